This design comes from an exercise in tuning for small area on the open sky130 flow, not from production work. At most, simulation tests tie the RTL to the original design; equivalence was not proved. Runs are listed by start time; runs that overlapped did not see each other's results, and the first one shown may already differ from the original design. Not every run is shown, and edits may drop behaviour that the tests do not exercise. Function not checked in runs 3 to 7, 10 and 12: the RTL went through the layout flow alone.

==> flow/design.v <==
package dsp_link_pkg;
  localparam int WORD_W      = 32;
  localparam int FRAME_WORDS = 20;   
  localparam int BUF_ADDR_W  = 6;    
  localparam int BANK1_BASE  = 32;   
  localparam int BIT_CNT_W   = 5;
  typedef logic [WORD_W-1:0]     word_t;
  typedef logic [2:0]            step_t;
  typedef logic [BUF_ADDR_W-1:0] buf_addr_t;
  typedef enum logic [WORD_W-1:0] {
    OPC_STEP0       = 32'hAAAA_0000,
    OPC_STEP1       = 32'hAAAA_1111,
    OPC_STEP2       = 32'hAAAA_2222,
    OPC_STEP3       = 32'hAAAA_3333,
    OPC_STEP4       = 32'hAAAA_4444,
    OPC_STEP5       = 32'hAAAA_5555,
    OPC_STEP6       = 32'hAAAA_6666,
    OPC_STEP7       = 32'hAAAA_7777,
    OPC_PART_SYN    = 32'hAAAA_AAAA,   
    OPC_FINE_DATA   = 32'h6666_6666,
    OPC_DECODE_DATA = 32'h5555_5555,
    OPC_LOSE        = 32'h1111_1111,
    OPC_COARSE_SYN  = 32'h4444_4444,
    OPC_FINE_SYN    = 32'h3333_3333,
    OPC_TX_DATA     = 32'h6666_9999    
  } opcode_t;
  typedef enum logic {RX_IDLE, RX_SHIFT} rx_state_t;
endpackage
module mcbsp_rx (
  input  logic                mcbsp0_slaver_clkx,
  input  logic                cfg_rst,
  input  logic                fsx,
  input  logic                mosi,
  output dsp_link_pkg::word_t rx_word,
  output logic                rx_valid
);
  typedef logic [dsp_link_pkg::BIT_CNT_W-1:0] cnt_t;
  dsp_link_pkg::rx_state_t state;
  cnt_t                    bit_cnt;   
  always_ff @(posedge mcbsp0_slaver_clkx) begin
    if ((state == dsp_link_pkg::RX_SHIFT) || fsx) begin
      rx_word <= {rx_word[dsp_link_pkg::WORD_W-2:0], mosi};
    end
  end
  always_ff @(posedge mcbsp0_slaver_clkx or posedge cfg_rst) begin
    if (cfg_rst) begin
      state    <= dsp_link_pkg::RX_IDLE;
      bit_cnt  <= '0;
      rx_valid <= 1'b0;
    end else begin
      rx_valid <= 1'b0;
      case (state)
        dsp_link_pkg::RX_IDLE: begin
          if (fsx) begin   
            state   <= dsp_link_pkg::RX_SHIFT;
            bit_cnt <= '0;
          end
        end
        dsp_link_pkg::RX_SHIFT: begin
          bit_cnt <= bit_cnt + cnt_t'(1);
          if (int'(bit_cnt) == dsp_link_pkg::WORD_W - 2) begin   
            state    <= dsp_link_pkg::RX_IDLE;
            rx_valid <= 1'b1;
          end
        end
        default: state <= dsp_link_pkg::RX_IDLE;
      endcase
    end
  end
endmodule
module dsp_cmd_decode (
  input  logic                mcbsp0_slaver_clkx,
  input  logic                cfg_rst,
  input  dsp_link_pkg::word_t rx_word,
  input  logic                rx_valid,
  output logic                start_send,
  output dsp_link_pkg::step_t send_step,
  output logic                part_syn_start,
  output logic                lose,
  output logic                flag_croase,
  output logic                flag_fine,
  output logic                croase_data_flag,
  output logic                fine_data_flag,
  output logic                decode_data_flag,
  output logic                tx_data_flag,
  output logic                dsp_start_send
);
  dsp_link_pkg::opcode_t opc;
  logic                  send_start;
  logic                  send_start_d;
  assign opc = dsp_link_pkg::opcode_t'(rx_word);
  assign start_send = send_start || send_start_d;
  always_ff @(posedge mcbsp0_slaver_clkx or posedge cfg_rst) begin
    if (cfg_rst) begin
      send_start_d <= 1'b0;
    end else begin
      send_start_d <= send_start;
    end
  end
  always_ff @(posedge mcbsp0_slaver_clkx or posedge cfg_rst) begin
    if (cfg_rst) begin
      send_start       <= 1'b0;
      send_step        <= '0;
      part_syn_start   <= 1'b0;
      lose             <= 1'b0;
      flag_croase      <= 1'b0;
      flag_fine        <= 1'b0;
      croase_data_flag <= 1'b0;
      fine_data_flag   <= 1'b0;
      decode_data_flag <= 1'b0;
      tx_data_flag     <= 1'b0;
      dsp_start_send   <= 1'b0;
    end else begin
      send_start       <= 1'b0;   
      part_syn_start   <= 1'b0;
      lose             <= 1'b0;
      flag_croase      <= 1'b0;
      flag_fine        <= 1'b0;
      croase_data_flag <= 1'b0;
      fine_data_flag   <= 1'b0;
      decode_data_flag <= 1'b0;
      tx_data_flag     <= 1'b0;
      if (rx_valid) begin
        case (opc)
          dsp_link_pkg::OPC_STEP0, dsp_link_pkg::OPC_STEP1,
          dsp_link_pkg::OPC_STEP2, dsp_link_pkg::OPC_STEP3,
          dsp_link_pkg::OPC_STEP4, dsp_link_pkg::OPC_STEP5,
          dsp_link_pkg::OPC_STEP6, dsp_link_pkg::OPC_STEP7: begin
            send_start <= 1'b1;
            send_step  <= dsp_link_pkg::step_t'(rx_word[2:0]);   
          end
          dsp_link_pkg::OPC_PART_SYN: begin
            send_start       <= 1'b1;
            send_step        <= '0;
            part_syn_start   <= 1'b1;
            croase_data_flag <= 1'b1;
          end
          dsp_link_pkg::OPC_FINE_DATA: begin   
            send_start     <= 1'b1;
            fine_data_flag <= 1'b1;
          end
          dsp_link_pkg::OPC_DECODE_DATA: begin
            send_start       <= 1'b1;
            decode_data_flag <= 1'b1;
          end
          dsp_link_pkg::OPC_LOSE:       lose        <= 1'b1;
          dsp_link_pkg::OPC_COARSE_SYN: flag_croase <= 1'b1;
          dsp_link_pkg::OPC_FINE_SYN:   flag_fine   <= 1'b1;
          dsp_link_pkg::OPC_TX_DATA: begin
            tx_data_flag   <= 1'b1;
            dsp_start_send <= 1'b1;   
          end
          default: ;   
        endcase
      end
    end
  end
endmodule
module sync_pos_capture (
  input  logic                mcbsp0_slaver_clkx,
  input  logic                cfg_rst,
  input  logic                arm,
  input  dsp_link_pkg::word_t rx_word,
  input  logic                rx_valid,
  output dsp_link_pkg::word_t pos,
  output logic                end_pulse
);
  logic armed;
  always_ff @(posedge mcbsp0_slaver_clkx or posedge cfg_rst) begin
    if (cfg_rst) begin
      armed <= 1'b0;
    end else if (end_pulse) begin
      armed <= 1'b0;
    end else if (arm) begin
      armed <= 1'b1;
    end
  end
  always_ff @(posedge mcbsp0_slaver_clkx or posedge cfg_rst) begin
    if (cfg_rst) begin
      pos       <= '0;
      end_pulse <= 1'b0;
    end else if (armed && rx_valid) begin
      pos       <= rx_word;
      end_pulse <= 1'b1;
    end else begin
      end_pulse <= 1'b0;   
    end
  end
endmodule
module tx_frame_buffer (
  input  logic                    mcbsp0_slaver_clkx,
  input  logic                    cfg_rst,
  input  logic                    arm,
  input  dsp_link_pkg::word_t     rx_word,
  input  logic                    rx_valid,
  input  dsp_link_pkg::buf_addr_t read_addr,
  output dsp_link_pkg::word_t     send_data,
  output logic                    tx_send_start
);
  dsp_link_pkg::word_t     mem [0:(1 << dsp_link_pkg::BUF_ADDR_W)-1];
  dsp_link_pkg::buf_addr_t wr_ptr;
  dsp_link_pkg::buf_addr_t next_base;
  logic                    send_en;
  logic                    wr_en;
  logic                    frame_done;
  assign wr_en = send_en && rx_valid;
  assign frame_done =
    (wr_ptr == dsp_link_pkg::buf_addr_t'(dsp_link_pkg::FRAME_WORDS - 1)) ||
    (wr_ptr == dsp_link_pkg::buf_addr_t'(dsp_link_pkg::BANK1_BASE +
                                         dsp_link_pkg::FRAME_WORDS - 1));
  assign next_base = (wr_ptr < dsp_link_pkg::buf_addr_t'(dsp_link_pkg::BANK1_BASE)) ?
                     dsp_link_pkg::buf_addr_t'(dsp_link_pkg::BANK1_BASE) : '0;
  always_ff @(posedge mcbsp0_slaver_clkx or posedge cfg_rst) begin
    if (cfg_rst) begin
      send_en <= 1'b0;
    end else if (tx_send_start) begin   
      send_en <= 1'b0;
    end else if (arm) begin
      send_en <= 1'b1;
    end
  end
  always_ff @(posedge mcbsp0_slaver_clkx or posedge cfg_rst) begin
    if (cfg_rst) begin
      wr_ptr        <= '0;
      tx_send_start <= 1'b0;
    end else if (wr_en && frame_done) begin
      wr_ptr        <= next_base;   
      tx_send_start <= 1'b1;
    end else if (wr_en) begin
      wr_ptr        <= wr_ptr + dsp_link_pkg::buf_addr_t'(1);
      tx_send_start <= 1'b0;
    end else begin
      tx_send_start <= 1'b0;
    end
  end
  always_ff @(posedge mcbsp0_slaver_clkx) begin
    if (wr_en) begin
      mem[wr_ptr] <= rx_word;
    end
    send_data <= mem[read_addr];   
  end
endmodule
module dsp_fpga_data (
  input  logic                    mcbsp0_slaver_clkx,
  input  logic                    cfg_rst,
  input  logic                    mcbsp0_slaver_fsx,
  input  logic                    mcbsp0_slaver_mosi,
  input  dsp_link_pkg::buf_addr_t read_addr,
  output dsp_link_pkg::word_t     send_data,
  output logic                    tx_send_start,
  output logic                    start_send,
  output dsp_link_pkg::step_t     send_step,
  output logic                    part_syn_start,
  output logic                    lose,
  output logic                    corase_end,
  output logic                    fine_end,
  output dsp_link_pkg::word_t     corase_syn_pos,
  output dsp_link_pkg::word_t     fine_syn_pos,
  output logic                    dsp_start_send,
  output logic                    flag_croase,
  output logic                    flag_fine,
  output logic                    croase_data_flag,
  output logic                    fine_data_flag,
  output logic                    decode_data_flag,
  output logic                    tx_data_flag
);
  dsp_link_pkg::word_t rx_word;
  logic                rx_valid;
  mcbsp_rx u_rx (
    .mcbsp0_slaver_clkx (mcbsp0_slaver_clkx),
    .cfg_rst            (cfg_rst),
    .fsx                (mcbsp0_slaver_fsx),
    .mosi               (mcbsp0_slaver_mosi),
    .rx_word            (rx_word),
    .rx_valid           (rx_valid)
  );
  dsp_cmd_decode u_decode (
    .mcbsp0_slaver_clkx (mcbsp0_slaver_clkx),
    .cfg_rst            (cfg_rst),
    .rx_word            (rx_word),
    .rx_valid           (rx_valid),
    .start_send         (start_send),
    .send_step          (send_step),
    .part_syn_start     (part_syn_start),
    .lose               (lose),
    .flag_croase        (flag_croase),
    .flag_fine          (flag_fine),
    .croase_data_flag   (croase_data_flag),
    .fine_data_flag     (fine_data_flag),
    .decode_data_flag   (decode_data_flag),
    .tx_data_flag       (tx_data_flag),
    .dsp_start_send     (dsp_start_send)
  );
  sync_pos_capture coarse_cap (
    .mcbsp0_slaver_clkx (mcbsp0_slaver_clkx),
    .cfg_rst            (cfg_rst),
    .arm                (flag_croase),
    .rx_word            (rx_word),
    .rx_valid           (rx_valid),
    .pos                (corase_syn_pos),
    .end_pulse          (corase_end)
  );
  sync_pos_capture fine_cap (
    .mcbsp0_slaver_clkx (mcbsp0_slaver_clkx),
    .cfg_rst            (cfg_rst),
    .arm                (flag_fine),
    .rx_word            (rx_word),
    .rx_valid           (rx_valid),
    .pos                (fine_syn_pos),
    .end_pulse          (fine_end)
  );
  tx_frame_buffer u_buf (
    .mcbsp0_slaver_clkx (mcbsp0_slaver_clkx),
    .cfg_rst            (cfg_rst),
    .arm                (tx_data_flag),   
    .rx_word            (rx_word),
    .rx_valid           (rx_valid),
    .read_addr          (read_addr),
    .send_data          (send_data),
    .tx_send_start      (tx_send_start)
  );
endmodule
==> flow/run.sh <==
#!/bin/bash
# synth_recipe.tcl (not shown) runs the flow's synth.tcl, then flattens the netlist and writes it again
# the make line also repeats each setting of config.mk as NAME=value (left out here)
make -C /OpenROAD-flow-scripts/flow DESIGN_CONFIG=/design/flow/config.mk WORK_HOME=/design/flow/orfs CLKGATE_MAP_FILE= SYNTH_SCRIPT=/design/flow/synth_recipe.tcl finish
==> flow/config.mk <==
export PLATFORM = sky130hd
export DESIGN_NAME = dsp_fpga_data
export DESIGN_NICKNAME = dsp_fpga_data
export VERILOG_FILES = /design/flow/design.v
export SDC_FILE = /design/flow/constraint.sdc
export NUM_CORES = 4
export LEC_CHECK = 0
export CAP_MARGIN = 20
export CORE_MARGIN = 2
export CORE_UTILIZATION = 40
export SLEW_MARGIN = 20
==> flow/constraint.sdc <==
create_clock -name core_clock -period 5.0 [get_ports {mcbsp0_slaver_clkx}]
set_input_delay 1.0000 -clock core_clock [delete_from_list [all_inputs] [get_ports {mcbsp0_slaver_clkx}]]
set_output_delay 1.0000 -clock core_clock [all_outputs]
set_load 0.01 [all_outputs]
==> notes.md, run 1 <==
run status: complete, no violations
antenna violations before repair: 18
# IOs: 122
Hold Fails Final Rpt: 0
first-iteration detailed-routing DRC count: 6371
NumNets Final: 4094
Worst-Skew Late Latency: 0.86 ns
row count: 167
startpoint types: register
Routed WL per cell: 33.03 um
DP Wirelength: 140800 um
Max FO, Critical Path: 19
mapped cell area: 0.08326 mm2
Top FF cell, synth: edfxtp_1
Congestion Overflow GR: 0
DIE HEIGHT: 460.2 um
Post-synth EDFFs: 2080
met3 routed WL: 21560 um
largest net degree at the start of global routing: 73
Mapped Nets: 3715
# setup viols final: 0
vias in the first global route: 40688
vias per cell: 5.859
area grow syn2layout: 15.90%
Final Cycle Share: 74.44%
Mean Syn Cell Area: 22.49 um2
WL met1: 96760 um
DR WL met2: 107400 um
normalized max-slew margin: 20.74%
Synth Warn #: 4
H-tree depth: 4
via count: 41397
DRC Markers: 0
sequential area share after synthesis: 78.68%
Yosys cell types: 58
Worst EP required: 5.56 ns
Synth area leader: edfxtp_1
# hold bufs at CTS: 0
Mapped Cells: 3702
CP Capture Type: register
Yosys top cell area share: 75.02%
top cells by area, synth: edfxtp_1 75%, mux4_2 14%, dfrtp_1 2.9%, mux2_2 1.2%, o22ai_1 0.78%
FFs w/ async S/R, synth: 4.348%
setup TNS: 0 ns
drt first pass iters: 6
Hold Path Sink: u_decode.send_start_d$_DFF_PP0_
CP Cell Sequence: and3_1 -> nand3_1 -> nor2_4 -> buf_4
clk sink count: 2208
Final Routed Wirelength: 233400 um
Final Skew: 0.03585 ns
slowest CP cell: nor2_4
Hold Path Stages: 0
clk slew on worst S/H paths: 0.06 ns
Routed Antenna Nets: 0
total of max-cap violations: 0
worst-case clock buffer depth: 3
Max stage delay on crit path: 1.11 ns
Setup CP Type: reg2reg
Worst Reg2Reg Path Length in Cells: 4
highest routed layer: met5
All-Layer GR Usage: 22.01%
CTS root buf: clkbuf_16
port bufs: 121
Max Clk Rate: 268.7 MHz
RSZ-0062 raised after global routing: no
Layout fillers: 16941
RR Startpoint: u_rx.rx_valid$_DFF_PP0_
Worst Path Arrival: 4.28 ns
Core ar.: 0.2071 mm2
TritonCTS clock tree: done
fraction of layout cells with a size suffix above 1: 29.05%
Die Footprint: 0.2118 mm2
post-CTS setup repair buffer count: 0
min-delay worst type: reg2reg
GP Congestion: 0.9325
post_cts resized: 0
Max Transition Viols Final: 0
Initial Util: 40.21%
reg-to-reg setup timing slack: 1.28 ns
Seq cells post-synth: 2208
CTS buffer count: 218
hold path start: u_decode.send_start$_DFF_PP0_
Worst-Margin Slew: 1.186 ns
first-pass GRT wire length: 325200 um
clock period minus worst slack: 3.722 ns
Die Wd: 460.2 um
R2R Path End: u_buf.mem[23][0]$_DFFE_PP_
[worst max-delay path: cells and delay by family, from the launching register on]
kind,cells,cell delay [ns]
flip-flops,1,0.86
AND/OR/NAND/NOR,3,2.18
buffers and inverters,1,0.36
[sequential cells by signal (all words and copies together) (netlist names), 3 cells and up]
| signal | flops |
|---|---|
| u_rx.rx_word | 32 |
| u_buf.wr_ptr | 6 |
| fine_cap.pos | 32 |
| u_buf.send_data | 32 |
| coarse_cap.pos | 32 |
| u_decode.send_step | 3 |
| u_buf.mem | 2048 |
| u_rx.bit_cnt | 5 |
[layout make-up]
| class | count | area, um2 | area share [%] |
|---|---|---|---|
| antenna | 6 | 15.01 | 0.01556 |
| clock buffer | 319 | 6106 | 6.327 |
| clock inverter | 92 | 975.9 | 1.011 |
| inverter | 11 | 43.79 | 0.04538 |
| multi-input combinational | 1285 | 17140 | 17.76 |
| sequential | 2208 | 65500 | 67.88 |
| tap | 2788 | 3488 | 3.615 |
| timing repair buffer | 357 | 3223 | 3.340 |
[logic make-up (layout without fill, tap and decap cells)]
group	Yosys count	in the layout	synth area share [%]
AOI/OAI and AO/OA	266	266	2.190
xor gates and xnor gates	3	3	0.03156
adders and majority gates	3	3	0.04509
buffers and inverters	209	779	1.341
DFF	2208	2208	78.68
muxes	649	649	15.65
other	0	6	0
and+or+nand+nor	364	364	2.072
[layout by cell type, fill, tap and decap left out, types with 24 or more instances in the layout]
cell type | Yosys | routed
clkinv_2 | 0 | 38
dfrtp_1 | 96 | 96
buf_4 | 61 | 218
clkbuf_1 | 57 | 75
clkbuf_8 | 0 | 25
mux4_2 | 513 | 513
a22oi_1 | 60 | 60
mux2i_1 | 47 | 47
edfxtp_1 | 2080 | 2080
dfxtp_1 | 32 | 32
clkdlybuf4s50_1 | 0 | 115
nor2_1 | 106 | 43
mux2_2 | 89 | 89
nand3_1 | 42 | 42
nor4_1 | 27 | 24
nand2_1 | 113 | 113
nor2_4 | 0 | 62
clkbuf_16 | 0 | 219
o211ai_1 | 24 | 24
o22ai_1 | 104 | 104
[routing by layer]
metal  vias up  global-route usage (%)
met2      2104                   33.51
li1      16428                       -
met3       330                   4.359
met4         6                   6.979
met1     22529                   32.06
met5         -                       0
[cell usage after synthesis (4+ instances only)]
master,instances
inv_1,10
buf_2,50
nor2b_1,12
nor3_1,8
nor2_1,106
nor4_1,27
a21oi_1,10
and4_1,6
nand2b_1,8
a211o_1,4
a31oi_1,5
clkbuf_1,57
o21ai_0,23
nand4_1,9
dfxtp_1,32
mux2_2,89
and2_1,6
a22oi_1,60
mux2i_1,47
or4_1,4
buf_1,23
nand2_1,113
o22ai_1,104
a2bb2oi_1,17
edfxtp_1,2080
mux4_2,513
buf_6,5
buf_4,61
nand3_1,42
or3_1,6
dfrtp_1,96
o211ai_1,24
[stage by stage]
stage          setup WS [ns]  utilization (%)  cell area, um2  std cells  hold WS (ns)
3_3_place_gp          0.6172            43.17           89390       6649        0.3632
4_1_cts                1.351            46.59           96480       7060        0.3642
2_1_floorplan          1.331                -           83260       3702        0.3461
5_1_grt                1.215            46.60           96490       7062        0.3678
3_5_place_dp          0.9631            43.17           89400       6649        0.3618
6_report               1.278            46.60           96500       7066        0.3576
[worst max-delay path by stage]
| stage | from | to | depth (start not counted) |
|---|---|---|---|
| after floorplan | u_buf.wr_ptr[3]$_DFFE_PP0P_ | u_buf.mem[40][0]$_DFFE_PP_ | 5 |
| after global placement | read_addr[0] | u_buf.send_data[29]$_DFF_P_ | 7 |
| after detailed placement | read_addr[0] | u_buf.send_data[21]$_DFF_P_ | 7 |
| after CTS | u_rx.rx_valid$_DFF_PP0_ | u_buf.mem[23][16]$_DFFE_PP_ | 4 |
| after global routing | u_rx.rx_valid$_DFF_PP0_ | u_buf.mem[23][12]$_DFFE_PP_ | 4 |
| final | u_rx.rx_valid$_DFF_PP0_ | u_buf.mem[23][0]$_DFFE_PP_ | 4 |
Power of run 1 is not shown: the default activity estimate is doubtful for this run.
==> inputs of run 2 (changes only) <==
--- a/flow/design.v
+++ b/flow/design.v
@@ -40,5 +40,3 @@
   always_ff @(posedge mcbsp0_slaver_clkx) begin
-    if ((state == dsp_link_pkg::RX_SHIFT) || fsx) begin
-      rx_word <= {rx_word[dsp_link_pkg::WORD_W-2:0], mosi};
-    end
+    rx_word <= {rx_word[dsp_link_pkg::WORD_W-2:0], mosi};
   end
@@ -199,15 +197,23 @@
 );
-  dsp_link_pkg::word_t     mem [0:(1 << dsp_link_pkg::BUF_ADDR_W)-1];
-  dsp_link_pkg::buf_addr_t wr_ptr;
-  dsp_link_pkg::buf_addr_t next_base;
-  logic                    send_en;
-  logic                    wr_en;
-  logic                    frame_done;
-  assign wr_en = send_en && rx_valid;
-  assign frame_done =
-    (wr_ptr == dsp_link_pkg::buf_addr_t'(dsp_link_pkg::FRAME_WORDS - 1)) ||
-    (wr_ptr == dsp_link_pkg::buf_addr_t'(dsp_link_pkg::BANK1_BASE +
-                                         dsp_link_pkg::FRAME_WORDS - 1));
-  assign next_base = (wr_ptr < dsp_link_pkg::buf_addr_t'(dsp_link_pkg::BANK1_BASE)) ?
-                     dsp_link_pkg::buf_addr_t'(dsp_link_pkg::BANK1_BASE) : '0;
+  localparam int NW = dsp_link_pkg::FRAME_WORDS;
+  dsp_link_pkg::word_t ring0 [0:NW-1];
+  dsp_link_pkg::word_t ring1 [0:NW-1];
+  dsp_link_pkg::word_t hold_word;
+  logic [4:0] phase;        
+  logic [4:0] phase_nx;
+  logic [4:0] wr_idx;       
+  logic       wr_bank;      
+  logic       pend;         
+  logic       send_en;
+  logic       wr_en;
+  logic       ins;
+  logic [5:0] wr_sum;
+  logic [5:0] rd_sum;
+  logic [4:0] rd_pos;
+  logic       rd_bank;
+  logic       rd_hold;
+  assign wr_en    = send_en && rx_valid;
+  assign phase_nx = (phase == 5'(NW - 1)) ? 5'd0 : phase + 5'd1;
+  assign wr_sum   = {1'b0, wr_idx} + {1'b0, phase};
+  assign ins      = pend && ((wr_sum == 6'(NW - 1)) || (wr_sum == 6'(2 * NW - 1)));
   always_ff @(posedge mcbsp0_slaver_clkx or posedge cfg_rst) begin
@@ -223,12 +229,21 @@
     if (cfg_rst) begin
-      wr_ptr        <= '0;
-      tx_send_start <= 1'b0;
-    end else if (wr_en && frame_done) begin
-      wr_ptr        <= next_base;   
-      tx_send_start <= 1'b1;
-    end else if (wr_en) begin
-      wr_ptr        <= wr_ptr + dsp_link_pkg::buf_addr_t'(1);
+      phase         <= '0;
+      wr_idx        <= '0;
+      wr_bank       <= 1'b0;
+      pend          <= 1'b0;
       tx_send_start <= 1'b0;
     end else begin
-      tx_send_start <= 1'b0;
+      phase         <= phase_nx;
+      tx_send_start <= wr_en && (wr_idx == 5'(NW - 1));
+      if (wr_en) begin
+        pend <= 1'b1;
+      end else if (ins) begin
+        pend <= 1'b0;
+        if (wr_idx == 5'(NW - 1)) begin   
+          wr_idx  <= '0;
+          wr_bank <= ~wr_bank;
+        end else begin
+          wr_idx <= wr_idx + 5'd1;
+        end
+      end
     end
@@ -236,7 +251,19 @@
   always_ff @(posedge mcbsp0_slaver_clkx) begin
+    for (int k = 1; k < NW; k++) begin
+      ring0[k] <= ring0[k-1];
+      ring1[k] <= ring1[k-1];
+    end
+    ring0[0] <= (ins && !wr_bank) ? hold_word : ring0[NW-1];
+    ring1[0] <= (ins &&  wr_bank) ? hold_word : ring1[NW-1];
     if (wr_en) begin
-      mem[wr_ptr] <= rx_word;
+      hold_word <= rx_word;
     end
-    send_data <= mem[read_addr];   
   end
+  assign rd_sum = {1'b0, read_addr[4:0]} + {1'b0, phase_nx};
+  always_ff @(posedge mcbsp0_slaver_clkx) begin
+    rd_pos  <= (rd_sum >= 6'(NW)) ? 5'(rd_sum - 6'(NW)) : rd_sum[4:0];
+    rd_bank <= read_addr[5];
+    rd_hold <= pend && (read_addr == {wr_bank, wr_idx});
+  end
+  assign send_data = rd_hold ? hold_word : (rd_bank ? ring1[rd_pos] : ring0[rd_pos]);
 endmodule
==> run 2 against run 1 <==
Area after synthesis fell by 49%; register-to-register slack gained 0.46 ns; non-clock buffer count is 66 lower; critical path depth is 4 higher; via count fell by 31%; global-route usage is 3.2 points higher.
==> notes.md, run 2 <==
Mapped Nets: 3274
row count: 119
via count: 28639
fraction of layout cells with a size suffix above 1: 16.69%
min-delay worst type: reg2reg
Routed Antenna Nets: 0
Critical path destination: send_data[12]
Worst EP required: 4.00 ns
normalized max-slew margin: 31.47%
Yosys top cell area share: 62.61%
largest net degree at the start of global routing: 65
ant diodes: 0
critical path's top delay family: buffers and inverters
Top FF cell, synth: dfxtp_1
Crit. Startpoint: u_buf.rd_pos[1]$_DFF_P_
DRC Markers: 0
Mapped Cells: 3246
Compound-Gate Fraction of Synth Area: 14.13%
WP buf/inv: 2
# IOs: 122
worst-case clock buffer depth: 3
adder-cell share of the synthesized area: 0.5696%
DP Area: 0.04564 mm2
Post-synth EDFFs: 32
Worst-Skew Late Latency: 0.75 ns
synthesized-area fraction occupied by and/or/nand/nor cells: 7.431%
# setup viols final: 0
Routed WL per cell: 27.81 um
Worst-Margin Slew: 1.025 ns
top cells by area, synth: dfxtp_1 63%, a22oi_1 6.9%, dfrtp_1 6.1%, mux2_2 2.8%, edfxtp_1 2.3%
cell count along the critical path: 8
mapped cell area: 0.04218 mm2
Yosys cell types: 83
FFs w/ async S/R, synth: 7.020%
CTS buffer count: 139
CTS root buf: clkbuf_16
Congestion Overflow GR: 0
R2R Path End: u_buf.rd_pos[3]$_DFF_P_
count leader, synth: dfxtp_1
antenna violations before repair: 3
All-Layer GR Usage: 25.24%
most frequent cells in the layout: 1313 x dfxtp_1, 388 x a22oi_1, 141 x clkbuf_16
Synth top cells by count: 1319 x dfxtp_1, 388 x a22oi_1, 134 x nand2_1
DP Wirelength: 87030 um
Max Clk Rate: 201.7 MHz
Mean Syn Cell Area: 12.99 um2
CP Capture Type: output port
vias per cell: 5.745
Seq cells post-synth: 1453
Setup CP Type: reg2out
first-iteration detailed-routing DRC count: 3557
sequential area share after synthesis: 70.94%
DIE HEIGHT: 328.7 um
Initial Util: 40.18%
run status: complete, no violations
Final Cycle Share: 99.15%
Worst Hold Margin: 0.3314 ns
biggest regs: u_buf.ring0: 640 flops, u_buf.ring1: 640 flops
CP Cell Sequence: or3b_4 -> nor2_4 -> buf_4 -> a22oi_1 -> nand4_1 -> nor3_1 -> o2bb2ai_1 -> clkdlybuf4s50_1
TritonCTS clock tree: done
Hold Fails Final Rpt: 0
post-route cell area: 0.05076 mm2
clk sink count: 1453
Final Skew: 0.02711 ns
Worst Reg2Reg Path Length in Cells: 9
Die Wd: 328.7 um
XOR/XNOR Fraction of Synth Area: 0.3323%
reg-to-reg setup timing slack: 1.74 ns
Final Routed Wirelength: 138600 um
clock period minus worst slack: 4.957 ns
Place WS: 0.4353 ns
Max Transition Viols Final: 0
NumNets Final: 3515
PnR worst setup slack: 0.04263 ns
Synth Warn #: 6
Worst Path Arrival: 3.96 ns
port bufs: 121
GP Congestion: 0.8742
Max stage delay on crit path: 0.62 ns
first-pass GRT wire length: 199700 um
Max FO, Critical Path: 28
drt first pass iters: 6
Synth area leader: dfxtp_1
commonest non-fill, non-tap cell in the layout: dfxtp_1
hold path start: u_buf.ring0[7][25]$_DFF_P_
slowest CP cell: clkdlybuf4s50_1
Die Footprint: 0.1081 mm2
vias in the first global route: 28385
startpoint types: register
mux cell area share after synthesis: 4.091%
H-tree depth: 4
area grow syn2layout: 20.37%
RR Startpoint: u_buf.phase[1]$_DFF_PP0_
clk slew on worst S/H paths: 0.07 ns
largest family of logic cells by synthesized area: compound AO/OA/AOI/OAI gates
Core ar.: 0.1050 mm2
total of max-cap violations: 0
==> run 2: cell types whose count changed in the layout (fill, tap and decap cells not counted), sizes merged, moves of 95 or more <==
cell and delta:
edfxtp -2048, a22oi +328, mux4 -513, dfxtp +1287, and3 +95, clkbuf -126
==> run 2: area by class of cell <==
class | count | area (um2)
clock inverter | 55 | 646.9
clock buffer | 193 | 4024
timing repair buffer | 291 | 2878
multi-input combinational | 1577 | 11450
tap | 1391 | 1740
fill | 9220 | 54200
sequential | 1453 | 29930
inverter | 25 | 96.34
==> run 2: worst register-to-register path: stages, from the launching register on <==
cell     delay (ns)
dfrtp_1        0.44
ha_1           0.27
o21ai_0        0.25
ha_1           0.31
a21oi_1        0.20
xor2_1         0.26
ha_1           0.24
nand2_1        0.06
a21oi_1        0.28
mux2i_1        0.74
==> run 2: how the worst min path moves through the flow <==
stage                                  endpoint  slack [ns]  depth (start not counted)
floorplan           u_buf.ring0[17][14]$_DFF_P_        0.32                          0
global placement    u_buf.ring0[13][12]$_DFF_P_        0.33                          0
detailed placement  u_buf.ring0[17][27]$_DFF_P_        0.33                          0
CTS                  u_buf.ring0[8][25]$_DFF_P_        0.33                          0
global route         u_buf.ring0[1][12]$_DFF_P_        0.34                          0
finish               u_buf.ring0[8][25]$_DFF_P_        0.33                          0
==> run 2: repair_timing <==
item / CTS / global route
pin swaps: 10 / 1
resized for setup: 17 / 13
setup endpoints to repair: 29 / 15
setup buffers: 34 / 3
hold buffers: 0 / 0
cloned: 0 / 0
==> run 2: stage by stage <==
stage          cells  util, %    TNS, ns
2_1_floorplan   3246        -          0
3_3_place_gp    4700    43.47          0
3_5_place_dp    4700    43.47          0
4_1_cts         4982    48.29          0
5_1_grt         4985    48.36  -0.005786
6_report        4985    48.36          0
==> run 2: routing by layer <==
metal / global-route usage [%] / wire length (um) / up-vias
li1: - / - / 12470
met1: 35.73 / 61040 / 14361
met2: 38.19 / 60560 / 1533
met3: 5.681 / 12960 / 273
met4: 8.140 / 4048 / 2
met5: 0 / 13 / -
==> run 2: kinds of logic (layout without fill, tap and decap cells) <==
kind of cell	Yosys count	count (layout)
AOI/OAI and AO/OA	826	826
xor gates and xnor gates	16	16
adders and majority gates	18	18
buffers and inverters	216	564
DFF	1453	1453
muxes	144	144
and+or+nand+nor	573	573
Power of run 2 is not shown: the default activity estimate is doubtful for this run.
==> inputs of run 3 (changes only) <==
--- a/flow/design.v
+++ b/flow/design.v
@@ -39,5 +39,7 @@
   cnt_t                    bit_cnt;   
+  dsp_link_pkg::word_t     sr_n;      
   always_ff @(posedge mcbsp0_slaver_clkx) begin
-    rx_word <= {rx_word[dsp_link_pkg::WORD_W-2:0], mosi};
+    sr_n <= {sr_n[dsp_link_pkg::WORD_W-2:0], ~mosi};
   end
+  assign rx_word = ~sr_n;
   always_ff @(posedge mcbsp0_slaver_clkx or posedge cfg_rst) begin
@@ -165,3 +167,5 @@
 );
-  logic armed;
+  logic                armed;
+  logic                none;     
+  dsp_link_pkg::word_t pos_n;    
   always_ff @(posedge mcbsp0_slaver_clkx or posedge cfg_rst) begin
@@ -177,11 +181,17 @@
     if (cfg_rst) begin
-      pos       <= '0;
+      none      <= 1'b1;
       end_pulse <= 1'b0;
-    end else if (armed && rx_valid) begin
-      pos       <= rx_word;
-      end_pulse <= 1'b1;
     end else begin
-      end_pulse <= 1'b0;   
+      end_pulse <= armed && rx_valid;
+      if (armed && rx_valid) begin
+        none <= 1'b0;
+      end
+    end
+  end
+  always_ff @(posedge mcbsp0_slaver_clkx) begin
+    if (armed && rx_valid) begin
+      pos_n <= ~rx_word;
     end
   end
+  assign pos = ~(pos_n | {dsp_link_pkg::WORD_W{none}});
 endmodule
@@ -211,5 +221,2 @@
   logic [5:0] rd_sum;
-  logic [4:0] rd_pos;
-  logic       rd_bank;
-  logic       rd_hold;
   assign wr_en    = send_en && rx_valid;
@@ -261,9 +268,26 @@
   end
-  assign rd_sum = {1'b0, read_addr[4:0]} + {1'b0, phase_nx};
+  logic [2*NW:0] rd_sel;      
+  logic [2*NW:0] rd_sel_nx;
+  logic [4:0]    rd_pos_nx;
+  logic          rd_hold_nx;
+  assign rd_sum     = {1'b0, read_addr[4:0]} + {1'b0, phase_nx};
+  assign rd_pos_nx  = (rd_sum >= 6'(NW)) ? 5'(rd_sum - 6'(NW)) : rd_sum[4:0];
+  assign rd_hold_nx = pend && (read_addr == {wr_bank, wr_idx});
+  always_comb begin
+    rd_sel_nx = '0;
+    for (int k = 0; k < NW; k++) begin
+      rd_sel_nx[k]      = !rd_hold_nx && !read_addr[5] && (rd_pos_nx == 5'(k));
+      rd_sel_nx[NW + k] = !rd_hold_nx &&  read_addr[5] && (rd_pos_nx == 5'(k));
+    end
+    rd_sel_nx[2*NW] = rd_hold_nx;
+  end
   always_ff @(posedge mcbsp0_slaver_clkx) begin
-    rd_pos  <= (rd_sum >= 6'(NW)) ? 5'(rd_sum - 6'(NW)) : rd_sum[4:0];
-    rd_bank <= read_addr[5];
-    rd_hold <= pend && (read_addr == {wr_bank, wr_idx});
+    rd_sel <= rd_sel_nx;
+  end
+  always_comb begin
+    send_data = {32{rd_sel[2*NW]}} & hold_word;
+    for (int k = 0; k < NW; k++) begin
+      send_data = send_data | ({32{rd_sel[k]}} & ring0[k]) | ({32{rd_sel[NW + k]}} & ring1[k]);
+    end
   end
-  assign send_data = rd_hold ? hold_word : (rd_bank ? ring1[rd_pos] : ring0[rd_pos]);
 endmodule
--- a/flow/config.mk
+++ b/flow/config.mk
@@ -10,2 +10,3 @@
 export CORE_UTILIZATION = 40
+export CTS_BUF_LIST = sky130_fd_sc_hd__clkbuf_8
 export SLEW_MARGIN = 20
==> run 3 against run 2 <==
Still clean on timing, DRC and antenna; first-iteration DRC count is 1.7% higher; utilization is 0.66 points lower; cell count is 6.8% lower; sequential share of layout area is 5.8 points higher; area after synthesis is 3.6% lower; critical path depth is 3 lower; flip-flop and latch count is 36 higher; via count is 5.5% lower; maximum frequency is 4.9% higher; highest routed layer is now met4.
==> notes.md, run 3 <==
run status: complete, no violations
slowest CP cell: or4_1
Yosys cell types: 63
Final Cycle Share: 94.52%
sequential area share after synthesis: 76.22%
drt first pass iters: 8
area grow syn2layout: 17.89%
Place WS: 0.4092 ns
port bufs: 121
antenna violations before repair: 2
row count: 116
Setup CP Type: reg2out
Die Footprint: 0.1042 mm2
DIE HEIGHT: 322.7 um
adder-cell share of the synthesized area: 0.5912%
Top FF cell, synth: dfxtp_1
post_cts resized: 0
vias per cell: 5.828
R2R Path End: u_buf.rd_sel[25]$_DFF_P_
H-tree depth: 4
Max FO, Critical Path: 23
Max Clk Rate: 211.6 MHz
NumNets Final: 3137
mux cell area share after synthesis: 2.054%
Core ar.: 0.1004 mm2
Post-synth EDFFs: 96
post-route cell area: 0.04791 mm2
Mapped Cells: 2860
reg-to-reg setup timing slack: 0.72 ns
Critical path destination: send_data[7]
Die Wd: 322.7 um
startpoint types: register
Routed WL per cell: 28.72 um
# setup viols final: 0
top cells by area, synth: dfxtp_1 67%, edfxtp_1 7.1%, a22oi_1 5.5%, a22o_1 3.4%, a221oi_1 3.4%
# IOs: 122
Worst-Margin Slew: 1.285 ns
Crit. Startpoint: u_buf.rd_sel[40]$_DFF_P_
Worst-Skew Late Latency: 0.90 ns
Compound-Gate Fraction of Synth Area: 13.61%
Yosys top cell area share: 66.65%
setup TNS: 0 ns
TritonCTS clock tree: done
largest net degree at the start of global routing: 41
mapped cell area: 0.04064 mm2
DP Wirelength: 76760 um
post-CTS setup repair buffer count: 0
Synth Warn #: 6
Congestion Overflow GR: 0
Routed Antenna Nets: 0
Worst Reg2Reg Path Length in Cells: 15
# hold bufs at CTS: 0
commonest non-fill, non-tap cell in the layout: dfxtp_1
Worst EP required: 4.00 ns
Mean Syn Cell Area: 14.21 um2
clk sink count: 1489
largest family of logic cells by synthesized area: compound AO/OA/AOI/OAI gates
Synth top cells by count: 1353 x dfxtp_1, 296 x a22oi_1, 158 x a22o_1
Max stage delay on crit path: 0.71 ns
FFs w/ async S/R, synth: 2.686%
vias in the first global route: 27634
PnR worst setup slack: 0.2742 ns
DRC Markers: 0
DP Area: 0.04343 mm2
CTS buffer count: 217
Synth area leader: dfxtp_1
Worst Path Arrival: 3.73 ns
normalized max-slew margin: 14.30%
Layout fillers: 8862
CP Capture Type: output port
clk slew on worst S/H paths: 0.06 ns
first-iteration detailed-routing DRC count: 3616
min-delay worst type: reg2reg
All-Layer GR Usage: 25.08%
RR Startpoint: u_buf.phase[1]$_DFF_PP0_
CP Cell Sequence: buf_4 -> a221oi_1 -> nand4_1 -> or4_1 -> clkdlybuf4s50_1
CTS root buf: clkbuf_8
most frequent cells in the layout: 1312 x dfxtp_1, 296 x a22oi_1, 266 x clkbuf_8
worst-case clock buffer depth: 3
first-pass GRT wire length: 189700 um
Max Transition Viols Final: 0
Mapped Nets: 2888
Final Routed Wirelength: 133400 um
GP Congestion: 0.8682
Initial Util: 40.46%
fraction of layout cells with a size suffix above 1: 14.99%
count leader, synth: dfxtp_1
total of max-cap violations: 0
Final Skew: 0.05187 ns
Seq cells post-synth: 1489
biggest regs: u_buf.ring0: 640 flops, u_buf.ring1: 640 flops, u_buf.rd_sel: 41 flops
synthesized-area fraction occupied by and/or/nand/nor cells: 5.259%
Hold Fails Final Rpt: 0
RSZ-0062 raised after global routing: no
Worst Hold Margin: 0.3202 ns
via count: 27071
XOR/XNOR Fraction of Synth Area: 0.3572%
clock period minus worst slack: 4.726 ns
## run 3: cell type report
cell class                 instances  area (um2)  area share (%)
tap                             1357        1698           3.544
inverter                          46       172.7          0.3604
sequential                      1489       31030           64.77
clock buffer                     266        3661           7.642
clock inverter                   127       804.5           1.679
timing repair buffer             177        1632           3.406
antenna                            5       12.51         0.02612
multi-input combinational       1178        8895           18.57
## run 3: stage by stage
step	std cells	utilization (%)
floorplan	2860	-
global placement	4247	43.24
detailed placement	4247	43.24
CTS	4640	47.69
global route	4642	47.69
finish	4645	47.70
## run 3: worst min-delay path by stage
stage	startpoint	to	slack, ns	cells past startpoint
after detailed placement	u_buf.ring0[18][22]$_DFF_P_	u_buf.ring0[19][22]$_DFF_P_	0.34	0
after global placement	u_buf.ring1[2][15]$_DFF_P_	u_buf.ring1[3][15]$_DFF_P_	0.33	0
after CTS	u_buf.ring0[10][26]$_DFF_P_	u_buf.ring0[11][26]$_DFF_P_	0.32	0
final	u_buf.ring0[10][26]$_DFF_P_	u_buf.ring0[11][26]$_DFF_P_	0.32	0
after floorplan	u_buf.ring1[7][30]$_DFF_P_	u_buf.ring1[8][30]$_DFF_P_	0.33	0
after global routing	u_buf.ring0[10][26]$_DFF_P_	u_buf.ring0[11][26]$_DFF_P_	0.33	0
## run 3: layer usage
| layer | vias up | routed length (um) | GRT usage [%] |
|---|---|---|---|
| met5 | - | 0 | 0 |
| met4 | 0 | 4656 | 10.28 |
| met3 | 339 | 13310 | 5.688 |
| met2 | 1812 | 58860 | 38.28 |
| met1 | 13604 | 56580 | 34.41 |
| li1 | 11316 | - | - |
## run 3: critical path: cells and delay by family (launching register included)
| kind | cells | cell delay (ns) |
|---|---|---|
| AOI/OAI and AO/OA | 1 | 0.36 |
| buffers and inverters | 2 | 0.96 |
| DFF | 1 | 0.69 |
| and+or+nand+nor | 2 | 0.83 |
## run 3: logic make-up after synthesis
| family | count (synthesis) |
|---|---|
| buffers and inverters | 193 |
| AOI/OAI and AO/OA | 678 |
| and+or+nand+nor | 394 |
| xor gates and xnor gates | 15 |
| DFF | 1489 |
| adders and majority gates | 18 |
| muxes | 73 |
Power of run 3 is not shown: the default activity estimate is doubtful for this run.
==> inputs of run 4 (changes only) <==
--- a/flow/config.mk
+++ b/flow/config.mk
@@ -10,3 +10,3 @@
 export CORE_UTILIZATION = 40
-export CTS_BUF_LIST = sky130_fd_sc_hd__clkbuf_8
+export CTS_BUF_LIST = sky130_fd_sc_hd__clkbuf_4
 export SLEW_MARGIN = 20
==> run 4 against run 3 <==
Still clean; clock skew rose by 0.068 ns; utilization about the same; worst setup slack worse by 0.18 ns; clock-buffer cell count rose by 263; area after synthesis unchanged; global-route usage rose by 0.30 points; cell area about the same; sequential share of layout area is 0.087 points higher; die area is the same; synthesized cell count unchanged; cell count rose by 4.8%.
==> notes.md, run 4 <==
run status: complete, no violations
Initial Util: 40.46%
Synth Warn #: 6
port bufs: 121
largest net degree at the start of global routing: 41
Final Skew: 0.1194 ns
Worst-Skew Late Latency: 1.21 ns
Hold Fails Final Rpt: 0
count leader, synth: dfxtp_1
# setup viols final: 0
Max stage delay on crit path: 0.62 ns
Congestion Overflow GR: 0
biggest regs: u_buf.ring0: 640 flops, u_buf.ring1: 640 flops, u_buf.rd_sel: 41 flops
Routed Antenna Nets: 0
Mapped Cells: 2860
post-CTS setup repair buffer count: 0
Worst EP required: 4.00 ns
Place WS: 0.4092 ns
via count: 27951
setup TNS: 0 ns
normalized max-slew margin: 16.48%
Final Routed Wirelength: 134500 um
vias per cell: 5.743
clk slew on worst S/H paths: 0.06 ns
total of max-cap violations: 0
most frequent cells in the layout: 1312 x dfxtp_1, 529 x clkbuf_4, 296 x a22oi_1
Final Cycle Share: 98.17%
row count: 116
Setup CP Type: reg2out
All-Layer GR Usage: 25.38%
H-tree depth: 5
CTS root buf: clkbuf_4
worst-case clock buffer depth: 4
Layout fillers: 8931
Mapped Nets: 2888
Synth top cells by count: 1353 x dfxtp_1, 296 x a22oi_1, 158 x a22o_1
CP Capture Type: output port
Die Footprint: 0.1042 mm2
commonest non-fill, non-tap cell in the layout: dfxtp_1
fraction of layout cells with a size suffix above 1: 20.71%
clk sink count: 1489
FFs w/ async S/R, synth: 2.686%
Core ar.: 0.1004 mm2
Mean Syn Cell Area: 14.21 um2
drt first pass iters: 7
vias in the first global route: 29069
CTS buffer count: 369
startpoint types: register
DRC Markers: 0
Max Clk Rate: 203.7 MHz
Top FF cell, synth: dfxtp_1
slowest CP cell: or4_1
Worst Path Arrival: 3.91 ns
Seq cells post-synth: 1489
mapped cell area: 0.04064 mm2
antenna violations before repair: 3
Yosys cell types: 63
# IOs: 122
CP Cell Sequence: buf_4 -> a22o_1 -> a221oi_1 -> nand3_1 -> or4_1 -> clkdlybuf4s50_1
Yosys top cell area share: 66.65%
Max Transition Viols Final: 0
PnR worst setup slack: 0.09134 ns
sequential area share after synthesis: 76.22%
Routed WL per cell: 27.64 um
NumNets Final: 3289
first-iteration detailed-routing DRC count: 3436
clock period minus worst slack: 4.909 ns
min-delay worst type: reg2reg
GP Congestion: 0.8682
Die Wd: 322.7 um
area grow syn2layout: 17.80%
DIE HEIGHT: 322.7 um
top cells by area, synth: dfxtp_1 67%, edfxtp_1 7.1%, a22oi_1 5.5%, a22o_1 3.4%, a221oi_1 3.4%
first-pass GRT wire length: 192700 um
Synth area leader: dfxtp_1
Post-synth EDFFs: 96
Max FO, Critical Path: 19
# hold bufs at CTS: 0
TritonCTS clock tree: done
Worst-Margin Slew: 1.253 ns
DP Wirelength: 76760 um
==> run 4: changes by cell type in the layout (fill, tap and decap cells not counted), moves of 8 or more <==
cell / before / now
clkbuf_8: 266 / 0
dfxtp_2: 38 / 30
dfxtp_4: 3 / 11
inv_1: 120 / 44
clkinv_1: 3 / 68
clkbuf_4: 0 / 529
clkinv_2: 27 / 7
==> run 4: cell families (layout without fill, tap and decap cells) <==
family	Yosys count	in the layout	share of synthesized area, %
AO/OA/AOI/OAI	678	678	13.61
other	0	4	0
multiplexers	73	73	2.054
flip-flops	1489	1489	76.22
AND/OR/NAND/NOR	394	394	5.259
adder cells (fa/ha/maj)	18	18	0.5912
buffers and inverters	193	839	1.909
XOR/XNOR	15	15	0.3571
==> run 4: final timing paths <==
path,from,end,slack (ns),depth (start not counted)
hold / removal,u_buf.ring1[8][13]$_DFF_P_,u_buf.ring1[9][13]$_DFF_P_,0.27,0
setup / recovery,u_buf.rd_sel[15]$_DFF_P_,send_data[18],0.09,6
max in group asynchronous,cfg_rst,u_buf.wr_idx[1]$_DFFE_PP0P_,4.28,3
min in group asynchronous,cfg_rst,u_decode.decode_data_flag$_DFF_PP0_,0.30,3
hold reg to reg,u_buf.ring1[8][13]$_DFF_P_,u_buf.ring1[9][13]$_DFF_P_,0.27,0
setup reg to reg,u_buf.phase[1]$_DFF_PP0_,u_buf.rd_sel[9]$_DFF_P_,0.77,15
==> run 4: what timing repair did <==
| action | in CTS | in global routing |
|---|---|---|
| hold endpoints to repair | 0 | 0 |
| setup endpoints to repair | 6 | 2 |
| cloned | 0 | 0 |
| pin swaps | 0 | 0 |
| gates resized for setup | 6 | 2 |
==> run 4: layer usage <==
layer  share of wire, %  track usage (%)  vias up
met1                 41            33.76    13943
met2                 44            38.69     1924
met4                3.1            10.67        2
met5             0.0097                0        -
met3                 11            7.290      298
li1                   -                -    11784
==> run 4: layout make-up <==
type                            count  area (um2)  share of cell area, %
Multi-Input combinational cell   1178        8895                  18.58
Sequential cell                  1489       31050                  64.86
Clock inverter                     87       439.2                 0.9174
Clock buffer                      529        3971                  8.296
Antenna cell                        4       10.01                0.02091
Inverter                           46       172.7                 0.3607
Tap cell                         1357        1698                  3.547
Timing Repair Buffer              177        1635                  3.416
==> run 4: per-stage QoR <==
step                      cells  hold WS [ns]  area [um2]  util [%]
after floorplan            2860        0.3298       40640         -
final                      4867        0.2734       47870     47.66
after detailed placement   4247        0.3371       43430     43.24
after global placement     4247        0.3328       43430     43.24
after CTS                  4863        0.2154       47850     47.65
after global routing       4865        0.2785       47870     47.66
==> run 4: worst max-delay path: cells and delay by family, from the launching register on <==
family / cells / cell delay, ns
AO/OA/AOI/OAI: 2 / 0.50
buffers and inverters: 2 / 0.96
flip-flops: 1 / 0.55
AND/OR/NAND/NOR: 2 / 0.74
Power of run 4 is not shown: the default activity estimate is doubtful for this run.
==> inputs of run 5 (changes only) <==
==> flow/flow/run.sh (new file) <==
#!/bin/bash
# The standard layout, with two changes: the port buffers are buf_1 cells, and
# clock tree synthesis uses clkbuf_4 buffers without dummy loads.
set -euo pipefail
cd "$(dirname "$0")/.."
export BUFFER_PORTS_ARGS="-buffer_cell sky130_fd_sc_hd__buf_1"
export CTS_ARGS="-sink_clustering_enable -repair_clock_nets -dont_use_dummy_load -buf_list sky130_fd_sc_hd__clkbuf_4"
bash standard.sh > standard.log 2>&1
==> flow/standard.sh (new file) <==
#!/bin/bash
# synth_recipe.tcl (not shown) runs the flow's synth.tcl, then flattens the netlist and writes it again
# the make line also repeats each setting of config.mk as NAME=value (left out here)
make -C /OpenROAD-flow-scripts/flow DESIGN_CONFIG=/design/flow/config.mk WORK_HOME=/design/flow/orfs CLKGATE_MAP_FILE= SYNTH_SCRIPT=/design/flow/synth_recipe.tcl "${@:-finish}"
--- a/flow/config.mk
+++ b/flow/config.mk
@@ -10,3 +10,2 @@
 export CORE_UTILIZATION = 40
-export CTS_BUF_LIST = sky130_fd_sc_hd__clkbuf_4
 export SLEW_MARGIN = 20
removed: flow/run.sh
==> run 5 against run 4 <==
Still clean; wire length shrank 2.5%; critical path depth is the same; worst setup slack gained 0.22 ns; first-iteration DRC count shrank 20%; cell count shrank 5.2%; register-to-register slack lost 0.03 ns; hold slack lost 0.10 ns; area after synthesis is the same; flip-flop and latch count is the same; cell area shrank 5.2%; non-clock buffer count shrank 3; critical endpoint is now send_data[11].
==> notes.md, run 5 <==
largest net degree at the start of global routing: 41
Post-synth EDFFs: 96
port bufs: 121
Die Footprint: 0.1042 mm2
R2R Path End: u_buf.rd_sel[20]$_DFF_P_
NumNets Final: 3280
first-pass GRT wire length: 184600 um
normalized max-slew margin: 20.47%
Seq cells post-synth: 1489
Mean Syn Cell Area: 14.21 um2
biggest regs: u_buf.ring0: 640 flops, u_buf.ring1: 640 flops, u_buf.rd_sel: 41 flops
Routed Antenna Nets: 0
Final Cycle Share: 93.69%
via count: 26744
Die Wd: 322.7 um
Layout fillers: 9266
commonest non-fill, non-tap cell in the layout: dfxtp_1
setup TNS: 0 ns
CTS root buf: clkbuf_4
CP Capture Type: output port
Synth area leader: dfxtp_1
Yosys cell types: 63
Setup CP Type: reg2out
Mapped Nets: 2888
clock period minus worst slack: 4.685 ns
slowest CP cell: dfxtp_2
fraction of layout cells with a size suffix above 1: 16.46%
Hold Path Stages: 2
total of max-cap violations: 0
top cells by area, synth: dfxtp_1 67%, edfxtp_1 7.1%, a22oi_1 5.5%, a22o_1 3.4%, a221oi_1 3.4%
TritonCTS clock tree: done
DIE HEIGHT: 322.7 um
DRC Markers: 0
Final Routed Wirelength: 131100 um
clk sink count: 1489
Worst-Margin Slew: 1.193 ns
Mapped Cells: 2860
reg-to-reg setup timing slack: 0.74 ns
area grow syn2layout: 11.68%
Worst Path Arrival: 3.68 ns
sequential area share after synthesis: 76.22%
Worst EP required: 4.00 ns
# setup viols final: 0
most frequent cells in the layout: 1312 x dfxtp_1, 363 x clkbuf_4, 296 x a22oi_1
GP Congestion: 0.8346
row count: 116
vias per cell: 5.796
Max stage delay on crit path: 0.69 ns
antenna violations before repair: 4
drt first pass iters: 8
Congestion Overflow GR: 0
RR Startpoint: u_buf.phase[1]$_DFF_PP0_
mapped cell area: 0.04064 mm2
count leader, synth: dfxtp_1
Worst-Skew Late Latency: 1.17 ns
first-iteration detailed-routing DRC count: 2737
Hold Fails Final Rpt: 0
Max Transition Viols Final: 0
# IOs: 122
Core ar.: 0.1004 mm2
RSZ-0062 raised after global routing: no
Crit. Startpoint: u_buf.rd_sel[8]$_DFF_P_
Worst Reg2Reg Path Length in Cells: 15
Initial Util: 40.46%
post-CTS setup repair buffer count: 0
Top FF cell, synth: dfxtp_1
Max FO, Critical Path: 21
min-delay worst type: in2reg
clk slew on worst S/H paths: 0.05 ns
Synth Warn #: 6
Yosys top cell area share: 66.65%
startpoint types: register
CTS buffer count: 363
All-Layer GR Usage: 24.79%
hold path start: mcbsp0_slaver_fsx
Routed WL per cell: 28.41 um
DP Wirelength: 75680 um
run status: complete, no violations
Hold Path Sink: u_rx.bit_cnt[3]$_DFFE_PP0P_
worst-case clock buffer depth: 4
CP Cell Sequence: buf_4 -> a22o_1 -> a221oi_1 -> nand4_1 -> or4_1 -> buf_1
Synth top cells by count: 1353 x dfxtp_1, 296 x a22oi_1, 158 x a22o_1
H-tree depth: 5
FFs w/ async S/R, synth: 2.686%
Max Clk Rate: 213.5 MHz
vias in the first global route: 27486
Final Skew: 0.1216 ns
[run 5: worst max-delay path by stage]
stage               slack (ns)                       end
CTS                       0.28             send_data[11]
finish                    0.32             send_data[11]
detailed placement        0.79  u_buf.rd_sel[20]$_DFF_P_
global route              0.19             send_data[11]
global placement          0.88  u_buf.rd_sel[27]$_DFF_P_
floorplan                 1.28  u_buf.rd_sel[30]$_DFF_P_
[run 5: what timing repair did]
action | CTS | global route
hold endpoints to repair | 39 | 0
hold buffers | 2 | 0
gates resized for setup | 0 | 0
setup endpoints to repair | 0 | 0
[run 5: worst max-delay path, delay by kind of cell (launching register included)]
| kind | cells | cell delay, ns |
|---|---|---|
| buffers and inverters | 2 | 0.62 |
| DFF | 1 | 0.69 |
| and+or+nand+nor | 2 | 0.81 |
| AOI/OAI and AO/OA | 2 | 0.45 |
[run 5: per-layer routing]
layer / share of wire (%) / vias to the layer above / global-route usage, %
li1: - / 11516 / -
met1: 43 / 13307 / 33.39
met2: 44 / 1640 / 37.13
met3: 10 / 279 / 7.365
met4: 3.1 / 2 / 10.45
met5: 0.0099 / - / 0
[run 5: final cells by class]
| cell class | instances | area [um2] | area share [%] |
|---|---|---|---|
| diodes | 7 | 17.52 | 0.03860 |
| clock buffers | 363 | 2725 | 6.004 |
| inverters | 46 | 172.7 | 0.3804 |
| multi-input cells | 1178 | 8891 | 19.59 |
| flip-flops and latches | 1489 | 31020 | 68.36 |
| well taps | 1357 | 1698 | 3.741 |
| repair buffers | 174 | 857.1 | 1.888 |
[run 5: kinds of logic (layout without fill, tap and decap cells)]
group,after synthesis,count (layout),share of synthesized area [%]
DFF,1489,1489,76.22
AOI/OAI and AO/OA,678,678,13.61
and+or+nand+nor,394,394,5.259
buffers and inverters,193,583,1.909
muxes,73,73,2.054
adders and majority gates,18,18,0.5912
xor gates and xnor gates,15,15,0.3571
other,0,7,0
[run 5: through the flow]
stage / cells / setup WS [ns] / hold WS [ns] / area, um2 / util (%)
floorplan: 2860 / 1.277 / 0.3298 / 40640 / -
global placement: 4242 / 0.8819 / 0.3329 / 42620 / 42.44
global route: 4612 / 0.1947 / 0.1443 / 45380 / 45.18
finish: 4614 / 0.3155 / 0.1699 / 45380 / 45.19
CTS: 4607 / 0.2761 / 0.08716 / 45370 / 45.17
detailed placement: 4242 / 0.7946 / 0.3359 / 42620 / 42.44
Power of run 5 is not shown: the default activity estimate is doubtful for this run.
==> inputs of run 6 (changes only) <==
==> flow/flow/run.sh (replaced) <==
#!/bin/bash
# The standard layout, with two changes: the port buffers are buf_1 cells, and
# clock tree synthesis uses clkbuf_8 buffers in clusters of at most 18 sinks,
# without dummy loads.
set -euo pipefail
cd "$(dirname "$0")/.."
export BUFFER_PORTS_ARGS="-buffer_cell sky130_fd_sc_hd__buf_1"
export CTS_ARGS="-sink_clustering_enable -repair_clock_nets -dont_use_dummy_load -buf_list sky130_fd_sc_hd__clkbuf_8 -sink_clustering_size 18 -sink_clustering_max_diameter 60"
bash standard.sh > standard.log 2>&1
--- a/flow/config.mk
+++ b/flow/config.mk
@@ -9,3 +9,4 @@
 export CORE_MARGIN = 2
-export CORE_UTILIZATION = 40
+export CORE_UTILIZATION = 75
+export PLACE_DENSITY = 0.85
 export SLEW_MARGIN = 20
==> run 6 against run 5 <==
Cell count shrank 20%; utilization grew 35 points; register-to-register slack worse by 0.09 ns; worst setup slack improved by 0.33 ns; clock-buffer cell count down 271; synthesized cell count unchanged; cell area down 5.1%; clock skew shrank 0.034 ns; via count grew 1.3%; wire length fell by 8.0%; largest cell class unchanged.
==> notes.md, run 6 <==
Synth Warn #: 6
Worst EP required: 5.55 ns
Mapped Nets: 2888
Setup CP Type: reg2reg
Synth area leader: dfxtp_1
FFs w/ async S/R, synth: 2.686%
synthesized-area fraction occupied by and/or/nand/nor cells: 5.259%
Die Wd: 236.8 um
drt first pass iters: 6
Final Cycle Share: 87.03%
worst-case clock buffer depth: 3
sequential area share after synthesis: 76.22%
DRC Markers: 0
Compound-Gate Fraction of Synth Area: 13.61%
fraction of layout cells with a size suffix above 1: 8.776%
Final Routed Wirelength: 120600 um
Post-synth EDFFs: 96
commonest non-fill, non-tap cell in the layout: dfxtp_1
mapped cell area: 0.04064 mm2
count leader, synth: dfxtp_1
H-tree depth: 3
Worst Path Arrival: 4.90 ns
DP Wirelength: 69880 um
min-delay worst type: reg2reg
Seq cells post-synth: 1489
TritonCTS clock tree: done
setup TNS: 0 ns
hold path start: u_buf.ring0[17][22]$_DFF_P_
reg-to-reg setup timing slack: 0.65 ns
post-CTS setup repair buffer count: 0
Worst Hold Margin: 0.2931 ns
largest family of logic cells by synthesized area: compound AO/OA/AOI/OAI gates
Initial Util: 75.66%
Mean Syn Cell Area: 14.21 um2
post_cts resized: 0
first-pass GRT wire length: 174300 um
Congestion Overflow GR: 0
All-Layer GR Usage: 42.58%
post-route insts no fill: 3677
Core ar.: 0.05371 mm2
row count: 85
clk slew on worst S/H paths: 0.11 ns
Routed WL per cell: 32.80 um
NumNets Final: 3004
normalized max-slew margin: 23.15%
top cells by area, synth: dfxtp_1 67%, edfxtp_1 7.1%, a22oi_1 5.5%, a22o_1 3.4%, a221oi_1 3.4%
run status: complete, no violations
# hold bufs at CTS: 0
Mapped Cells: 2860
Final Skew: 0.08730 ns
Yosys top cell area share: 66.65%
Synth top cells by count: 1353 x dfxtp_1, 296 x a22oi_1, 158 x a22o_1
CTS buffer count: 92
CTS root buf: clkbuf_8
antenna violations before repair: 6
Hold Path Sink: u_buf.ring0[18][22]$_DFF_P_
XOR/XNOR Fraction of Synth Area: 0.3572%
CP Capture Type: register
# IOs: 122
GP Congestion: 0.9257
Worst Reg2Reg Path Length in Cells: 15
Hold Path Stages: 0
total of max-cap violations: 0
area grow syn2layout: 5.952%
clk sink count: 1489
first-iteration detailed-routing DRC count: 4523
RR Startpoint: u_buf.phase[1]$_DFF_PP0_
Hold Fails Final Rpt: 0
DIE HEIGHT: 236.8 um
adder-cell share of the synthesized area: 0.5912%
Worst-Margin Slew: 1.153 ns
vias per cell: 7.368
via count: 27091
largest net degree at the start of global routing: 41
clock period minus worst slack: 4.351 ns
Yosys cell types: 63
Die Footprint: 0.05606 mm2
vias in the first global route: 27331
placed cells: 3578
RSZ-0062 raised after global routing: no
Max FO, Critical Path: 8
Max Clk Rate: 229.8 MHz
# setup viols final: 0
Max Transition Viols Final: 0
R2R Path End: u_buf.rd_sel[26]$_DFF_P_
port bufs: 121
Top FF cell, synth: dfxtp_1
biggest regs: u_buf.ring0: 640 flops, u_buf.ring1: 640 flops, u_buf.rd_sel: 41 flops
most frequent cells in the layout: 1312 x dfxtp_1, 296 x a22oi_1, 158 x a22o_1
Routed Antenna Nets: 0
Worst-Skew Late Latency: 0.76 ns
mux cell area share after synthesis: 2.054%
startpoint types: register
[run 6: cell counts after synthesis]
No cell type changed its count.
[run 6: through the flow]
| step | util (%) | setup WS, ns | cell area [um2] |
|---|---|---|---|
| finish | 80.17 | 0.6486 | 43060 |
| global route | 80.14 | 0.4577 | 43040 |
| CTS | 80.14 | 0.7350 | 43040 |
| detailed placement | 77.78 | 0.7773 | 41770 |
| global placement | 77.78 | 0.9392 | 41770 |
| floorplan | - | 1.277 | 40640 |
[run 6: routing by layer]
| metal | track usage, % | vias up | wire length [um] |
|---|---|---|---|
| met5 | 0 | - | 31 |
| met4 | 26.58 | 4 | 8331 |
| met3 | 11.95 | 640 | 16670 |
| met2 | 63.72 | 2507 | 52670 |
| met1 | 55.36 | 13087 | 42910 |
| li1 | - | 10853 | - |
[run 6: cells by family after synthesis]
logic type      after synthesis
compound gates              678
xor+xnor                     15
fa+ha+maj                    18
buf+inv                     193
flops                      1489
mux                          73
simple gates                394
[run 6: area by class of cell]
class	instances	area, um2
diodes	7	17.52
clock buffers	92	1266
fillers	2870	10650
inverters	46	172.7
multi-input cells	1178	8891
flip-flops and latches	1489	31020
well taps	696	870.8
repair buffers	169	814.5
[run 6: worst max path at each step]
stage | startpoint | end | slack, ns | depth (start not counted)
after floorplan | read_addr[0] | u_buf.rd_sel[30]$_DFF_P_ | 1.28 | 12
after global placement | read_addr[1] | u_buf.rd_sel[25]$_DFF_P_ | 0.94 | 13
after detailed placement | u_buf.phase[1]$_DFF_PP0_ | u_buf.rd_sel[25]$_DFF_P_ | 0.78 | 15
after CTS | u_buf.phase[1]$_DFF_PP0_ | u_buf.rd_sel[26]$_DFF_P_ | 0.73 | 15
after global routing | u_buf.phase[1]$_DFF_PP0_ | u_buf.rd_sel[26]$_DFF_P_ | 0.46 | 15
final | u_buf.phase[1]$_DFF_PP0_ | u_buf.rd_sel[26]$_DFF_P_ | 0.65 | 15
[run 6: critical path: stages (launching register included)]
cell and delay [ns]:
dfrtp_1 0.43, ha_1 0.25, or3b_2 0.45, o21ai_0 0.13
ha_1 0.32, nor2_1 0.17, nor2_1 0.07, xor2_1 0.32
inv_1 0.15, ha_1 0.22, or3b_1 0.19, a22oi_1 0.10
o31a_1 0.25, or3_1 0.50, mux2i_2 0.51, nor3_1 0.15
Power of run 6 is not shown: the default activity estimate is doubtful for this run.
==> inputs of run 7 (changes only) <==
--- a/flow/config.mk
+++ b/flow/config.mk
@@ -9,4 +9,4 @@
 export CORE_MARGIN = 2
-export CORE_UTILIZATION = 75
-export PLACE_DENSITY = 0.85
+export CORE_UTILIZATION = 60
+export PLACE_DENSITY = 0.7
 export SLEW_MARGIN = 20
==> run 7 against run 6 <==
Hold slack better by 0.023 ns; synthesized cell count unchanged; critical path depth down 9; area after synthesis unchanged; maximum frequency up 3.1%; critical endpoint is now send_data[28]; largest cell class unchanged; highest routed layer unchanged.
==> notes.md, run 7 <==
run status: complete, no violations
Multi-input gate area: 0.008891 mm2
Yosys top cell area share: 66.65%
Final Routed Wirelength: 121500 um
Max stage delay on crit path: 0.66 ns
DR WL met2: 54220 um
drt first pass iters: 9
Worst Reg2Reg Path Length in Cells: 15
GP Congestion: 0.8884
Mean Syn Cell Area: 14.21 um2
CTS buffer count: 94
Congestion Overflow GR: 0
Hold Path Sink: u_buf.ring0[4][2]$_DFF_P_
biggest regs: u_buf.ring0: 640 flops, u_buf.ring1: 640 flops, u_buf.rd_sel: 41 flops
Routed Antenna Nets: 0
Yosys cell types: 63
slowest CP cell: dfxtp_2
first-pass GRT wire length: 175800 um
reg-to-reg setup timing slack: 0.80 ns
Max FO, Critical Path: 22
RR Startpoint: u_buf.phase[1]$_DFF_PP0_
Worst-Margin Slew: 1.262 ns
vias in the first global route: 26460
total of max-cap violations: 0
Initial Util: 60.51%
CP Capture Type: output port
normalized max-slew margin: 15.84%
hold path start: u_buf.ring0[3][2]$_DFF_P_
Worst EP required: 4.00 ns
top cells by area, synth: dfxtp_1 67%, edfxtp_1 7.1%, a22oi_1 5.5%, a22o_1 3.4%, a221oi_1 3.4%
via count: 25875
first-iteration detailed-routing DRC count: 3283
count leader, synth: dfxtp_1
port bufs: 121
Die Wd: 264.3 um
mapped cell area: 0.04064 mm2
R2R Path End: u_buf.rd_sel[34]$_DFF_P_
sequential area share after synthesis: 76.22%
vias per cell: 6.707
# setup viols final: 0
clk sink count: 1489
Max Transition Viols Final: 0
Max Clk Rate: 236.9 MHz
Core ar.: 0.06716 mm2
area grow syn2layout: 6.724%
DP Area: 0.04207 mm2
post-route cell area: 0.04337 mm2
Synth area leader: dfxtp_1
post_cts resized: 0
Setup CP Type: reg2out
Top FF cell, synth: dfxtp_1
Die Footprint: 0.06983 mm2
fraction of layout cells with a size suffix above 1: 9.051%
DRC Markers: 0
Synth Warn #: 6
commonest non-fill, non-tap cell in the layout: dfxtp_1
Mapped Nets: 2888
post-CTS setup repair buffer count: 0
DIE HEIGHT: 264.3 um
setup TNS: 0 ns
startpoint types: register
Post-synth EDFFs: 96
Mapped Cells: 2860
met3 routed WL: 13750 um
H-tree depth: 3
largest net degree at the start of global routing: 41
Final Skew: 0.1018 ns
register area: 0.03102 mm2
Routed WL per cell: 31.50 um
Hold Path Stages: 0
RSZ-0062 raised after global routing: no
CP Cell Sequence: buf_4 -> a22o_1 -> a221oi_1 -> nand3_1 -> or4_1 -> buf_1
CTS root buf: clkbuf_8
All-Layer GR Usage: 34.39%
WL met1: 47650 um
Final Cycle Share: 84.42%
# hold bufs at CTS: 0
clk slew on worst S/H paths: 0.11 ns
TritonCTS clock tree: done
highest routed layer: met5
Synth top cells by count: 1353 x dfxtp_1, 296 x a22oi_1, 158 x a22o_1
most frequent cells in the layout: 1312 x dfxtp_1, 296 x a22oi_1, 158 x a22o_1
# IOs: 122
final design utilization: 64.58%
Layout fillers: 4863
Hold Fails Final Rpt: 0
Crit. Startpoint: u_buf.rd_sel[14]$_DFF_P_
worst-case clock buffer depth: 3
clock period minus worst slack: 4.221 ns
Worst-Skew Late Latency: 0.74 ns
Worst Path Arrival: 3.22 ns
NumNets Final: 3013
FFs w/ async S/R, synth: 2.686%
row count: 95
min-delay worst type: reg2reg
DP Wirelength: 71130 um
Seq cells post-synth: 1489
antenna violations before repair: 2
[run 7: changes by cell type in the layout (fill, tap and decap cells not counted), sizes merged]
cell    previous run  this run
buf              169       176
diode              7         2
clkbuf            92        94
clkinv             1         0
inv               45        46
[run 7: per-stage QoR]
step	hold slack, ns	setup WS [ns]	cells
finish	0.3157	0.7788	3858
global route	0.3280	0.5291	3857
CTS	0.3286	0.7821	3856
detailed placement	0.3360	0.7488	3762
global placement	0.3327	0.8869	3762
floorplan	0.3298	1.277	2860
[run 7: final cells by class]
| cell class | instances | share of cell area [%] |
|---|---|---|
| clock buffers | 94 | 2.983 |
| repair buffers | 176 | 2.057 |
| diodes | 2 | 0.01154 |
| well taps | 873 | 2.519 |
| flip-flops and latches | 1489 | 71.53 |
| multi-input cells | 1178 | 20.50 |
| inverters | 46 | 0.3981 |
[run 7: worst max path at each step]
| stage | end | slack [ns] |
|---|---|---|
| 2_1_floorplan | u_buf.rd_sel[30]$_DFF_P_ | 1.28 |
| 3_3_place_gp | u_buf.rd_sel[24]$_DFF_P_ | 0.89 |
| 3_5_place_dp | u_buf.rd_sel[27]$_DFF_P_ | 0.75 |
| 4_1_cts | u_buf.rd_sel[34]$_DFF_P_ | 0.78 |
| 5_1_grt | u_buf.rd_sel[34]$_DFF_P_ | 0.53 |
| 6_report | send_data[28] | 0.78 |
[run 7: per-layer routing]
layer	vias up	GRT usage, %
li1	10888	-
met1	12868	46.44
met2	1719	53.28
met3	398	7.923
met4	2	15.31
met5	-	0
[run 7: cells by family after synthesis]
logic type / after synthesis / share of synthesized area [%]
flip-flops: 1489 / 76.22
multiplexers: 73 / 2.054
AND/OR/NAND/NOR: 394 / 5.259
buffers and inverters: 193 / 1.909
XOR/XNOR: 15 / 0.3571
AO/OA/AOI/OAI: 678 / 13.61
adder cells (fa/ha/maj): 18 / 0.5912
[run 7: worst max-delay path: cells and delay by family (launching register included)]
kind | cells | cell delay, ns
AO/OA/AOI/OAI | 2 | 0.47
buffers and inverters | 2 | 0.60
AND/OR/NAND/NOR | 2 | 0.75
flip-flops | 1 | 0.66
Power of run 7 is not shown: the default activity estimate is doubtful for this run.
==> inputs of run 8 (changes only) <==
--- a/flow/design.v
+++ b/flow/design.v
@@ -33,3 +33,3 @@
   input  logic                mosi,
-  output dsp_link_pkg::word_t rx_word,
+  output dsp_link_pkg::word_t rx_word_n,   
   output logic                rx_valid
@@ -39,7 +39,5 @@
   cnt_t                    bit_cnt;   
-  dsp_link_pkg::word_t     sr_n;      
   always_ff @(posedge mcbsp0_slaver_clkx) begin
-    sr_n <= {sr_n[dsp_link_pkg::WORD_W-2:0], ~mosi};
+    rx_word_n <= {rx_word_n[dsp_link_pkg::WORD_W-2:0], ~mosi};
   end
-  assign rx_word = ~sr_n;
   always_ff @(posedge mcbsp0_slaver_clkx or posedge cfg_rst) begin
@@ -73,3 +71,3 @@
   input  logic                cfg_rst,
-  input  dsp_link_pkg::word_t rx_word,
+  input  dsp_link_pkg::word_t rx_word_n,   
   input  logic                rx_valid,
@@ -90,3 +88,3 @@
   logic                  send_start_d;
-  assign opc = dsp_link_pkg::opcode_t'(rx_word);
+  assign opc = dsp_link_pkg::opcode_t'(~rx_word_n);
   assign start_send = send_start || send_start_d;
@@ -129,3 +127,3 @@
             send_start <= 1'b1;
-            send_step  <= dsp_link_pkg::step_t'(rx_word[2:0]);   
+            send_step  <= dsp_link_pkg::step_t'(~rx_word_n[2:0]);   
           end
@@ -162,3 +160,3 @@
   input  logic                arm,
-  input  dsp_link_pkg::word_t rx_word,
+  input  dsp_link_pkg::word_t rx_word_n,   
   input  logic                rx_valid,
@@ -192,3 +190,3 @@
     if (armed && rx_valid) begin
-      pos_n <= ~rx_word;
+      pos_n <= rx_word_n;
     end
@@ -201,3 +199,3 @@
   input  logic                    arm,
-  input  dsp_link_pkg::word_t     rx_word,
+  input  dsp_link_pkg::word_t     rx_word_n,   
   input  logic                    rx_valid,
@@ -265,3 +263,3 @@
     if (wr_en) begin
-      hold_word <= rx_word;
+      hold_word <= rx_word_n;
     end
@@ -269,26 +267,56 @@
   logic [2*NW:0] rd_sel;      
-  logic [2*NW:0] rd_sel_nx;
-  logic [4:0]    rd_pos_nx;
-  logic          rd_hold_nx;
-  assign rd_sum     = {1'b0, read_addr[4:0]} + {1'b0, phase_nx};
-  assign rd_pos_nx  = (rd_sum >= 6'(NW)) ? 5'(rd_sum - 6'(NW)) : rd_sum[4:0];
-  assign rd_hold_nx = pend && (read_addr == {wr_bank, wr_idx});
+  logic [4:0]    rd_pos;
+  logic          rd_bank;
+  logic          rd_hold;
+  assign rd_sum = {1'b0, read_addr[4:0]} + {1'b0, phase_nx};
+  always_ff @(posedge mcbsp0_slaver_clkx) begin
+    rd_pos  <= (rd_sum >= 6'(NW)) ? 5'(rd_sum - 6'(NW)) : rd_sum[4:0];
+    rd_bank <= read_addr[5];
+    rd_hold <= pend && (read_addr == {wr_bank, wr_idx});
+  end
   always_comb begin
-    rd_sel_nx = '0;
     for (int k = 0; k < NW; k++) begin
-      rd_sel_nx[k]      = !rd_hold_nx && !read_addr[5] && (rd_pos_nx == 5'(k));
-      rd_sel_nx[NW + k] = !rd_hold_nx &&  read_addr[5] && (rd_pos_nx == 5'(k));
+      rd_sel[k]      = !rd_hold && !rd_bank && (rd_pos == 5'(k));
+      rd_sel[NW + k] = !rd_hold &&  rd_bank && (rd_pos == 5'(k));
     end
-    rd_sel_nx[2*NW] = rd_hold_nx;
-  end
-  always_ff @(posedge mcbsp0_slaver_clkx) begin
-    rd_sel <= rd_sel_nx;
+    rd_sel[2*NW] = rd_hold;
   end
+  dsp_link_pkg::word_t src [0:2*NW];
+  logic [13:0]         grp_n [0:dsp_link_pkg::WORD_W-1];
   always_comb begin
-    send_data = {32{rd_sel[2*NW]}} & hold_word;
     for (int k = 0; k < NW; k++) begin
-      send_data = send_data | ({32{rd_sel[k]}} & ring0[k]) | ({32{rd_sel[NW + k]}} & ring1[k]);
+      src[k]      = ring0[k];
+      src[NW + k] = ring1[k];
     end
+    src[2*NW] = hold_word;
+  end
+  for (genvar b = 0; b < dsp_link_pkg::WORD_W; b++) begin : g_bit
+    for (genvar g = 0; g < 13; g++) begin : g_grp
+      dsp_aoi222 u_aoi (
+        .a1 (rd_sel[3*g]),     .a2 (src[3*g][b]),
+        .b1 (rd_sel[3*g + 1]), .b2 (src[3*g + 1][b]),
+        .c1 (rd_sel[3*g + 2]), .c2 (src[3*g + 2][b]),
+        .y  (grp_n[b][g])
+      );
+    end
+    dsp_aoi22 u_aoi_last (
+      .a1 (rd_sel[39]), .a2 (src[39][b]),
+      .b1 (rd_sel[40]), .b2 (src[40][b]),
+      .y  (grp_n[b][13])
+    );
+    assign send_data[b] = &grp_n[b];
   end
 endmodule
+module dsp_aoi222 (
+  input  logic a1, a2, b1, b2, c1, c2,
+  output logic y
+);
+  assign y = ~((a1 & a2) | (b1 & b2) | (c1 & c2));
+endmodule
+module dsp_aoi22 (
+  input  logic a1, a2, b1, b2,
+  output logic y
+);
+  assign y = ~((a1 & a2) | (b1 & b2));
+endmodule
 module dsp_fpga_data (
@@ -317,3 +345,3 @@
 );
-  dsp_link_pkg::word_t rx_word;
+  dsp_link_pkg::word_t rx_word_n;   
   logic                rx_valid;
@@ -324,3 +352,3 @@
     .mosi               (mcbsp0_slaver_mosi),
-    .rx_word            (rx_word),
+    .rx_word_n          (rx_word_n),
     .rx_valid           (rx_valid)
@@ -330,3 +358,3 @@
     .cfg_rst            (cfg_rst),
-    .rx_word            (rx_word),
+    .rx_word_n          (rx_word_n),
     .rx_valid           (rx_valid),
@@ -348,3 +376,3 @@
     .arm                (flag_croase),
-    .rx_word            (rx_word),
+    .rx_word_n          (rx_word_n),
     .rx_valid           (rx_valid),
@@ -357,3 +385,3 @@
     .arm                (flag_fine),
-    .rx_word            (rx_word),
+    .rx_word_n          (rx_word_n),
     .rx_valid           (rx_valid),
@@ -366,3 +394,3 @@
     .arm                (tx_data_flag),   
-    .rx_word            (rx_word),
+    .rx_word_n          (rx_word_n),
     .rx_valid           (rx_valid),
--- a/flow/config.mk
+++ b/flow/config.mk
@@ -12 +12,2 @@
 export SLEW_MARGIN = 20
+export SYNTH_HIERARCHICAL = 1
==> run 8 against run 7 <==
Flip-flop and latch count is 34 lower; critical path depth is 3 higher; still clean on timing, DRC and antenna; first-iteration DRC count is 40% higher; non-clock buffer count is 9 higher.
==> notes.md, run 8 <==
Congestion Overflow GR: 0
Max Transition Viols Final: 0
row count: 93
final design utilization: 66.03%
RR Startpoint: u_buf.wr_idx[0]$_DFFE_PP0P_
DP Wirelength: 66830 um
Mean Syn Cell Area: 15.66 um2
Yosys top cell area share: 68.13%
H-tree depth: 3
min-delay worst type: in2async
reg-to-reg setup timing slack: 1.78 ns
post-route cell area: 0.04233 mm2
clock period minus worst slack: 4.936 ns
most frequent cells in the layout: 1317 x dfxtp_1, 416 x a222oi_1, 121 x buf_1
Max FO, Critical Path: 13
first-pass GRT wire length: 157400 um
Top FF cell, synth: dfxtp_1
DP Area: 0.04091 mm2
antenna violations before repair: 3
Post-synth EDFFs: 96
CTS buffer count: 91
# IOs: 122
DRC Markers: 0
CTS root buf: clkbuf_8
worst-case clock buffer depth: 3
vias per cell: 6.720
Hold Fails Final Rpt: 0
Max Clk Rate: 202.6 MHz
total of max-cap violations: 0
Die Wd: 258.2 um
via count: 24124
Synth Warn #: 17
Yosys cell types: 59
DIE HEIGHT: 258.2 um
# setup viols final: 0
TritonCTS clock tree: done
count leader, synth: dfxtp_1
Setup CP Type: reg2out
Worst-Margin Slew: 1.449 ns
Final Skew: 0.09457 ns
drt first pass iters: 10
All-Layer GR Usage: 31.90%
R2R Path End: u_buf.ring0[0][11]$_DFF_P_
sequential area share after synthesis: 78.15%
Routed Antenna Nets: 0
area grow syn2layout: 9.223%
NumNets Final: 2761
run status: complete, no violations
mapped cell area: 0.03876 mm2
vias in the first global route: 24339
Worst Path Arrival: 3.94 ns
Final Routed Wirelength: 108100 um
Worst Reg2Reg Path Length in Cells: 8
fraction of layout cells with a size suffix above 1: 12.41%
CP Capture Type: output port
top cells by area, synth: dfxtp_1 68%, a222oi_1 11%, edfxtp_1 7.4%, dfrtp_1 2.5%, mux2_2 1.9%
largest net degree at the start of global routing: 34
Final Cycle Share: 98.72%
Synth top cells by count: 1319 x dfxtp_1, 416 x a222oi_1, 104 x nand4_1
GP Congestion: 0.8666
normalized max-slew margin: 2.506%
startpoint types: register
clk slew on worst S/H paths: 0.11 ns
Routed WL per cell: 30.11 um
commonest non-fill, non-tap cell in the layout: dfxtp_1
first-iteration detailed-routing DRC count: 4589
FFs w/ async S/R, synth: 2.749%
# hold bufs at CTS: 0
Worst Hold Margin: 0.2884 ns
port bufs: 121
Core ar.: 0.06412 mm2
Mapped Cells: 2475
Worst EP required: 4.00 ns
clk sink count: 1455
Synth area leader: dfxtp_1
Mapped Nets: 2503
Seq cells post-synth: 1455
Initial Util: 60.45%
Die Footprint: 0.06665 mm2
biggest regs: u_buf.ring0: 640 flops, u_buf.ring1: 640 flops
setup TNS: 0 ns
Worst-Skew Late Latency: 0.75 ns
[run 8: cell count changes after synthesis, moves of 28 or more]
cell | before | now
a222oi_1 | 32 | 416
a22oi_1 | 296 | 0
a221oi_1 | 157 | 0
a22o_1 | 158 | 1
clkbuf_1 | 109 | 4
nor4_1 | 10 | 45
dfxtp_1 | 1353 | 1319
nand2_1 | 25 | 58
nand3_1 | 44 | 11
a22oi_2 | 0 | 32
buf_1 | 29 | 0
or4_1 | 34 | 5
inv_1 | 46 | 18
nor3_1 | 34 | 6
[run 8: how the worst max path moves through the flow]
stage                            startpoint       endpoint  slack, ns  cells after the start
floorplan             u_buf.rd_hold$_DFF_P_  send_data[27]       0.12                      4
detailed placement  u_buf.rd_pos[1]$_DFF_P_  send_data[31]       0.90                      7
finish                u_buf.rd_hold$_DFF_P_  send_data[31]       0.06                      9
global route          u_buf.rd_bank$_DFF_P_  send_data[31]    -0.0002                      8
CTS                 u_buf.rd_pos[1]$_DFF_P_  send_data[31]       0.11                      7
global placement    u_buf.rd_pos[1]$_DFF_P_  send_data[31]       0.96                      7
[run 8: layout make-up]
cell class,instances,area [um2]
antenna,4,10.01
clock buffer,91,1252
fill,4458,21780
inverter,18,67.56
multi-input combinational,982,8502
sequential,1455,30290
tap,855,1070
timing repair buffer,185,1137
[run 8: metrics by stage]
step           cells  worst slack [ns]
5_1_grt         3589        -0.0002012
3_5_place_dp    3489            0.8990
4_1_cts         3580            0.1071
6_report        3590           0.06423
2_1_floorplan   2475            0.1217
3_3_place_gp    3486            0.9602
[run 8: logic make-up (layout without fill, tap and decap cells)]
kind of cell	Yosys count	after routing	share of synthesized area [%]
buffers and inverters	38	294	0.7328
muxes	74	74	2.169
other	0	4	0
DFF	1455	1455	78.15
and+or+nand+nor	386	386	5.443
xor gates and xnor gates	17	17	0.3842
AOI/OAI and AO/OA	487	487	12.50
adders and majority gates	18	18	0.6198
[run 8: metal layers]
layer	GRT usage, %	wire [um]
met1	43.28	43380
met2	48.91	48110
met3	8.274	12270
met4	13.39	4269
met5	0.7123	74
[run 8: timing repair]
item                                   4_1_cts  5_1_grt
gates resized for setup                      0        2
setup buffers                                0        0
endpoints found under the hold margin        0        0
setup endpoints to repair                    0        2
[run 8: worst max-delay path, stage by stage (launching register included)]
cell      delay, ns
dfxtp_2        0.55
nor2_1         0.20
nand2_1        0.35
nor2_4         0.18
buf_16         0.21
buf_16         0.16
a222oi_1       0.32
nand4_1        0.23
nor4_1         0.78
buf_1          0.22
[run 8: modules after synthesis (local to each module, per instance), excerpt]
module | cells inside | flip-flops and latches | times used
dsp_cmd_decode | 71 | 13 | 1
mcbsp_rx | 65 | 39 | 1
tx_frame_buffer | 1741 | 1333 | 1
dsp_aoi222 | 1 | 0 | 416
dsp_aoi22 | 1 | 0 | 32
sync_pos_capture | 75 | 35 | 2
Power of run 8 is not shown: the default activity estimate is doubtful for this run.
==> inputs of run 9 (changes only) <==
--- a/flow/design.v
+++ b/flow/design.v
@@ -42,2 +42,9 @@
   end
+  always_ff @(posedge mcbsp0_slaver_clkx) begin
+    if (state == dsp_link_pkg::RX_IDLE) begin
+      bit_cnt <= '0;
+    end else begin
+      bit_cnt <= bit_cnt + cnt_t'(1);
+    end
+  end
   always_ff @(posedge mcbsp0_slaver_clkx or posedge cfg_rst) begin
@@ -45,3 +52,2 @@
       state    <= dsp_link_pkg::RX_IDLE;
-      bit_cnt  <= '0;
       rx_valid <= 1'b0;
@@ -52,4 +58,3 @@
           if (fsx) begin   
-            state   <= dsp_link_pkg::RX_SHIFT;
-            bit_cnt <= '0;
+            state <= dsp_link_pkg::RX_SHIFT;
           end
@@ -57,3 +62,2 @@
         dsp_link_pkg::RX_SHIFT: begin
-          bit_cnt <= bit_cnt + cnt_t'(1);
           if (int'(bit_cnt) == dsp_link_pkg::WORD_W - 2) begin   
@@ -255,2 +259,17 @@
   end
+  logic ins0, ins0_n, ins1, ins1_n;
+  assign ins0   = ins && !wr_bank;
+  assign ins1   = ins &&  wr_bank;
+  assign ins0_n = ~ins0;
+  assign ins1_n = ~ins1;
+  for (genvar b = 0; b < dsp_link_pkg::WORD_W; b++) begin : g_in
+    dsp_ring_in u_in0 (
+      .clk (mcbsp0_slaver_clkx), .s (ins0), .s_n (ins0_n),
+      .a (ring0[NW-1][b]), .b (hold_word[b]), .q (ring0[0][b])
+    );
+    dsp_ring_in u_in1 (
+      .clk (mcbsp0_slaver_clkx), .s (ins1), .s_n (ins1_n),
+      .a (ring1[NW-1][b]), .b (hold_word[b]), .q (ring1[0][b])
+    );
+  end
   always_ff @(posedge mcbsp0_slaver_clkx) begin
@@ -260,4 +279,2 @@
     end
-    ring0[0] <= (ins && !wr_bank) ? hold_word : ring0[NW-1];
-    ring1[0] <= (ins &&  wr_bank) ? hold_word : ring1[NW-1];
     if (wr_en) begin
@@ -321,2 +338,12 @@
 endmodule
+module dsp_ring_in (
+  input  logic clk,
+  input  logic s, s_n,   
+  input  logic a, b,
+  output logic q
+);
+  always_ff @(posedge clk) begin
+    q <= (s & b) | (s_n & a);
+  end
+endmodule
 module dsp_fpga_data (
==> run 9 against run 8 <==
Worst setup slack better by 0.15 ns; via count up 0.88%; critical path type unchanged; first-iteration DRC count up 1.4%; area after synthesis down 0.81%; clock skew down 0.018 ns; wire length down 0.66%; register-to-register slack worse by 0.61 ns; cell count down 0.56%; critical path depth down 1; hold slack worse by 0.075 ns.
==> notes.md, run 9 <==
run status: complete, no violations
Yosys top cell area share: 68.94%
Mapped Nets: 2497
Post-synth EDFFs: 96
Top FF cell, synth: dfxtp_1
FFs w/ async S/R, synth: 2.405%
Die Wd: 257.1 um
drt first pass iters: 10
Routed WL per cell: 30.08 um
antenna violations before repair: 3
Congestion Overflow GR: 0
Max Transition Viols Final: 0
vias per cell: 6.817
CTS buffer count: 91
min-delay worst type: in2async
first-iteration detailed-routing DRC count: 4652
Seq cells post-synth: 1455
clock period minus worst slack: 4.785 ns
worst-case clock buffer depth: 3
DRC Markers: 0
# hold bufs at CTS: 0
Worst-Skew Late Latency: 0.73 ns
# setup viols final: 0
Final Routed Wirelength: 107400 um
GP Congestion: 0.9208
Synth area leader: dfxtp_1
RSZ-0062 raised after global routing: no
port bufs: 121
row count: 92
Max FO, Critical Path: 20
Worst EP required: 4.00 ns
NumNets Final: 2752
sequential area share after synthesis: 78.73%
R2R Path End: u_buf.g_in[13].u_in1.q$_DFF_P_
TritonCTS clock tree: done
first-pass GRT wire length: 155200 um
DP Wirelength: 66150 um
Final Skew: 0.07699 ns
Initial Util: 60.83%
clk sink count: 1455
DIE HEIGHT: 257.1 um
Routed Antenna Nets: 0
Yosys cell types: 58
RR Startpoint: u_buf.wr_idx[0]$_DFFE_PP0P_
Worst-Margin Slew: 1.162 ns
reg-to-reg setup timing slack: 1.17 ns
setup TNS: 0 ns
CP Capture Type: output port
total of max-cap violations: 0
CTS root buf: clkbuf_8
Synth top cells by count: 1324 x dfxtp_1, 416 x a222oi_1, 104 x nand4_1
most frequent cells in the layout: 1323 x dfxtp_1, 416 x a222oi_1, 121 x buf_1
commonest non-fill, non-tap cell in the layout: dfxtp_1
Hold Fails Final Rpt: 0
Worst Reg2Reg Path Length in Cells: 9
Synth Warn #: 82
Mean Syn Cell Area: 15.57 um2
Worst Path Arrival: 3.78 ns
Max Clk Rate: 209.0 MHz
normalized max-slew margin: 21.81%
# IOs: 122
biggest regs: u_buf.ring0: 608 flops, u_buf.ring1: 608 flops
startpoint types: register
fraction of layout cells with a size suffix above 1: 9.625%
All-Layer GR Usage: 31.67%
vias in the first global route: 24354
Core ar.: 0.06320 mm2
via count: 24337
mapped cell area: 0.03844 mm2
largest net degree at the start of global routing: 34
count leader, synth: dfxtp_1
Die Footprint: 0.06612 mm2
Final Cycle Share: 95.70%
Setup CP Type: reg2out
Mapped Cells: 2469
Crit. Startpoint: u_buf.rd_pos[0]$_DFF_P_
clk slew on worst S/H paths: 0.11 ns
area grow syn2layout: 8.885%
H-tree depth: 3
top cells by area, synth: dfxtp_1 69%, a222oi_1 11%, edfxtp_1 7.5%, dfrtp_1 2.1%, nand4_1 1.7%
-- run 9: changes by cell type after synthesis, sizes merged, moves of 3 or more --
cell / previous run / this run
nand2: 58 / 54
nor4: 46 / 43
dfxtp: 1319 / 1324
mux2: 68 / 3
buf: 13 / 9
nand3: 11 / 14
a22o: 1 / 65
clkbuf: 7 / 4
dfrtp: 38 / 33
-- run 9: how the worst max path moves through the flow --
stage / to / slack [ns] / cells past startpoint
detailed placement: send_data[22] / 0.81 / 8
global placement: send_data[25] / 0.82 / 8
global route: send_data[27] / 0.05 / 8
CTS: send_data[22] / 0.03 / 8
floorplan: send_data[0] / 0.21 / 4
finish: send_data[19] / 0.22 / 8
-- run 9: per-stage QoR --
stage / cells / hold WS [ns] / area [um2] / setup WS [ns] / util, %
floorplan: 2469 / 0.3298 / 38440 / 0.2061 / -
global placement: 3476 / 0.3319 / 40570 / 0.8224 / 64.20
detailed placement: 3476 / 0.3346 / 40570 / 0.8140 / 64.20
CTS: 3567 / 0.1644 / 41820 / 0.03339 / 66.18
global route: 3569 / 0.2186 / 41860 / 0.05240 / 66.24
finish: 3570 / 0.2131 / 41860 / 0.2151 / 66.24
-- run 9: kinds of logic after synthesis --
| family | synth area share (%) |
|---|---|
| mux | 0.2441 |
| buf+inv | 0.5370 |
| compound gates | 13.98 |
| flops | 78.73 |
| xor+xnor | 0.3417 |
| fa+ha+maj | 0.6249 |
| simple gates | 5.549 |
-- run 9: per-layer routing --
| metal | routed length (um) | vias to the layer above | GRT usage, % |
|---|---|---|---|
| met1 | 43310 | 12142 | 44.16 |
| met4 | 3398 | 0 | 11.72 |
| met2 | 47650 | 1612 | 48.14 |
| met5 | 0 | - | 0 |
| li1 | - | 10370 | - |
| met3 | 13040 | 213 | 7.880 |
-- run 9: area by class of cell --
type,count,area (um2)
flip-flops and latches,1455,30270
fillers,4443,21340
multi-input cells,981,8284
clock buffers,91,1252
well taps,846,1059
repair buffers,175,917.1
inverters,20,75.07
diodes,2,5.005
-- run 9: what timing repair did --
item / in CTS / in global routing
setup buffers: 0 / 0
resized for setup: 0 / 2
setup endpoints to repair: 0 / 14
-- run 9: modules after synthesis, one instance, submodules excluded, excerpt --
module            flops+latches  cells  cell area, um2  times used
mcbsp_rx                     39     61           937.1           1
dsp_aoi22                     0      1           12.51          32
dsp_ring_in                   1      2           28.78          64
dsp_aoi222                    0      1           10.01         416
tx_frame_buffer            1269   1611           27820           1
dsp_cmd_decode               13     71           711.9           1
sync_pos_capture             35     75            1284           2
-- run 9: critical path, cell delays in order, from the launching register on --
cell	delay, ns
dfxtp_1	0.46
nor2_1	0.07
nand2_1	0.54
nor2_4	0.33
buf_4	0.31
a222oi_1	0.42
nand4_1	0.14
nor4_1	0.61
buf_1	0.22
Power of run 9 is not shown: the default activity estimate is doubtful for this run.
==> inputs of run 10 (changes only) <==
--- a/flow/design.v
+++ b/flow/design.v
@@ -287,7 +287,10 @@
   logic          rd_hold;
+  logic          rd_hold_nx;
   assign rd_sum = {1'b0, read_addr[4:0]} + {1'b0, phase_nx};
+  assign rd_hold_nx = pend && (read_addr == {wr_bank, wr_idx});
   always_ff @(posedge mcbsp0_slaver_clkx) begin
-    rd_pos  <= (rd_sum >= 6'(NW)) ? 5'(rd_sum - 6'(NW)) : rd_sum[4:0];
+    rd_pos  <= rd_hold_nx ? 5'd31 :
+               (rd_sum >= 6'(NW)) ? 5'(rd_sum - 6'(NW)) : rd_sum[4:0];
     rd_bank <= read_addr[5];
-    rd_hold <= pend && (read_addr == {wr_bank, wr_idx});
+    rd_hold <= rd_hold_nx;
   end
@@ -295,4 +298,4 @@
     for (int k = 0; k < NW; k++) begin
-      rd_sel[k]      = !rd_hold && !rd_bank && (rd_pos == 5'(k));
-      rd_sel[NW + k] = !rd_hold &&  rd_bank && (rd_pos == 5'(k));
+      rd_sel[k]      = !rd_bank && (rd_pos == 5'(k));
+      rd_sel[NW + k] =  rd_bank && (rd_pos == 5'(k));
     end
==> run 10 against run 9 <==
Critical endpoint is now send_data[10]; synthesized cell count rose by 0.20%; cell area rose by 0.49%; first-iteration DRC count rose by 0.15%; utilization rose by 0.20 points; sequential share of layout area fell by 0.35 points; highest routed layer is now met5.
==> notes.md, run 10 <==
run status: complete, no violations
Max Clk Rate: 207.0 MHz
Worst-Margin Slew: 1.216 ns
H-tree depth: 3
vias in the first global route: 24174
total of max-cap violations: 0
Yosys cell types: 62
vias per cell: 6.805
placed cells: 3480
clock period minus worst slack: 4.831 ns
Max Transition Viols Final: 0
first-pass GRT wire length: 157300 um
clk slew on worst S/H paths: 0.11 ns
WP buf/inv: 2
RR Startpoint: u_buf.phase[0]$_DFF_PP0_
RSZ-0062 raised after global routing: no
Seq cells post-synth: 1455
Core ar.: 0.06331 mm2
biggest regs: u_buf.ring0: 608 flops, u_buf.ring1: 608 flops
Worst Reg2Reg Path Length in Cells: 10
GP Congestion: 0.8775
count leader, synth: dfxtp_1
Final Cycle Share: 96.63%
Post-synth EDFFs: 96
Synth area leader: dfxtp_1
setup TNS: 0 ns
Worst Path Arrival: 3.83 ns
CTS buffer count: 91
All-Layer GR Usage: 32.09%
# hold bufs at CTS: 0
GR Layer Usage met3: 7.171%
Hold Fails Final Rpt: 0
via count: 24340
Worst-Skew Late Latency: 0.74 ns
CTS root buf: clkbuf_8
reg-to-reg setup timing slack: 1.75 ns
Top FF cell, synth: dfxtp_1
CP Cell Sequence: nand2b_1 -> or2_2 -> nor2_4 -> buf_4 -> a222oi_1 -> nand4_1 -> nor4_1 -> buf_1
# IOs: 122
mapped cell area: 0.03852 mm2
Setup CP Type: reg2out
Crit. Startpoint: u_buf.rd_pos[0]$_SDFF_PP1_
Mapped Nets: 2502
CP Capture Type: output port
startpoint types: register
Yosys top cell area share: 68.80%
Layout fillers: 4545
Routed Antenna Nets: 0
R2R Path End: u_buf.g_in[7].u_in0.q$_DFF_P_
Mean Syn Cell Area: 15.57 um2
clk sink count: 1455
slowest CP cell: nor4_1
Congestion Overflow GR: 0
Initial Util: 60.85%
normalized max-slew margin: 18.73%
M1 GR Usage: 45.65%
Worst EP required: 4.00 ns
NumNets Final: 2759
Final Routed Wirelength: 108000 um
Top Usage Layer GRT: met2
post-route insts no fill: 3577
Critical path destination: send_data[10]
first-iteration detailed-routing DRC count: 4659
# setup viols final: 0
Synth top cells by count: 1324 x dfxtp_1, 416 x a222oi_1, 106 x nand4_1
DP Wirelength: 65840 um
FFs w/ async S/R, synth: 2.405%
Routed WL per cell: 30.18 um
Die Wd: 257.4 um
cell count along the critical path: 8
drt first pass iters: 9
area grow syn2layout: 9.192%
Synth Warn #: 82
DRC Markers: 0
TritonCTS clock tree: done
grt met2 use: 48.62%
row count: 92
Max FO, Critical Path: 13
Die Footprint: 0.06625 mm2
sequential area share after synthesis: 78.57%
port bufs: 121
fraction of layout cells with a size suffix above 1: 9.967%
Final Skew: 0.06927 ns
antenna violations before repair: 5
Mapped Cells: 2474
min-delay worst type: in2async
worst-case clock buffer depth: 3
most frequent cells in the layout: 1323 x dfxtp_1, 416 x a222oi_1, 121 x buf_1
critical path's top delay family: simple AND/OR/NAND/NOR gates
DIE HEIGHT: 257.4 um
commonest non-fill, non-tap cell in the layout: dfxtp_1
largest net degree at the start of global routing: 34
Max stage delay on crit path: 0.71 ns
top cells by area, synth: dfxtp_1 69%, a222oi_1 11%, edfxtp_1 7.5%, dfrtp_1 2.1%, nand4_1 1.7%
## run 10: cells by family (layout without fill, tap and decap cells)
family,count (synthesis),after routing,share of synthesized area (%)
compound gates,552,552,14.11
xor+xnor,13,13,0.2956
fa+ha+maj,18,18,0.6236
buf+inv,37,292,0.5749
flops,1455,1455,78.57
mux,11,11,0.2988
other cells,0,2,0
simple gates,388,388,5.528
## run 10: final cells by class
type	instances	area [um2]	share of cell area, %
inverters	21	78.83	0.1874
well taps	846	1059	2.516
repair buffers	180	1027	2.442
diodes	2	5.005	0.01190
clock buffers	91	1252	2.977
flip-flops and latches	1455	30270	71.96
multi-input cells	982	8374	19.91
## run 10: per-stage QoR
stage	hold WS, ns	util [%]	instance area (um2)	setup slack, ns
3_3_place_gp	0.3319	64.22	40660	0.7192
3_5_place_dp	0.3345	64.25	40680	0.7102
6_report	0.1910	66.44	42060	0.1685
2_1_floorplan	0.3298	-	38530	0.7160
5_1_grt	0.2185	66.44	42060	0.009321
4_1_cts	0.1501	66.24	41940	0.1147
## run 10: repair_timing
action / CTS / global route
endpoints found under the hold margin: 0 / 0
setup buffers: 0 / 0
resized for setup: 1 / 2
setup endpoints to repair: 1 / 2
## run 10: per-layer routing
| layer | up-vias | wire, um |
|---|---|---|
| li1 | 10384 | - |
| met1 | 12275 | 44190 |
| met5 | - | 65 |
| met3 | 213 | 12320 |
| met2 | 1466 | 47950 |
| met4 | 2 | 3427 |
## run 10: Yosys stat by module, one instance, submodules excluded, excerpt
module | cells | cell area [um2] | copies in the design
dsp_cmd_decode | 71 | 711.9 | 1
dsp_ring_in | 2 | 28.78 | 64
dsp_aoi22 | 1 | 12.51 | 32
dsp_aoi222 | 1 | 10.01 | 416
sync_pos_capture | 75 | 1284 | 2
tx_frame_buffer | 1616 | 27900 | 1
mcbsp_rx | 61 | 937.1 | 1
## run 10: worst min-delay path by stage
stage                                      from                           to  slack, ns  cells after the start
finish                                  cfg_rst         u_rx.state$_DFF_PP0_       0.19                      2
global route                            cfg_rst         u_rx.state$_DFF_PP0_       0.22                      2
CTS                                     cfg_rst         u_rx.state$_DFF_PP0_       0.15                      2
detailed placement  u_buf.ring0[15][26]$_DFF_P_  u_buf.ring0[16][26]$_DFF_P_       0.33                      0
global placement    u_buf.ring1[10][10]$_DFF_P_  u_buf.ring1[11][10]$_DFF_P_       0.33                      0
floorplan             u_buf.ring0[9][0]$_DFF_P_   u_buf.ring0[10][0]$_DFF_P_       0.33                      0
Power of run 10 is not shown: the default activity estimate is doubtful for this run.
==> inputs of run 11 (changes only) <==
==> flow/design.v (replaced) <==
package dsp_link_pkg;
  localparam int WORD_W      = 32;
  localparam int FRAME_WORDS = 20;   
  localparam int BUF_ADDR_W  = 6;    
  localparam int BANK1_BASE  = 32;   
  localparam int BIT_CNT_W   = 5;
  typedef logic [WORD_W-1:0]     word_t;
  typedef logic [2:0]            step_t;
  typedef logic [BUF_ADDR_W-1:0] buf_addr_t;
  typedef enum logic [WORD_W-1:0] {
    OPC_STEP0       = 32'hAAAA_0000,
    OPC_STEP1       = 32'hAAAA_1111,
    OPC_STEP2       = 32'hAAAA_2222,
    OPC_STEP3       = 32'hAAAA_3333,
    OPC_STEP4       = 32'hAAAA_4444,
    OPC_STEP5       = 32'hAAAA_5555,
    OPC_STEP6       = 32'hAAAA_6666,
    OPC_STEP7       = 32'hAAAA_7777,
    OPC_PART_SYN    = 32'hAAAA_AAAA,   
    OPC_FINE_DATA   = 32'h6666_6666,
    OPC_DECODE_DATA = 32'h5555_5555,
    OPC_LOSE        = 32'h1111_1111,
    OPC_COARSE_SYN  = 32'h4444_4444,
    OPC_FINE_SYN    = 32'h3333_3333,
    OPC_TX_DATA     = 32'h6666_9999    
  } opcode_t;
  typedef enum logic {RX_IDLE, RX_SHIFT} rx_state_t;
endpackage
module dsp_aoi222 (
  input  logic a1, a2, b1, b2, c1, c2,
  output logic y
);
  assign y = ~((a1 & a2) | (b1 & b2) | (c1 & c2));
endmodule
module dsp_aoi22 (
  input  logic a1, a2, b1, b2,
  output logic y
);
  assign y = ~((a1 & a2) | (b1 & b2));
endmodule
module dsp_ring_in (
  input  logic clk,
  input  logic s, s_n,   
  input  logic a, b,
  output logic q
);
  always_ff @(posedge clk) begin
    q <= (s & b) | (s_n & a);
  end
endmodule
module dsp_fpga_data (
  input  logic                    mcbsp0_slaver_clkx,
  input  logic                    cfg_rst,
  input  logic                    mcbsp0_slaver_fsx,
  input  logic                    mcbsp0_slaver_mosi,
  input  dsp_link_pkg::buf_addr_t read_addr,
  output dsp_link_pkg::word_t     send_data,
  output logic                    tx_send_start,
  output logic                    start_send,
  output dsp_link_pkg::step_t     send_step,
  output logic                    part_syn_start,
  output logic                    lose,
  output logic                    corase_end,
  output logic                    fine_end,
  output dsp_link_pkg::word_t     corase_syn_pos,
  output dsp_link_pkg::word_t     fine_syn_pos,
  output logic                    dsp_start_send,
  output logic                    flag_croase,
  output logic                    flag_fine,
  output logic                    croase_data_flag,
  output logic                    fine_data_flag,
  output logic                    decode_data_flag,
  output logic                    tx_data_flag
);
  localparam int W  = dsp_link_pkg::WORD_W;
  localparam int NW = dsp_link_pkg::FRAME_WORDS;
  typedef logic [dsp_link_pkg::BIT_CNT_W-1:0] cnt_t;
  dsp_link_pkg::rx_state_t rx_state;
  cnt_t                    bit_cnt;     
  dsp_link_pkg::word_t     rx_word_n;   
  logic                    rx_valid;    
  always_ff @(posedge mcbsp0_slaver_clkx) begin
    rx_word_n <= {rx_word_n[W-2:0], ~mcbsp0_slaver_mosi};
  end
  always_ff @(posedge mcbsp0_slaver_clkx) begin
    if (rx_state == dsp_link_pkg::RX_IDLE) begin
      bit_cnt <= '0;
    end else begin
      bit_cnt <= bit_cnt + cnt_t'(1);
    end
  end
  always_ff @(posedge mcbsp0_slaver_clkx or posedge cfg_rst) begin
    if (cfg_rst) begin
      rx_state <= dsp_link_pkg::RX_IDLE;
      rx_valid <= 1'b0;
    end else begin
      rx_valid <= 1'b0;
      case (rx_state)
        dsp_link_pkg::RX_IDLE: begin
          if (mcbsp0_slaver_fsx) begin   
            rx_state <= dsp_link_pkg::RX_SHIFT;
          end
        end
        dsp_link_pkg::RX_SHIFT: begin
          if (int'(bit_cnt) == W - 2) begin   
            rx_state <= dsp_link_pkg::RX_IDLE;
            rx_valid <= 1'b1;
          end
        end
        default: rx_state <= dsp_link_pkg::RX_IDLE;
      endcase
    end
  end
  dsp_link_pkg::opcode_t opc;
  logic                  send_start;
  logic                  send_start_d;
  assign opc = dsp_link_pkg::opcode_t'(~rx_word_n);
  assign start_send = send_start || send_start_d;
  always_ff @(posedge mcbsp0_slaver_clkx or posedge cfg_rst) begin
    if (cfg_rst) begin
      send_start_d <= 1'b0;
    end else begin
      send_start_d <= send_start;
    end
  end
  always_ff @(posedge mcbsp0_slaver_clkx or posedge cfg_rst) begin
    if (cfg_rst) begin
      send_start       <= 1'b0;
      send_step        <= '0;
      part_syn_start   <= 1'b0;
      lose             <= 1'b0;
      flag_croase      <= 1'b0;
      flag_fine        <= 1'b0;
      croase_data_flag <= 1'b0;
      fine_data_flag   <= 1'b0;
      decode_data_flag <= 1'b0;
      tx_data_flag     <= 1'b0;
      dsp_start_send   <= 1'b0;
    end else begin
      send_start       <= 1'b0;   
      part_syn_start   <= 1'b0;
      lose             <= 1'b0;
      flag_croase      <= 1'b0;
      flag_fine        <= 1'b0;
      croase_data_flag <= 1'b0;
      fine_data_flag   <= 1'b0;
      decode_data_flag <= 1'b0;
      tx_data_flag     <= 1'b0;
      if (rx_valid) begin
        case (opc)
          dsp_link_pkg::OPC_STEP0, dsp_link_pkg::OPC_STEP1,
          dsp_link_pkg::OPC_STEP2, dsp_link_pkg::OPC_STEP3,
          dsp_link_pkg::OPC_STEP4, dsp_link_pkg::OPC_STEP5,
          dsp_link_pkg::OPC_STEP6, dsp_link_pkg::OPC_STEP7: begin
            send_start <= 1'b1;
            send_step  <= dsp_link_pkg::step_t'(~rx_word_n[2:0]);   
          end
          dsp_link_pkg::OPC_PART_SYN: begin
            send_start       <= 1'b1;
            send_step        <= '0;
            part_syn_start   <= 1'b1;
            croase_data_flag <= 1'b1;
          end
          dsp_link_pkg::OPC_FINE_DATA: begin   
            send_start     <= 1'b1;
            fine_data_flag <= 1'b1;
          end
          dsp_link_pkg::OPC_DECODE_DATA: begin
            send_start       <= 1'b1;
            decode_data_flag <= 1'b1;
          end
          dsp_link_pkg::OPC_LOSE:       lose        <= 1'b1;
          dsp_link_pkg::OPC_COARSE_SYN: flag_croase <= 1'b1;
          dsp_link_pkg::OPC_FINE_SYN:   flag_fine   <= 1'b1;
          dsp_link_pkg::OPC_TX_DATA: begin
            tx_data_flag   <= 1'b1;
            dsp_start_send <= 1'b1;   
          end
          default: ;   
        endcase
      end
    end
  end
  logic                c_armed, f_armed;
  logic                c_none,  f_none;
  logic                c_take,  f_take;
  dsp_link_pkg::word_t c_pos_n, f_pos_n;
  assign c_take = c_armed && rx_valid;
  assign f_take = f_armed && rx_valid;
  always_ff @(posedge mcbsp0_slaver_clkx or posedge cfg_rst) begin
    if (cfg_rst) begin
      c_armed    <= 1'b0;
      f_armed    <= 1'b0;
      c_none     <= 1'b1;
      f_none     <= 1'b1;
      corase_end <= 1'b0;
      fine_end   <= 1'b0;
    end else begin
      if (corase_end) begin
        c_armed <= 1'b0;
      end else if (flag_croase) begin
        c_armed <= 1'b1;
      end
      if (fine_end) begin
        f_armed <= 1'b0;
      end else if (flag_fine) begin
        f_armed <= 1'b1;
      end
      corase_end <= c_take;
      fine_end   <= f_take;
      if (c_take) begin
        c_none <= 1'b0;
      end
      if (f_take) begin
        f_none <= 1'b0;
      end
    end
  end
  always_ff @(posedge mcbsp0_slaver_clkx) begin
    if (c_take) begin
      c_pos_n <= rx_word_n;
    end
    if (f_take) begin
      f_pos_n <= rx_word_n;
    end
  end
  assign corase_syn_pos = ~(c_pos_n | {W{c_none}});
  assign fine_syn_pos   = ~(f_pos_n | {W{f_none}});
  dsp_link_pkg::word_t ring0 [0:NW-1];
  dsp_link_pkg::word_t ring1 [0:NW-1];
  dsp_link_pkg::word_t hold_word;
  logic [4:0] phase;        
  logic [4:0] phase_nx;
  logic [4:0] wr_idx;       
  logic       wr_bank;      
  logic       pend;         
  logic       send_en;      
  logic       wr_en;
  logic       ins;
  logic [5:0] wr_sum;
  logic [5:0] rd_sum;
  assign wr_en    = send_en && rx_valid;
  assign phase_nx = (phase == 5'(NW - 1)) ? 5'd0 : phase + 5'd1;
  assign wr_sum   = {1'b0, wr_idx} + {1'b0, phase};
  assign ins      = pend && ((wr_sum == 6'(NW - 1)) || (wr_sum == 6'(2 * NW - 1)));
  always_ff @(posedge mcbsp0_slaver_clkx or posedge cfg_rst) begin
    if (cfg_rst) begin
      send_en <= 1'b0;
    end else if (tx_send_start) begin   
      send_en <= 1'b0;
    end else if (tx_data_flag) begin    
      send_en <= 1'b1;
    end
  end
  always_ff @(posedge mcbsp0_slaver_clkx or posedge cfg_rst) begin
    if (cfg_rst) begin
      phase         <= '0;
      wr_idx        <= '0;
      wr_bank       <= 1'b0;
      pend          <= 1'b0;
      tx_send_start <= 1'b0;
    end else begin
      phase         <= phase_nx;
      tx_send_start <= wr_en && (wr_idx == 5'(NW - 1));
      if (wr_en) begin
        pend <= 1'b1;
      end else if (ins) begin
        pend <= 1'b0;
        if (wr_idx == 5'(NW - 1)) begin   
          wr_idx  <= '0;
          wr_bank <= ~wr_bank;
        end else begin
          wr_idx <= wr_idx + 5'd1;
        end
      end
    end
  end
  logic ins0, ins0_n, ins1, ins1_n;
  assign ins0   = ins && !wr_bank;
  assign ins1   = ins &&  wr_bank;
  assign ins0_n = ~ins0;
  assign ins1_n = ~ins1;
  for (genvar b = 0; b < W; b++) begin : g_in
    dsp_ring_in u_in0 (
      .clk (mcbsp0_slaver_clkx), .s (ins0), .s_n (ins0_n),
      .a (ring0[NW-1][b]), .b (hold_word[b]), .q (ring0[0][b])
    );
    dsp_ring_in u_in1 (
      .clk (mcbsp0_slaver_clkx), .s (ins1), .s_n (ins1_n),
      .a (ring1[NW-1][b]), .b (hold_word[b]), .q (ring1[0][b])
    );
  end
  always_ff @(posedge mcbsp0_slaver_clkx) begin
    for (int k = 1; k < NW; k++) begin
      ring0[k] <= ring0[k-1];
      ring1[k] <= ring1[k-1];
    end
    if (wr_en) begin
      hold_word <= rx_word_n;
    end
  end
  logic [2*NW:0] rd_sel;      
  logic [4:0]    rd_pos;
  logic          rd_bank;
  logic          rd_hold;
  assign rd_sum = {1'b0, read_addr[4:0]} + {1'b0, phase_nx};
  always_ff @(posedge mcbsp0_slaver_clkx) begin
    rd_pos  <= (rd_sum >= 6'(NW)) ? 5'(rd_sum - 6'(NW)) : rd_sum[4:0];
    rd_bank <= read_addr[5];
    rd_hold <= pend && (read_addr == {wr_bank, wr_idx});
  end
  always_comb begin
    for (int k = 0; k < NW; k++) begin
      rd_sel[k]      = !rd_hold && !rd_bank && (rd_pos == 5'(k));
      rd_sel[NW + k] = !rd_hold &&  rd_bank && (rd_pos == 5'(k));
    end
    rd_sel[2*NW] = rd_hold;
  end
  dsp_link_pkg::word_t src [0:2*NW];
  logic [13:0]         grp_n [0:W-1];
  always_comb begin
    for (int k = 0; k < NW; k++) begin
      src[k]      = ring0[k];
      src[NW + k] = ring1[k];
    end
    src[2*NW] = hold_word;
  end
  for (genvar b = 0; b < W; b++) begin : g_bit
    for (genvar g = 0; g < 13; g++) begin : g_grp
      dsp_aoi222 u_aoi (
        .a1 (rd_sel[3*g]),     .a2 (src[3*g][b]),
        .b1 (rd_sel[3*g + 1]), .b2 (src[3*g + 1][b]),
        .c1 (rd_sel[3*g + 2]), .c2 (src[3*g + 2][b]),
        .y  (grp_n[b][g])
      );
    end
    dsp_aoi22 u_aoi_last (
      .a1 (rd_sel[39]), .a2 (src[39][b]),
      .b1 (rd_sel[40]), .b2 (src[40][b]),
      .y  (grp_n[b][13])
    );
    assign send_data[b] = &grp_n[b];
  end
endmodule
==> run 11 against run 10 <==
Maximum frequency down 0.19%; critical endpoint is now send_data[14]; register-to-register slack worse by 0.54 ns; still clean; first-iteration DRC count down 10%; sequential share of layout area up 0.63 points.
==> notes.md, run 11 <==
hold path start: ring0[14][24]$_DFF_P_
port bufs: 121
DIE HEIGHT: 256.2 um
# setup viols final: 0
GP Congestion: 0.8614
total of max-cap violations: 0
fraction of layout cells with a size suffix above 1: 8.773%
Hold Fails Final Rpt: 0
Worst Path Arrival: 3.84 ns
synthesized-area fraction occupied by and/or/nand/nor cells: 5.308%
Worst EP required: 4.00 ns
Synth top cells by count: 1324 x dfxtp_1, 416 x a222oi_1, 121 x nor2_1
clk slew on worst S/H paths: 0.11 ns
most frequent cells in the layout: 1323 x dfxtp_1, 416 x a222oi_1, 121 x buf_1
Seq cells post-synth: 1455
Max FO, Critical Path: 22
Setup CP Type: reg2out
All-Layer GR Usage: 32.08%
Place WS: 0.8862 ns
CTS buffer count: 91
Worst-Margin Slew: 1.277 ns
CP Cell Sequence: nor2b_1 -> nand2_1 -> nor2_4 -> buf_4 -> a222oi_1 -> nand4_1 -> nor4_1 -> buf_1
worst-case clock buffer depth: 3
min-delay worst type: reg2reg
Routed Antenna Nets: 0
Max Transition Viols Final: 0
DRC Markers: 0
Crit. Startpoint: rd_bank$_DFF_P_
count leader, synth: dfxtp_1
row count: 92
RR Startpoint: wr_idx[0]$_DFFE_PP0P_
Die Footprint: 0.06564 mm2
vias in the first global route: 24505
Final Skew: 0.05393 ns
area grow syn2layout: 9.258%
Top FF cell, synth: dfxtp_1
vias per cell: 6.774
DP Wirelength: 65560 um
Mapped Nets: 2485
Synth area leader: dfxtp_1
clk sink count: 1455
register area: 0.03027 mm2
Congestion Overflow GR: 0
run status: complete, no violations
Initial Util: 60.62%
adder-cell share of the synthesized area: 0.6294%
via count: 24116
Compound-Gate Fraction of Synth Area: 13.94%
mapped cell area: 0.03817 mm2
Yosys cell types: 48
commonest non-fill, non-tap cell in the layout: dfxtp_1
top cells by area, synth: dfxtp_1 69%, a222oi_1 11%, edfxtp_1 7.6%, dfrtp_1 2.2%, nand4_1 1.7%
# IOs: 122
biggest regs: ring0: 608 flops, ring1: 608 flops
antenna violations before repair: 3
Layout fillers: 4494
PnR worst setup slack: 0.1593 ns
clock period minus worst slack: 4.841 ns
Mean Syn Cell Area: 15.53 um2
NumNets Final: 2743
Routed WL per cell: 30.47 um
mux cell area share after synthesis: 0.1410%
setup TNS: 0 ns
Die Wd: 256.2 um
Final Routed Wirelength: 108500 um
FFs w/ async S/R, synth: 2.405%
largest net degree at the start of global routing: 36
first-pass GRT wire length: 157400 um
Core ar.: 0.06297 mm2
Worst-Skew Late Latency: 0.72 ns
startpoint types: register
largest family of logic cells by synthesized area: compound AO/OA/AOI/OAI gates
Post-synth EDFFs: 96
Yosys top cell area share: 69.45%
drt first pass iters: 7
sequential area share after synthesis: 79.30%
first-iteration detailed-routing DRC count: 4192
RSZ-0062 raised after global routing: no
Mapped Cells: 2457
normalized max-slew margin: 14.75%
CTS root buf: clkbuf_8
Max Clk Rate: 206.6 MHz
Final Cycle Share: 96.81%
CP Capture Type: output port
slowest CP cell: nor2_4
XOR/XNOR Fraction of Synth Area: 0.4131%
H-tree depth: 3
Synth Warn #: 79
TritonCTS clock tree: done
Max stage delay on crit path: 0.99 ns
Multi-input gate area: 0.008134 mm2
final design utilization: 66.23%
-- run 11: logic make-up after synthesis --
group                    Yosys count
flip-flops                      1455
AO/OA/AOI/OAI                    540
AND/OR/NAND/NOR                  395
buffers and inverters             26
XOR/XNOR                          18
adder cells (fa/ha/maj)           18
multiplexers                       5
-- run 11: worst max-delay path: cells and delay by family (launching register included) --
family          cells  cell delay, ns
simple gates        5            1.93
compound gates      1            0.18
flops               1            0.46
buf+inv             2            0.55
-- run 11: through the flow --
step,instance area (um2),hold slack (ns),std cells
3_3_place_gp,40270,0.3314,3457
6_report,41700,0.3319,3560
5_1_grt,41700,0.3264,3560
2_1_floorplan,38170,0.3298,2457
4_1_cts,41520,0.3274,3548
3_5_place_dp,40270,0.3348,3457
-- run 11: final timing paths --
| kind | end | slack (ns) | depth (start not counted) |
|---|---|---|---|
| hold / removal | ring0[15][24]$_DFF_P_ | 0.33 | 0 |
| setup reg to reg | g_in[19].u_in0.q$_DFF_P_ | 1.21 | 10 |
| hold reg to reg | ring0[15][24]$_DFF_P_ | 0.33 | 0 |
| setup / recovery | send_data[14] | 0.16 | 8 |
| min in group asynchronous | fine_end$_DFF_PP0_ | 0.38 | 3 |
| max in group asynchronous | f_none$_DFFE_PP1P_ | 4.29 | 3 |
-- run 11: per-layer routing --
layer,share of wire (%),track usage [%]
met5,0,0
met3,12,9.272
met2,43,47.94
met4,3.7,11.74
met1,40,44.72
-- run 11: timing repair --
action / 4_1_cts / 5_1_grt
setup endpoints to repair: 0 / 10
setup buffers: 0 / 4
hold buffers: 0 / 0
resized for setup: 0 / 6
-- run 11: cell type report --
type                    count  area share (%)
diodes                      1        0.006001
clock buffers              91           3.003
inverters                  12          0.1080
multi-input cells         979           19.51
flip-flops and latches   1455           72.58
well taps                 846           2.538
repair buffers            176           2.253
-- run 11: modules after synthesis (local to each module, per instance) --
| module | cells | times used |
|---|---|---|
| dsp_aoi22 | 1 | 32 |
| dsp_aoi222 | 1 | 416 |
| dsp_fpga_data | 1881 | 1 |
| dsp_ring_in | 2 | 64 |
Power of run 11 is not shown: the default activity estimate is doubtful for this run.
==> inputs of run 12 (changes only) <==
--- a/flow/design.v
+++ b/flow/design.v
@@ -305,7 +305,10 @@
   logic          rd_hold;
+  logic          rd_hold_nx;
   assign rd_sum = {1'b0, read_addr[4:0]} + {1'b0, phase_nx};
+  assign rd_hold_nx = pend && (read_addr == {wr_bank, wr_idx});
   always_ff @(posedge mcbsp0_slaver_clkx) begin
-    rd_pos  <= (rd_sum >= 6'(NW)) ? 5'(rd_sum - 6'(NW)) : rd_sum[4:0];
+    rd_pos  <= rd_hold_nx ? 5'd31 :
+               (rd_sum >= 6'(NW)) ? 5'(rd_sum - 6'(NW)) : rd_sum[4:0];
     rd_bank <= read_addr[5];
-    rd_hold <= pend && (read_addr == {wr_bank, wr_idx});
+    rd_hold <= rd_hold_nx;
   end
@@ -313,4 +316,4 @@
     for (int k = 0; k < NW; k++) begin
-      rd_sel[k]      = !rd_hold && !rd_bank && (rd_pos == 5'(k));
-      rd_sel[NW + k] = !rd_hold &&  rd_bank && (rd_pos == 5'(k));
+      rd_sel[k]      = !rd_bank && (rd_pos == 5'(k));
+      rd_sel[NW + k] =  rd_bank && (rd_pos == 5'(k));
     end
==> run 12 against run 11 <==
Still clean on timing, DRC and antenna; wire length rose by 3.9%; clock-buffer cell count grew 1; worst setup slack worse by 0.049 ns; critical path depth down 1.
==> notes.md, run 12 <==
run status: complete, no violations
first-pass GRT wire length: 162800 um
Mapped Nets: 2487
port bufs: 121
fraction of layout cells with a size suffix above 1: 9.817%
Seq cells post-synth: 1455
first-iteration detailed-routing DRC count: 4752
worst-case clock buffer depth: 3
slowest CP cell: nor4_1
Core ar.: 0.06308 mm2
Yosys cell types: 56
total of max-cap violations: 0
DP Wirelength: 67580 um
drt first pass iters: 8
Mapped Cells: 2459
Max Clk Rate: 204.5 MHz
Max Transition Viols Final: 0
TritonCTS clock tree: done
CP Capture Type: output port
Top FF cell, synth: dfxtp_1
area grow syn2layout: 9.536%
vias per cell: 6.862
clock period minus worst slack: 4.890 ns
setup TNS: 0 ns
largest net degree at the start of global routing: 36
Routed WL per cell: 31.51 um
Initial Util: 60.65%
cell count along the critical path: 7
Worst Path Arrival: 3.89 ns
NumNets Final: 2760
Worst Reg2Reg Path Length in Cells: 11
H-tree depth: 3
Routed Antenna Nets: 0
via count: 24551
Final Routed Wirelength: 112700 um
Worst-Skew Late Latency: 0.74 ns
Layout fillers: 4474
Synth top cells by count: 1324 x dfxtp_1, 416 x a222oi_1, 124 x nor2_1
placed cells: 3483
sequential area share after synthesis: 79.11%
clk sink count: 1455
top cells by area, synth: dfxtp_1 69%, a222oi_1 11%, edfxtp_1 7.5%, dfrtp_1 2.2%, nand4_1 1.7%
Max FO, Critical Path: 20
post-route insts no fill: 3578
CTS root buf: clkbuf_8
min-delay worst type: reg2reg
DIE HEIGHT: 256.5 um
critical path's top delay family: simple AND/OR/NAND/NOR gates
All-Layer GR Usage: 33.69%
RSZ-0062 raised after global routing: no
Max stage delay on crit path: 0.69 ns
commonest non-fill, non-tap cell in the layout: dfxtp_1
Hold Fails Final Rpt: 0
count leader, synth: dfxtp_1
row count: 92
vias in the first global route: 24505
final design utilization: 66.44%
Congestion Overflow GR: 0
Setup CP Type: reg2out
biggest regs: ring0: 608 flops, ring1: 608 flops
Die Wd: 256.5 um
Final Skew: 0.06166 ns
GP Congestion: 0.8692
Synth Warn #: 79
CP Cell Sequence: nand3b_1 -> nor2_4 -> buf_4 -> a222oi_1 -> nand4_1 -> nor4_1 -> buf_1
Worst-Margin Slew: 1.246 ns
Mean Syn Cell Area: 15.56 um2
FFs w/ async S/R, synth: 2.405%
Final Cycle Share: 97.79%
# hold bufs at CTS: 0
Die Footprint: 0.06580 mm2
clk slew on worst S/H paths: 0.11 ns
# setup viols final: 0
DRC Markers: 0
CTS buffer count: 92
mapped cell area: 0.03826 mm2
Post-synth EDFFs: 96
startpoint types: register
Worst EP required: 4.00 ns
WP buf/inv: 2
Hold Path Stages: 0
most frequent cells in the layout: 1323 x dfxtp_1, 416 x a222oi_1, 121 x buf_1
normalized max-slew margin: 16.71%
# IOs: 122
Synth area leader: dfxtp_1
Yosys top cell area share: 69.28%
antenna violations before repair: 8
Worst Hold Margin: 0.2885 ns
==> run 12: cell types whose count changed after synthesis, sizes merged, moves of 4 or more <==
cell    delta
nor2       +4
nor4       -6
nand2b     +4
nand2     -10
==> run 12: timing repair <==
item / 4_1_cts / 5_1_grt
setup buffers: 0 / 0
endpoints found under the setup margin: 0 / 8
gates resized for setup: 0 / 2
==> run 12: final cells by class <==
| class | instances | area (um2) | area share (%) |
|---|---|---|---|
| Antenna cell | 2 | 5.005 | 0.01194 |
| Multi-Input combinational cell | 976 | 8193 | 19.55 |
| Clock buffer | 92 | 1266 | 3.021 |
| Timing Repair Buffer | 193 | 1065 | 2.541 |
| Inverter | 14 | 52.55 | 0.1254 |
| Sequential cell | 1455 | 30270 | 72.22 |
| Tap cell | 846 | 1059 | 2.526 |
==> run 12: routing by layer <==
layer	part of all wire [%]	vias up	wire, um	GRT usage (%)
li1	-	10336	-	-
met1	39	12138	43710	47.08
met2	43	1745	48910	50.81
met3	14	330	15290	8.561
met4	4.3	2	4808	13.03
met5	0.0098	-	11	0
==> run 12: worst paths after layout <==
check | startpoint | to | slack [ns]
min in group asynchronous | cfg_rst | fine_data_flag$_DFF_PP0_ | 0.37
max reg2reg | wr_idx[0]$_DFFE_PP0P_ | g_in[13].u_in0.q$_DFF_P_ | 1.10
max in group asynchronous | cfg_rst | phase[2]$_DFF_PP0_ | 4.25
min reg2reg | ring0[1][25]$_DFF_P_ | ring0[2][25]$_DFF_P_ | 0.29
max | rd_pos[1]$_SDFF_PP1_ | send_data[30] | 0.11
min | ring0[1][25]$_DFF_P_ | ring0[2][25]$_DFF_P_ | 0.29
==> run 12: Yosys stat by module (local to each module, per instance) <==
module	cell area [um2]	cells inside	copies in the design
dsp_aoi22	12.51	1	32
dsp_aoi222	10.01	1	416
dsp_fpga_data	31850	1883	1
dsp_ring_in	28.78	2	64
==> run 12: metrics by stage <==
stage | cell area [um2] | setup WS (ns)
after detailed placement | 40600 | 0.8109
after CTS | 41870 | 0.01428
final | 41910 | 0.1104
after floorplan | 38260 | 1.040
after global placement | 40560 | 0.9304
after global routing | 41910 | 0.05706
==> run 12: kinds of logic (layout without fill, tap and decap cells) <==
| logic type | count (synthesis) | in the layout | share of synthesized area (%) |
|---|---|---|---|
| simple gates | 391 | 391 | 5.344 |
| fa+ha+maj | 18 | 18 | 0.6279 |
| xor+xnor | 18 | 18 | 0.4121 |
| buf+inv | 28 | 299 | 0.2845 |
| mux | 8 | 8 | 0.2453 |
| flops | 1455 | 1455 | 79.11 |
| compound gates | 541 | 541 | 13.98 |
| other cells | 0 | 2 | 0 |
Power of run 12 is not shown: the default activity estimate is doubtful for this run.
==> inputs of run 13 (changes only) <==
--- a/flow/design.v
+++ b/flow/design.v
@@ -305,10 +305,7 @@
   logic          rd_hold;
-  logic          rd_hold_nx;
   assign rd_sum = {1'b0, read_addr[4:0]} + {1'b0, phase_nx};
-  assign rd_hold_nx = pend && (read_addr == {wr_bank, wr_idx});
   always_ff @(posedge mcbsp0_slaver_clkx) begin
-    rd_pos  <= rd_hold_nx ? 5'd31 :
-               (rd_sum >= 6'(NW)) ? 5'(rd_sum - 6'(NW)) : rd_sum[4:0];
+    rd_pos  <= (rd_sum >= 6'(NW)) ? 5'(rd_sum - 6'(NW)) : rd_sum[4:0];
     rd_bank <= read_addr[5];
-    rd_hold <= rd_hold_nx;
+    rd_hold <= pend && (read_addr == {wr_bank, wr_idx});
   end
@@ -316,4 +313,4 @@
     for (int k = 0; k < NW; k++) begin
-      rd_sel[k]      = !rd_bank && (rd_pos == 5'(k));
-      rd_sel[NW + k] =  rd_bank && (rd_pos == 5'(k));
+      rd_sel[k]      = !rd_hold && !rd_bank && (rd_pos == 5'(k));
+      rd_sel[NW + k] = !rd_hold &&  rd_bank && (rd_pos == 5'(k));
     end
--- a/flow/config.mk
+++ b/flow/config.mk
@@ -10,3 +10,3 @@
 export CORE_UTILIZATION = 60
-export PLACE_DENSITY = 0.7
+export PLACE_DENSITY = 0.8
 export SLEW_MARGIN = 20
==> run 13 against run 12 <==
The layout now fails its checks (setup timing); utilization is 0.061 points lower; register-to-register slack improved by 0.05 ns; non-clock buffer count decreased by 17; maximum frequency shrank 2.8%; cell count down 0.50%; critical path type unchanged; area after synthesis shrank 0.24%; sequential share of layout area up 0.20 points; cell area fell by 0.27%; worst setup slack got worse by 0.14 ns; hold slack got worse by 0.012 ns; die area shrank 0.24%; critical path depth increased by 1.
==> notes.md, run 13 <==
run status: finished with violations
Fail Reasons: setup timing
reg-to-reg setup timing slack: 1.15 ns
Mapped Nets: 2485
R2R Path End: g_in[9].u_in0.q$_DFF_P_
Worst-Skew Late Latency: 0.76 ns
Worst-Margin Slew: 1.281 ns
CP Capture Type: output port
Worst Reg2Reg Path Length in Cells: 10
normalized max-slew margin: 14.37%
via count: 24393
most frequent cells in the layout: 1323 x dfxtp_1, 416 x a222oi_1, 121 x buf_1
highest routed layer: met5
Routed Antenna Nets: 0
Die Footprint: 0.06564 mm2
critical path's top delay family: simple AND/OR/NAND/NOR gates
Critical path destination: send_data[3]
met3 routed WL: 14940 um
vias in the first global route: 24722
row count: 92
CTS root buf: clkbuf_8
clk slew on worst S/H paths: 0.12 ns
Die Wd: 256.2 um
Core ar.: 0.06297 mm2
Max stage delay on crit path: 1.07 ns
PnR worst setup slack: -0.02850 ns
placed cells: 3461
Max FO, Critical Path: 23
WP buf/inv: 2
RR Startpoint: wr_idx[0]$_DFFE_PP0P_
# hold bufs at CTS: 0
Routed WL per cell: 30.16 um
Seq cells post-synth: 1455
clock period minus worst slack: 5.029 ns
Post-synth EDFFs: 96
WL met1: 40470 um
Place WS: 0.7567 ns
Mapped Cells: 2457
Yosys cell types: 48
Top FF cell, synth: dfxtp_1
FFs w/ async S/R, synth: 2.405%
Synth top cells by count: 1324 x dfxtp_1, 416 x a222oi_1, 121 x nor2_1
# IOs: 122
DRC Markers: 0
post-route insts no fill: 3560
DIE HEIGHT: 256.2 um
Synth Warn #: 79
commonest non-fill, non-tap cell in the layout: dfxtp_1
Max Transition Viols Final: 0
worst-case clock buffer depth: 3
TritonCTS clock tree: done
RSZ-0062 raised after global routing: yes
startpoint types: register
Synth area leader: dfxtp_1
top cells by area, synth: dfxtp_1 69%, a222oi_1 11%, edfxtp_1 7.6%, dfrtp_1 2.2%, nand4_1 1.7%
Setup CP Type: reg2out
count leader, synth: dfxtp_1
CTS buffer count: 92
Final Cycle Share: 100.6%
DP Wirelength: 65080 um
CP Cell Sequence: nor2b_1 -> nand2_1 -> nor2_4 -> buf_4 -> a222oi_1 -> nand4_1 -> nor4_2 -> buf_1
mapped cell area: 0.03817 mm2
port bufs: 121
fraction of layout cells with a size suffix above 1: 8.890%
post-CTS setup repair buffer count: 0
min-delay worst type: reg2reg
hold path start: ring1[2][9]$_DFF_P_
Yosys top cell area share: 69.45%
vias per cell: 6.852
cell count along the critical path: 8
clk sink count: 1455
area grow syn2layout: 9.500%
total of max-cap violations: 0
Congestion Overflow GR: 0
slowest CP cell: nor2_4
NumNets Final: 2741
Max Clk Rate: 198.9 MHz
Initial Util: 60.62%
Final Skew: 0.09791 ns
biggest regs: ring0: 608 flops, ring1: 608 flops
# setup viols final: 1
H-tree depth: 3
Worst EP required: 4.00 ns
first-pass GRT wire length: 156700 um
Final Routed Wirelength: 107400 um
Hold Fails Final Rpt: 0
antenna violations before repair: 7
DR WL met2: 46720 um
Mean Syn Cell Area: 15.53 um2
largest net degree at the start of global routing: 36
Worst Path Arrival: 4.03 ns
drt first pass iters: 10
sequential area share after synthesis: 79.30%
All-Layer GR Usage: 31.96%
Crit. Startpoint: rd_hold$_DFF_P_
first-iteration detailed-routing DRC count: 4608
GP Congestion: 0.9135
==> run 13: changes by cell type in the layout (fill, tap and decap cells not counted), sizes merged, moves of 4 or more <==
cell / before / now
buf: 193 / 176
nand2: 50 / 60
nor4: 37 / 43
nand2b: 7 / 3
nor2: 125 / 121
==> run 13: area by class of cell <==
| type | count | area, um2 |
|---|---|---|
| tap | 846 | 1059 |
| fill | 4270 | 21170 |
| inverter | 12 | 45.04 |
| clock buffer | 92 | 1266 |
| multi-input combinational | 976 | 8130 |
| timing repair buffer | 176 | 1017 |
| sequential | 1455 | 30270 |
| antenna | 3 | 7.507 |
==> run 13: repair_timing <==
action / 4_1_cts / 5_1_grt
gates resized for setup: 3 / 3
pin swaps: 0 / 0
setup endpoints to repair: 5 / 14
endpoints found under the hold margin: 0 / 0
==> run 13: worst reg2reg max path: stages (launching register included) <==
cell and delay (ns):
dfrtp_1 0.46, ha_1 0.24, fa_1 0.43, nor2_1 0.13
a21oi_1 0.05, or4_4 0.44, a2111oi_4 0.53, or2b_2 0.39
inv_1 0.57, buf_4 0.37, a22o_1 0.17
==> run 13: stage by stage <==
step	hold WS (ns)	utilization (%)	TNS [ns]	instance area (um2)
6_report	0.2760	66.37	-0.02850	41790
5_1_grt	0.2789	66.37	-0.1316	41790
4_1_cts	0.2661	66.16	0	41660
3_5_place_dp	0.3345	64.12	0	40380
3_3_place_gp	0.3329	64.08	0	40350
2_1_floorplan	0.3298	-	0	38170
==> run 13: modules after synthesis, one instance, submodules excluded <==
module | flip-flops and latches | cell area [um2] | cells inside
dsp_aoi222 | 0 | 10.01 | 1
dsp_fpga_data | 1391 | 31760 | 1881
dsp_ring_in | 1 | 28.78 | 2
dsp_aoi22 | 0 | 12.51 | 1
==> run 13: worst min path at each step <==
stage | endpoint | cells past startpoint
finish | ring1[3][9]$_DFF_P_ | 0
global route | ring1[3][9]$_DFF_P_ | 0
CTS | ring1[3][9]$_DFF_P_ | 0
detailed placement | ring1[14][26]$_DFF_P_ | 0
global placement | ring0[9][22]$_DFF_P_ | 0
floorplan | ring0[10][0]$_DFF_P_ | 0
==> run 13: kinds of logic (layout without fill, tap and decap cells) <==
group	count (synthesis)	count (layout)	synth area share, %
compound gates	540	540	13.94
xor+xnor	18	18	0.4131
fa+ha+maj	18	18	0.6294
buf+inv	26	280	0.2655
flops	1455	1455	79.30
mux	5	5	0.1410
other cells	0	3	0
simple gates	395	395	5.308
==> run 13: routing by layer <==
metal	up-vias	GRT usage [%]
met3	323	9.015
met4	2	14.13
met1	12023	43.52
met2	1744	47.95
li1	10301	-
met5	-	0
Power of run 13 is not shown: the default activity estimate is doubtful for this run.
==> inputs of run 14 (changes only) <==
==> flow/flow/run.sh (replaced) <==
#!/bin/bash
# The standard layout, with two changes: the port buffers are buf_1 cells, and
# clock tree synthesis uses clkbuf_8 buffers in clusters of at most 20 sinks,
# without dummy loads.
set -euo pipefail
cd "$(dirname "$0")/.."
export BUFFER_PORTS_ARGS="-buffer_cell sky130_fd_sc_hd__buf_1"
export CTS_ARGS="-sink_clustering_enable -repair_clock_nets -dont_use_dummy_load -buf_list sky130_fd_sc_hd__clkbuf_8 -sink_clustering_size 20 -sink_clustering_max_diameter 60"
bash standard.sh > standard.log 2>&1
--- a/flow/config.mk
+++ b/flow/config.mk
@@ -10,3 +10,3 @@
 export CORE_UTILIZATION = 60
-export PLACE_DENSITY = 0.8
+export PLACE_DENSITY = 0.7
 export SLEW_MARGIN = 20
==> run 14 against run 13 <==
The run now finishes clean; cell area decreased by 0.57%; critical path depth fell by 1; clock-buffer cell count is 8 lower; die area is the same; synthesized cell count did not move; sequential share of layout area grew 0.41 points; first-iteration DRC count down 17%; clock skew down 0.040 ns; critical endpoint is now send_data[14].
==> notes.md, run 14 <==
run status: complete, no violations
GP Congestion: 0.8614
vias in the first global route: 24507
# setup viols final: 0
Seq cells post-synth: 1455
normalized max-slew margin: 19.33%
Setup CP Type: reg2out
min-delay worst type: reg2reg
clk sink count: 1455
area grow syn2layout: 8.878%
DP Wirelength: 65560 um
Die Wd: 256.2 um
Top FF cell, synth: dfxtp_1
port bufs: 121
mapped cell area: 0.03817 mm2
CP Capture Type: output port
Worst EP required: 4.00 ns
Routed Antenna Nets: 0
post-route cell area: 0.04155 mm2
Worst-Margin Slew: 1.207 ns
H-tree depth: 3
Max Transition Viols Final: 0
sequential area share after synthesis: 79.30%
clock period minus worst slack: 4.937 ns
Hold Fails Final Rpt: 0
most frequent cells in the layout: 1323 x dfxtp_1, 416 x a222oi_1, 121 x buf_1
commonest non-fill, non-tap cell in the layout: dfxtp_1
Die Footprint: 0.06564 mm2
Final Routed Wirelength: 107000 um
Synth top cells by count: 1324 x dfxtp_1, 416 x a222oi_1, 121 x nor2_1
first-pass GRT wire length: 157400 um
NumNets Final: 2729
Routed WL per cell: 30.16 um
DRC Markers: 0
post-CTS setup repair buffer count: 0
Initial Util: 60.62%
# hold bufs at CTS: 0
row count: 92
biggest regs: ring0: 608 flops, ring1: 608 flops
Synth Warn #: 79
Worst-Skew Late Latency: 0.72 ns
Congestion Overflow GR: 0
CTS buffer count: 84
Max FO, Critical Path: 22
Yosys top cell area share: 69.45%
Max Clk Rate: 202.5 MHz
setup TNS: 0 ns
antenna violations before repair: 3
Final Cycle Share: 98.74%
largest net degree at the start of global routing: 36
worst-case clock buffer depth: 3
DIE HEIGHT: 256.2 um
Worst Path Arrival: 3.94 ns
TritonCTS clock tree: done
total of max-cap violations: 0
clk slew on worst S/H paths: 0.12 ns
post_cts resized: 0
CTS root buf: clkbuf_8
# IOs: 122
Post-synth EDFFs: 96
Mean Syn Cell Area: 15.53 um2
Final Skew: 0.05743 ns
count leader, synth: dfxtp_1
drt first pass iters: 10
FFs w/ async S/R, synth: 2.405%
startpoint types: register
Yosys cell types: 48
vias per cell: 6.764
Layout fillers: 4512
top cells by area, synth: dfxtp_1 69%, a222oi_1 11%, edfxtp_1 7.6%, dfrtp_1 2.2%, nand4_1 1.7%
All-Layer GR Usage: 32.09%
Mapped Nets: 2485
DP Area: 0.04027 mm2
Core ar.: 0.06297 mm2
RSZ-0062 raised after global routing: no
Synth area leader: dfxtp_1
via count: 24000
Mapped Cells: 2457
first-iteration detailed-routing DRC count: 3833
fraction of layout cells with a size suffix above 1: 8.262%
run 14: Yosys stat by module, one instance, submodules excluded:
module,cell area [um2],times used,cells inside
dsp_ring_in,28.78,64,2
dsp_fpga_data,31760,1,1881
dsp_aoi22,12.51,32,1
dsp_aoi222,10.01,416,1
run 14: cell type report:
type	instances	area [um2]	share of cell area [%]
Inverter	12	45.04	0.1084
Multi-Input combinational cell	976	8103	19.50
Timing Repair Buffer	172	917.1	2.207
Tap cell	846	1059	2.547
Antenna cell	3	7.507	0.01807
Clock buffer	84	1156	2.782
Sequential cell	1455	30270	72.84
run 14: metrics by stage:
stage / hold WS, ns / setup WS (ns) / std cells / util [%]
floorplan: 0.3298 / 0.1184 / 2457 / -
finish: 0.2903 / 0.06278 / 3548 / 66.00
global placement: 0.3314 / 0.9412 / 3457 / 63.96
global route: 0.2999 / 0.0009410 / 3547 / 65.99
CTS: 0.2956 / 0.07040 / 3541 / 65.79
detailed placement: 0.3348 / 0.8862 / 3457 / 63.96
run 14: path summary, 6_finish.rpt:
check	from	endpoint	slack, ns	cells past startpoint
hold / removal	ring1[18][10]$_DFF_P_	ring1[19][10]$_DFF_P_	0.29	0
setup reg to reg	wr_idx[0]$_DFFE_PP0P_	g_in[12].u_in0.q$_DFF_P_	1.20	10
setup / recovery	rd_pos[0]$_DFF_P_	send_data[14]	0.06	7
min in group asynchronous	cfg_rst	tx_send_start$_DFF_PP0_	0.38	3
max in group asynchronous	cfg_rst	c_none$_DFFE_PP1P_	4.25	3
hold reg to reg	ring1[18][10]$_DFF_P_	ring1[19][10]$_DFF_P_	0.29	0
run 14: cells by family after synthesis:
| family | synth area share, % |
|---|---|
| AOI/OAI and AO/OA | 13.94 |
| DFF | 79.30 |
| and+or+nand+nor | 5.308 |
| xor gates and xnor gates | 0.4131 |
| muxes | 0.1410 |
| buffers and inverters | 0.2655 |
| adders and majority gates | 0.6294 |
run 14: routing by layer:
| layer | up-vias | track usage, % | part of all wire (%) |
|---|---|---|---|
| met1 | 12085 | 44.53 | 41 |
| met5 | - | 0 | 0 |
| met2 | 1411 | 48.35 | 44 |
| li1 | 10288 | - | - |
| met3 | 216 | 9.263 | 12 |
| met4 | 0 | 11.34 | 3.5 |
run 14: worst max-delay path, stage by stage (launching register included):
cell,delay (ns)
dfxtp_1,0.57
or3b_2,0.70
nor2_4,0.97
buf_4,0.40
a222oi_1,0.19
nand4_1,0.14
nor4_1,0.08
buf_1,0.15
Power of run 14 is not shown: the default activity estimate is doubtful for this run.

==> separate check: timing with driven ports <==
How much do the figures lean on ideal ports? The routed layouts below were timed once more, with nothing changed but the port constraints.
Step 1 assumes that a clkbuf_16 drives the clock port and a buf_2 every other input.
Step 2 moves the port delays by t, midway between the first and last clock arrival at a register: inputs arrive t later, outputs are due t later. That takes back most of the time a late clock gives input paths.
Slacks: ideal / step 1 / step 2; pairs: ideal / step 1.
run | shift t [ns] | setup slack, ns | clock arrival spread, ns | cell pins on the clock port's net
run 1 | 0.930 | 1.278 / 1.278 / 0.979 | 0.043 / 0.043 | 1
run 2 | 0.804 | 0.043 / -0.026 / 0.778 | 0.032 / 0.032 | 1
run 3 | 0.941 | 0.274 / 0.204 / 0.304 | 0.053 / 0.053 | 1
run 4 | 1.210 | 0.091 / 0.022 / 0.330 | 0.142 / 0.142 | 1
run 5 | 1.182 | 0.315 / 0.249 / 0.700 | 0.131 / 0.131 | 1
run 6 | 0.782 | 0.649 / 0.649 / 0.604 | 0.087 / 0.087 | 1
run 7 | 0.758 | 0.779 / 0.712 / 0.735 | 0.106 / 0.106 | 1
run 8 | 0.774 | 0.064 / -0.003 / 0.771 | 0.097 / 0.097 | 1
run 9 | 0.754 | 0.215 / 0.149 / 0.903 | 0.078 / 0.078 | 1
run 10 | 0.770 | 0.169 / 0.101 / 0.871 | 0.073 / 0.073 | 1
run 11 | 0.758 | 0.159 / 0.096 / 0.854 | 0.057 / 0.057 | 1
run 12 | 0.770 | 0.110 / 0.046 / 0.817 | 0.065 / 0.065 | 1
run 13 | 0.773 | -0.029 / -0.088 / 0.685 | 0.103 / 0.104 | 1
run 14 | 0.756 | 0.063 / -0.003 / 0.753 | 0.067 / 0.066 | 1
For run 1, which loses most, drivers alone change the setup slack by 0.000 ns; drivers and shift together by -0.299 ns.
